This design comes from an exercise in tuning for small area, a short achievable clock period and few clock cycles on the open sky130 flow, not from production work.
In this exercise RTL edits were held to simulation tests only and were not proved equivalent to the original.
Runs are listed by start time; runs that overlapped did not see each other's results, and the first one shown may already differ from the original design.
Some runs may be left out. An edit can pass the tests and still lose a function that they never use.

===== flow/design.v =====
`default_nettype none
package ucdsh_pkg;
  localparam int unsigned WordW   = 32;
  localparam int unsigned StepW   = 5;
  localparam int unsigned CfgIdxW = 1;
  localparam logic [CfgIdxW-1:0] CFG_SEED_EVEN = 1'b0;
  localparam logic [CfgIdxW-1:0] CFG_SEED_ODD  = 1'b1;
  localparam logic [StepW-1:0] PosOneBase = 5'd15;
  localparam logic [StepW-1:0] FinishStep = 5'd30;
  typedef struct packed {
    logic [WordW-1:0] data_word;
    logic             last;
  } in_beat_t;
  typedef struct packed {
    logic [WordW-1:0] hash_first;
    logic [WordW-1:0] hash_second;
    logic             hash_valid;
  } out_beat_t;
  localparam logic [WordW-1:0] ScrA0_0 = 32'hCF98B111, ScrA0_1 = 32'h87085B9F,
                               ScrA0_2 = 32'h12CEB96D, ScrA0_3 = 32'h257E1D83;
  localparam logic [WordW-1:0] ScrA1_0 = 32'hA27416F5, ScrA1_1 = 32'hD38396FF,
                               ScrA1_2 = 32'h7C932B89, ScrA1_3 = 32'hBFA49F69;
  localparam logic [WordW-1:0] ScrB0_0 = 32'hEF0569FB, ScrB0_1 = 32'h689B6B9F,
                               ScrB0_2 = 32'h79F8A395, ScrB0_3 = 32'hC3EFEA97;
  localparam logic [WordW-1:0] ScrB1_0 = 32'hC31713DB, ScrB1_1 = 32'hDDCD1F0F,
                               ScrB1_2 = 32'h59C3AF2D, ScrB1_3 = 32'h35BD1EC9;
  typedef enum logic [1:0] {
    SQ_NEXT,
    SQ_BR_EVEN,
    SQ_FINISH
  } seq_op_e;
  typedef enum logic [1:0] {
    H_HOLD,
    H_LOAD,
    H_MUL,
    H_ADD_P
  } h_op_e;
  typedef enum logic [2:0] {
    MS_H,
    MS_SWAP_H,
    MS_SHR_H,
    MS_X,
    MS_SWAP_X
  } mul_src_e;
  typedef enum logic [3:0] {
    MK_SEED,
    MK_A0,
    MK_A1,
    MK_A2,
    MK_A3,
    MK_B0,
    MK_B1,
    MK_B2,
    MK_B3
  } mul_k_e;
  typedef enum logic {
    W_HELD,
    W_CUR
  } w_sel_e;
  typedef struct packed {
    seq_op_e  seq;
    h_op_e    h_op;
    logic     p_mul;
    mul_src_e mul_src;
    mul_k_e   mul_k;
    logic     pos;
    w_sel_e   w_sel;
    logic     wb_a;
    logic     wb_b;
    logic     pair_done;
  } ctl_t;
  typedef struct packed {
    logic odd;
    logic fin_hold;
  } stat_t;
  localparam ctl_t CtlNop = '0;
  function automatic ctl_t ucode(logic [ucdsh_pkg::StepW-1:0] step);
    ctl_t             c;
    logic             pos;
    logic [ucdsh_pkg::StepW-1:0] s;
    c   = ucdsh_pkg::CtlNop;
    pos = (step >= ucdsh_pkg::PosOneBase);
    s   = pos ? step - ucdsh_pkg::PosOneBase : step;
    if (step == ucdsh_pkg::FinishStep) begin
      c.seq = ucdsh_pkg::SQ_FINISH;
    end else begin
      c.pos   = pos;
      c.w_sel = pos ? ucdsh_pkg::W_CUR : ucdsh_pkg::W_HELD;
      case (s)
        5'd0: begin
          c.h_op = ucdsh_pkg::H_LOAD;
          c.seq  = pos ? ucdsh_pkg::SQ_NEXT : ucdsh_pkg::SQ_BR_EVEN;
        end
        5'd1: begin
          c.h_op = ucdsh_pkg::H_MUL; c.mul_src = ucdsh_pkg::MS_H; c.mul_k = ucdsh_pkg::MK_SEED;
        end
        5'd2: begin
          c.h_op = ucdsh_pkg::H_MUL; c.mul_src = ucdsh_pkg::MS_SWAP_H; c.mul_k = ucdsh_pkg::MK_A0;
        end
        5'd3: begin
          c.h_op = ucdsh_pkg::H_MUL; c.mul_src = ucdsh_pkg::MS_SWAP_H; c.mul_k = ucdsh_pkg::MK_A1;
        end
        5'd4: begin
          c.h_op = ucdsh_pkg::H_MUL; c.mul_src = ucdsh_pkg::MS_SWAP_H; c.mul_k = ucdsh_pkg::MK_A2;
        end
        5'd5: begin
          c.h_op = ucdsh_pkg::H_MUL; c.mul_src = ucdsh_pkg::MS_SWAP_H; c.mul_k = ucdsh_pkg::MK_A3;
        end
        5'd6: begin
          c.wb_a = 1'b1;
          c.p_mul = 1'b1; c.mul_src = ucdsh_pkg::MS_SWAP_X; c.mul_k = ucdsh_pkg::MK_B0;
        end
        5'd7: begin
          c.h_op = ucdsh_pkg::H_MUL; c.mul_src = ucdsh_pkg::MS_X; c.mul_k = ucdsh_pkg::MK_SEED;
        end
        5'd8:  c.h_op = ucdsh_pkg::H_ADD_P;
        5'd9: begin
          c.p_mul = 1'b1; c.mul_src = ucdsh_pkg::MS_SHR_H; c.mul_k = ucdsh_pkg::MK_B1;
        end
        5'd10: begin
          c.h_op = ucdsh_pkg::H_MUL; c.mul_src = ucdsh_pkg::MS_H; c.mul_k = ucdsh_pkg::MK_B2;
        end
        5'd11: c.h_op = ucdsh_pkg::H_ADD_P;
        5'd12: begin
          c.p_mul = 1'b1; c.mul_src = ucdsh_pkg::MS_SWAP_H; c.mul_k = ucdsh_pkg::MK_B3;
        end
        5'd13: c.h_op = ucdsh_pkg::H_ADD_P;
        5'd14: begin
          c.wb_b      = 1'b1;
          c.pair_done = pos;
        end
        default: c.seq = ucdsh_pkg::SQ_FINISH;
      endcase
    end
    ucode = c;
  endfunction
endpackage
`default_nettype wire
`default_nettype none
module ucdsh_seq (
  input  wire                              clk_i,
  input  wire                              rst_ni,
  input  wire                              start_i,
  input  wire ucdsh_pkg::stat_t            stat_i,
  output logic                             busy_o,
  output ucdsh_pkg::ctl_t                  ctl_o
);
  logic                        busy_q, busy_d;
  logic [ucdsh_pkg::StepW-1:0] step_q, step_d;
  ucdsh_pkg::ctl_t             word;
  assign word   = ucdsh_pkg::ucode(step_q);
  assign ctl_o  = busy_q ? word : ucdsh_pkg::CtlNop;
  assign busy_o = busy_q;
  always_comb begin
    busy_d = busy_q;
    step_d = step_q;
    if (start_i) begin
      busy_d = 1'b1;
      step_d = '0;
    end else if (busy_q) begin
      unique case (word.seq)
        ucdsh_pkg::SQ_NEXT:    step_d = step_q + 1'b1;
        ucdsh_pkg::SQ_BR_EVEN: step_d = stat_i.odd ? step_q + 1'b1
                                                   : ucdsh_pkg::FinishStep;
        ucdsh_pkg::SQ_FINISH:  busy_d = stat_i.fin_hold;
        default:               busy_d = 1'b0;
      endcase
    end
  end
  always_ff @(posedge clk_i or negedge rst_ni) begin
    if (!rst_ni) begin
      busy_q <= 1'b0;
      step_q <= '0;
    end else begin
      busy_q <= busy_d;
      step_q <= step_d;
    end
  end
endmodule
`default_nettype wire
`default_nettype none
module ucdsh_dpath (
  input  wire                                clk_i,
  input  wire                                rst_ni,
  input  wire                                load_i,
  input  wire ucdsh_pkg::in_beat_t           beat_i,
  input  wire ucdsh_pkg::ctl_t               ctl_i,
  input  wire                                cfg_we_i,
  input  wire [ucdsh_pkg::CfgIdxW-1:0]       cfg_idx_i,
  input  wire [ucdsh_pkg::WordW-1:0]         cfg_wdata_i,
  output ucdsh_pkg::stat_t                   stat_o,
  output logic                               out_valid_o,
  input  wire                                out_stall_i,
  output ucdsh_pkg::out_beat_t               out_beat_o
);
  localparam int unsigned W = ucdsh_pkg::WordW;
  localparam int unsigned HalfW = W / 2;
  logic [W-1:0] seed_even_q, seed_odd_q;
  logic [W-1:0] sum_a_q, sum_b_q, tot_a_q, tot_b_q;
  logic [W-1:0] held_q, word_q, h_q, x_q, p_q;
  logic         odd_q, seen_q, last_q, out_valid_q;
  ucdsh_pkg::out_beat_t out_q;
  logic [W-1:0] w_val, op_a, op_b, mul_r, seed;
  logic         blocked, emit, br_hold;
  function automatic logic [W-1:0] swap(logic [W-1:0] v);
    swap = {v[HalfW-1:0], v[W-1:HalfW]};
  endfunction
  assign w_val   = (ctl_i.w_sel == ucdsh_pkg::W_CUR) ? word_q : held_q;
  assign seed    = (ctl_i.pos ? seed_odd_q : seed_even_q) | {{(W-1){1'b0}}, 1'b1};
  assign blocked = out_valid_q && out_stall_i;
  assign emit    = (ctl_i.seq == ucdsh_pkg::SQ_FINISH) && last_q && !blocked;
  assign br_hold = (ctl_i.seq == ucdsh_pkg::SQ_BR_EVEN) && !odd_q;
  always_comb begin
    unique case (ctl_i.mul_src)
      ucdsh_pkg::MS_H:      op_a = h_q;
      ucdsh_pkg::MS_SWAP_H: op_a = swap(h_q);
      ucdsh_pkg::MS_SHR_H:  op_a = {{HalfW{1'b0}}, h_q[W-1:HalfW]};
      ucdsh_pkg::MS_X:      op_a = x_q;
      ucdsh_pkg::MS_SWAP_X: op_a = swap(x_q);
      default:              op_a = h_q;
    endcase
  end
  always_comb begin
    unique case (ctl_i.mul_k)
      ucdsh_pkg::MK_SEED: op_b = seed;
      ucdsh_pkg::MK_A0:   op_b = ctl_i.pos ? ucdsh_pkg::ScrA1_0 : ucdsh_pkg::ScrA0_0;
      ucdsh_pkg::MK_A1:   op_b = ctl_i.pos ? ucdsh_pkg::ScrA1_1 : ucdsh_pkg::ScrA0_1;
      ucdsh_pkg::MK_A2:   op_b = ctl_i.pos ? ucdsh_pkg::ScrA1_2 : ucdsh_pkg::ScrA0_2;
      ucdsh_pkg::MK_A3:   op_b = ctl_i.pos ? ucdsh_pkg::ScrA1_3 : ucdsh_pkg::ScrA0_3;
      ucdsh_pkg::MK_B0:   op_b = ctl_i.pos ? ucdsh_pkg::ScrB1_0 : ucdsh_pkg::ScrB0_0;
      ucdsh_pkg::MK_B1:   op_b = ctl_i.pos ? ucdsh_pkg::ScrB1_1 : ucdsh_pkg::ScrB0_1;
      ucdsh_pkg::MK_B2:   op_b = ctl_i.pos ? ucdsh_pkg::ScrB1_2 : ucdsh_pkg::ScrB0_2;
      ucdsh_pkg::MK_B3:   op_b = ctl_i.pos ? ucdsh_pkg::ScrB1_3 : ucdsh_pkg::ScrB0_3;
      default:            op_b = seed;
    endcase
  end
  assign mul_r = op_a * op_b;
  assign stat_o.odd      = odd_q;
  assign stat_o.fin_hold = (ctl_i.seq == ucdsh_pkg::SQ_FINISH) && last_q && blocked;
  assign out_valid_o     = out_valid_q;
  assign out_beat_o      = out_q;
  always_ff @(posedge clk_i) begin
    if (load_i) begin
      word_q <= beat_i.data_word;
      last_q <= beat_i.last;
    end
    unique case (ctl_i.h_op)
      ucdsh_pkg::H_LOAD: begin
        h_q <= sum_a_q + w_val;
        x_q <= sum_b_q + w_val;
      end
      ucdsh_pkg::H_MUL:   h_q <= mul_r;
      ucdsh_pkg::H_ADD_P: h_q <= h_q + p_q;
      default: ;
    endcase
    if (ctl_i.p_mul) begin
      p_q <= mul_r;
    end
    if (br_hold) begin
      held_q <= word_q;
    end
    if (emit) begin
      out_q.hash_first  <= sum_a_q ^ sum_b_q;
      out_q.hash_second <= tot_a_q ^ tot_b_q;
      out_q.hash_valid  <= seen_q;
    end
  end
  always_ff @(posedge clk_i or negedge rst_ni) begin
    if (!rst_ni) begin
      seed_even_q <= {{(W-1){1'b0}}, 1'b1};
      seed_odd_q  <= {{(W-1){1'b0}}, 1'b1};
      sum_a_q     <= '0;
      sum_b_q     <= '0;
      tot_a_q     <= '0;
      tot_b_q     <= '0;
      odd_q       <= 1'b0;
      seen_q      <= 1'b0;
      out_valid_q <= 1'b0;
    end else begin
      if (cfg_we_i && cfg_idx_i == ucdsh_pkg::CFG_SEED_EVEN) begin
        seed_even_q <= cfg_wdata_i;
      end
      if (cfg_we_i && cfg_idx_i == ucdsh_pkg::CFG_SEED_ODD) begin
        seed_odd_q <= cfg_wdata_i;
      end
      out_valid_q <= blocked || emit;
      if (emit) begin
        sum_a_q <= '0;
        sum_b_q <= '0;
        tot_a_q <= '0;
        tot_b_q <= '0;
        odd_q   <= 1'b0;
        seen_q  <= 1'b0;
      end else begin
        if (ctl_i.wb_a) begin
          sum_a_q <= h_q;
          tot_a_q <= tot_a_q + h_q;
        end
        if (ctl_i.wb_b) begin
          sum_b_q <= h_q;
          tot_b_q <= tot_b_q + h_q;
        end
        if (br_hold) begin
          odd_q <= 1'b1;
        end
        if (ctl_i.pair_done) begin
          odd_q  <= 1'b0;
          seen_q <= 1'b1;
        end
      end
    end
  end
endmodule
`default_nettype wire
`default_nettype none
module userchoice_dual_scramble_hash_core (
  input  wire                              clk_i,
  input  wire                              rst_ni,
  input  wire                              in_valid_i,
  output logic                             in_stall_o,
  input  wire  [ucdsh_pkg::WordW-1:0]      in_data_i,
  input  wire                              in_last_i,
  output logic                             out_valid_o,
  input  wire                              out_stall_i,
  output logic [ucdsh_pkg::WordW-1:0]      out_hash_first_o,
  output logic [ucdsh_pkg::WordW-1:0]      out_hash_second_o,
  output logic                             out_hash_valid_o,
  input  wire                              cfg_we_i,
  input  wire  [ucdsh_pkg::CfgIdxW-1:0]    cfg_idx_i,
  input  wire  [ucdsh_pkg::WordW-1:0]      cfg_wdata_i
);
  ucdsh_pkg::in_beat_t  in_beat_i;
  ucdsh_pkg::out_beat_t out_beat_o;
  assign in_beat_i.data_word = in_data_i;
  assign in_beat_i.last      = in_last_i;
  assign out_hash_first_o    = out_beat_o.hash_first;
  assign out_hash_second_o   = out_beat_o.hash_second;
  assign out_hash_valid_o    = out_beat_o.hash_valid;
  logic             busy;
  logic             accept;
  ucdsh_pkg::ctl_t  ctl;
  ucdsh_pkg::stat_t stat;
  assign in_stall_o = busy;
  assign accept     = in_valid_i && !busy;
  ucdsh_seq u_seq (
    .clk_i   (clk_i),
    .rst_ni  (rst_ni),
    .start_i (accept),
    .stat_i  (stat),
    .busy_o  (busy),
    .ctl_o   (ctl)
  );
  ucdsh_dpath u_dpath (
    .clk_i       (clk_i),
    .rst_ni      (rst_ni),
    .load_i      (accept),
    .beat_i      (in_beat_i),
    .ctl_i       (ctl),
    .cfg_we_i    (cfg_we_i),
    .cfg_idx_i   (cfg_idx_i),
    .cfg_wdata_i (cfg_wdata_i),
    .stat_o      (stat),
    .out_valid_o (out_valid_o),
    .out_stall_i (out_stall_i),
    .out_beat_o  (out_beat_o)
  );
endmodule
`default_nettype wire

===== flow/run.sh =====
#!/bin/bash
# synth_recipe.tcl (not shown) runs the flow's synth.tcl, then flattens the netlist and writes it again
# the make line also repeats each setting of config.mk as NAME=value (left out here)
make -C /OpenROAD-flow-scripts/flow DESIGN_CONFIG=/design/flow/config.mk WORK_HOME=/design/flow/orfs CLKGATE_MAP_FILE= SYNTH_SCRIPT=/design/flow/synth_recipe.tcl finish

===== flow/config.mk =====
export PLATFORM = sky130hd
export DESIGN_NAME = userchoice_dual_scramble_hash_core
export DESIGN_NICKNAME = userchoice_dual_scramble_hash_core
export VERILOG_FILES = /design/flow/design.v
export SDC_FILE = /design/flow/constraint.sdc
export NUM_CORES = 4
export LEC_CHECK = 0
export CAP_MARGIN = 20
export CORE_MARGIN = 2
export CORE_UTILIZATION = 40
export SLEW_MARGIN = 20

===== flow/constraint.sdc =====
create_clock -name core_clock -period 14.0 [get_ports {clk_i}]
set_input_delay 2.8000 -clock core_clock [delete_from_list [all_inputs] [get_ports {clk_i}]]
set_output_delay 2.8000 -clock core_clock [all_outputs]
set_load 0.01 [all_outputs]

==> impl_results.md, run 1 <==
* Synth area leaders: fa_1 (20%), edfxtp_1 (17%), dfrtp_1 (12%)
* Distinct cell type count after synthesis at 102
* Crit Path Max Fanout at 20
* Commonest non-fill, non-tap cell in the layout: nand2_1
* Max Slew Vio Count at 0
* Ports at 138
* Fraction of layout cells with a size suffix above 1 at 7.93%
* Drt drc at 0
* Hold_sp: u_dpath.word_q[7]
* Mapped Avg Cell Area at 9.53 um2
* Number of max-cap violations at 0
* CTS buffer count at 49
* H-tree Lvls at 2
* WL/cell at 21.6 um
* Syn. warnings at 2
* Highest Signal Layer: met5
* Syn Inst Count at 4278
* Met3 WL post-DR at 9650 um
* Cell mode on critical path: fa_1
* Clock Tree Buf Depth at 3
* Top delay family on crit path: adder cells
* CTS tree: built
* PortBufs at 136
* Tmin final at 12.69 ns
* Met2 routed WL at 56500 um
* Reg-to-reg startpoint: u_seq.step_q[0]
* Core area at 101000 um2
* ANT nets after route at 0
* Gr usage total at 24.2%
* Final setup vio count at 0
* Post-synthesis net count at 5043
* Nets@finish at 5149
* Period utilisation layout at 90.6%
* Pin count of the biggest net entering global routing at 84
* Outcome: timing/DRC/antenna clean
* Post-DP HPWL at 95400 um
* Seq/Total Area, Yosys at 28.8%
* Hold-fix buffers, CTS at 0
* Post-synthesis instance area at 40800 um2
* Least-Margin Pin Slew at 1.13 ns
* Total grt overflow at 0
* Crit end category: flip-flop
* Startpoint types: flip-flop
* Worst min path class: flip-flop to flip-flop
* Initial Utilization at 40.2%
* Max Clock Freq at 78.8 MHz
* CTS Sinks at 425
* Clk root buf: clkbuf_16
* Critical path's slowest cell: a2111oi_4
* Post-CTS Resized at 0
* P&R area growth vs syn at 12.2%
* Vias in the first global route at 31900
* Clk slew on worst S/H paths at 0.08 ns
* Levels on crit path at 35
* Bufs and invs on worst path at 5
* Fraction of registers with async set/reset at 46.8%
* Max-slew headroom at 24.7%
* WHS Path Cells at 0
* 1st-iter DRT viols at 2970
* Worst endpoint required time at 14.38 ns
* Cell row count at 117
* R2R depth at 35
* Yosys reg bits at 425
* Slowest cell delay on critical path at 0.94 ns
* Total number of vias at 31800
* Hold EP: u_dpath.held_q[7]
* Die area at 105000 um2
* Final Hold Violating Endpoints at 0
* Ys flop type: edfxtp_1
* First-pass GRT wire length at 193000 um
* Most frequent cells in the layout: nand2_1 (508), inv_1 (480), nor2_1 (423)
* Worst skew pair latency at 0.64 ns
* R2r endpoint: u_dpath.h_q[31]
* Yosys top cell area share at 20.3%
* Kind of critical path: flip-flop to flip-flop
* Post-CTS setup buffer count at 0
* FILL cells at 9747
* Clock Skews at 0.0421 ns
* Vias per cell at 5.49
* Unrepaired setup endpoints after global routing: false
* Setup TNS Final at 0 ns
* Routability Congestion at 0.925
* Post-synth top area cell: fa_1
* Die H at 323 um
* Internal reg-to-reg setup slack at 1.31 ns
* Critical Path AT at 13.06 ns
* Drt total wl at 125000 um
* Pre-Repair DR Iteration Count at 8
* M1 wire length at 54200 um
* Post-synth EDFFs at 226
* Die X at 323 um
* Antenna violations before repair at 2
[cells in the mapped netlist (16+ instances only)]
master	number
nand2_1	510
inv_1	480
nor2_1	429
fa_1	413
ha_1	281
o21ai_0	240
edfxtp_1	226
dfrtp_1	199
a21oi_1	187
xnor2_1	138
clkbuf_1	130
xor2_1	121
nand3_1	93
nand2b_1	77
mux2_2	63
a21o_1	59
o21bai_1	39
or2_2	37
nor2b_1	31
o21a_1	31
nor3_1	30
and3_1	23
buf_2	23
a31oi_1	20
and2_1	20
or3_1	20
mux2i_1	19
buf_1	17
a22oi_1	16
[worst max path at each step]
| stage | endpoint | startpoint |
|---|---|---|
| 3_5_place_dp | u_dpath.h_q[31] | u_seq.step_q[0] |
| 3_3_place_gp | u_dpath.h_q[31] | u_seq.step_q[0] |
| 2_1_floorplan | u_dpath.h_q[31] | u_seq.step_q[1] |
| 4_1_cts | u_dpath.h_q[31] | u_seq.step_q[0] |
| 6_report | u_dpath.h_q[31] | u_seq.step_q[0] |
| 5_1_grt | u_dpath.p_q[31] | u_seq.step_q[0] |
[layer usage]
metal  up-vias  track usage, %
met2      1173            38.2
met1     15900            33.6
met3       215            3.86
met4         2            8.62
li1      14600               -
met5         -               0
[stage by stage]
stage                     util, %  setup slack (ns)  cell area [um2]  hold WS (ns)  std cells
after floorplan                 -              3.56            40800         0.426       4278
after global placement       43.4              1.46            44000         0.432       5700
after detailed placement     43.4              1.47            44000         0.431       5700
after CTS                    45.1              1.47            45700         0.435       5792
after global routing         45.1             0.681            45800         0.451       5794
final                        45.1              1.31            45800         0.439       5794
[sequential cells by signal (all words and copies together) (netlist names)]
name                 flops
u_dpath.x_q             32
u_dpath.h_q             32
u_dpath.tot_b_q         32
u_dpath.sum_a_q         32
u_dpath.last_q           1
u_dpath.p_q             32
u_dpath.seen_q           1
u_seq.step_q             5
u_dpath.odd_q            1
u_dpath.out_q           65
u_dpath.word_q          32
u_dpath.seed_even_q     31
u_dpath.sum_b_q         32
u_dpath.held_q          32
u_dpath.seed_odd_q      31
u_seq.busy_q             1
u_dpath.tot_a_q         32
u_dpath.out_valid_q      1
[cell families (layout without fill, tap and decap cells)]
kind of cell,count (synthesis),count (layout),share of synthesized area (%)
AND/OR/NAND/NOR,1311,1311,14.1
other,0,1,0
XOR/XNOR,269,269,6.12
flip-flops,425,425,28.8
buffers and inverters,664,811,6.28
adder cells (fa/ha/maj),694,694,28.9
AO/OA/AOI/OAI,832,832,13.6
multiplexers,83,83,2.24
[area by class of cell]
class / count / area (um2) / share of cell area, %
Timing Repair Buffer: 234 / 2100 / 4.59
Multi-Input combinational cell: 3189 / 26600 / 58.2
Tap cell: 1368 / 1710 / 3.74
Antenna cell: 1 / 2.50 / 0.00547
Clock inverter: 37 / 459 / 1.00
Sequential cell: 425 / 11800 / 25.7
Inverter: 485 / 1820 / 3.98
Clock buffer: 55 / 1270 / 2.77
Testbench counts, summed over its fixed seeds: cycles 49,682.
Power of run 1 is left out: the tool's default activity adds up to more than one toggle a clock period on the data nets, which glitch-free logic cannot reach.
==> inputs of run 2 (changes only) <==
==> flow/design.v (replaced) <==
`default_nettype none
package ucdsh_pkg;
  localparam int unsigned WordW   = 32;
  localparam int unsigned CfgIdxW = 1;
  localparam logic [WordW-1:0] ScrA0_0 = 32'hCF98B111, ScrA0_1 = 32'h87085B9F,
                               ScrA0_2 = 32'h12CEB96D, ScrA0_3 = 32'h257E1D83;
  localparam logic [WordW-1:0] ScrA1_0 = 32'hA27416F5, ScrA1_1 = 32'hD38396FF,
                               ScrA1_2 = 32'h7C932B89, ScrA1_3 = 32'hBFA49F69;
  localparam logic [WordW-1:0] ScrB0_0 = 32'hEF0569FB, ScrB0_1 = 32'h689B6B9F,
                               ScrB0_2 = 32'h79F8A395, ScrB0_3 = 32'hC3EFEA97;
  localparam logic [WordW-1:0] ScrB1_0 = 32'hC31713DB, ScrB1_1 = 32'hDDCD1F0F,
                               ScrB1_2 = 32'h59C3AF2D, ScrB1_3 = 32'h35BD1EC9;
endpackage
`default_nettype wire
`default_nettype none
module userchoice_dual_scramble_hash_core (
  input  wire                              clk_i,
  input  wire                              rst_ni,
  input  wire                              in_valid_i,
  output logic                             in_stall_o,
  input  wire  [ucdsh_pkg::WordW-1:0]      in_data_i,
  input  wire                              in_last_i,
  output logic                             out_valid_o,
  input  wire                              out_stall_i,
  output logic [ucdsh_pkg::WordW-1:0]      out_hash_first_o,
  output logic [ucdsh_pkg::WordW-1:0]      out_hash_second_o,
  output logic                             out_hash_valid_o,
  input  wire                              cfg_we_i,
  input  wire  [ucdsh_pkg::CfgIdxW-1:0]    cfg_idx_i,
  input  wire  [ucdsh_pkg::WordW-1:0]      cfg_wdata_i
);
  localparam int unsigned W = ucdsh_pkg::WordW;
  function automatic logic [W-1:0] swap(logic [W-1:0] v);
    swap = {v[15:0], v[31:16]};
  endfunction
  logic [W-1:0] seed_e_q, seed_o_q;
  logic [1:0]   q_v;
  logic [W-1:0] q_w0, q_w1;
  logic         q_l0, q_l1, q_n0, q_n1;
  logic         par_q, partial_q;
  logic [9:0]   s_q;
  logic         mlast_q, acc_q, emit_q;
  logic [W-1:0] ha_q, hb_q, pb_q, tot_a_q, tot_b_q, wf_q;
  logic         ov_q, ohv_q;
  logic [W-1:0] of_q, os_q;
  logic idle, t0, t1, t2, t3, t4, pos;
  logic out_free, emit_now, zero_emit, fresh;
  logic adv4, end9, fold, pop, run;
  assign idle = ~|s_q;
  assign t0   = s_q[0] | s_q[5];
  assign t1   = s_q[1] | s_q[6];
  assign t2   = s_q[2] | s_q[7];
  assign t3   = s_q[3] | s_q[8];
  assign t4   = s_q[4] | s_q[9];
  assign pos  = |s_q[9:5];
  assign out_free  = !ov_q || !out_stall_i;
  assign emit_now  = idle && emit_q && out_free;
  assign zero_emit = idle && !emit_q && out_free && q_v[0] && q_l0;
  assign fresh     = idle && (!emit_q || out_free) && q_v[0] && !q_l0;
  assign adv4 = (s_q[4] && q_v[0]) || (s_q[9] && (mlast_q || q_v[0]));
  assign end9 = s_q[9] && (mlast_q || (q_v[0] && q_l0));
  assign fold = (s_q[4] && q_v[0]) || (s_q[9] && !mlast_q && q_v[0] && !q_l0);
  assign pop  = fresh || zero_emit || (s_q[4] && q_v[0]) || (s_q[9] && !mlast_q && q_v[0]);
  assign run  = fresh || (!idle && (!t4 || adv4));
  logic [W-1:0] seed, fold_w;
  logic [W-1:0] a_op, a_k, a_y;
  logic [W-1:0] b_op, b_k, b_add, b_y;
  assign seed   = (pos ? seed_o_q : seed_e_q) | 32'd1;
  assign fold_w = fold ? q_w0 : '0;
  always_comb begin
    if (idle)        a_op = q_w0;
    else if (t0)     a_op = ha_q;
    else             a_op = swap(ha_q);
    a_k = seed;
    case (1'b1)
      s_q[1]: a_k = ucdsh_pkg::ScrA0_0;
      s_q[2]: a_k = ucdsh_pkg::ScrA0_1;
      s_q[3]: a_k = ucdsh_pkg::ScrA0_2;
      s_q[4]: a_k = ucdsh_pkg::ScrA0_3;
      s_q[6]: a_k = ucdsh_pkg::ScrA1_0;
      s_q[7]: a_k = ucdsh_pkg::ScrA1_1;
      s_q[8]: a_k = ucdsh_pkg::ScrA1_2;
      s_q[9]: a_k = ucdsh_pkg::ScrA1_3;
      default: ;
    endcase
  end
  assign a_y = a_op * a_k + fold_w;
  always_comb begin
    if (idle)            b_op = swap(q_w0);
    else if (t1 || t3)   b_op = hb_q;
    else if (t2)         b_op = {16'd0, hb_q[31:16]};
    else                 b_op = swap(hb_q);
    b_k = pos ? ucdsh_pkg::ScrB1_0 : ucdsh_pkg::ScrB0_0;
    if (t1)      b_k = seed;
    else if (t2) b_k = pos ? ucdsh_pkg::ScrB1_1 : ucdsh_pkg::ScrB0_1;
    else if (t3) b_k = pos ? ucdsh_pkg::ScrB1_2 : ucdsh_pkg::ScrB0_2;
    else if (t4) b_k = pos ? ucdsh_pkg::ScrB1_3 : ucdsh_pkg::ScrB0_3;
    if (t1 || t3)  b_add = pb_q;
    else if (t4)   b_add = hb_q;
    else           b_add = '0;
  end
  assign b_y = b_op * b_k + b_add + fold_w;
  logic [W-1:0] tot_a_eff, tot_b_eff;
  assign tot_a_eff = acc_q ? tot_a_q + ha_q - wf_q : tot_a_q;
  assign tot_b_eff = acc_q ? tot_b_q + hb_q - wf_q : tot_b_q;
  logic seed_busy, take, new_ns;
  assign seed_busy  = (|s_q[6:0]) || (q_v[0] && q_n0) || (q_v[1] && q_n1);
  assign in_stall_o = q_v[1] || (!partial_q && seed_busy);
  assign take       = in_valid_i && !in_stall_o;
  assign new_ns     = par_q || !in_last_i;
  always_ff @(posedge clk_i or negedge rst_ni) begin
    if (!rst_ni) begin
      seed_e_q  <= 32'd1;
      seed_o_q  <= 32'd1;
      q_v       <= '0;
      par_q     <= 1'b0;
      partial_q <= 1'b0;
      s_q       <= '0;
      mlast_q   <= 1'b0;
      acc_q     <= 1'b0;
      emit_q    <= 1'b0;
      ov_q      <= 1'b0;
    end else begin
      if (cfg_we_i && cfg_idx_i == 1'b0) seed_e_q <= cfg_wdata_i;
      if (cfg_we_i && cfg_idx_i == 1'b1) seed_o_q <= cfg_wdata_i;
      if (pop) begin
        q_v <= {1'b0, q_v[1]};
        if (take) begin
          if (q_v[1]) q_v <= 2'b11;
          else        q_v <= 2'b01;
        end
      end else if (take) begin
        if (q_v[0]) q_v <= 2'b11;
        else        q_v <= 2'b01;
      end
      if (take) begin
        par_q     <= in_last_i ? 1'b0 : !par_q;
        partial_q <= !in_last_i;
      end
      if (fresh) begin
        s_q     <= 10'b00_0000_0010;
        mlast_q <= 1'b0;
      end else if (s_q[4]) begin
        if (q_v[0]) begin
          s_q     <= s_q << 1;
          mlast_q <= q_l0;
        end
      end else if (s_q[9]) begin
        if (end9)         s_q <= '0;
        else if (q_v[0])  s_q <= 10'b00_0000_0001;
      end else if (!idle) begin
        s_q <= s_q << 1;
      end
      acc_q <= adv4;
      if (end9)          emit_q <= 1'b1;
      else if (emit_now) emit_q <= 1'b0;
      ov_q <= emit_now || zero_emit || (ov_q && out_stall_i);
    end
  end
  always_ff @(posedge clk_i) begin
    if (pop) begin
      q_w0 <= q_w1; q_l0 <= q_l1; q_n0 <= q_n1;
      if (take && !q_v[1]) begin
        q_w0 <= in_data_i; q_l0 <= in_last_i; q_n0 <= new_ns;
      end
      if (take && q_v[1]) begin
        q_w1 <= in_data_i; q_l1 <= in_last_i; q_n1 <= new_ns;
      end
    end else if (take) begin
      if (q_v[0]) begin
        q_w1 <= in_data_i; q_l1 <= in_last_i; q_n1 <= new_ns;
      end else begin
        q_w0 <= in_data_i; q_l0 <= in_last_i; q_n0 <= new_ns;
      end
    end
    if (run) ha_q <= a_y;
    if (run) begin
      if (fresh) begin
        hb_q <= q_w0;
        pb_q <= b_y;
      end else if (t0 || t2) begin
        pb_q <= b_y;
      end else begin
        hb_q <= b_y;
      end
    end
    wf_q <= fold_w;
    if (fresh) begin
      tot_a_q <= '0;
      tot_b_q <= '0;
    end else begin
      tot_a_q <= tot_a_eff;
      tot_b_q <= tot_b_eff;
    end
    if (emit_now) begin
      of_q  <= ha_q ^ hb_q;
      os_q  <= tot_a_eff ^ tot_b_eff;
      ohv_q <= 1'b1;
    end else if (zero_emit) begin
      of_q  <= '0;
      os_q  <= '0;
      ohv_q <= 1'b0;
    end
  end
  assign out_valid_o       = ov_q;
  assign out_hash_first_o  = of_q;
  assign out_hash_second_o = os_q;
  assign out_hash_valid_o  = ohv_q;
endmodule
`default_nettype wire
==> run 2 against run 1 <==
  * Area after synthesis increased by 39%
  * Worst setup slack improved by 1.3 ns
  * Non-clock buffer count increased by 8
  * Hold slack improved by 0.021 ns
  * Flip-flop and latch count decreased by 20
  * Clock skew decreased by 0.0048 ns
  * First-iteration DRC count increased by 40%
  * Largest cell class unchanged
  * Still clean on timing, DRC and antenna
  * Via count increased by 36%
  * Utilization decreased by 1.0 points
  * Die area increased by 38%
==> impl_results.md, run 2 <==
* Vias in the first global route at 44900
* Critical Path AT at 11.76 ns
* Commonest non-fill, non-tap cell in the layout: inv_1
* Clock Tree Buf Depth at 3
* Yosys reg bits at 405
* CTS tree: built
* Core area at 141000 um2
* Fraction of layout cells with a size suffix above 1 at 5.97%
* Clk slew on worst S/H paths at 0.06 ns
* Levels on crit path at 31
* Drt total wl at 193000 um
* Outcome: timing/DRC/antenna clean
* Design Area, Final at 62200 um2
* Pin count of the biggest net entering global routing at 80
* Initial Utilization at 40.1%
* WL/cell at 23.7 um
* Total number of vias at 43400
* Final Hold Violating Endpoints at 0
* Drt drc at 0
* DP Worst Slack at 2.81 ns
* Routability Congestion at 0.970
* Synth top cells by count: inv_1 (1308), fa_1 (967), nand2_1 (787)
* First-pass GRT wire length at 288000 um
* Top-count cell post-synth: inv_1
* Cell mode on critical path: fa_1
* Total grt overflow at 0
* Period utilisation layout at 81.4%
* Vias per cell at 5.33
* R2R depth at 31
* Bufs and invs on worst path at 7
* Adder-cell area share of the yosys netlist at 41.5%
* Most frequent cells in the layout: inv_1 (1307), fa_1 (967), nand2_1 (786)
* Die X at 380 um
* Setup TNS Final at 0 ns
* P&R area growth vs syn at 9.78%
* Largest family of logic cells by synthesized area: adder cells
* Simple-Gate Fraction of Synth Area at 13.1%
* Tmin final at 11.39 ns
* Die area at 145000 um2
* Crit Path Max Fanout at 25
* Nets@finish at 7572
* Post-synthesis mux area share at 3.81%
* Crit end category: flip-flop
* Die H at 380 um
* GRT met2 Usage at 41.8%
* Distinct cell type count after synthesis at 90
* Antenna violations before repair at 9
* Post-CTS Resized at 0
* Clock Skews at 0.0373 ns
* Worst endpoint required time at 14.37 ns
* Cell row count at 138
* Slowest cell delay on critical path at 0.82 ns
* PortBufs at 136
* 1st-iter DRT viols at 4150
* Post-synth EDFFs at 228
* Syn. warnings at 1
* Post-synthesis net count at 7526
* ANT nets after route at 0
* WHS Path Cells at 2
* Max Clock Freq at 87.8 MHz
* GR Util met3 at 6.55%
* Mapped Avg Cell Area at 9.20 um2
* Worst skew pair latency at 0.67 ns
* Ports at 138
* Yosys top cell area share at 34.2%
* Compound-cell area share of the yosys netlist at 7.33%
* Placed Area at 60300 um2
* Post-CTS setup buffer count at 0
* Syn Inst Count at 6156
* Pre-Repair DR Iteration Count at 7
* Met1 GRT Util at 35.7%
* H-tree Lvls at 2
* Ys flop type: edfxtp_1
* Final setup vio count at 0
* Worst min path class: flip-flop to flip-flop
* Kind of critical path: flip-flop to flip-flop
* Final WS setup at 2.61 ns
* FILL cells at 13800
* Seq/Total Area, Yosys at 19.1%
* Post-DP HPWL at 153000 um
* Unrepaired setup endpoints after global routing: false
* Post-synth top area cell: fa_1
* Top delay family on crit path: adder cells
* CTS Sinks at 405
* Fin util at 44.1%
* Number of max-cap violations at 0
* Xor/xnor share of the synthesized area at 4.55%
* Max-slew headroom at 21.7%
* Synth area leaders: fa_1 (34%), edfxtp_1 (12%), inv_1 (8.7%)
* Least-Margin Pin Slew at 1.18 ns
* Hold-fix buffers, CTS at 0
* Max Slew Vio Count at 0
* Clk root buf: clkbuf_16
* Gr usage total at 26.9%
* Fraction of registers with async set/reset at 19.8%
* Post-synthesis instance area at 56600 um2
* Grt peak-use layer: met2
* Critical path's slowest cell: nor4_4
* Startpoint types: flip-flop
* CTS buffer count at 52
-- run 2: cell count changes after synthesis, moves of 51 or more --
cell | before | now
mux2i_1 | 19 | 87
xor2_1 | 121 | 44
inv_1 | 480 | 1308
ha_1 | 281 | 332
nand2_1 | 510 | 787
dfrtp_1 | 199 | 80
xnor2_1 | 138 | 219
dfxtp_1 | 0 | 97
fa_1 | 413 | 967
o21ai_0 | 240 | 97
nor2_1 | 429 | 647
-- run 2: per-layer routing --
metal  vias to the layer above  share of wire, %
met4                         8               5.1
met5                         -             0.031
met2                      1921                44
li1                      19000                 -
met1                     22000                40
met3                       401                10
-- run 2: tightest hold or removal path: stages (launching register included) --
cell and delay, ns:
dfxtp_1 0.32, nand2_1 0.05, nand2_1 0.04
-- run 2: layout make-up --
cell class | count | area, um2 | share of cell area, %
clock buffers | 65 | 1420 | 2.29
flip-flops and latches | 405 | 10800 | 17.4
well taps | 1890 | 2360 | 3.80
multi-input cells | 4175 | 40000 | 64.4
diodes | 2 | 5.00 | 0.00805
repair buffers | 242 | 2150 | 3.47
clock inverters | 33 | 420 | 0.676
inverters | 1326 | 4980 | 8.01
-- run 2: cell families after synthesis --
| logic type | after synthesis |
|---|---|
| and+or+nand+nor | 1766 |
| muxes | 201 |
| DFF | 405 |
| AOI/OAI and AO/OA | 634 |
| xor gates and xnor gates | 275 |
| buffers and inverters | 1576 |
| adders and majority gates | 1299 |
-- run 2: stage by stage --
step	cells	hold WS (ns)
2_1_floorplan	6156	0.467
3_3_place_gp	8038	0.475
3_5_place_dp	8038	0.455
4_1_cts	8136	0.473
5_1_grt	8136	0.503
6_report	8138	0.460
-- run 2: worst paths after layout --
check / slack, ns / end / start
max in group asynchronous: 10.86 / s_q[3] / rst_ni
worst min-delay path: 0.46 / ohv_q / ohv_q
worst min register to register: 0.46 / ohv_q / ohv_q
worst max register to register: 2.61 / ha_q[31] / s_q[7]
min in group asynchronous: 2.02 / seed_e_q[9] / rst_ni
worst max-delay path: 2.61 / ha_q[31] / s_q[7]
Testbench counts for the RTL of run 2, summed over its fixed seeds: cycles 14,117.
Power of run 2 is not shown: the default activity estimate is doubtful for this run.
==> inputs of run 3 (changes only) <==
--- a/flow/config.mk
+++ b/flow/config.mk
@@ -6,6 +6,8 @@
 export NUM_CORES = 4
 export LEC_CHECK = 0
+export ABC_CLOCK_PERIOD_IN_PS = 4000
 export CAP_MARGIN = 20
 export CORE_MARGIN = 2
 export CORE_UTILIZATION = 40
+export SETUP_SLACK_MARGIN = 5
 export SLEW_MARGIN = 20
==> run 3 against run 2 <==
  * Via count increased by 3.7%
  * Clock skew increased by 0.0096 ns
  * Critical endpoint is now hb_q[31]
  * Critical path depth increased by 3
  * Synthesized cell count unchanged
  * Hold slack improved by 0.013 ns
  * Largest cell class unchanged
  * Non-clock buffer count increased by 187
  * First-iteration DRC count increased by 14%
  * Utilization increased by 2.4 points
  * Sequential share of layout area decreased by 0.87 points
==> impl_results.md, run 3 <==
* Vias in the first global route at 45400
* Distinct cell type count after synthesis at 90
* Clock Skews at 0.0469 ns
* First-pass GRT wire length at 293000 um
* P&R area growth vs syn at 15.8%
* Period utilisation layout at 64.6%
* Clk slew on worst S/H paths at 0.06 ns
* Gr usage total at 27.3%
* Clock Tree Buf Depth at 3
* Drt total wl at 202000 um
* Clk root buf: clkbuf_16
* Max Slew Vio Count at 0
* Total number of vias at 45000
* Post-synthesis instance area at 56600 um2
* Die area at 145000 um2
* Max Clock Freq at 111 MHz
* Max-slew headroom at 27.8%
* Drt drc at 0
* WL/cell at 24.2 um
* Worst skew pair latency at 0.67 ns
* Outcome: timing/DRC/antenna clean
* Crit Path Max Fanout at 7
* H-tree Lvls at 2
* Syn Inst Count at 6156
* Fraction of registers with async set/reset at 19.8%
* Syn. warnings at 1
* Cell Count Post-Placement at 8038
* Seq/Total Area, Yosys at 19.1%
* Post-synth top area cell: fa_1
* Pre-Repair DR Iteration Count at 6
* Top-count cell post-synth: inv_1
* Crit end category: flip-flop
* FILL cells at 13500
* Critical Path AT at 9.45 ns
* Nets@finish at 7764
* Tmin final at 9.05 ns
* CTS tree: built
* Placed Area at 60300 um2
* Fraction of layout cells with a size suffix above 1 at 11.4%
* Post-synthesis net count at 7526
* Slowest cell delay on critical path at 0.68 ns
* Kind of critical path: flip-flop to flip-flop
* Core area at 141000 um2
* PortBufs at 136
* Cell mode on critical path: fa_1
* CTS buffer count at 51
* Mapped Avg Cell Area at 9.20 um2
* Yosys top cell area share at 34.2%
* 1st-iter DRT viols at 4727
* Startpoint types: flip-flop
* Yosys reg bits at 405
* Total grt overflow at 0
* Final setup vio count at 0
* Worst min path class: flip-flop to flip-flop
* Final Hold Violating Endpoints at 0
* Commonest non-fill, non-tap cell in the layout: inv_1
* Initial Utilization at 40.1%
* Routability Congestion at 0.975
* Pin count of the biggest net entering global routing at 74
* Vias per cell at 5.40
* Critical path's slowest cell: or4_4
* CTS Sinks at 405
* Post-DP HPWL at 153000 um
* Unrepaired setup endpoints after global routing: true
* Finished Layout Cells at 8331
* Die H at 380 um
* Antenna violations before repair at 5
* Post-synth EDFFs at 228
* Setup TNS Final at 0 ns
* Synth top cells by count: inv_1 (1308), fa_1 (967), nand2_1 (787)
* Worst endpoint required time at 14.40 ns
* Design Area, Final at 65500 um2
* Ys flop type: edfxtp_1
* Synth area leaders: fa_1 (34%), edfxtp_1 (12%), inv_1 (8.7%)
* Die X at 380 um
* Cell row count at 138
* Most frequent cells in the layout: inv_1 (1282), fa_1 (953), nand2_1 (779)
* Number of max-cap violations at 0
* Least-Margin Pin Slew at 1.07 ns
* Ports at 138
* ANT nets after route at 0
[run 3: cell counts after synthesis]
Identical to the previous run, type by type.
[run 3: critical path: cells and delay by family, from the launching register on]
family | cells | cell delay [ns]
XOR/XNOR | 1 | 0.09
adder cells (fa/ha/maj) | 9 | 4.02
flip-flops | 1 | 0.56
buffers and inverters | 10 | 1.25
AO/OA/AOI/OAI | 8 | 1.45
AND/OR/NAND/NOR | 5 | 1.14
multiplexers | 1 | 0.27
[run 3: layout make-up]
type | instances | area [um2] | share of cell area [%]
Antenna cell | 4 | 10.0 | 0.0153
Clock buffer | 65 | 1360 | 2.07
Clock inverter | 31 | 413 | 0.630
Inverter | 1326 | 5090 | 7.76
Multi-Input combinational cell | 4179 | 41000 | 62.5
Sequential cell | 405 | 10800 | 16.5
Tap cell | 1890 | 2360 | 3.61
Timing Repair Buffer | 429 | 4500 | 6.86
Timing Repair inverter | 2 | 20.0 | 0.0305
[run 3: timing repair]
| item | CTS | global route |
|---|---|---|
| gates cloned | 9 | 18 |
| hold buffers | 0 | 0 |
| resized for setup | 173 | 219 |
| setup buffers | 61 | 105 |
| pin swaps | 13 | 103 |
| setup endpoints to repair | 62 | 19 |
[run 3: cell families (layout without fill, tap and decap cells)]
logic type               Yosys count  after routing  share of synthesized area (%)
buffers and inverters           1576           1853                           10.6
other                              0              4                              0
AO/OA/AOI/OAI                    634            634                           7.33
AND/OR/NAND/NOR                 1766           1770                           13.1
multiplexers                     201            201                           3.81
XOR/XNOR                         275            275                           4.55
flip-flops                       405            405                           19.1
adder cells (fa/ha/maj)         1299           1299                           41.5
[run 3: per-layer routing]
| metal | vias up | part of all wire (%) | track usage (%) |
|---|---|---|---|
| met5 | - | 0 | 0 |
| met4 | 0 | 6.1 | 13.3 |
| met3 | 504 | 11 | 6.78 |
| met2 | 2387 | 44 | 41.7 |
| met1 | 22700 | 39 | 36.3 |
| li1 | 19400 | - | - |
[run 3: stage by stage]
stage          worst slack [ns]  hold slack [ns]  util, %
2_1_floorplan              4.98            0.467        -
3_3_place_gp               2.90            0.475     42.7
3_5_place_dp               2.85            0.467     42.7
4_1_cts                    4.96            0.485     45.0
5_1_grt                    4.74            0.499     46.5
6_report                   4.95            0.472     46.5
[run 3: path summary, 6_finish.rpt]
path / cells after the start / slack [ns] / from / end
min: 2 / 0.47 / ohv_q / ohv_q
max reg2reg: 34 / 4.95 / s_q[6] / hb_q[31]
max in group asynchronous: 2 / 10.78 / rst_ni / s_q[2]
min in group asynchronous: 1 / 1.98 / rst_ni / partial_q
max: 34 / 4.95 / s_q[6] / hb_q[31]
min reg2reg: 2 / 0.47 / ohv_q / ohv_q
Power of run 3 is not shown: the default activity estimate is doubtful for this run.
--- run 4: outline of the changes from run 3 ---
flow/design.v: 210 -> 1962 lines; modules unchanged: 0
  ucdsh_mac1: new, 837 lines, not shown
  ucdsh_mac2: new, 902 lines, shown in part
  userchoice_dual_scramble_hash_core: edited, 194 -> 205 lines
  code outside the modules changed too, not shown
==> module ucdsh_mac2 as of run 4, first 37 of 902 lines <==
module ucdsh_mac2 (
  input  wire [31:0] a_i,
  input  wire [31:0] b_i,
  input  wire [31:0] c0_i,
  input  wire [31:0] c1_i,
  output wire [31:0] y_o
);
  wire [32:0] bx = {b_i, 1'b0};
  wire [15:0] one, two, neg;
  genvar gi;
  generate
    for (gi = 0; gi < 16; gi = gi + 1) begin : g_enc
      assign one[gi] = bx[2*gi+1] ^ bx[2*gi];
      assign two[gi] = (bx[2*gi+2] & ~bx[2*gi+1] & ~bx[2*gi]) |
                       (~bx[2*gi+2] & bx[2*gi+1] & bx[2*gi]);
      assign neg[gi] = bx[2*gi+2];
    end
  endgenerate
  wire pp0_0 = ((one[0] & a_i[0]) | (two[0] & 1'b0)) ^ neg[0];
  wire pp0_1 = ((one[0] & a_i[1]) | (two[0] & a_i[0])) ^ neg[0];
  wire pp0_2 = ((one[0] & a_i[2]) | (two[0] & a_i[1])) ^ neg[0];
  wire pp0_3 = ((one[0] & a_i[3]) | (two[0] & a_i[2])) ^ neg[0];
  wire pp0_4 = ((one[0] & a_i[4]) | (two[0] & a_i[3])) ^ neg[0];
  wire pp0_5 = ((one[0] & a_i[5]) | (two[0] & a_i[4])) ^ neg[0];
  wire pp0_6 = ((one[0] & a_i[6]) | (two[0] & a_i[5])) ^ neg[0];
  wire pp0_7 = ((one[0] & a_i[7]) | (two[0] & a_i[6])) ^ neg[0];
  wire pp0_8 = ((one[0] & a_i[8]) | (two[0] & a_i[7])) ^ neg[0];
  wire pp0_9 = ((one[0] & a_i[9]) | (two[0] & a_i[8])) ^ neg[0];
  wire pp0_10 = ((one[0] & a_i[10]) | (two[0] & a_i[9])) ^ neg[0];
  wire pp0_11 = ((one[0] & a_i[11]) | (two[0] & a_i[10])) ^ neg[0];
  wire pp0_12 = ((one[0] & a_i[12]) | (two[0] & a_i[11])) ^ neg[0];
  wire pp0_13 = ((one[0] & a_i[13]) | (two[0] & a_i[12])) ^ neg[0];
  wire pp0_14 = ((one[0] & a_i[14]) | (two[0] & a_i[13])) ^ neg[0];
  wire pp0_15 = ((one[0] & a_i[15]) | (two[0] & a_i[14])) ^ neg[0];
  wire pp0_16 = ((one[0] & a_i[16]) | (two[0] & a_i[15])) ^ neg[0];
  wire pp0_17 = ((one[0] & a_i[17]) | (two[0] & a_i[16])) ^ neg[0];
  wire pp0_18 = ((one[0] & a_i[18]) | (two[0] & a_i[17])) ^ neg[0];
==> module userchoice_dual_scramble_hash_core, changes in run 4 <==
@@ -24,5 +24,6 @@
   logic         q_l0, q_l1, q_n0, q_n1;
   logic         par_q, partial_q;
-  logic [9:0]   s_q;
+  logic         idle_q, pos_q;
+  logic [4:0]   t_q;
   logic         mlast_q, acc_q, emit_q;
   logic [W-1:0] ha_q, hb_q, pb_q, tot_a_q, tot_b_q, wf_q;
@@ -32,19 +33,19 @@
   logic out_free, emit_now, zero_emit, fresh;
   logic adv4, end9, fold, pop, run;
-  assign idle = ~|s_q;
-  assign t0   = s_q[0] | s_q[5];
-  assign t1   = s_q[1] | s_q[6];
-  assign t2   = s_q[2] | s_q[7];
-  assign t3   = s_q[3] | s_q[8];
-  assign t4   = s_q[4] | s_q[9];
-  assign pos  = |s_q[9:5];
+  assign idle = idle_q;
+  assign t0   = t_q[0];
+  assign t1   = t_q[1];
+  assign t2   = t_q[2];
+  assign t3   = t_q[3];
+  assign t4   = t_q[4];
+  assign pos  = pos_q;
   assign out_free  = !ov_q || !out_stall_i;
   assign emit_now  = idle && emit_q && out_free;
   assign zero_emit = idle && !emit_q && out_free && q_v[0] && q_l0;
   assign fresh     = idle && (!emit_q || out_free) && q_v[0] && !q_l0;
-  assign adv4 = (s_q[4] && q_v[0]) || (s_q[9] && (mlast_q || q_v[0]));
-  assign end9 = s_q[9] && (mlast_q || (q_v[0] && q_l0));
-  assign fold = (s_q[4] && q_v[0]) || (s_q[9] && !mlast_q && q_v[0] && !q_l0);
-  assign pop  = fresh || zero_emit || (s_q[4] && q_v[0]) || (s_q[9] && !mlast_q && q_v[0]);
+  assign adv4 = t4 && (!pos || mlast_q || q_v[0]) && (pos || q_v[0]);
+  assign end9 = t4 && pos && (mlast_q || (q_v[0] && q_l0));
+  assign fold = t4 && q_v[0] && (!pos || (!mlast_q && !q_l0));
+  assign pop  = fresh || zero_emit || (t4 && q_v[0] && (!pos || !mlast_q));
   assign run  = fresh || (!idle && (!t4 || adv4));
   logic [W-1:0] seed, fold_w;
@@ -58,17 +59,15 @@
     else             a_op = swap(ha_q);
     a_k = seed;
-    case (1'b1)
-      s_q[1]: a_k = ucdsh_pkg::ScrA0_0;
-      s_q[2]: a_k = ucdsh_pkg::ScrA0_1;
-      s_q[3]: a_k = ucdsh_pkg::ScrA0_2;
-      s_q[4]: a_k = ucdsh_pkg::ScrA0_3;
-      s_q[6]: a_k = ucdsh_pkg::ScrA1_0;
-      s_q[7]: a_k = ucdsh_pkg::ScrA1_1;
-      s_q[8]: a_k = ucdsh_pkg::ScrA1_2;
-      s_q[9]: a_k = ucdsh_pkg::ScrA1_3;
-      default: ;
-    endcase
-  end
-  assign a_y = a_op * a_k + fold_w;
+    if (t1)      a_k = pos ? ucdsh_pkg::ScrA1_0 : ucdsh_pkg::ScrA0_0;
+    else if (t2) a_k = pos ? ucdsh_pkg::ScrA1_1 : ucdsh_pkg::ScrA0_1;
+    else if (t3) a_k = pos ? ucdsh_pkg::ScrA1_2 : ucdsh_pkg::ScrA0_2;
+    else if (t4) a_k = pos ? ucdsh_pkg::ScrA1_3 : ucdsh_pkg::ScrA0_3;
+  end
+  ucdsh_mac1 u_mac_a (
+    .a_i  (a_op),
+    .b_i  (a_k),
+    .c0_i (fold_w),
+    .y_o  (a_y)
+  );
   always_comb begin
     if (idle)            b_op = swap(q_w0);
@@ -85,10 +84,16 @@
     else           b_add = '0;
   end
-  assign b_y = b_op * b_k + b_add + fold_w;
+  ucdsh_mac2 u_mac_b (
+    .a_i  (b_op),
+    .b_i  (b_k),
+    .c0_i (b_add),
+    .c1_i (fold_w),
+    .y_o  (b_y)
+  );
   logic [W-1:0] tot_a_eff, tot_b_eff;
   assign tot_a_eff = acc_q ? tot_a_q + ha_q - wf_q : tot_a_q;
   assign tot_b_eff = acc_q ? tot_b_q + hb_q - wf_q : tot_b_q;
   logic seed_busy, take, new_ns;
-  assign seed_busy  = (|s_q[6:0]) || (q_v[0] && q_n0) || (q_v[1] && q_n1);
+  assign seed_busy  = (!idle && (!pos || t0 || t1)) || (q_v[0] && q_n0) || (q_v[1] && q_n1);
   assign in_stall_o = q_v[1] || (!partial_q && seed_busy);
   assign take       = in_valid_i && !in_stall_o;
@@ -101,5 +106,7 @@
       par_q     <= 1'b0;
       partial_q <= 1'b0;
-      s_q       <= '0;
+      idle_q    <= 1'b1;
+      pos_q     <= 1'b0;
+      t_q       <= '0;
       mlast_q   <= 1'b0;
       acc_q     <= 1'b0;
@@ -124,16 +131,20 @@
       end
       if (fresh) begin
-        s_q     <= 10'b00_0000_0010;
+        idle_q  <= 1'b0;
+        pos_q   <= 1'b0;
+        t_q     <= 5'b00010;
         mlast_q <= 1'b0;
-      end else if (s_q[4]) begin
-        if (q_v[0]) begin
-          s_q     <= s_q << 1;
-          mlast_q <= q_l0;
+      end else if (t4) begin
+        if (end9) begin
+          idle_q <= 1'b1;
+          pos_q  <= 1'b0;
+          t_q    <= '0;
+        end else if (q_v[0]) begin
+          pos_q  <= !pos_q;
+          t_q    <= 5'b00001;
+          if (!pos_q) mlast_q <= q_l0;
         end
-      end else if (s_q[9]) begin
-        if (end9)         s_q <= '0;
-        else if (q_v[0])  s_q <= 10'b00_0000_0001;
       end else if (!idle) begin
-        s_q <= s_q << 1;
+        t_q <= t_q << 1;
       end
       acc_q <= adv4;
==> run 4 against run 3 <==
  * Fmax rose by 3.4%
  * Synthesized cell count decreased by 0.28%
  * Design area is 11% lower
  * Flip-flop and latch count is 3 lower
  * Hold slack better by 0.0095 ns
  * Worst setup slack better by 0.29 ns
  * Clock-buffer cell count decreased by 12
  * Register-to-register slack better by 0.29 ns
  * Final cell count fell by 5.8%
  * Sequential share of layout area increased by 1.9 points
  * Critical endpoint is now ha_q[31]
==> impl_results.md, run 4 <==
* WL/cell at 27.0 um
* Outcome: timing/DRC/antenna clean
* Distinct cell type count after synthesis at 105
* Post-synthesis net count at 6936
* Final Hold Violating Endpoints at 0
* Critical Path AT at 9.17 ns
* Yosys reg bits at 402
* R2r endpoint: ha_q[31]
* Tmin final at 8.75 ns
* P&R area growth vs syn at 10.9%
* Most frequent cells in the layout: inv_1 (812), fa_1 (525), xnor2_1 (456)
* WHS Path Cells at 1
* Initial Utilization at 40.2%
* Max Slew Vio Count at 0
* 1st-iter DRT viols at 6186
* CTS Sinks at 402
* Cell mode on critical path: xnor2_1
* Worst endpoint required time at 14.41 ns
* Post-synth EDFFs at 228
* Ys flop type: edfxtp_1
* CTS buffer count at 52
* Commonest non-fill, non-tap cell in the layout: inv_1
* Vias in the first global route at 45900
* Routability Congestion at 0.998
* Vias per cell at 6.13
* Worst skew pair latency at 0.70 ns
* Die X at 367 um
* Synth top cells by count: inv_1 (813), fa_1 (525), xnor2_1 (459)
* Mapped Avg Cell Area at 8.58 um2
* Startpoint types: flip-flop
* Setup TNS Final at 0 ns
* Number of max-cap violations at 0
* Clock Tree Buf Depth at 3
* ANT nets after route at 0
* First-pass GRT wire length at 307000 um
* Clk slew on worst S/H paths at 0.06 ns
* Top-count cell post-synth: inv_1
* Ports at 138
* Crit end category: flip-flop
* Internal reg-to-reg setup slack at 5.25 ns
* Drt total wl at 212000 um
* R2R depth at 31
* Cell row count at 133
* Clk root buf: clkbuf_16
* Hold EP: ohv_q
* Post-DP HPWL at 159000 um
* Gr usage total at 30.6%
* Slowest cell delay on critical path at 0.58 ns
* Fraction of registers with async set/reset at 19.2%
* Post-synthesis instance area at 52700 um2
* Total number of vias at 48100
* Max-slew headroom at 16.5%
* Hold_sp: ohv_q
* Reg-to-reg startpoint: pos_q
* Critical path's slowest cell: dfrtp_4
* CTS tree: built
* Worst min path class: flip-flop to flip-flop
* Die H at 367 um
* Drt drc at 0
* Final setup vio count at 0
* Crit Path Max Fanout at 29
* Fraction of layout cells with a size suffix above 1 at 9.15%
* Pin count of the biggest net entering global routing at 81
* Unrepaired setup endpoints after global routing: true
* Seq/Total Area, Yosys at 20.3%
* Least-Margin Pin Slew at 1.25 ns
* Core area at 131000 um2
* Kind of critical path: flip-flop to flip-flop
* Total grt overflow at 0
* Period utilisation layout at 62.5%
* Yosys top cell area share at 19.9%
* Nets@finish at 6844
* Clock Skews at 0.0500 ns
* Syn Inst Count at 6139
* Post-synth top area cell: fa_1
* Max Clock Freq at 114 MHz
* PortBufs at 136
* Pre-Repair DR Iteration Count at 7
* Antenna violations before repair at 8
* H-tree Lvls at 2
* Synth area leaders: fa_1 (20%), edfxtp_1 (13%), xnor2_1 (7.6%)
* Die area at 135000 um2
* Syn. warnings at 1
==> run 4: worst max path at each step <==
stage / start / to / slack [ns] / cells past startpoint
after CTS: pos_q / hb_q[31] / 5.01 / 30
after detailed placement: pos_q / hb_q[31] / 3.39 / 27
after global placement: pos_q / hb_q[31] / 3.53 / 27
after global routing: t_q[4] / hb_q[31] / 4.97 / 30
after floorplan: t_q[4] / hb_q[31] / 5.50 / 32
final: pos_q / ha_q[31] / 5.25 / 31
==> run 4: layout make-up <==
type / count / area (um2)
multi-input cells: 4444 / 37600
diodes: 3 / 7.51
inverters: 828 / 3130
clock buffers: 53 / 1310
flip-flops and latches: 402 / 10700
fillers: 13100 / 72700
repair inverters: 1 / 5.00
repair buffers: 318 / 2930
well taps: 1755 / 2200
clock inverters: 44 / 559
==> run 4: critical path, delay by kind of cell (launching register included) <==
family                   cells  cell delay (ns)
AO/OA/AOI/OAI                3             0.50
AND/OR/NAND/NOR              2             0.50
buffers and inverters        7             1.20
flip-flops                   1             0.58
adder cells (fa/ha/maj)      6             2.82
XOR/XNOR                    13             2.86
==> run 4: routing by layer <==
metal	vias up	global-route usage, %	wire [um]
met5	-	0	41
met4	6	16.7	14000
met3	653	8.82	26100
met2	2997	46.4	92000
met1	23500	39.1	79900
li1	20900	-	-
==> run 4: repair_timing <==
item / 4_1_cts / 5_1_grt
pin swaps: 0 / 2
hold buffers: 0 / 0
hold endpoints to repair: 0 / 0
endpoints found under the setup margin: 27 / 7
cloned: 1 / 1
setup buffers: 2 / 15
gates resized for setup: 46 / 58
==> run 4: cells by family (layout without fill, tap and decap cells) <==
group | Yosys count | count (layout) | synth area share [%]
buffers and inverters | 1294 | 1244 | 9.49
DFF | 402 | 402 | 20.3
other | 0 | 3 | 0
AOI/OAI and AO/OA | 1820 | 1820 | 21.9
adders and majority gates | 742 | 742 | 25.0
and+or+nand+nor | 1104 | 1105 | 9.40
xor gates and xnor gates | 585 | 585 | 9.92
muxes | 192 | 192 | 3.95
==> run 4: per-stage QoR <==
| step | utilization, % | cell area [um2] | setup slack, ns | instances | hold WS (ns) |
|---|---|---|---|---|---|
| final | 44.6 | 58500 | 5.25 | 7848 | 0.482 |
| after global routing | 44.6 | 58400 | 4.97 | 7845 | 0.509 |
| after CTS | 44.2 | 58000 | 5.01 | 7826 | 0.487 |
| after detailed placement | 42.7 | 55900 | 3.39 | 7726 | 0.471 |
| after global placement | 42.7 | 55900 | 3.53 | 7726 | 0.458 |
| after floorplan | - | 52700 | 5.50 | 6139 | 0.473 |
Testbench counts for the RTL of run 4, summed over its fixed seeds: cycles 14,117.
Power of run 4 is not shown: the default activity estimate is doubtful for this run.
==> inputs of run 5 (changes only) <==
--- a/flow/design.v
+++ b/flow/design.v
@@ -16,19 +16,11 @@
 module ucdsh_mac1 (
   input  wire [31:0] a_i,
-  input  wire [31:0] b_i,
+  input  wire [15:0] one_i,
+  input  wire [15:0] two_i,
+  input  wire [15:0] neg_i,
   input  wire [31:0] c0_i,
   output wire [31:0] y_o
 );
-  wire [32:0] bx = {b_i, 1'b0};
-  wire [15:0] one, two, neg;
-  genvar gi;
-  generate
-    for (gi = 0; gi < 16; gi = gi + 1) begin : g_enc
-      assign one[gi] = bx[2*gi+1] ^ bx[2*gi];
-      assign two[gi] = (bx[2*gi+2] & ~bx[2*gi+1] & ~bx[2*gi]) |
-                       (~bx[2*gi+2] & bx[2*gi+1] & bx[2*gi]);
-      assign neg[gi] = bx[2*gi+2];
-    end
-  endgenerate
+  wire [15:0] one = one_i, two = two_i, neg = neg_i;
   wire pp0_0 = ((one[0] & a_i[0]) | (two[0] & 1'b0)) ^ neg[0];
   wire pp0_1 = ((one[0] & a_i[1]) | (two[0] & a_i[0])) ^ neg[0];
@@ -853,20 +845,12 @@
 module ucdsh_mac2 (
   input  wire [31:0] a_i,
-  input  wire [31:0] b_i,
+  input  wire [15:0] one_i,
+  input  wire [15:0] two_i,
+  input  wire [15:0] neg_i,
   input  wire [31:0] c0_i,
   input  wire [31:0] c1_i,
   output wire [31:0] y_o
 );
-  wire [32:0] bx = {b_i, 1'b0};
-  wire [15:0] one, two, neg;
-  genvar gi;
-  generate
-    for (gi = 0; gi < 16; gi = gi + 1) begin : g_enc
-      assign one[gi] = bx[2*gi+1] ^ bx[2*gi];
-      assign two[gi] = (bx[2*gi+2] & ~bx[2*gi+1] & ~bx[2*gi]) |
-                       (~bx[2*gi+2] & bx[2*gi+1] & bx[2*gi]);
-      assign neg[gi] = bx[2*gi+2];
-    end
-  endgenerate
+  wire [15:0] one = one_i, two = two_i, neg = neg_i;
   wire pp0_0 = ((one[0] & a_i[0]) | (two[0] & 1'b0)) ^ neg[0];
   wire pp0_1 = ((one[0] & a_i[1]) | (two[0] & a_i[0])) ^ neg[0];
@@ -1775,4 +1759,14 @@
     swap = {v[15:0], v[31:16]};
   endfunction
+  function automatic logic [47:0] booth(logic [W-1:0] b);
+    logic [32:0] bx;
+    bx = {b, 1'b0};
+    for (int i = 0; i < 16; i++) begin
+      booth[i]      = bx[2*i+1] ^ bx[2*i];
+      booth[16 + i] = (bx[2*i+2] & ~bx[2*i+1] & ~bx[2*i]) |
+                      (~bx[2*i+2] & bx[2*i+1] & bx[2*i]);
+      booth[32 + i] = bx[2*i+2];
+    end
+  endfunction
   logic [W-1:0] seed_e_q, seed_o_q;
   logic [1:0]   q_v;
@@ -1782,75 +1776,98 @@
   logic         idle_q, pos_q;
   logic [4:0]   t_q;
-  logic         mlast_q, acc_q, emit_q;
-  logic [W-1:0] ha_q, hb_q, pb_q, tot_a_q, tot_b_q, wf_q;
+  logic         mlast_q, acc_q, fold_q, emit_q;
+  logic [W-1:0] ha_q, hb_q, pb_q, tot_a_q, tot_b_q;
+  logic [47:0]  ka_q, kb_q;
   logic         ov_q, ohv_q;
   logic [W-1:0] of_q, os_q;
-  logic idle, t0, t1, t2, t3, t4, pos;
   logic out_free, emit_now, zero_emit, fresh;
   logic adv4, end9, fold, pop, run;
-  assign idle = idle_q;
-  assign t0   = t_q[0];
-  assign t1   = t_q[1];
-  assign t2   = t_q[2];
-  assign t3   = t_q[3];
-  assign t4   = t_q[4];
-  assign pos  = pos_q;
+  logic idle_d, pos_d;
+  logic [4:0] t_d;
   assign out_free  = !ov_q || !out_stall_i;
-  assign emit_now  = idle && emit_q && out_free;
-  assign zero_emit = idle && !emit_q && out_free && q_v[0] && q_l0;
-  assign fresh     = idle && (!emit_q || out_free) && q_v[0] && !q_l0;
-  assign adv4 = t4 && (!pos || mlast_q || q_v[0]) && (pos || q_v[0]);
-  assign end9 = t4 && pos && (mlast_q || (q_v[0] && q_l0));
-  assign fold = t4 && q_v[0] && (!pos || (!mlast_q && !q_l0));
-  assign pop  = fresh || zero_emit || (t4 && q_v[0] && (!pos || !mlast_q));
-  assign run  = fresh || (!idle && (!t4 || adv4));
-  logic [W-1:0] seed, fold_w;
-  logic [W-1:0] a_op, a_k, a_y;
-  logic [W-1:0] b_op, b_k, b_add, b_y;
-  assign seed   = (pos ? seed_o_q : seed_e_q) | 32'd1;
+  assign emit_now  = idle_q && emit_q && out_free;
+  assign zero_emit = idle_q && !emit_q && out_free && q_v[0] && q_l0;
+  assign fresh     = idle_q && (!emit_q || out_free) && q_v[0] && !q_l0;
+  assign adv4 = t_q[4] && (pos_q ? (mlast_q || q_v[0]) : q_v[0]);
+  assign end9 = t_q[4] && pos_q && (mlast_q || (q_v[0] && q_l0));
+  assign fold = t_q[4] && q_v[0] && (!pos_q || (!mlast_q && !q_l0));
+  assign pop  = fresh || zero_emit || fold_q || (end9 && !mlast_q);
+  assign run  = fresh || (!idle_q && (!t_q[4] || adv4));
+  always_comb begin
+    idle_d = idle_q;
+    pos_d  = pos_q;
+    t_d    = t_q;
+    if (fresh) begin
+      idle_d = 1'b0;
+      pos_d  = 1'b0;
+      t_d    = 5'b00010;
+    end else if (t_q[4]) begin
+      if (end9) begin
+        idle_d = 1'b1;
+        pos_d  = 1'b0;
+        t_d    = '0;
+      end else if (q_v[0]) begin
+        pos_d  = !pos_q;
+        t_d    = 5'b00001;
+      end
+    end else if (!idle_q) begin
+      t_d = t_q << 1;
+    end
+  end
+  logic [W-1:0] seed_d, ka_d, kb_d;
+  always_comb begin
+    seed_d = (pos_d ? seed_o_q : seed_e_q) | 32'd1;
+    ka_d = seed_d;
+    if (t_d[1])      ka_d = pos_d ? ucdsh_pkg::ScrA1_0 : ucdsh_pkg::ScrA0_0;
+    else if (t_d[2]) ka_d = pos_d ? ucdsh_pkg::ScrA1_1 : ucdsh_pkg::ScrA0_1;
+    else if (t_d[3]) ka_d = pos_d ? ucdsh_pkg::ScrA1_2 : ucdsh_pkg::ScrA0_2;
+    else if (t_d[4]) ka_d = pos_d ? ucdsh_pkg::ScrA1_3 : ucdsh_pkg::ScrA0_3;
+    kb_d = pos_d ? ucdsh_pkg::ScrB1_0 : ucdsh_pkg::ScrB0_0;
+    if (t_d[1])      kb_d = seed_d;
+    else if (t_d[2]) kb_d = pos_d ? ucdsh_pkg::ScrB1_1 : ucdsh_pkg::ScrB0_1;
+    else if (t_d[3]) kb_d = pos_d ? ucdsh_pkg::ScrB1_2 : ucdsh_pkg::ScrB0_2;
+    else if (t_d[4]) kb_d = pos_d ? ucdsh_pkg::ScrB1_3 : ucdsh_pkg::ScrB0_3;
+  end
+  logic [W-1:0] fold_w;
+  logic [W-1:0] a_op, a_y;
+  logic [W-1:0] b_op, b_add, b_y;
   assign fold_w = fold ? q_w0 : '0;
   always_comb begin
-    if (idle)        a_op = q_w0;
-    else if (t0)     a_op = ha_q;
-    else             a_op = swap(ha_q);
-    a_k = seed;
-    if (t1)      a_k = pos ? ucdsh_pkg::ScrA1_0 : ucdsh_pkg::ScrA0_0;
-    else if (t2) a_k = pos ? ucdsh_pkg::ScrA1_1 : ucdsh_pkg::ScrA0_1;
-    else if (t3) a_k = pos ? ucdsh_pkg::ScrA1_2 : ucdsh_pkg::ScrA0_2;
-    else if (t4) a_k = pos ? ucdsh_pkg::ScrA1_3 : ucdsh_pkg::ScrA0_3;
+    if (idle_q)              a_op = q_w0;
+    else if (t_q[0])         a_op = ha_q;
+    else                     a_op = swap(ha_q);
+    if (idle_q)              b_op = swap(q_w0);
+    else if (t_q[1] || t_q[3]) b_op = hb_q;
+    else if (t_q[2])         b_op = {16'd0, hb_q[31:16]};
+    else                     b_op = swap(hb_q);
+    if (t_q[1] || t_q[3])    b_add = pb_q;
+    else if (t_q[4])         b_add = hb_q;
+    else                     b_add = '0;
   end
   ucdsh_mac1 u_mac_a (
-    .a_i  (a_op),
-    .b_i  (a_k),
-    .c0_i (fold_w),
-    .y_o  (a_y)
+    .a_i   (a_op),
+    .one_i (ka_q[15:0]),
+    .two_i (ka_q[31:16]),
+    .neg_i (ka_q[47:32]),
+    .c0_i  (fold_w),
+    .y_o   (a_y)
   );
-  always_comb begin
-    if (idle)            b_op = swap(q_w0);
-    else if (t1 || t3)   b_op = hb_q;
-    else if (t2)         b_op = {16'd0, hb_q[31:16]};
-    else                 b_op = swap(hb_q);
-    b_k = pos ? ucdsh_pkg::ScrB1_0 : ucdsh_pkg::ScrB0_0;
-    if (t1)      b_k = seed;
-    else if (t2) b_k = pos ? ucdsh_pkg::ScrB1_1 : ucdsh_pkg::ScrB0_1;
-    else if (t3) b_k = pos ? ucdsh_pkg::ScrB1_2 : ucdsh_pkg::ScrB0_2;
-    else if (t4) b_k = pos ? ucdsh_pkg::ScrB1_3 : ucdsh_pkg::ScrB0_3;
-    if (t1 || t3)  b_add = pb_q;
-    else if (t4)   b_add = hb_q;
-    else           b_add = '0;
-  end
   ucdsh_mac2 u_mac_b (
-    .a_i  (b_op),
-    .b_i  (b_k),
-    .c0_i (b_add),
-    .c1_i (fold_w),
-    .y_o  (b_y)
+    .a_i   (b_op),
+    .one_i (kb_q[15:0]),
+    .two_i (kb_q[31:16]),
+    .neg_i (kb_q[47:32]),
+    .c0_i  (b_add),
+    .c1_i  (fold_w),
+    .y_o   (b_y)
   );
-  logic [W-1:0] tot_a_eff, tot_b_eff;
-  assign tot_a_eff = acc_q ? tot_a_q + ha_q - wf_q : tot_a_q;
-  assign tot_b_eff = acc_q ? tot_b_q + hb_q - wf_q : tot_b_q;
+  logic [W-1:0] wf, tot_a_eff, tot_b_eff;
+  assign wf        = fold_q ? q_w0 : '0;
+  assign tot_a_eff = acc_q ? tot_a_q + ha_q - wf : tot_a_q;
+  assign tot_b_eff = acc_q ? tot_b_q + hb_q - wf : tot_b_q;
   logic seed_busy, take, new_ns;
-  assign seed_busy  = (!idle && (!pos || t0 || t1)) || (q_v[0] && q_n0) || (q_v[1] && q_n1);
-  assign in_stall_o = q_v[1] || (!partial_q && seed_busy);
+  assign seed_busy  = (!idle_q && (!pos_q || t_q[0] || t_q[1])) ||
+                      (q_v[0] && q_n0) || (q_v[1] && q_n1);
+  assign in_stall_o = (q_v[1] && !fold_q) || (!partial_q && seed_busy);
   assign take       = in_valid_i && !in_stall_o;
   assign new_ns     = par_q || !in_last_i;
@@ -1867,4 +1884,5 @@
       mlast_q   <= 1'b0;
       acc_q     <= 1'b0;
+      fold_q    <= 1'b0;
       emit_q    <= 1'b0;
       ov_q      <= 1'b0;
@@ -1886,23 +1904,11 @@
         partial_q <= !in_last_i;
       end
-      if (fresh) begin
-        idle_q  <= 1'b0;
-        pos_q   <= 1'b0;
-        t_q     <= 5'b00010;
-        mlast_q <= 1'b0;
-      end else if (t4) begin
-        if (end9) begin
-          idle_q <= 1'b1;
-          pos_q  <= 1'b0;
-          t_q    <= '0;
-        end else if (q_v[0]) begin
-          pos_q  <= !pos_q;
-          t_q    <= 5'b00001;
-          if (!pos_q) mlast_q <= q_l0;
-        end
-      end else if (!idle) begin
-        t_q <= t_q << 1;
-      end
-      acc_q <= adv4;
+      idle_q <= idle_d;
+      pos_q  <= pos_d;
+      t_q    <= t_d;
+      if (fresh) mlast_q <= 1'b0;
+      else if (t_q[4] && !pos_q && q_v[0]) mlast_q <= q_l0;
+      acc_q  <= adv4;
+      fold_q <= fold;
       if (end9)          emit_q <= 1'b1;
       else if (emit_now) emit_q <= 1'b0;
@@ -1926,4 +1932,6 @@
       end
     end
+    ka_q <= booth(ka_d);
+    kb_q <= booth(kb_d);
     if (run) ha_q <= a_y;
     if (run) begin
@@ -1931,5 +1939,5 @@
         hb_q <= q_w0;
         pb_q <= b_y;
-      end else if (t0 || t2) begin
+      end else if (t_q[0] || t_q[2]) begin
         pb_q <= b_y;
       end else begin
@@ -1937,5 +1945,4 @@
       end
     end
-    wf_q <= fold_w;
     if (fresh) begin
       tot_a_q <= '0;
==> run 5 against run 4 <==
  * Synthesized cell count shrank 13%
  * Worst setup slack better by 0.22 ns
  * Utilization is 0.26 points lower
  * Final cell count fell by 10%
  * Critical path depth decreased by 4
  * Global-route usage shrank 3.7 points
  * Area after synthesis down 3.9%
  * Routed wire length fell by 17%
  * Via count is 17% lower
  * Sequential share of layout area up 3.1 points
  * Die area down 3.8%
  * Non-clock buffer count down 55
  * Critical endpoint is now hb_q[31]
  * Highest routed layer unchanged
==> impl_results.md, run 5 <==
* Outcome: timing/DRC/antenna clean
* R2r endpoint: hb_q[31]
* CTS Sinks at 463
* CTS tree: built
* Drt drc at 0
* 1st-iter DRT viols at 4421
* Clock Tree Buf Depth at 3
* Seq/Total Area, Yosys at 23.6%
* Unrepaired setup endpoints after global routing: false
* Post-synthesis instance area at 50700 um2
* Hold EP: ohv_q
* WHS Path Cells at 2
* Yosys top cell area share at 20.9%
* Top-count cell post-synth: inv_1
* Period utilisation layout at 60.9%
* Core area at 126000 um2
* Multi-input logic area at 34400 um2
* Syn Inst Count at 5371
* Initial Utilization at 40.3%
* Fraction of registers with async set/reset at 16.8%
* Final Hold Violating Endpoints at 0
* Max Clock Freq at 117 MHz
* Commonest non-fill, non-tap cell in the layout: inv_1
* Gr usage total at 26.9%
* Worst skew pair latency at 0.71 ns
* Max Slew Vio Count at 0
* Fraction of layout cells with a size suffix above 1 at 7.90%
* Pre-Repair DR Iteration Count at 8
* Clock Skews at 0.0626 ns
* Number of max-cap violations at 0
* Max-slew headroom at 33.4%
* Die H at 360 um
* Reg-to-reg startpoint: t_q[1]
* CTS buffer count at 54
* Post-CTS setup buffer count at 0
* Die X at 360 um
* P&R area growth vs syn at 9.98%
* Post-DP HPWL at 129000 um
* Final setup vio count at 0
* Die area at 130000 um2
* Synth top cells by count: inv_1 (826), xnor2_1 (556), fa_1 (528)
* Internal reg-to-reg setup slack at 5.47 ns
* Routability Congestion at 0.963
* Register area at 12000 um2
* H-tree Lvls at 2
* Vias in the first global route at 40300
* Pin count of the biggest net entering global routing at 67
* Yosys reg bits at 463
* Worst endpoint required time at 14.41 ns
* Post-synthesis net count at 6169
* Drt total wl at 176000 um
* Nets@finish at 6147
* Cell row count at 130
* Ports at 138
* Total number of vias at 40100
* Crit end category: flip-flop
* Startpoint types: flip-flop
* FILL cells at 12100
* R2R depth at 27
* PortBufs at 136
* Post-synth top area cell: fa_1
* Worst min path class: flip-flop to flip-flop
* Clk slew on worst S/H paths at 0.06 ns
* Crit Path Max Fanout at 51
* Clk root buf: clkbuf_16
* Most frequent cells in the layout: inv_1 (825), xnor2_1 (556), fa_1 (528)
* Vias per cell at 5.69
* ANT nets after route at 0
* Critical Path AT at 8.94 ns
* Setup TNS Final at 0 ns
* Synth area leaders: fa_1 (21%), edfxtp_1 (14%), xnor2_1 (9.6%)
* Least-Margin Pin Slew at 1.00 ns
* First-pass GRT wire length at 262000 um
* WL/cell at 25.0 um
* Ys flop type: edfxtp_1
* Hold_sp: ohv_q
* Mapped Avg Cell Area at 9.43 um2
* Post-synth EDFFs at 228
* Tmin final at 8.53 ns
* Antenna violations before repair at 8
* Largest registers: ka_q: 46 flops, kb_q: 46 flops
* Kind of critical path: flip-flop to flip-flop
* Distinct cell type count after synthesis at 97
* Total grt overflow at 0
* Syn. warnings at 1
[run 5: cell types whose count changed after synthesis, sizes merged, moves of 115 or more]
cell / before / now
nor2: 407 / 292
o21ai: 406 / 149
o22ai: 308 / 14
a22oi: 139 / 454
xor2: 118 / 233
a21oi: 438 / 200
[run 5: worst max path at each step]
stage	depth (start not counted)	slack [ns]	to	from
2_1_floorplan	28	6.72	hb_q[31]	idle_q
5_1_grt	26	5.18	hb_q[31]	t_q[1]
3_5_place_dp	24	5.31	hb_q[31]	idle_q
3_3_place_gp	24	5.34	hb_q[31]	idle_q
6_report	27	5.47	hb_q[31]	t_q[1]
4_1_cts	24	5.25	hb_q[31]	idle_q
[run 5: logic make-up (layout without fill, tap and decap cells)]
logic type	count (synthesis)	count (layout)	share of synthesized area, %
AOI/OAI and AO/OA	1099	1099	15.1
other	0	4	0
adders and majority gates	727	727	25.8
DFF	463	463	23.6
buffers and inverters	1174	1198	8.87
and+or+nand+nor	899	899	8.34
xor gates and xnor gates	793	793	13.8
muxes	216	216	4.55
[run 5: per-layer routing]
metal / routed length (um) / track usage [%]
met5: 83 / 0.222
met4: 10800 / 14.5
met3: 17400 / 5.78
met2: 77000 / 41.6
met1: 71000 / 35.1
[run 5: cell type report]
cell class | instances | area share, %
Antenna cell | 4 | 0.0180
Tap cell | 1650 | 3.71
Clock buffer | 77 | 2.80
Inverter | 833 | 5.61
Sequential cell | 463 | 21.5
Multi-Input combinational cell | 3734 | 61.8
Clock inverter | 25 | 0.458
Timing Repair Buffer | 263 | 4.16
[run 5: critical path: stages, from the launching register on]
cell      delay [ns]
dfrtp_1         0.32
buf_4           0.41
or2_2           0.37
buf_4           0.52
nand2_1         0.18
a31oi_4         0.21
buf_4           0.38
a22oi_1         0.17
xor2_1          0.18
fa_1            0.42
fa_1            0.55
inv_1           0.06
fa_1            0.44
fa_1            0.52
inv_1           0.05
fa_1            0.50
inv_1           0.04
ha_1            0.34
and4_1          0.24
and3_1          0.22
a221o_1         0.37
o21ai_1         0.17
a211oi_1        0.12
a311o_1         0.46
a221o_1         0.38
a21oi_1         0.18
xnor2_1         0.11
mux2_4          0.26
[run 5: what timing repair did]
action                                  4_1_cts  5_1_grt
endpoints found under the setup margin        0        3
hold buffers                                  0        0
endpoints found under the hold margin         0        0
gates resized for setup                       0        3
[run 5: metrics by stage]
stage	utilization, %	setup WS [ns]	hold WS, ns	cells	area [um2]
floorplan	-	6.72	0.467	5371	50700
global placement	42.9	5.34	0.438	6943	53900
detailed placement	42.9	5.31	0.442	6943	53900
CTS	44.3	5.25	0.450	7045	55700
global route	44.3	5.18	0.469	7045	55700
finish	44.3	5.47	0.452	7049	55700
Testbench counts for the RTL of run 5, summed over its fixed seeds: cycles 14,117.
Power of run 5 is left out: the tool's default activity adds up to more than one toggle a clock period on the data nets, which glitch-free logic cannot reach.
==> inputs of run 6 (changes only) <==
==> flow/flow/run.sh (new file) <==
#!/bin/bash
set -euo pipefail
bash standard.sh SETUP_SLACK_MARGIN=8 finish > flow.log 2>&1
==> flow/standard.sh (new file) <==
#!/bin/bash
# synth_recipe.tcl (not shown) runs the flow's synth.tcl, then flattens the netlist and writes it again
# the make line also repeats each setting of config.mk as NAME=value (left out here)
make -C /OpenROAD-flow-scripts/flow DESIGN_CONFIG=/design/flow/config.mk WORK_HOME=/design/flow/orfs CLKGATE_MAP_FILE= SYNTH_SCRIPT=/design/flow/synth_recipe.tcl "${@:-finish}"
removed: flow/run.sh
==> run 6 against run 5 <==
  * Clock-buffer cell count shrank 14
  * Routed wire length grew 10%
  * Design area is 10% higher
  * Synthesized cell count did not move
  * Flip-flop and latch count is the same
  * Sequential share of layout area shrank 2.0 points
  * Die area unchanged
==> impl_results.md, run 6 <==
* Outcome: timing/DRC/antenna clean
* Commonest non-fill, non-tap cell in the layout: inv_1
* Routability Congestion at 0.965
* Worst endpoint required time at 14.41 ns
* Tmin final at 7.25 ns
* Cell mode on critical path: fa_1
* Seq/Total Area, Yosys at 23.6%
* Final Hold Violating Endpoints at 0
* Drt total wl at 194000 um
* Worst min path class: flip-flop to flip-flop
* Most frequent cells in the layout: inv_1 (790), xnor2_1 (535), fa_1 (476)
* PortBufs at 136
* Vias in the first global route at 41800
* ANT nets after route at 0
* Yosys top cell area share at 20.9%
* Fraction of layout cells with a size suffix above 1 at 18.7%
* Cell row count at 130
* Total grt overflow at 0
* Synth area leaders: fa_1 (21%), edfxtp_1 (14%), xnor2_1 (9.6%)
* CTS tree: built
* Startpoint types: flip-flop
* Period utilisation layout at 51.8%
* Post-DP HPWL at 130000 um
* Mapped Avg Cell Area at 9.43 um2
* FILL cells at 11600
* Hold-fix buffers, CTS at 0
* Max-slew headroom at 20.0%
* Die X at 360 um
* Die H at 360 um
* Die area at 130000 um2
* Ports at 138
* Top delay family on crit path: adder cells
* Core area at 126000 um2
* Crit-path cells: buf_12 > bufbuf_16 > or4b_1 > a31oi_4 > xnor2_1 > fa_1 > inv_1 > fa_1 > inv_1 > fa_1 > inv_1 > fa_1 > fa_1 > inv_1 > fa_1 > ha_4 > o21a_1 > a311o_1 > a221o_1 > a21oi_2 > xnor2_1 > mux2_4
* Vias per cell at 5.78
* Distinct cell type count after synthesis at 97
* Total number of vias at 42500
* Critical path's slowest cell: fa_1
* Number of max-cap violations at 0
* Top-count cell post-synth: inv_1
* Setup TNS Final at 0 ns
* Gr usage total at 29.1%
* Clk root buf: clkbuf_16
* Crit Path Max Fanout at 6
* Drt drc at 0
* First-pass GRT wire length at 280000 um
* Bufs and invs on worst path at 6
* Fraction of registers with async set/reset at 16.8%
* WL/cell at 26.4 um
* H-tree Lvls at 2
* Syn. warnings at 1
* Post-synthesis instance area at 50700 um2
* Worst skew pair latency at 0.70 ns
* Slowest cell delay on critical path at 0.60 ns
* Critical Path AT at 7.66 ns
* Largest registers: ka_q: 46 flops, kb_q: 46 flops
* Max Slew Vio Count at 0
* Clock Skews at 0.0662 ns
* Clock Tree Buf Depth at 3
* Least-Margin Pin Slew at 1.20 ns
* Pin count of the biggest net entering global routing at 69
* Post-synth top area cell: fa_1
* P&R area growth vs syn at 21.5%
* Crit end category: flip-flop
* 1st-iter DRT viols at 5159
* Post-synthesis net count at 6169
* Max Clock Freq at 138 MHz
* Unrepaired setup endpoints after global routing: true
* CTS Sinks at 463
* Post-synth EDFFs at 228
* CTS buffer count at 54
* Kind of critical path: flip-flop to flip-flop
* Pre-Repair DR Iteration Count at 6
* Final setup vio count at 0
* Clk slew on worst S/H paths at 0.07 ns
* Syn Inst Count at 5371
* Initial Utilization at 40.3%
* Nets@finish at 6443
* Antenna violations before repair at 5
* Synth top cells by count: inv_1 (826), xnor2_1 (556), fa_1 (528)
* Ys flop type: edfxtp_1
* Yosys reg bits at 463
-- run 6: changes by cell type in the layout (fill, tap and decap cells not counted), moves of 38 or more --
cell	before	now
buf_12	0	46
buf_4	127	290
a21oi_1	182	144
fa_1	528	476
fa_2	0	52
buf_6	1	52
-- run 6: kinds of logic after synthesis --
kind of cell	Yosys count	share of synthesized area (%)
compound gates	1099	15.1
xor+xnor	793	13.8
fa+ha+maj	727	25.8
buf+inv	1174	8.87
flops	463	23.6
mux	216	4.55
simple gates	899	8.34
-- run 6: path summary, 6_finish.rpt --
check,from,to,slack (ns),cells past startpoint
worst min-delay path,ohv_q,ohv_q,0.45,2
min in group asynchronous,rst_ni,seed_e_q[20],1.97,1
worst max register to register,t_q[1],hb_q[31],6.75,22
worst max-delay path,t_q[1],hb_q[31],6.75,22
worst min register to register,ohv_q,ohv_q,0.45,2
max in group asynchronous,rst_ni,t_q[0],10.69,2
-- run 6: cell type report --
type | instances | area [um2] | share of cell area, %
tap | 1650 | 2060 | 3.35
multi-input combinational | 3738 | 36600 | 59.5
antenna | 5 | 12.5 | 0.0203
sequential | 463 | 12000 | 19.4
inverter | 833 | 3150 | 5.12
clock inverter | 37 | 444 | 0.722
timing repair buffer | 554 | 5830 | 9.47
clock buffer | 63 | 1470 | 2.38
timing repair inverter | 1 | 8.76 | 0.0142
-- run 6: worst min-delay path, delay by kind of cell (launching register included) --
family           cells  cell delay (ns)
and+or+nand+nor      2             0.10
DFF                  1             0.31
-- run 6: per-layer routing --
layer	track usage (%)	vias up	share of wire (%)
met5	0	-	0.019
met1	37.7	21000	39
li1	-	18300	-
met3	6.61	626	11
met2	44.5	2524	43
met4	16.9	6	7.4
-- run 6: what timing repair did --
action / in CTS / in global routing
pin swaps: 150 / 155
setup endpoints to repair: 132 / 81
resized for setup: 364 / 170
cloned: 22 / 5
setup buffers: 207 / 79
-- run 6: per-stage QoR --
stage          cells  cell area [um2]  util (%)  setup WS (ns)  hold WS (ns)
2_1_floorplan   5371            51400         -           7.35         0.467
4_1_cts         7255            60000      47.8           6.93         0.457
3_3_place_gp    6926            54200      43.1           5.58         0.431
6_report        7344            61600      49.0           6.75         0.451
5_1_grt         7339            61500      49.0           6.64         0.469
3_5_place_dp    6926            54200      43.1           5.49         0.448
Power of run 6 is left out for the same reason.
==> inputs of run 7 (changes only) <==
--- a/flow/design.v
+++ b/flow/design.v
@@ -1779,18 +1779,16 @@
   logic [W-1:0] ha_q, hb_q, pb_q, tot_a_q, tot_b_q;
   logic [47:0]  ka_q, kb_q;
-  logic         ov_q, ohv_q;
-  logic [W-1:0] of_q, os_q;
-  logic out_free, emit_now, zero_emit, fresh;
+  logic         ohv_q;
+  logic out_free, zero_msg, fresh;
   logic adv4, end9, fold, pop, run;
   logic idle_d, pos_d;
   logic [4:0] t_d;
-  assign out_free  = !ov_q || !out_stall_i;
-  assign emit_now  = idle_q && emit_q && out_free;
-  assign zero_emit = idle_q && !emit_q && out_free && q_v[0] && q_l0;
-  assign fresh     = idle_q && (!emit_q || out_free) && q_v[0] && !q_l0;
+  assign out_free  = !emit_q || !out_stall_i;
+  assign zero_msg  = idle_q && out_free && q_v[0] && q_l0;
+  assign fresh     = idle_q && out_free && q_v[0] && !q_l0;
   assign adv4 = t_q[4] && (pos_q ? (mlast_q || q_v[0]) : q_v[0]);
   assign end9 = t_q[4] && pos_q && (mlast_q || (q_v[0] && q_l0));
   assign fold = t_q[4] && q_v[0] && (!pos_q || (!mlast_q && !q_l0));
-  assign pop  = fresh || zero_emit || fold_q || (end9 && !mlast_q);
+  assign pop  = fresh || zero_msg || fold_q || (end9 && !mlast_q);
   assign run  = fresh || (!idle_q && (!t_q[4] || adv4));
   always_comb begin
@@ -1886,5 +1884,5 @@
       fold_q    <= 1'b0;
       emit_q    <= 1'b0;
-      ov_q      <= 1'b0;
+      ohv_q     <= 1'b0;
     end else begin
       if (cfg_we_i && cfg_idx_i == 1'b0) seed_e_q <= cfg_wdata_i;
@@ -1911,7 +1909,10 @@
       acc_q  <= adv4;
       fold_q <= fold;
-      if (end9)          emit_q <= 1'b1;
-      else if (emit_now) emit_q <= 1'b0;
-      ov_q <= emit_now || zero_emit || (ov_q && out_stall_i);
+      if (end9 || zero_msg) begin
+        emit_q <= 1'b1;
+        ohv_q  <= end9;
+      end else if (!out_stall_i) begin
+        emit_q <= 1'b0;
+      end
     end
   end
@@ -1952,17 +1953,8 @@
       tot_b_q <= tot_b_eff;
     end
-    if (emit_now) begin
-      of_q  <= ha_q ^ hb_q;
-      os_q  <= tot_a_eff ^ tot_b_eff;
-      ohv_q <= 1'b1;
-    end else if (zero_emit) begin
-      of_q  <= '0;
-      os_q  <= '0;
-      ohv_q <= 1'b0;
-    end
   end
-  assign out_valid_o       = ov_q;
-  assign out_hash_first_o  = of_q;
-  assign out_hash_second_o = os_q;
+  assign out_valid_o       = emit_q;
+  assign out_hash_first_o  = (ha_q ^ hb_q) & {W{ohv_q}};
+  assign out_hash_second_o = (tot_a_eff ^ tot_b_eff) & {W{ohv_q}};
   assign out_hash_valid_o  = ohv_q;
 endmodule
==> run 7 against run 6 <==
  * Non-clock buffer count up 65
  * Design area decreased by 1.3%
  * First-iteration DRC count fell by 8.4%
  * Largest cell class unchanged
  * Utilization up 1.8 points
  * Area after synthesis is 4.9% lower
  * Register-to-register slack improved by 0.097 ns
  * Die area shrank 4.9%
  * Sequential share of layout area shrank 3.0 points
  * Still clean
  * Global-route usage rose by 1.3 points
  * Critical path depth is 2 lower
  * Flip-flop and latch count shrank 65
==> impl_results.md, run 7 <==
* CTS tree: built
* Post-DP HPWL at 127000 um
* Yosys top cell area share at 21.9%
* Fin util at 50.8%
* Final Hold Violating Endpoints at 0
* Cell row count at 127
* Yosys reg bits at 398
* Clk slew on worst S/H paths at 0.06 ns
* Most frequent cells in the layout: inv_1 (775), xnor2_1 (504), fa_1 (464)
* Crit Path Max Fanout at 6
* Crit-path cells: buf_12 > buf_8 > buf_16 > and2_4 > fa_1 > inv_2 > ha_4 > nand3_2 > or3_4 > o311ai_4 > o311ai_4 > and2_4 > o221a_1 > o211ai_1 > buf_4 > o31ai_4 > a311oi_4 > xnor2_2 > nor2_1 > buf_2
* 1st-iter DRT viols at 4725
* Synth area leaders: fa_1 (22%), edfxtp_1 (10%), xnor2_1 (9.8%)
* Top delay family on crit path: compound AO/OA/AOI/OAI gates
* Adder-cell area share of the yosys netlist at 27.1%
* Ports at 138
* Least-Margin Pin Slew at 1.22 ns
* Post-synthesis instance area at 48200 um2
* Slowest cell delay on critical path at 0.50 ns
* Drt total wl at 191000 um
* WL/cell at 26.3 um
* Commonest non-fill, non-tap cell in the layout: inv_1
* Max-slew headroom at 18.3%
* Compound-cell area share of the yosys netlist at 15.3%
* Die area at 123000 um2
* Mapped Avg Cell Area at 9.14 um2
* Critical path's slowest cell: dfrtp_2
* PortBufs at 136
* Kind of critical path: flip-flop to primary output
* Core area at 120000 um2
* Final setup vio count at 0
* Critical Path AT at 5.16 ns
* Drt drc at 0
* Hold_sp: par_q
* R2R depth at 27
* Internal reg-to-reg setup slack at 6.85 ns
* Hold EP: par_q
* Syn. warnings at 1
* Number of max-cap violations at 0
* Clock Tree Buf Depth at 3
* Outcome: timing/DRC/antenna clean
* Initial Utilization at 40.3%
* Ys flop type: edfxtp_1
* Setup TNS Final at 0 ns
* Worst skew pair latency at 0.69 ns
* Nets@finish at 6416
* Largest family of logic cells by synthesized area: adder cells
* Vias per cell at 5.76
* Fin Hold WS at 0.493 ns
* Pin count of the biggest net entering global routing at 79
* Pre-Repair DR Iteration Count at 6
* WHS Path Cells at 1
* Clk root buf: clkbuf_16
* Die H at 351 um
* Unrepaired setup endpoints after global routing: true
* Antenna violations before repair at 8
* Vias in the first global route at 41700
* FILL cells at 10800
* Top-count cell post-synth: inv_1
* Max Slew Vio Count at 0
* Total number of vias at 41900
* R2r endpoint: hb_q[29]
* Fraction of layout cells with a size suffix above 1 at 23.6%
* Worst min path class: flip-flop to flip-flop
* Post-synthesis mux area share at 4.66%
* Max Clock Freq at 126 MHz
* Die X at 351 um
* Levels on crit path at 20
* Bufs and invs on worst path at 6
* Tmin final at 7.96 ns
* Post-synthesis net count at 6070
* Xor/xnor share of the synthesized area at 14.6%
* Clock Skews at 0.0588 ns
* Crit end category: primary output
* Largest registers: ka_q: 46 flops, kb_q: 46 flops
* Post-synth top area cell: fa_1
* Fraction of registers with async set/reset at 19.6%
* CTS Sinks at 398
* Period utilisation layout at 56.8%
* Startpoint types: flip-flop
* Simple-Gate Fraction of Synth Area at 8.32%
* First-pass GRT wire length at 277000 um
* ANT nets after route at 0
* CTS buffer count at 50
* Gr usage total at 30.4%
* Worst endpoint required time at 11.20 ns
* Post-synth EDFFs at 164
* Syn Inst Count at 5272
* P&R area growth vs syn at 26.2%
* Synth top cells by count: inv_1 (817), xnor2_1 (541), fa_1 (528)
* Routability Congestion at 0.998
* Hold-fix buffers, CTS at 0
* H-tree Lvls at 2
* Total grt overflow at 0
* Distinct cell type count after synthesis at 89
* Reg-to-reg startpoint: t_q[3]
* Seq/Total Area, Yosys at 20.8%
## run 7: cell count changes in the layout (fill, tap and decap cells not counted), moves of 21 or more
cell,delta
o21ai_0,-57
buf_4,+30
edfxtp_1,-64
buf_6,+26
xor2_1,+22
a22oi_1,-21
buf_2,+28
clkdlybuf4s50_1,-31
nand3_1,+23
a21oi_2,+39
ha_1,-30
a22oi_2,+21
nand2_1,+22
xnor2_1,-31
## run 7: kinds of logic after synthesis
| group | after synthesis |
|---|---|
| adders and majority gates | 727 |
| buffers and inverters | 1161 |
| and+or+nand+nor | 899 |
| muxes | 211 |
| AOI/OAI and AO/OA | 1077 |
| xor gates and xnor gates | 799 |
| DFF | 398 |
## run 7: worst max-delay path by stage
| stage | from | endpoint | slack [ns] |
|---|---|---|---|
| 2_1_floorplan | fold_q | out_hash_second_o[30] | 7.51 |
| 3_3_place_gp | idle_q | hb_q[29] | 5.74 |
| 3_5_place_dp | idle_q | hb_q[31] | 5.67 |
| 4_1_cts | fold_q | out_hash_second_o[30] | 6.05 |
| 5_1_grt | fold_q | out_hash_second_o[31] | 5.94 |
| 6_report | fold_q | out_hash_second_o[30] | 6.04 |
## run 7: through the flow
stage / setup WS [ns] / area [um2] / std cells
6_report: 6.04 / 60800 / 7276
5_1_grt: 5.94 / 60800 / 7273
4_1_cts: 6.05 / 59000 / 7194
3_5_place_dp: 5.67 / 52000 / 6800
3_3_place_gp: 5.74 / 52000 / 6800
2_1_floorplan: 7.51 / 49200 / 5272
## run 7: what timing repair did
action                     in CTS  in global routing
pin swaps                     285                231
setup endpoints to repair     145                107
gates cloned                   29                  2
setup buffers                 271                 76
resized for setup             631                252
## run 7: per-layer routing
layer / GRT usage, % / wire length (um) / vias to the layer above
met4: 18.9 / 14200 / 4
li1: - / - / 18000
met1: 39.3 / 73800 / 20700
met2: 45.2 / 81100 / 2523
met5: 0 / 27 / -
met3: 8.12 / 22000 / 662
## run 7: area by class of cell
type                            instances  area [um2]  share of cell area (%)
Tap cell                             1612        2020                    3.32
Clock inverter                         21         216                   0.356
Multi-Input combinational cell       3716       37500                    61.6
Inverter                              829        3130                    5.15
Timing Repair inverter                  4        78.8                   0.130
Timing Repair Buffer                  619        6430                    10.6
Clock buffer                           73        1430                    2.35
Sequential cell                       398       10000                    16.5
Antenna cell                            4        10.0                  0.0165
Testbench counts for the RTL of run 7, summed over its fixed seeds: cycles 14,042.
Power of run 7 is not shown: the default activity estimate is doubtful for this run.
==> inputs of run 8 (changes only) <==
==> flow/flow/run.sh (replaced) <==
#!/bin/bash
set -euo pipefail
bash standard.sh SETUP_SLACK_MARGIN=10 finish > flow.log 2>&1
==> run 8 against run 7 <==
  * Still clean
  * First-iteration DRC count is 13% higher
  * Non-clock buffer count is 320 higher
  * Clock skew is 0.033 ns higher
  * Sequential share of layout area is 1.8 points lower
  * Via count is 6.7% higher
  * Register-to-register slack better by 0.23 ns
  * Hold slack better by 0.017 ns
  * Design area is 12% higher
  * Area after synthesis stayed put
  * Global-route usage is 2.4 points higher
  * Routed wire length is 11% higher
==> impl_results.md, run 8 <==
* Outcome: timing/DRC/antenna clean
* Synth area leaders: fa_1 (22%), edfxtp_1 (10%), xnor2_1 (9.8%)
* Period utilisation layout at 56.4%
* Drt total wl at 213000 um
* Max Clock Freq at 127 MHz
* WL/cell at 28.0 um
* 1st-iter DRT viols at 5340
* CTS Sinks at 398
* Core area at 120000 um2
* Max Slew Vio Count at 0
* Hold-fix buffers, CTS at 0
* Clk root buf: clkbuf_16
* Grt peak-use layer: met2
* Clock Skews at 0.0915 ns
* Distinct cell type count after synthesis at 89
* Initial Utilization at 40.3%
* Ports at 138
* Vias per cell at 5.88
* Critical path's slowest cell: fa_1
* Final setup vio count at 0
* Synth top cells by count: inv_1 (817), xnor2_1 (541), fa_1 (528)
* GR Util met3 at 9.97%
* Met1 GRT Util at 41.3%
* Xor/xnor share of the synthesized area at 14.6%
* Simple-Gate Fraction of Synth Area at 8.32%
* CTS buffer count at 51
* Startpoint types: flip-flop
* Slowest cell delay on critical path at 0.51 ns
* Least-Margin Pin Slew at 1.26 ns
* Gr usage total at 32.8%
* Post-synthesis mux area share at 4.66%
* Ys flop type: edfxtp_1
* Nets@finish at 6741
* Compound-cell area share of the yosys netlist at 15.3%
* Post-DP HPWL at 130000 um
* Post-synth EDFFs at 164
* Post-synthesis instance area at 48200 um2
* Pre-Repair DR Iteration Count at 8
* Clk slew on worst S/H paths at 0.07 ns
* Reg-to-reg startpoint: t_q[3]
* Crit end category: primary output
* Total number of vias at 44700
* Die H at 351 um
* Most frequent cells in the layout: inv_1 (742), xnor2_1 (474), fa_1 (447)
* Setup TNS Final at 0 ns
* GRT met2 Usage at 47.8%
* Clock Tree Buf Depth at 3
* P&R area growth vs syn at 41.5%
* Yosys reg bits at 398
* Unrepaired setup endpoints after global routing: true
* Seq/Total Area, Yosys at 20.8%
* Vias in the first global route at 44100
* First-pass GRT wire length at 296000 um
* R2r endpoint: hb_q[29]
* Critical Path AT at 5.10 ns
* Syn Inst Count at 5272
* Post-synth top area cell: fa_1
* H-tree Lvls at 2
* Crit Path Max Fanout at 5
* CTS tree: built
* Internal reg-to-reg setup slack at 7.08 ns
* Tmin final at 7.90 ns
* Die X at 351 um
* Hold EP: par_q
* Fraction of layout cells with a size suffix above 1 at 34.9%
* Largest registers: ka_q: 46 flops, kb_q: 46 flops
* WHS Path Cells at 1
* Largest family of logic cells by synthesized area: adder cells
* Total grt overflow at 0
* Post-synthesis net count at 6070
* Worst skew pair latency at 0.71 ns
* Kind of critical path: flip-flop to primary output
* PortBufs at 136
* Hold_sp: par_q
* Final Hold Violating Endpoints at 0
* Yosys top cell area share at 21.9%
* Pin count of the biggest net entering global routing at 80
* Die area at 123000 um2
* Commonest non-fill, non-tap cell in the layout: inv_1
* Cell row count at 127
* Routability Congestion at 0.954
* R2R depth at 29
* Mapped Avg Cell Area at 9.14 um2
* ANT nets after route at 0
* Drt drc at 0
* Top-count cell post-synth: inv_1
* Antenna violations before repair at 8
* Fraction of registers with async set/reset at 19.6%
* Crit-path cells: buf_12 > buf_16 > and2_4 > fa_1 > inv_2 > ha_4 > nand3_2 > or3_4 > o311ai_4 > o311ai_4 > and2_4 > o221a_1 > o211ai_1 > a21oi_1 > xnor2_1 > mux2i_2 > mux2i_2 > buf_2
* Syn. warnings at 1
* Worst endpoint required time at 11.20 ns
* Adder-cell area share of the yosys netlist at 27.1%
* Max-slew headroom at 16.0%
* Worst min path class: flip-flop to flip-flop
* Number of max-cap violations at 0
==> run 8: cell counts after synthesis <==
No cell type changed its count.
==> run 8: layer usage <==
metal,wire [um],vias to the layer above
met1,78000,22100
met2,88700,3062
li1,-,18700
met4,18400,10
met3,27200,822
met5,169,-
==> run 8: repair_timing <==
item	in CTS	in global routing
cloned	49	13
setup endpoints to repair	517	360
pin swaps	413	349
gates resized for setup	1321	517
setup buffers	473	172
==> run 8: cell families (layout without fill, tap and decap cells) <==
family	count (synthesis)	count (layout)
buffers and inverters	1161	1870
AOI/OAI and AO/OA	1077	1078
and+or+nand+nor	899	902
xor gates and xnor gates	799	799
adders and majority gates	727	727
DFF	398	398
muxes	211	211
other	0	5
==> run 8: final cells by class <==
cell class | instances | area, um2
Tap cell | 1612 | 2020
Timing Repair inverter | 7 | 75.1
Clock inverter | 26 | 340
Timing Repair Buffer | 939 | 10500
Antenna cell | 5 | 12.5
Clock buffer | 69 | 1430
Sequential cell | 398 | 10000
Fill cell | 9764 | 51500
Inverter | 829 | 3190
Multi-Input combinational cell | 3717 | 40500
==> run 8: worst max path at each step <==
stage	cells after the start	to	slack, ns	from
3_3_place_gp	24	hb_q[29]	5.71	idle_q
6_report	18	out_hash_second_o[28]	6.10	fold_q
2_1_floorplan	16	out_hash_second_o[30]	7.51	fold_q
5_1_grt	20	out_hash_second_o[31]	6.01	fold_q
4_1_cts	17	out_hash_second_o[30]	6.15	fold_q
3_5_place_dp	24	hb_q[31]	5.70	idle_q
==> run 8: critical path: cells and delay by family (launching register included) <==
family          cells  cell delay (ns)
xor+xnor            1             0.16
compound gates      5             1.07
mux                 2             0.56
simple gates        4             0.76
fa+ha+maj           2             0.80
flops               1             0.50
buf+inv             4             0.56
==> run 8: through the flow <==
stage | hold WS (ns) | cells | setup WS, ns | instance area, um2 | util (%)
floorplan | 0.464 | 5272 | 7.51 | 50300 | -
global placement | 0.475 | 6794 | 5.71 | 52700 | 44.0
detailed placement | 0.481 | 6795 | 5.70 | 52700 | 44.1
CTS | 0.496 | 7412 | 6.15 | 64200 | 53.7
global route | 0.541 | 7597 | 6.01 | 68100 | 56.9
finish | 0.510 | 7602 | 6.10 | 68100 | 56.9
Power of run 8 is not shown: the default activity estimate is doubtful for this run.
==> run 9: too many edits to list; what changed since run 8 <==
flow/design.v: 1961 -> 1952 lines; modules unchanged: 0
  ucdsh_mac1: edited, 829 -> 829 lines, not shown
  ucdsh_mac2: edited, 894 -> 894 lines, shown in part
  userchoice_dual_scramble_hash_core: edited, 220 -> 211 lines
==> module ucdsh_mac2 as of run 9, first 33 of 894 lines <==
module ucdsh_mac2 (
  input  wire [31:0] a_i,
  input  wire [15:0] one_i,
  input  wire [15:0] two_i,
  input  wire [15:0] neg_i,
  input  wire [31:0] c0_i,
  input  wire [31:0] c1_i,
  output wire [31:0] y_o
);
  wire [15:0] one = one_i, two = two_i, neg = neg_i;
  wire pp0_0 = ((one[0] & a_i[0]) | (two[0] & 1'b0)) ^ neg[0];
  wire pp0_1 = ((one[0] & a_i[1]) | (two[0] & a_i[0])) ^ neg[0];
  wire pp0_2 = ((one[0] & a_i[2]) | (two[0] & a_i[1])) ^ neg[0];
  wire pp0_3 = ((one[0] & a_i[3]) | (two[0] & a_i[2])) ^ neg[0];
  wire pp0_4 = ((one[0] & a_i[4]) | (two[0] & a_i[3])) ^ neg[0];
  wire pp0_5 = ((one[0] & a_i[5]) | (two[0] & a_i[4])) ^ neg[0];
  wire pp0_6 = ((one[0] & a_i[6]) | (two[0] & a_i[5])) ^ neg[0];
  wire pp0_7 = ((one[0] & a_i[7]) | (two[0] & a_i[6])) ^ neg[0];
  wire pp0_8 = ((one[0] & a_i[8]) | (two[0] & a_i[7])) ^ neg[0];
  wire pp0_9 = ((one[0] & a_i[9]) | (two[0] & a_i[8])) ^ neg[0];
  wire pp0_10 = ((one[0] & a_i[10]) | (two[0] & a_i[9])) ^ neg[0];
  wire pp0_11 = ((one[0] & a_i[11]) | (two[0] & a_i[10])) ^ neg[0];
  wire pp0_12 = ((one[0] & a_i[12]) | (two[0] & a_i[11])) ^ neg[0];
  wire pp0_13 = ((one[0] & a_i[13]) | (two[0] & a_i[12])) ^ neg[0];
  wire pp0_14 = ((one[0] & a_i[14]) | (two[0] & a_i[13])) ^ neg[0];
  wire pp0_15 = ((one[0] & a_i[15]) | (two[0] & a_i[14])) ^ neg[0];
  wire pp0_16 = ((one[0] & a_i[16]) | (two[0] & a_i[15])) ^ neg[0];
  wire pp0_17 = ((one[0] & a_i[17]) | (two[0] & a_i[16])) ^ neg[0];
  wire pp0_18 = ((one[0] & a_i[18]) | (two[0] & a_i[17])) ^ neg[0];
  wire pp0_19 = ((one[0] & a_i[19]) | (two[0] & a_i[18])) ^ neg[0];
  wire pp0_20 = ((one[0] & a_i[20]) | (two[0] & a_i[19])) ^ neg[0];
  wire pp0_21 = ((one[0] & a_i[21]) | (two[0] & a_i[20])) ^ neg[0];
  wire pp0_22 = ((one[0] & a_i[22]) | (two[0] & a_i[21])) ^ neg[0];
==> module userchoice_dual_scramble_hash_core, changes in run 9 <==
@@ -30,13 +30,15 @@
   endfunction
   logic [W-1:0] seed_e_q, seed_o_q;
-  logic [1:0]   q_v;
-  logic [W-1:0] q_w0, q_w1;
-  logic         q_l0, q_l1, q_n0, q_n1;
+  logic [0:0]   q_v;
+  logic [W-1:0] q_w0;
+  logic         q_l0, q_n0;
   logic         par_q, partial_q;
   logic         idle_q, pos_q;
   logic [4:0]   t_q;
-  logic         mlast_q, acc_q, fold_q, emit_q;
+  logic         mlast_q, acc_q, fold_q, sub_q, emit_q;
   logic [W-1:0] ha_q, hb_q, pb_q, tot_a_q, tot_b_q;
   logic [47:0]  ka_q, kb_q;
+  logic         sa_w_q, sa_h_q, sa_s_q;
+  logic         sb_w_q, sb_h_q, sb_r_q, sb_s_q, sc_p_q, sc_h_q;
   logic         ohv_q;
   logic out_free, zero_msg, fresh;
@@ -50,5 +52,5 @@
   assign end9 = t_q[4] && pos_q && (mlast_q || (q_v[0] && q_l0));
   assign fold = t_q[4] && q_v[0] && (!pos_q || (!mlast_q && !q_l0));
-  assign pop  = fresh || zero_msg || fold_q || (end9 && !mlast_q);
+  assign pop  = fresh || zero_msg || sub_q || (end9 && !mlast_q);
   assign run  = fresh || (!idle_q && (!t_q[4] || adv4));
   always_comb begin
@@ -91,16 +93,9 @@
   logic [W-1:0] b_op, b_add, b_y;
   assign fold_w = fold ? q_w0 : '0;
-  always_comb begin
-    if (idle_q)              a_op = q_w0;
-    else if (t_q[0])         a_op = ha_q;
-    else                     a_op = swap(ha_q);
-    if (idle_q)              b_op = swap(q_w0);
-    else if (t_q[1] || t_q[3]) b_op = hb_q;
-    else if (t_q[2])         b_op = {16'd0, hb_q[31:16]};
-    else                     b_op = swap(hb_q);
-    if (t_q[1] || t_q[3])    b_add = pb_q;
-    else if (t_q[4])         b_add = hb_q;
-    else                     b_add = '0;
-  end
+  assign a_op  = ({W{sa_w_q}} & q_w0) | ({W{sa_h_q}} & ha_q) |
+                 ({W{sa_s_q}} & swap(ha_q));
+  assign b_op  = ({W{sb_w_q}} & swap(q_w0)) | ({W{sb_h_q}} & hb_q) |
+                 ({W{sb_r_q}} & {16'd0, hb_q[31:16]}) | ({W{sb_s_q}} & swap(hb_q));
+  assign b_add = ({W{sc_p_q}} & pb_q) | ({W{sc_h_q}} & hb_q);
   ucdsh_mac1 u_mac_a (
     .a_i   (a_op),
@@ -120,12 +115,17 @@
     .y_o   (b_y)
   );
-  logic [W-1:0] wf, tot_a_eff, tot_b_eff;
-  assign wf        = fold_q ? q_w0 : '0;
-  assign tot_a_eff = acc_q ? tot_a_q + ha_q - wf : tot_a_q;
-  assign tot_b_eff = acc_q ? tot_b_q + hb_q - wf : tot_b_q;
-  logic seed_busy, take, new_ns;
+  logic [W-1:0] tot_a_eff, tot_b_eff, ta_op, tb_op;
+  logic [W:0]   ta_sum, tb_sum;
+  assign ta_op     = ({W{acc_q}} & ha_q) | ({W{sub_q}} & ~q_w0);
+  assign tb_op     = ({W{acc_q}} & hb_q) | ({W{sub_q}} & ~q_w0);
+  assign ta_sum    = {tot_a_q, 1'b1} + {ta_op, sub_q};
+  assign tb_sum    = {tot_b_q, 1'b1} + {tb_op, sub_q};
+  assign tot_a_eff = ta_sum[W:1];
+  assign tot_b_eff = tb_sum[W:1];
+  logic seed_busy, take, new_ns, qfree;
   assign seed_busy  = (!idle_q && (!pos_q || t_q[0] || t_q[1])) ||
-                      (q_v[0] && q_n0) || (q_v[1] && q_n1);
-  assign in_stall_o = (q_v[1] && !fold_q) || (!partial_q && seed_busy);
+                      (q_v[0] && q_n0);
+  assign qfree      = !q_v[0] || sub_q || (end9 && !mlast_q);
+  assign in_stall_o = !qfree || (!partial_q && seed_busy);
   assign take       = in_valid_i && !in_stall_o;
   assign new_ns     = par_q || !in_last_i;
@@ -143,4 +143,5 @@
       acc_q     <= 1'b0;
       fold_q    <= 1'b0;
+      sub_q     <= 1'b0;
       emit_q    <= 1'b0;
       ohv_q     <= 1'b0;
@@ -148,14 +149,6 @@
       if (cfg_we_i && cfg_idx_i == 1'b0) seed_e_q <= cfg_wdata_i;
       if (cfg_we_i && cfg_idx_i == 1'b1) seed_o_q <= cfg_wdata_i;
-      if (pop) begin
-        q_v <= {1'b0, q_v[1]};
-        if (take) begin
-          if (q_v[1]) q_v <= 2'b11;
-          else        q_v <= 2'b01;
-        end
-      end else if (take) begin
-        if (q_v[0]) q_v <= 2'b11;
-        else        q_v <= 2'b01;
-      end
+      if (take)     q_v[0] <= 1'b1;
+      else if (pop) q_v[0] <= 1'b0;
       if (take) begin
         par_q     <= in_last_i ? 1'b0 : !par_q;
@@ -169,4 +162,5 @@
       acc_q  <= adv4;
       fold_q <= fold;
+      sub_q  <= fold_q;
       if (end9 || zero_msg) begin
         emit_q <= 1'b1;
@@ -178,19 +172,16 @@
   end
   always_ff @(posedge clk_i) begin
-    if (pop) begin
-      q_w0 <= q_w1; q_l0 <= q_l1; q_n0 <= q_n1;
-      if (take && !q_v[1]) begin
-        q_w0 <= in_data_i; q_l0 <= in_last_i; q_n0 <= new_ns;
-      end
-      if (take && q_v[1]) begin
-        q_w1 <= in_data_i; q_l1 <= in_last_i; q_n1 <= new_ns;
-      end
-    end else if (take) begin
-      if (q_v[0]) begin
-        q_w1 <= in_data_i; q_l1 <= in_last_i; q_n1 <= new_ns;
-      end else begin
-        q_w0 <= in_data_i; q_l0 <= in_last_i; q_n0 <= new_ns;
-      end
-    end
+    if (take) begin
+      q_w0 <= in_data_i; q_l0 <= in_last_i; q_n0 <= new_ns;
+    end
+    sa_w_q <= idle_d;
+    sa_h_q <= !idle_d && t_d[0];
+    sa_s_q <= |t_d[4:1];
+    sb_w_q <= idle_d;
+    sb_h_q <= t_d[1] || t_d[3];
+    sb_r_q <= t_d[2];
+    sb_s_q <= !idle_d && (t_d[0] || t_d[4]);
+    sc_p_q <= t_d[1] || t_d[3];
+    sc_h_q <= t_d[4];
     ka_q <= booth(ka_d);
     kb_q <= booth(kb_d);
==> flow/flow/run.sh (replaced) <==
#!/bin/bash
set -euo pipefail
bash standard.sh SETUP_SLACK_MARGIN=8 finish > flow.log 2>&1
==> run 9 against run 8 <==
  * Utilization decreased by 6.2 points
  * Register-to-register slack improved by 0.22 ns
  * Global-route usage decreased by 2.0 points
  * Critical path depth decreased by 2
  * Die area decreased by 8.9%
  * Routed wire length decreased by 16%
  * Sequential share of layout area increased by 1.9 points
  * Fmax increased by 14%
  * Largest cell class unchanged
  * Clock-buffer cell count decreased by 3
==> impl_results.md, run 9 <==
* Commonest non-fill, non-tap cell in the layout: xnor2_1
* Seq/Total Area, Yosys at 20.8%
* Yosys reg bits at 371
* Hold-fix buffers, CTS at 0
* H-tree Lvls at 2
* CTS Sinks at 371
* PortBufs at 136
* First-pass GRT wire length at 256000 um
* Gr usage total at 30.8%
* Post-synthesis instance area at 43800 um2
* Pre-Repair DR Iteration Count at 10
* Finished Layout Cells at 6446
* Worst endpoint required time at 11.20 ns
* Routability Congestion at 0.977
* Pin count of the biggest net entering global routing at 79
* Post-synth top area cell: fa_1
* Drt drc at 0
* Bufs and invs on worst path at 4
* Total number of vias at 39000
* Most frequent cells in the layout: xnor2_1 (432), a22oi_1 (428), fa_1 (406)
* CP Launch Point: sub_q
* Mapped Avg Cell Area at 9.33 um2
* Critical path's slowest cell: dfrtp_2
* Clk slew on worst S/H paths at 0.06 ns
* Post-DP HPWL at 120000 um
* Max Clock Freq at 144 MHz
* Cell Count Post-Placement at 6048
* Final setup vio count at 0
* CTS buffer count at 46
* Crit-path cells: clkbuf_16 > nand2b_4 > nand2_2 > ha_4 > nand2_2 > or3_4 > and4b_2 > o21bai_4 > a41oi_2 > buf_4 > o21ai_4 > buf_6 > a211oi_4 > xnor2_4 > nor2_1 > buf_2
* Ys flop type: dfxtp_1
* Yosys top cell area share at 21.4%
* Worst min path class: flip-flop to flip-flop
* Distinct cell type count after synthesis at 101
* Nets@finish at 5728
* Max-slew headroom at 26.1%
* Die area at 112000 um2
* Critical Path AT at 4.15 ns
* Least-Margin Pin Slew at 1.11 ns
* Clock Tree Buf Depth at 3
* Multi-input logic area at 35300 um2
* Cell mode on critical path: nand2_2
* Syn. warnings at 1
* Setup TNS Final at 0 ns
* Unrepaired setup endpoints after global routing: true
* ANT nets after route at 0
* Crit end category: primary output
* Register area at 9150 um2
* Synth area leaders: fa_1 (21%), xnor2_1 (9.2%), edfxtp_1 (8.9%)
* Top-count cell post-synth: a22oi_1
* Synth top cells by count: a22oi_1 (504), fa_1 (468), nand2_1 (467)
* Die H at 335 um
* Final Hold Violating Endpoints at 0
* Fraction of registers with async set/reset at 21.0%
* Crit Path Max Fanout at 8
* P&R area growth vs syn at 25.8%
* Number of max-cap violations at 0
* Syn Inst Count at 4695
* Reg-to-reg startpoint: hb_q[23]
* Slowest cell delay on critical path at 0.50 ns
* Ports at 138
* Period utilisation layout at 49.7%
* CTS tree: built
* FILL cells at 9877
* Drt total wl at 179000 um
* Total grt overflow at 0
* Post-synthesis net count at 5430
* Kind of critical path: flip-flop to primary output
* Worst skew pair latency at 0.63 ns
* Top delay family on crit path: simple AND/OR/NAND/NOR gates
* 1st-iter DRT viols at 5313
* Vias in the first global route at 37900
* Cell row count at 121
* Post-synth EDFFs at 130
* Tmin final at 6.95 ns
* Antenna violations before repair at 6
* Clock Skews at 0.0436 ns
* Die X at 335 um
* Vias per cell at 6.05
* Max Slew Vio Count at 0
* Initial Utilization at 40.3%
* WL/cell at 27.8 um
* Fraction of layout cells with a size suffix above 1 at 23.9%
* Largest registers: ka_q: 46 flops, kb_q: 46 flops
* Outcome: timing/DRC/antenna clean
* Clk root buf: clkbuf_16
* Hold_sp: fold_q
* Core area at 109000 um2
* Startpoint types: flip-flop
* Fin Hold WS at 0.358 ns
==> run 9: final cells by class <==
type	count	area share (%)
clock buffers	66	2.47
diodes	3	0.0136
clock inverters	18	0.352
inverters	413	2.83
multi-input cells	3603	64.0
repair buffers	558	10.5
well taps	1414	3.21
flip-flops and latches	371	16.6
==> run 9: path summary, 6_finish.rpt <==
path	endpoint	slack, ns	cells past startpoint
min reg2reg	sub_q	0.36	0
max reg2reg	hb_q[28]	7.30	21
max in group asynchronous	acc_q	10.97	1
min	sub_q	0.36	0
min in group asynchronous	seed_e_q[28]	2.34	1
max	out_hash_second_o[31]	7.05	16
==> run 9: layer usage <==
| layer | share of wire [%] | vias up | wire length [um] | GRT usage, % |
|---|---|---|---|---|
| li1 | - | 16500 | - | - |
| met1 | 38 | 19300 | 67500 | 39.9 |
| met2 | 42 | 2567 | 75800 | 45.5 |
| met3 | 13 | 683 | 23400 | 10.4 |
| met4 | 6.8 | 9 | 12100 | 15.8 |
| met5 | 0.12 | - | 220 | 1.13 |
==> run 9: cells by family after synthesis <==
| kind of cell | synth area share [%] |
|---|---|
| compound gates | 16.9 |
| simple gates | 9.95 |
| xor+xnor | 15.9 |
| buf+inv | 6.41 |
| fa+ha+maj | 27.0 |
| flops | 20.8 |
| mux | 2.99 |
==> run 9: worst reg2reg max path, cell delays in order, from the launching register on <==
cell	delay, ns
edfxtp_1	0.75
o21ai_1	0.17
nand3_1	0.21
buf_8	0.28
a22oi_2	0.12
xnor2_1	0.17
fa_1	0.57
fa_2	0.46
fa_2	0.38
fa_2	0.49
fa_1	0.57
inv_2	0.05
ha_4	0.26
nand4_1	0.18
a2111oi_4	0.33
o21ai_2	0.13
o221ai_4	0.30
a211oi_4	0.12
or2_4	0.28
o211ai_4	0.20
xor2_2	0.14
mux2_2	0.27
==> run 9: stage by stage <==
| step | instance area, um2 | utilization, % | setup slack [ns] |
|---|---|---|---|
| 4_1_cts | 52600 | 48.3 | 7.02 |
| 3_3_place_gp | 46700 | 43.0 | 6.61 |
| 3_5_place_dp | 46700 | 43.0 | 6.58 |
| 2_1_floorplan | 44100 | - | 7.93 |
| 6_report | 55100 | 50.7 | 7.05 |
| 5_1_grt | 55100 | 50.7 | 6.94 |
==> run 9: timing repair <==
action                                  in CTS  in global routing
setup buffers                              186                 96
pin swaps                                  170                245
endpoints found under the setup margin      94                 78
gates cloned                                21                  8
resized for setup                          532                373
Testbench counts for the RTL of run 9, summed over its fixed seeds: cycles 14,117.
Power of run 9 is not shown: default switching activity piles up to over one toggle a cycle in this logic, so the estimate is an artifact.
==> inputs of run 10 (changes only) <==
--- a/flow/design.v
+++ b/flow/design.v
@@ -1780,5 +1780,5 @@
   logic [47:0]  ka_q, kb_q;
   logic         sa_w_q, sa_h_q, sa_s_q;
-  logic         sb_w_q, sb_h_q, sb_r_q, sb_s_q, sc_p_q, sc_h_q;
+  logic         sb_w_q, sb_q_q, sb_h_q, sb_r_q, sb_s_q, sc_p_q, sc_h_q;
   logic         ohv_q;
   logic out_free, zero_msg, fresh;
@@ -1792,5 +1792,5 @@
   assign end9 = t_q[4] && pos_q && (mlast_q || (q_v[0] && q_l0));
   assign fold = t_q[4] && q_v[0] && (!pos_q || (!mlast_q && !q_l0));
-  assign pop  = fresh || zero_msg || sub_q || (end9 && !mlast_q);
+  assign pop  = zero_msg || t_q[1] || (end9 && !mlast_q);
   assign run  = fresh || (!idle_q && (!t_q[4] || adv4));
   always_comb begin
@@ -1835,5 +1835,5 @@
   assign a_op  = ({W{sa_w_q}} & q_w0) | ({W{sa_h_q}} & ha_q) |
                  ({W{sa_s_q}} & swap(ha_q));
-  assign b_op  = ({W{sb_w_q}} & swap(q_w0)) | ({W{sb_h_q}} & hb_q) |
+  assign b_op  = ({W{sb_w_q}} & swap(q_w0)) | ({W{sb_q_q}} & q_w0) | ({W{sb_h_q}} & hb_q) |
                  ({W{sb_r_q}} & {16'd0, hb_q[31:16]}) | ({W{sb_s_q}} & swap(hb_q));
   assign b_add = ({W{sc_p_q}} & pb_q) | ({W{sc_h_q}} & hb_q);
@@ -1866,5 +1866,5 @@
   assign seed_busy  = (!idle_q && (!pos_q || t_q[0] || t_q[1])) ||
                       (q_v[0] && q_n0);
-  assign qfree      = !q_v[0] || sub_q || (end9 && !mlast_q);
+  assign qfree      = !q_v[0] || t_q[1] || (end9 && !mlast_q);
   assign in_stall_o = !qfree || (!partial_q && seed_busy);
   assign take       = in_valid_i && !in_stall_o;
@@ -1919,5 +1919,6 @@
     sa_s_q <= |t_d[4:1];
     sb_w_q <= idle_d;
-    sb_h_q <= t_d[1] || t_d[3];
+    sb_q_q <= fresh;
+    sb_h_q <= (t_d[1] && !fresh) || t_d[3];
     sb_r_q <= t_d[2];
     sb_s_q <= !idle_d && (t_d[0] || t_d[4]);
@@ -1928,12 +1929,6 @@
     if (run) ha_q <= a_y;
     if (run) begin
-      if (fresh) begin
-        hb_q <= q_w0;
-        pb_q <= b_y;
-      end else if (t_q[0] || t_q[2]) begin
-        pb_q <= b_y;
-      end else begin
-        hb_q <= b_y;
-      end
+      if (fresh || t_q[0] || t_q[2]) pb_q <= b_y;
+      else                           hb_q <= b_y;
     end
     if (fresh) begin
--- a/flow/config.mk
+++ b/flow/config.mk
@@ -6,5 +6,5 @@
 export NUM_CORES = 4
 export LEC_CHECK = 0
-export ABC_CLOCK_PERIOD_IN_PS = 4000
+export ABC_AREA = 1
 export CAP_MARGIN = 20
 export CORE_MARGIN = 2
==> run 10 against run 9 <==
  * Design area increased by 3.7%
  * Die area increased by 1.6%
  * First-iteration DRC count increased by 3.1%
  * Clock-buffer cell count decreased by 6
  * Critical path depth increased by 1
  * Global-route usage increased by 3.9 points
  * Non-clock buffer count increased by 56
  * Clock skew decreased by 0.0050 ns
  * Highest routed layer unchanged
==> impl_results.md, run 10 <==
* Startpoint types: flip-flop
* Fraction of registers with async set/reset at 20.9%
* Fraction of layout cells with a size suffix above 1 at 22.4%
* Cell row count at 122
* Final setup vio count at 0
* Slowest cell delay on critical path at 0.45 ns
* Post-synth top area cell: fa_1
* Post-DP HPWL at 149000 um
* CTS tree: built
* Mapped Avg Cell Area at 7.93 um2
* Pre-Repair DR Iteration Count at 8
* Ports at 138
* Least-Margin Pin Slew at 1.28 ns
* Kind of critical path: flip-flop to primary output
* Cell mode on critical path: nand2_1
* CP Launch Point: acc_q
* Die area at 114000 um2
* Clock Skews at 0.0385 ns
* Clk root buf: clkbuf_16
* Top delay family on crit path: simple AND/OR/NAND/NOR gates
* Crit-path cells: buf_4 > clkbuf_16 > nand2_1 > o21ai_2 > ha_2 > nand2_1 > inv_1 > nand2_1 > nor3_1 > nand3_2 > nand3_4 > nand2_2 > nand2_4 > xnor2_4 > buf_4 > a21oi_2 > buf_2
* Outcome: timing/DRC/antenna clean
* Max-slew headroom at 14.0%
* 1st-iter DRT viols at 5480
* Unrepaired setup endpoints after global routing: true
* Reg-to-reg startpoint: q_w0[14]
* Clk slew on worst S/H paths at 0.06 ns
* Final Hold Violating Endpoints at 0
* R2R depth at 24
* Gr usage total at 34.8%
* Syn. warnings at 1
* PortBufs at 136
* Total number of vias at 43900
* Post-synth EDFFs at 130
* Crit Path Max Fanout at 6
* Worst endpoint required time at 11.20 ns
* Total grt overflow at 0
* Synth top cells by count: nand2_1 (1051), inv_1 (804), xor2_1 (613)
* Commonest non-fill, non-tap cell in the layout: nand2_1
* Bufs and invs on worst path at 5
* Nets@finish at 6771
* Hold-fix buffers, CTS at 0
* WL/cell at 27.0 um
* Core area at 111000 um2
* Critical path's slowest cell: dfrtp_2
* Distinct cell type count after synthesis at 59
* First-pass GRT wire length at 287000 um
* Synth area leaders: fa_1 (21%), xor2_1 (12%), nand2_1 (8.9%)
* Vias per cell at 5.80
* ANT nets after route at 0
* Setup TNS Final at 0 ns
* Levels on crit path at 17
* Drt drc at 0
* Post-synthesis instance area at 44500 um2
* WHS Path Cells at 0
* Die X at 338 um
* Post-synthesis net count at 6351
* Die H at 338 um
* Pin count of the biggest net entering global routing at 69
* P&R area growth vs syn at 28.3%
* Antenna violations before repair at 6
* Max Clock Freq at 152 MHz
* CTS Sinks at 373
* Most frequent cells in the layout: nand2_1 (941), inv_1 (736), xor2_1 (575)
* Worst skew pair latency at 0.63 ns
* Period utilisation layout at 47.1%
* Worst min path class: flip-flop to flip-flop
* Yosys top cell area share at 21.0%
* CTS buffer count at 44
* Hold_sp: fold_q
* Routability Congestion at 1.02
* Ys flop type: dfxtp_1
* Drt total wl at 204000 um
* Largest registers: ka_q: 46 flops, kb_q: 46 flops
* H-tree Lvls at 2
* Tmin final at 6.60 ns
* Number of max-cap violations at 0
* Critical Path AT at 3.80 ns
* Max Slew Vio Count at 0
* Vias in the first global route at 42300
* Yosys reg bits at 373
* Seq/Total Area, Yosys at 20.6%
* Top-count cell post-synth: nand2_1
* Syn Inst Count at 5616
* Crit end category: primary output
* Clock Tree Buf Depth at 3
* Initial Utilization at 40.3%
==> run 10: routing by layer <==
layer	share of wire (%)	global-route usage [%]	wire, um
met1	38	44.7	78200
met5	0.076	0	156
met3	12	10.1	24800
met4	7.6	20.2	15400
met2	42	52.0	85900
==> run 10: cell families after synthesis <==
group           count (synthesis)  synth area share [%]
simple gates                 1614                  14.7
compound gates               1142                  14.8
buf+inv                      1128                  9.62
xor+xnor                      683                  13.4
fa+ha+maj                     664                  26.5
flops                         373                  20.6
mux                            12                 0.281
==> run 10: worst paths after layout <==
kind	endpoint	slack (ns)
worst max-delay path	out_hash_second_o[26]	7.40
worst min-delay path	sub_q	0.36
worst max register to register	pb_q[31]	7.48
worst min register to register	sub_q	0.36
max in group asynchronous	ohv_q	10.89
min in group asynchronous	seed_o_q[25]	2.13
==> run 10: final cells by class <==
| class | instances | area (um2) |
|---|---|---|
| sequential | 373 | 9190 |
| fill | 10400 | 53400 |
| clock buffer | 60 | 1200 |
| timing repair inverter | 5 | 36.3 |
| antenna | 5 | 12.5 |
| inverter | 883 | 3550 |
| tap | 1488 | 1860 |
| timing repair buffer | 614 | 6000 |
| multi-input combinational | 4115 | 35100 |
| clock inverter | 22 | 236 |
==> run 10: per-stage QoR <==
stage	area, um2	util (%)	hold WS (ns)	instances	worst slack [ns]
after floorplan	44600	-	0.331	5616	8.01
after global placement	47400	42.9	0.332	7067	6.02
after detailed placement	47400	42.9	0.350	7067	5.95
after CTS	53900	48.8	0.363	7407	7.48
after global routing	57100	51.7	0.369	7560	7.28
final	57100	51.7	0.361	7565	7.40
==> run 10: repair_timing <==
item	4_1_cts	5_1_grt
setup buffers	242	145
cloned	16	7
resized for setup	758	463
pin swaps	129	206
setup endpoints to repair	148	89
Testbench counts for the RTL of run 10, summed over its fixed seeds: cycles 14,117.
Power of run 10 is left out for the same reason.
==> inputs of run 11 (changes only) <==
--- a/flow/config.mk
+++ b/flow/config.mk
@@ -9,5 +9,6 @@
 export CAP_MARGIN = 20
 export CORE_MARGIN = 2
-export CORE_UTILIZATION = 40
+export CORE_UTILIZATION = 60
+export PLACE_DENSITY = 0.72
 export SETUP_SLACK_MARGIN = 5
 export SLEW_MARGIN = 20
==> run 11 against run 10 <==
  * Worst setup slack worse by 0.58 ns
  * Final cell count is 4.3% lower
  * Area after synthesis stayed put
  * Register-to-register slack lost 0.18 ns
  * Hold slack worse by 0.011 ns
  * Non-clock buffer count is 201 higher
  * Design area increased by 5.4%
  * Routed wire length up 8.8%
  * Fmax is 8.1% lower
  * Critical path type unchanged
  * Flip-flop and latch count stayed put
  * Die area fell by 33%
  * First-iteration DRC count rose by 72%
==> impl_results.md, run 11 <==
* Unrepaired setup endpoints after global routing: true
* Top-count cell post-synth: nand2_1
* Final setup vio count at 0
* Post-synthesis instance area at 44500 um2
* Largest registers: ka_q: 46 flops, kb_q: 46 flops
* FILL cells at 4319
* Crit-path cells: buf_12 > clkinvlp_4 > buf_8 > buf_16 > o22ai_4 > ha_4 > nand2_4 > inv_4 > a21oi_2 > o21ai_2 > nand2_1 > nand3_2 > nand2_2 > nand3_4 > xor2_4 > nand2_1 > nand2_1 > nor2_2 > buf_2
* Worst min path class: flip-flop to flip-flop
* Critical path's slowest cell: nor2_2
* Most frequent cells in the layout: nand2_1 (883), inv_1 (694), xor2_1 (570)
* Commonest non-fill, non-tap cell in the layout: nand2_1
* 1st-iter DRT viols at 9425
* P&R area growth vs syn at 35.3%
* Total grt overflow at 0
* Max Clock Freq at 139 MHz
* CP Launch Point: acc_q
* Ys flop type: dfxtp_1
* Gr usage total at 53.0%
* Clock Tree Buf Depth at 3
* Hold_sp: fold_q
* Cell mode on critical path: nand2_1
* Bufs and invs on worst path at 6
* Max Slew Vio Count at 0
* Ports at 138
* Cell row count at 99
* R2r endpoint: tot_b_q[18]
* Pin count of the biggest net entering global routing at 79
* Hold-fix buffers, CTS at 0
* H-tree Lvls at 2
* Die X at 276 um
* Initial Utilization at 60.8%
* Yosys reg bits at 373
* CTS tree: built
* WL/cell at 30.7 um
* Yosys top cell area share at 21.0%
* Distinct cell type count after synthesis at 59
* Period utilisation layout at 51.3%
* Mapped Avg Cell Area at 7.93 um2
* Post-synth top area cell: fa_1
* Vias per cell at 6.84
* WHS Path Cells at 0
* R2R depth at 47
* Die area at 76400 um2
* Kind of critical path: flip-flop to primary output
* Pre-Repair DR Iteration Count at 36
* CTS Sinks at 373
* Antenna violations before repair at 10
* Number of max-cap violations at 0
* Die H at 276 um
* Fraction of layout cells with a size suffix above 1 at 29.0%
* Startpoint types: flip-flop
* Slowest cell delay on critical path at 0.51 ns
* CTS buffer count at 43
* Post-synthesis net count at 6351
* Core area at 73200 um2
* First-pass GRT wire length at 298000 um
* Routability Congestion at 1.07
* Crit Path Max Fanout at 6
* PortBufs at 136
* Hold EP: sub_q
* Internal reg-to-reg setup slack at 7.30 ns
* Crit end category: primary output
* Reg-to-reg startpoint: acc_q
* Clock Skews at 0.0706 ns
* Least-Margin Pin Slew at 1.16 ns
* Nets@finish at 6969
* Tmin final at 7.18 ns
* Vias in the first global route at 46000
* Setup TNS Final at 0 ns
* Outcome: timing/DRC/antenna clean
* Drt drc at 0
* Worst skew pair latency at 0.67 ns
* Synth area leaders: fa_1 (21%), xor2_1 (12%), nand2_1 (8.9%)
* Seq/Total Area, Yosys at 20.6%
* Syn Inst Count at 5616
* Synth top cells by count: nand2_1 (1051), inv_1 (804), xor2_1 (613)
* Final Hold Violating Endpoints at 0
* ANT nets after route at 0
* Critical Path AT at 4.38 ns
* Post-DP HPWL at 141000 um
* Worst endpoint required time at 11.20 ns
* Drt total wl at 222000 um
* Clk slew on worst S/H paths at 0.07 ns
* Max-slew headroom at 22.5%
* Top delay family on crit path: simple AND/OR/NAND/NOR gates
* Clk root buf: clkbuf_16
* Syn. warnings at 1
* Fraction of registers with async set/reset at 20.9%
* Post-synth EDFFs at 130
* Total number of vias at 49500
==> run 11: how the worst max path moves through the flow <==
stage	end	slack, ns	cells past startpoint
global placement	hb_q[30]	6.03	23
finish	out_hash_second_o[27]	6.82	19
detailed placement	hb_q[30]	5.90	23
floorplan	hb_q[31]	8.01	25
CTS	out_hash_second_o[28]	7.53	16
global route	out_hash_second_o[27]	6.76	18
==> run 11: cell type report <==
cell class / count / area (um2) / area share [%]
timing repair buffer: 815 / 8150 / 13.5
clock inverter: 24 / 299 / 0.496
inverter: 883 / 3560 / 5.91
multi-input combinational: 4115 / 36600 / 60.7
sequential: 373 / 9200 / 15.3
tap: 959 / 1200 / 1.99
clock buffer: 56 / 1190 / 1.97
timing repair inverter: 3 / 20.0 / 0.0332
antenna: 15 / 37.5 / 0.0623
==> run 11: cell families after synthesis <==
kind of cell             Yosys count  share of synthesized area [%]
flip-flops                       373                           20.6
multiplexers                      12                          0.281
XOR/XNOR                         683                           13.4
AO/OA/AOI/OAI                   1142                           14.8
buffers and inverters           1128                           9.62
adder cells (fa/ha/maj)          664                           26.5
AND/OR/NAND/NOR                 1614                           14.7
==> run 11: metrics by stage <==
step,setup slack (ns),hold slack (ns),cell area [um2],utilization (%),cells
floorplan,8.01,0.331,44600,-,5616
global placement,6.03,0.334,46600,63.6,6519
detailed placement,5.90,0.336,46600,63.6,6520
CTS,7.53,0.351,56300,77.0,7039
global route,6.76,0.360,60200,82.3,7229
finish,6.82,0.350,60200,82.3,7243
==> run 11: repair_timing <==
item                       in CTS  in global routing
pin swaps                     272                311
hold endpoints to repair        0                  0
setup buffers                 416                182
setup endpoints to repair     134                118
cloned                         23                  6
gates resized for setup      1154                531
==> run 11: routing by layer <==
| layer | vias up | track usage [%] | share of wire [%] |
|---|---|---|---|
| li1 | 19400 | - | - |
| met3 | 2031 | 24.5 | 17 |
| met4 | 32 | 43.8 | 13 |
| met5 | - | 2.69 | 0.39 |
| met2 | 4982 | 75.4 | 39 |
| met1 | 23000 | 60.4 | 31 |
Power of run 11 is left out for the same reason.
==> inputs of run 12 (changes only) <==
--- a/flow/design.v
+++ b/flow/design.v
@@ -1778,5 +1778,4 @@
   logic         mlast_q, acc_q, fold_q, sub_q, emit_q;
   logic [W-1:0] ha_q, hb_q, pb_q, tot_a_q, tot_b_q;
-  logic [47:0]  ka_q, kb_q;
   logic         sa_w_q, sa_h_q, sa_s_q;
   logic         sb_w_q, sb_q_q, sb_h_q, sb_r_q, sb_s_q, sc_p_q, sc_h_q;
@@ -1815,18 +1814,27 @@
     end
   end
-  logic [W-1:0] seed_d, ka_d, kb_d;
-  always_comb begin
-    seed_d = (pos_d ? seed_o_q : seed_e_q) | 32'd1;
-    ka_d = seed_d;
-    if (t_d[1])      ka_d = pos_d ? ucdsh_pkg::ScrA1_0 : ucdsh_pkg::ScrA0_0;
-    else if (t_d[2]) ka_d = pos_d ? ucdsh_pkg::ScrA1_1 : ucdsh_pkg::ScrA0_1;
-    else if (t_d[3]) ka_d = pos_d ? ucdsh_pkg::ScrA1_2 : ucdsh_pkg::ScrA0_2;
-    else if (t_d[4]) ka_d = pos_d ? ucdsh_pkg::ScrA1_3 : ucdsh_pkg::ScrA0_3;
-    kb_d = pos_d ? ucdsh_pkg::ScrB1_0 : ucdsh_pkg::ScrB0_0;
-    if (t_d[1])      kb_d = seed_d;
-    else if (t_d[2]) kb_d = pos_d ? ucdsh_pkg::ScrB1_1 : ucdsh_pkg::ScrB0_1;
-    else if (t_d[3]) kb_d = pos_d ? ucdsh_pkg::ScrB1_2 : ucdsh_pkg::ScrB0_2;
-    else if (t_d[4]) kb_d = pos_d ? ucdsh_pkg::ScrB1_3 : ucdsh_pkg::ScrB0_3;
-  end
+  localparam logic [47:0] KA00 = booth(ucdsh_pkg::ScrA0_0), KA01 = booth(ucdsh_pkg::ScrA0_1),
+                          KA02 = booth(ucdsh_pkg::ScrA0_2), KA03 = booth(ucdsh_pkg::ScrA0_3),
+                          KA10 = booth(ucdsh_pkg::ScrA1_0), KA11 = booth(ucdsh_pkg::ScrA1_1),
+                          KA12 = booth(ucdsh_pkg::ScrA1_2), KA13 = booth(ucdsh_pkg::ScrA1_3);
+  localparam logic [47:0] KB00 = booth(ucdsh_pkg::ScrB0_0), KB01 = booth(ucdsh_pkg::ScrB0_1),
+                          KB02 = booth(ucdsh_pkg::ScrB0_2), KB03 = booth(ucdsh_pkg::ScrB0_3),
+                          KB10 = booth(ucdsh_pkg::ScrB1_0), KB11 = booth(ucdsh_pkg::ScrB1_1),
+                          KB12 = booth(ucdsh_pkg::ScrB1_2), KB13 = booth(ucdsh_pkg::ScrB1_3);
+  logic [47:0] k_seed, ka, kb;
+  logic [4:0]  tp0, tp1;
+  assign k_seed = booth((pos_q ? seed_o_q : seed_e_q) | 32'd1);
+  assign tp0    = t_q & {5{!pos_q}};
+  assign tp1    = t_q & {5{pos_q}};
+  assign ka = ({48{idle_q | t_q[0]}} & k_seed) |
+              ({48{tp0[1]}} & KA00) | ({48{tp0[2]}} & KA01) |
+              ({48{tp0[3]}} & KA02) | ({48{tp0[4]}} & KA03) |
+              ({48{tp1[1]}} & KA10) | ({48{tp1[2]}} & KA11) |
+              ({48{tp1[3]}} & KA12) | ({48{tp1[4]}} & KA13);
+  assign kb = ({48{t_q[1]}} & k_seed) |
+              ({48{idle_q | tp0[0]}} & KB00) | ({48{tp0[2]}} & KB01) |
+              ({48{tp0[3]}} & KB02) | ({48{tp0[4]}} & KB03) |
+              ({48{tp1[0]}} & KB10) | ({48{tp1[2]}} & KB11) |
+              ({48{tp1[3]}} & KB12) | ({48{tp1[4]}} & KB13);
   logic [W-1:0] fold_w;
   logic [W-1:0] a_op, a_y;
@@ -1840,7 +1848,7 @@
   ucdsh_mac1 u_mac_a (
     .a_i   (a_op),
-    .one_i (ka_q[15:0]),
-    .two_i (ka_q[31:16]),
-    .neg_i (ka_q[47:32]),
+    .one_i (ka[15:0]),
+    .two_i (ka[31:16]),
+    .neg_i (ka[47:32]),
     .c0_i  (fold_w),
     .y_o   (a_y)
@@ -1848,7 +1856,7 @@
   ucdsh_mac2 u_mac_b (
     .a_i   (b_op),
-    .one_i (kb_q[15:0]),
-    .two_i (kb_q[31:16]),
-    .neg_i (kb_q[47:32]),
+    .one_i (kb[15:0]),
+    .two_i (kb[31:16]),
+    .neg_i (kb[47:32]),
     .c0_i  (b_add),
     .c1_i  (fold_w),
@@ -1925,6 +1933,4 @@
     sc_p_q <= t_d[1] || t_d[3];
     sc_h_q <= t_d[4];
-    ka_q <= booth(ka_d);
-    kb_q <= booth(kb_d);
     if (run) ha_q <= a_y;
     if (run) begin
--- a/flow/config.mk
+++ b/flow/config.mk
@@ -9,6 +9,5 @@
 export CAP_MARGIN = 20
 export CORE_MARGIN = 2
-export CORE_UTILIZATION = 60
-export PLACE_DENSITY = 0.72
+export CORE_UTILIZATION = 40
 export SETUP_SLACK_MARGIN = 5
 export SLEW_MARGIN = 20
==> run 12 against run 11 <==
  * Still clean
  * Final cell count fell by 1.1%
  * Global-route usage fell by 19 points
  * Clock-buffer cell count fell by 10
  * Clock skew fell by 0.0079 ns
  * Synthesized cell count fell by 2.2%
  * Flip-flop and latch count fell by 92
  * Worst setup slack improved by 0.10 ns
  * Critical path type is now flip-flop to flip-flop
  * Largest cell class unchanged
  * Highest routed layer is now met4
==> impl_results.md, run 12 <==
* Crit end category: flip-flop
* Adder-cell area share of the yosys netlist at 27.4%
* Syn Inst Count at 5495
* CTS Sinks at 281
* Placed Area at 45400 um2
* Antenna violations before repair at 2
* Largest family of logic cells by synthesized area: adder cells
* Setup TNS Final at 0 ns
* First-pass GRT wire length at 273000 um
* Die X at 330 um
* Die area at 109000 um2
* Compound-cell area share of the yosys netlist at 14.4%
* Final setup vio count at 0
* Die H at 330 um
* Post-synthesis instance area at 42500 um2
* Top-count cell post-synth: nand2_1
* Total grt overflow at 0
* Mapped Avg Cell Area at 7.74 um2
* Yosys top cell area share at 22.0%
* Period utilisation layout at 50.6%
* Least-Margin Pin Slew at 1.23 ns
* Syn. warnings at 1
* Ports at 138
* Post-synthesis net count at 6217
* Vias per cell at 5.83
* Seq/Total Area, Yosys at 17.2%
* Core area at 105000 um2
* WL/cell at 26.4 um
* Outcome: timing/DRC/antenna clean
* Post-synth top area cell: fa_1
* Startpoint types: flip-flop
* PortBufs at 136
* Pre-Repair DR Iteration Count at 26
* Ys flop type: edfxtp_1
* Pin count of the biggest net entering global routing at 67
* Commonest non-fill, non-tap cell in the layout: nand2_1
* Synth area leaders: fa_1 (22%), xor2_1 (11%), nand2_1 (9.5%)
* CTS buffer count at 38
* Crit Path Max Fanout at 22
* Distinct cell type count after synthesis at 66
* Design Area, Final at 51900 um2
* Clk root buf: clkbuf_16
* Post-synth EDFFs at 130
* Yosys reg bits at 281
* Final Hold Violating Endpoints at 0
* Vias in the first global route at 40900
* Routability Congestion at 1.04
* Hold-fix buffers, CTS at 0
* Worst min path class: flip-flop to flip-flop
* Nets@finish at 6461
* Cell row count at 119
* Max-slew headroom at 17.6%
* Simple-Gate Fraction of Synth Area at 16.0%
* Drt total wl at 189000 um
* Crit-path cells: inv_1 > buf_4 > o22ai_1 > nor2_1 > o22ai_1 > xor2_1 > fa_1 > inv_1 > fa_1 > fa_2 > fa_1 > inv_1 > fa_1 > inv_1 > fa_1 > inv_1 > ha_1 > inv_2 > nor3_1 > a221oi_2 > nand2_4 > nand3_1 > nand2_2
* Critical path's slowest cell: nor2_1
* 1st-iter DRT viols at 5052
* Unrepaired setup endpoints after global routing: true
* Fraction of registers with async set/reset at 27.8%
* H-tree Lvls at 2
* Clock Tree Buf Depth at 3
* Slowest cell delay on critical path at 0.67 ns
* Critical Path AT at 7.44 ns
* Post-DP HPWL at 139000 um
* ANT nets after route at 0
* N_diodes at 0
* Kind of critical path: flip-flop to flip-flop
* Worst skew pair latency at 0.64 ns
* Fraction of layout cells with a size suffix above 1 at 17.4%
* Synth top cells by count: nand2_1 (1079), inv_1 (832), xor2_1 (511)
* Worst endpoint required time at 14.36 ns
* CTS tree: built
* Clock Skews at 0.0626 ns
* Number of max-cap violations at 0
* Xor/xnor share of the synthesized area at 14.3%
* Max Clock Freq at 141 MHz
* Initial Utilization at 40.3%
* Max Slew Vio Count at 0
* Post-synthesis mux area share at 0.121%
* Tmin final at 7.08 ns
* Drt drc at 0
* Fin util at 49.2%
* Clk slew on worst S/H paths at 0.07 ns
* P&R area growth vs syn at 21.9%
* Most frequent cells in the layout: nand2_1 (1000), inv_1 (778), xor2_1 (481)
* Total number of vias at 41700
* Fin Hold WS at 0.350 ns
* Gr usage total at 34.2%
run 12: cell type report:
class,instances,area (um2)
clock buffer,46,1010
clock inverter,24,236
fill,10200,53600
inverter,880,3600
multi-input combinational,4063,33600
sequential,281,7330
tap,1391,1740
timing repair buffer,455,4230
timing repair inverter,20,144
run 12: cell families after synthesis:
| group | after synthesis |
|---|---|
| and+or+nand+nor | 1665 |
| buffers and inverters | 1152 |
| AOI/OAI and AO/OA | 1050 |
| xor gates and xnor gates | 691 |
| adders and majority gates | 651 |
| DFF | 281 |
| muxes | 5 |
run 12: path summary, 6_finish.rpt:
kind                            slack (ns)  cells after the start  startpoint      endpoint
worst max-delay path                  6.92                     23      sb_h_q      hb_q[31]
worst min-delay path                  0.35                      0      fold_q         sub_q
worst max register to register        6.92                     23      sb_h_q      hb_q[31]
worst min register to register        0.35                      0      fold_q         sub_q
max in group asynchronous            10.77                      2      rst_ni         sub_q
min in group asynchronous             2.18                      1      rst_ni  seed_o_q[10]
run 12: routing by layer:
| metal | track usage, % | part of all wire, % |
|---|---|---|
| met1 | 44.6 | 38 |
| met2 | 51.2 | 42 |
| met3 | 8.81 | 12 |
| met4 | 20.3 | 7.5 |
| met5 | 0 | 0 |
run 12: worst max-delay path: cells and delay by family (launching register included):
| family | cells | cell delay (ns) |
|---|---|---|
| xor+xnor | 1 | 0.19 |
| buf+inv | 7 | 0.88 |
| compound gates | 3 | 0.75 |
| flops | 1 | 0.43 |
| fa+ha+maj | 7 | 3.34 |
| simple gates | 5 | 1.18 |
run 12: timing repair:
action                     CTS  global route
cloned                      29             0
gates resized for setup    743           160
setup endpoints to repair  107           151
pin swaps                  104            53
setup buffers              196            36
run 12: stage by stage:
stage,setup WS (ns),instances
detailed placement,5.34,6828
CTS,7.11,7123
finish,6.92,7160
global route,6.76,7160
floorplan,7.96,5495
global placement,5.39,6828
Testbench counts for the RTL of run 12, summed over its fixed seeds: cycles 14,117.
Power of run 12 is left out for the same reason.
==> inputs of run 13 (changes only) <==
==> flow/flow/run.sh (replaced) <==
#!/bin/bash
set -euo pipefail
bash standard.sh SETUP_SLACK_MARGIN=9 finish > flow.log 2>&1
==> run 13 against run 12 <==
  * Critical path type unchanged
  * Highest routed layer unchanged
  * Via count is 3.1% higher
  * Final cell count rose by 3.0%
  * Die area unchanged
  * Critical endpoint is now pb_q[31]
  * Still clean
==> impl_results.md, run 13 <==
* Die X at 330 um
* Clock Tree Buf Depth at 3
* Clock Skews at 0.0291 ns
* Max Slew Vio Count at 0
* Mapped Avg Cell Area at 7.74 um2
* Critical path's slowest cell: fa_1
* Startpoint types: flip-flop
* Vias in the first global route at 41200
* Crit Path Max Fanout at 22
* Final Hold Violating Endpoints at 0
* Slowest cell delay on critical path at 0.60 ns
* Worst min path class: flip-flop to flip-flop
* Yosys reg bits at 281
* Max Clock Freq at 144 MHz
* P&R area growth vs syn at 35.3%
* Die H at 330 um
* Hold-fix buffers, CTS at 0
* Number of max-cap violations at 0
* Synth top cells by count: nand2_1 (1079), inv_1 (832), xor2_1 (511)
* Setup TNS Final at 0 ns
* Tmin final at 6.93 ns
* Post-synthesis instance area at 42500 um2
* Distinct cell type count after synthesis at 66
* Post-synth top area cell: fa_1
* Crit end category: flip-flop
* Fraction of registers with async set/reset at 27.8%
* WL/cell at 26.9 um
* PortBufs at 136
* Max-slew headroom at 12.5%
* Post-DP HPWL at 141000 um
* Cell row count at 119
* Vias per cell at 5.83
* Worst endpoint required time at 14.36 ns
* Total number of vias at 43000
* Gr usage total at 34.9%
* Unrepaired setup endpoints after global routing: true
* ANT nets after route at 0
* Worst skew pair latency at 0.62 ns
* Seq/Total Area, Yosys at 17.2%
* Ys flop type: edfxtp_1
* First-pass GRT wire length at 279000 um
* Reg-to-reg startpoint: hb_q[8]
* Syn Inst Count at 5495
* Fraction of layout cells with a size suffix above 1 at 28.7%
* Core area at 105000 um2
* Drt drc at 0
* Most frequent cells in the layout: nand2_1 (932), inv_1 (718), xor2_1 (459)
* Clk root buf: clkbuf_16
* Nets@finish at 6674
* Commonest non-fill, non-tap cell in the layout: nand2_1
* CTS Sinks at 281
* Period utilisation layout at 49.5%
* CTS tree: built
* Kind of critical path: flip-flop to flip-flop
* Antenna violations before repair at 2
* Ports at 138
* CP Launch Point: hb_q[8]
* Total grt overflow at 0
* Drt total wl at 198000 um
* Clk slew on worst S/H paths at 0.06 ns
* Cell mode on critical path: inv_1
* Post-synth EDFFs at 130
* 1st-iter DRT viols at 5423
* Least-Margin Pin Slew at 1.31 ns
* Crit-path cells: inv_1 > o211ai_1 > nor2_1 > buf_4 > o22ai_2 > xor2_1 > fa_1 > fa_1 > fa_2 > fa_1 > inv_1 > fa_1 > inv_1 > fa_2 > inv_1 > ha_4 > inv_4 > nor4_4 > nand4_1 > nand2_4 > inv_1 > nand3_2 > nand2_4
* Routability Congestion at 1.03
* Post-synthesis net count at 6217
* Outcome: timing/DRC/antenna clean
* CTS buffer count at 39
* Yosys top cell area share at 22.0%
* Initial Utilization at 40.3%
* Top-count cell post-synth: nand2_1
* Die area at 109000 um2
* Pin count of the biggest net entering global routing at 71
* Syn. warnings at 1
* Pre-Repair DR Iteration Count at 27
* Critical Path AT at 7.28 ns
* Hold_sp: fold_q
* Synth area leaders: fa_1 (22%), xor2_1 (11%), nand2_1 (9.5%)
* Final setup vio count at 0
* H-tree Lvls at 2
-- run 13: cell counts after synthesis --
No cell type changed its count.
-- run 13: kinds of logic after synthesis --
kind of cell | synth area share [%]
AND/OR/NAND/NOR | 16.0
AO/OA/AOI/OAI | 14.4
XOR/XNOR | 14.3
buffers and inverters | 10.5
multiplexers | 0.121
adder cells (fa/ha/maj) | 27.4
flip-flops | 17.2
-- run 13: stage by stage --
stage / setup slack (ns) / hold WS [ns] / area (um2) / utilization [%] / instances
detailed placement: 5.37 / 0.342 / 46400 / 44.1 / 6829
global placement: 5.38 / 0.332 / 46400 / 44.1 / 6829
finish: 7.07 / 0.354 / 57500 / 54.6 / 7375
floorplan: 7.97 / 0.331 / 44200 / - / 5495
global route: 6.95 / 0.369 / 57500 / 54.6 / 7374
CTS: 7.16 / 0.356 / 53700 / 50.9 / 7207
-- run 13: what timing repair did --
action	in CTS	in global routing
cloned	26	9
gates resized for setup	883	583
pin swaps	223	253
endpoints found under the setup margin	247	221
setup buffers	280	156
-- run 13: final timing paths --
kind	slack, ns	cells after the start	endpoint
worst max-delay path	7.07	23	pb_q[31]
worst min-delay path	0.35	0	sub_q
worst max register to register	7.07	23	pb_q[31]
worst min register to register	0.35	0	sub_q
max in group asynchronous	10.95	2	pos_q
min in group asynchronous	2.00	1	seed_o_q[25]
-- run 13: routing by layer --
layer	vias up	GRT usage, %	part of all wire, %
met2	2809	52.6	43
met3	701	8.89	12
met1	20900	44.9	37
met5	-	0	0
li1	18600	-	-
met4	0	21.5	8.0
-- run 13: worst max-delay path: cells and delay by family (launching register included) --
family	cells	cell delay [ns]
AOI/OAI and AO/OA	2	0.48
xor gates and xnor gates	1	0.19
adders and majority gates	7	3.34
buffers and inverters	7	1.05
DFF	1	0.52
and+or+nand+nor	6	1.06
-- run 13: layout make-up --
class                      count  area (um2)
tap                         1391        1740
antenna                        1        2.50
timing repair buffer         671        6620
fill                        9496       47900
timing repair inverter        16         154
multi-input combinational   4063       36700
clock inverter                23         206
clock buffer                  49        1050
inverter                     880        3710
sequential                   281        7340
Power of run 13 is left out for the same reason.
==> inputs of run 14 (changes only) <==
==> flow/flow/run.sh (replaced) <==
#!/bin/bash
set -euo pipefail
bash standard.sh SETUP_SLACK_MARGIN=7 finish > flow.log 2>&1
==> run 14 against run 13 <==
  * Still clean
  * Critical path depth fell by 6
  * Clock-buffer cell count increased by 9
  * Synthesized cell count is the same
  * First-iteration DRC count decreased by 8.1%
  * Critical path type is now flip-flop to primary output
  * Highest routed layer is now met5
==> impl_results.md, run 14 <==
* Synth area leaders: fa_1 (22%), xor2_1 (11%), nand2_1 (9.5%)
* Final Hold Violating Endpoints at 0
* Top-count cell post-synth: nand2_1
* Xor/xnor share of the synthesized area at 14.3%
* Initial Utilization at 40.3%
* Total grt overflow at 0
* Worst skew pair latency at 0.61 ns
* ANT nets after route at 0
* Cell row count at 119
* Gr usage total at 33.9%
* Die area at 109000 um2
* Outcome: timing/DRC/antenna clean
* Adder-cell area share of the yosys netlist at 27.4%
* Worst min path class: flip-flop to flip-flop
* Number of max-cap violations at 0
* Final WS setup at 6.95 ns
* Fraction of registers with async set/reset at 27.8%
* P&R area growth vs syn at 21.6%
* Internal reg-to-reg setup slack at 6.97 ns
* Post-synthesis mux area share at 0.121%
* Most frequent cells in the layout: nand2_1 (987), inv_1 (781), xor2_1 (491)
* Setup TNS Final at 0 ns
* Ys flop type: edfxtp_1
* Critical path's slowest cell: clkdlybuf4s50_1
* Placed Area at 45200 um2
* Reg-to-reg startpoint: pos_q
* Largest family of logic cells by synthesized area: adder cells
* Syn. warnings at 1
* CTS buffer count at 38
* Finished Layout Cells at 7176
* Yosys top cell area share at 22.0%
* Core area at 105000 um2
* FILL cells at 10300
* Drt total wl at 191000 um
* Design Area, Final at 51700 um2
* Crit Path Max Fanout at 8
* Hold_sp: fold_q
* Synth top cells by count: nand2_1 (1079), inv_1 (832), xor2_1 (511)
* Unrepaired setup endpoints after global routing: true
* CTS tree: built
* Vias per cell at 5.81
* Clk root buf: clkbuf_16
* WHS Path Cells at 0
* Cell Count Post-Placement at 6837
* Clock Tree Buf Depth at 3
* Nets@finish at 6475
* First-pass GRT wire length at 270000 um
* Post-DP HPWL at 142000 um
* Clk slew on worst S/H paths at 0.07 ns
* Die X at 330 um
* Distinct cell type count after synthesis at 66
* Yosys reg bits at 281
* Total number of vias at 41700
* Worst endpoint required time at 11.20 ns
* Period utilisation layout at 50.3%
* Kind of critical path: flip-flop to primary output
* H-tree Lvls at 2
* Seq/Total Area, Yosys at 17.2%
* 1st-iter DRT viols at 4986
* R2R depth at 28
* Simple-Gate Fraction of Synth Area at 16.0%
* Startpoint types: flip-flop
* Antenna violations before repair at 5
* Max Slew Vio Count at 0
* Clock Skews at 0.0454 ns
* Post-synthesis instance area at 42500 um2
* Max-slew headroom at 18.8%
* Routability Congestion at 1.00
* Compound-cell area share of the yosys netlist at 14.4%
* Syn Inst Count at 5495
* DP Worst Slack at 5.19 ns
* Drt drc at 0
* Least-Margin Pin Slew at 1.21 ns
* Post-synth top area cell: fa_1
* Vias in the first global route at 39800
* CTS Sinks at 281
* Hold-fix buffers, CTS at 0
* Commonest non-fill, non-tap cell in the layout: nand2_1
* Post-synth EDFFs at 130
* WL/cell at 26.7 um
* PortBufs at 136
* Slowest cell delay on critical path at 0.56 ns
* Hold EP: sub_q
* Final setup vio count at 0
* Crit-path cells: clkinv_4 > buf_16 > o22ai_4 > inv_2 > fa_2 > o21ai_2 > nand2_1 > nand2_2 > a21boi_4 > buf_12 > o21bai_4 > buf_4 > xor2_1 > inv_1 > o21ai_0 > a21oi_1 > clkdlybuf4s50_1
* Crit end category: primary output
* Tmin final at 7.05 ns
* Die H at 330 um
* Post-synthesis net count at 6217
* Critical Path AT at 4.25 ns
* Pre-Repair DR Iteration Count at 28
* Mapped Avg Cell Area at 7.74 um2
* Max Clock Freq at 142 MHz
* Fraction of layout cells with a size suffix above 1 at 16.3%
* R2r endpoint: hb_q[31]
* Ports at 138
* Pin count of the biggest net entering global routing at 67
## run 14: cell counts after synthesis
No cell type changed its count.
## run 14: what timing repair did
item,4_1_cts,5_1_grt
pin swaps,45,150
resized for setup,392,393
cloned,22,10
setup endpoints to repair,93,52
setup buffers,98,136
## run 14: worst max-delay path, delay by kind of cell (launching register included)
kind	cells	cell delay (ns)
buffers and inverters	7	1.51
AO/OA/AOI/OAI	6	0.93
flip-flops	1	0.54
adder cells (fa/ha/maj)	1	0.40
AND/OR/NAND/NOR	2	0.19
XOR/XNOR	1	0.05
## run 14: cell families (layout without fill, tap and decap cells)
kind of cell | after synthesis | after routing
adders and majority gates | 651 | 651
muxes | 5 | 5
xor gates and xnor gates | 691 | 691
AOI/OAI and AO/OA | 1050 | 1050
and+or+nand+nor | 1665 | 1665
other | 0 | 2
buffers and inverters | 1152 | 1440
DFF | 281 | 281
## run 14: metrics by stage
stage / utilization, % / hold slack (ns)
floorplan: - / 0.331
global placement: 42.9 / 0.334
detailed placement: 42.9 / 0.337
CTS: 46.4 / 0.332
global route: 49.1 / 0.339
finish: 49.1 / 0.332
## run 14: cell type report
cell class / instances / area, um2 / area share, %
multi-input combinational: 4062 / 33200 / 64.1
clock inverter: 12 / 113 / 0.218
timing repair buffer: 470 / 4470 / 8.64
sequential: 281 / 7330 / 14.2
timing repair inverter: 20 / 139 / 0.269
clock buffer: 58 / 1120 / 2.16
tap: 1391 / 1740 / 3.37
antenna: 2 / 5.00 / 0.00968
inverter: 880 / 3650 / 7.05
## run 14: how the worst max path moves through the flow
stage / from / endpoint / slack (ns) / cells past startpoint
after CTS: pos_q / hb_q[31] / 6.86 / 28
final: sub_q / out_hash_second_o[13] / 6.95 / 17
after global placement: pos_q / hb_q[31] / 5.26 / 26
after floorplan: idle_q / hb_q[28] / 7.51 / 26
after detailed placement: pos_q / hb_q[28] / 5.19 / 29
after global routing: pos_q / ha_q[31] / 6.77 / 32
## run 14: routing by layer
layer | global-route usage, % | up-vias | wire length [um]
met1 | 44.2 | 20300 | 74700
met3 | 7.30 | 575 | 19600
met4 | 19.9 | 2 | 14100
li1 | - | 18200 | -
met5 | 0.0435 | - | 11
met2 | 51.8 | 2589 | 82900
Power of run 14 is left out for the same reason.
==> inputs of run 15 (changes only) <==
==> flow/flow/run.sh (replaced) <==
#!/bin/bash
set -euo pipefail
bash standard.sh SETUP_SLACK_MARGIN=8 finish > flow.log 2>&1
--- a/flow/config.mk
+++ b/flow/config.mk
@@ -10,4 +10,5 @@
 export CORE_MARGIN = 2
 export CORE_UTILIZATION = 40
+export PLACE_DENSITY = 0.7
 export SETUP_SLACK_MARGIN = 5
 export SLEW_MARGIN = 20
==> run 15 against run 14 <==
  * Still clean on timing, DRC and antenna
  * Non-clock buffer count grew 204
  * Sequential share of layout area fell by 1.3 points
  * Global-route usage up 1.1 points
  * Fmax rose by 2.4%
  * Flip-flop and latch count unchanged
  * Register-to-register slack better by 0.14 ns
  * Largest cell class unchanged
  * Highest routed layer unchanged
==> impl_results.md, run 15 <==
* Outcome: timing/DRC/antenna clean
* Hold-fix buffers, CTS at 0
* Routability Congestion at 1.03
* Top-count cell post-synth: nand2_1
* Cell Count Post-Placement at 6831
* Post-DP HPWL at 136000 um
* Die X at 330 um
* CTS buffer count at 38
* Internal reg-to-reg setup slack at 7.11 ns
* Core area at 105000 um2
* Total grt overflow at 0
* Ports at 138
* Multi-input logic area at 36000 um2
* Total number of vias at 44700
* Max-slew headroom at 14.0%
* P&R area growth vs syn at 33.7%
* Yosys reg bits at 281
* Fraction of layout cells with a size suffix above 1 at 26.5%
* Post-synthesis instance area at 42500 um2
* Die area at 109000 um2
* ANT nets after route at 0
* 1st-iter DRT viols at 5965
* Crit Path Max Fanout at 5
* Die H at 330 um
* M1 wire length at 71300 um
* Yosys top cell area share at 22.0%
* Post-synth EDFFs at 130
* Final Hold Violating Endpoints at 0
* Final setup vio count at 0
* Clock Tree Buf Depth at 3
* Syn. warnings at 1
* Tmin final at 6.89 ns
* Synth top cells by count: nand2_1 (1079), inv_1 (832), xor2_1 (511)
* Ys flop type: edfxtp_1
* CTS Sinks at 281
* Met2 routed WL at 83000 um
* Drt total wl at 200000 um
* Drt drc at 0
* Setup TNS Final at 0 ns
* Seq/Total Area, Yosys at 17.2%
* Distinct cell type count after synthesis at 66
* Period utilisation layout at 49.2%
* Clk slew on worst S/H paths at 0.07 ns
* Worst min path class: flip-flop to flip-flop
* Clk root buf: clkbuf_16
* Register area at 7340 um2
* Fraction of registers with async set/reset at 27.8%
* Least-Margin Pin Slew at 1.28 ns
* Post-synthesis net count at 6217
* Synth area leaders: fa_1 (22%), xor2_1 (11%), nand2_1 (9.5%)
* Vias per cell at 6.06
* Antenna violations before repair at 5
* Vias in the first global route at 43200
* Cell row count at 119
* Kind of critical path: flip-flop to flip-flop
* Fin util at 54.0%
* Met3 WL post-DR at 26900 um
* Pin count of the biggest net entering global routing at 79
* Mapped Avg Cell Area at 7.74 um2
* Clock Skews at 0.0332 ns
* Syn Inst Count at 5495
* Highest Signal Layer: met5
* Unrepaired setup endpoints after global routing: true
* Commonest non-fill, non-tap cell in the layout: nand2_1
* First-pass GRT wire length at 282000 um
* Initial Utilization at 40.3%
* Finished Layout Cells at 7381
* Most frequent cells in the layout: nand2_1 (926), inv_1 (751), xor2_1 (463)
* Post-synth top area cell: fa_1
* CTS tree: built
* Pre-Repair DR Iteration Count at 19
* WL/cell at 27.1 um
* Crit end category: flip-flop
* Nets@finish at 6680
* Gr usage total at 35.0%
* Worst skew pair latency at 0.63 ns
* Max Slew Vio Count at 0
* PortBufs at 136
* Max Clock Freq at 145 MHz
* Number of max-cap violations at 0
* Worst endpoint required time at 14.38 ns
* FILL cells at 9221
* Startpoint types: flip-flop
* Critical Path AT at 7.27 ns
* H-tree Lvls at 2
run 15: cell counts after synthesis:
No cell type changed its count.
run 15: layout make-up:
type	count	share of cell area (%)
Inverter	880	6.46
Clock inverter	23	0.458
Timing Repair Buffer	674	11.7
Tap cell	1391	3.06
Antenna cell	3	0.0132
Multi-Input combinational cell	4062	63.3
Sequential cell	281	12.9
Clock buffer	46	1.85
Timing Repair inverter	21	0.337
run 15: critical path, cell delays in order (launching register included):
cell	delay, ns
edfxtp_1	0.53
inv_1	0.46
o22ai_1	0.12
nand3b_1	0.39
inv_1	0.29
o22ai_2	0.13
xor2_1	0.19
fa_1	0.58
inv_2	0.06
fa_1	0.48
fa_2	0.40
fa_1	0.55
inv_1	0.05
fa_1	0.50
inv_2	0.05
fa_2	0.57
inv_2	0.05
ha_4	0.28
inv_4	0.05
nor4_4	0.31
buf_4	0.18
a221oi_4	0.06
nand2_4	0.16
inv_2	0.05
nand3_2	0.07
nand2_4	0.08
run 15: worst paths after layout:
path	from	end	cells after the start
setup reg to reg	hb_q[24]	pb_q[31]	25
hold / removal	fold_q	sub_q	0
min in group asynchronous	rst_ni	seed_e_q[21]	1
setup / recovery	hb_q[24]	pb_q[31]	25
max in group asynchronous	rst_ni	t_q[4]	1
hold reg to reg	fold_q	sub_q	0
run 15: through the flow:
stage | instance area (um2) | setup slack [ns] | hold slack (ns)
2_1_floorplan | 42900 | 7.96 | 0.331
3_3_place_gp | 45400 | 5.34 | 0.333
3_5_place_dp | 45400 | 5.27 | 0.342
4_1_cts | 53500 | 7.29 | 0.357
5_1_grt | 56900 | 7.02 | 0.368
6_report | 56900 | 7.11 | 0.360
run 15: metal layers:
layer  track usage [%]  vias up
li1                  -    18700
met1              43.6    21400
met2              51.9     3634
met3              10.6     1057
met4              24.4        6
met5             0.348        -
run 15: logic make-up after synthesis:
family,share of synthesized area [%]
xor gates and xnor gates,14.3
DFF,17.2
and+or+nand+nor,16.0
muxes,0.121
buffers and inverters,10.5
AOI/OAI and AO/OA,14.4
adders and majority gates,27.4
run 15: what timing repair did:
item / in CTS / in global routing
setup buffers: 313 / 128
cloned: 35 / 2
pin swaps: 262 / 257
resized for setup: 1025 / 526
endpoints found under the setup margin: 109 / 120
Power of run 15 is left out for the same reason.
==> inputs of run 16 (changes only) <==
==> flow/flow/run.sh (replaced) <==
#!/bin/bash
set -euo pipefail
bash standard.sh SYNTH_ARGS=-noabc SETUP_SLACK_MARGIN=8 finish > flow.log 2>&1
--- a/flow/config.mk
+++ b/flow/config.mk
@@ -10,5 +10,4 @@
 export CORE_MARGIN = 2
 export CORE_UTILIZATION = 40
-export PLACE_DENSITY = 0.7
 export SETUP_SLACK_MARGIN = 5
 export SLEW_MARGIN = 20
==> run 16 against run 15 <==
  * Non-clock buffer count up 33
  * Still clean
  * Design area down 0.31%
  * Clock skew up 0.018 ns
  * Utilization up 1.6 points
  * Routed wire length up 4.9%
  * Via count down 3.9%
  * Die area down 3.0%
  * Critical path type unchanged
  * Area after synthesis down 3.1%
  * Global-route usage up 2.7 points
  * Register-to-register slack worse by 0.26 ns
==> impl_results.md, run 16 <==
* Outcome: timing/DRC/antenna clean
* Top delay family on crit path: adder cells
* Ports at 138
* Setup crit end: hb_q[31]
* Critical Path AT at 7.45 ns
* Seq/Total Area, Yosys at 17.8%
* Routability Congestion at 1.07
* Max Clock Freq at 140 MHz
* CTS tree: built
* Post-synth EDFFs at 130
* Most frequent cells in the layout: nand2_1 (937), xor2_1 (510), buf_4 (425)
* Post-synthesis instance area at 41200 um2
* Clk root buf: clkbuf_16
* Slowest cell delay on critical path at 0.60 ns
* Crit Path Max Fanout at 8
* P&R area growth vs syn at 37.6%
* Pin count of the biggest net entering global routing at 79
* 1st-iter DRT viols at 5533
* Fraction of registers with async set/reset at 27.8%
* Yosys top cell area share at 23.5%
* First-pass GRT wire length at 290000 um
* PortBufs at 136
* CTS buffer count at 37
* Crit end category: flip-flop
* Vias per cell at 6.14
* Startpoint types: flip-flop
* Top-count cell post-synth: nand2_1
* ANT nets after route at 0
* Mapped Avg Cell Area at 8.11 um2
* CTS Sinks at 281
* Post-synthesis net count at 5830
* Commonest non-fill, non-tap cell in the layout: nand2_1
* Drt drc at 0
* Cell row count at 117
* Number of max-cap violations at 0
* Antenna violations before repair at 10
* Gr usage total at 37.7%
* Reg-to-reg startpoint: pos_q
* Least-Margin Pin Slew at 1.25 ns
* R2R depth at 31
* Syn Inst Count at 5082
* Unrepaired setup endpoints after global routing: true
* Final setup vio count at 0
* Critical path's slowest cell: fa_1
* Distinct cell type count after synthesis at 59
* Cell mode on critical path: nand2_1
* Kind of critical path: flip-flop to flip-flop
* Ys flop type: edfxtp_1
* WL/cell at 30.0 um
* CP Launch Point: pos_q
* M1 wire length at 76100 um
* H-tree Lvls at 2
* Die area at 106000 um2
* Initial Utilization at 40.4%
* Met3 WL post-DR at 27700 um
* Fraction of layout cells with a size suffix above 1 at 30.6%
* Setup TNS Final at 0 ns
* Hold_sp: fold_q
* Met2 routed WL at 85800 um
* Worst endpoint required time at 14.31 ns
* Syn. warnings at 1
* Highest Signal Layer: met5
* Max-slew headroom at 16.4%
* Synth top cells by count: nand2_1 (1108), xor2_1 (579), fa_1 (484)
* Die H at 325 um
* Bufs and invs on worst path at 6
* Worst min path class: flip-flop to flip-flop
* Worst skew pair latency at 0.62 ns
* Cell Count Post-Placement at 6410
* Clock Skews at 0.0516 ns
* Clk slew on worst S/H paths at 0.06 ns
* Synth area leaders: fa_1 (24%), xor2_1 (12%), nand2_1 (10%)
* Tmin final at 7.14 ns
* Pre-Repair DR Iteration Count at 10
* Yosys reg bits at 281
* FILL cells at 9006
* Clock Tree Buf Depth at 3
* Vias in the first global route at 41100
* Period utilisation layout at 51.0%
* Finished Layout Cells at 6995
* Nets@finish at 6344
* Die X at 325 um
* Post-synth top area cell: fa_1
* Levels on crit path at 31
* Total number of vias at 43000
* Max Slew Vio Count at 0
* Post-DP HPWL at 145000 um
* Drt total wl at 210000 um
* R2r endpoint: hb_q[31]
* Total grt overflow at 0
* Core area at 102000 um2
* Final Hold Violating Endpoints at 0
* Internal reg-to-reg setup slack at 6.86 ns
run 16: cell count changes in the layout (fill, tap and decap cells not counted), sizes merged, moves of 16 or more:
cell,delta
fa,+16
o21ai,-42
buf,+30
nand2,+41
xor2,+66
and3,-17
inv,-403
xnor2,-85
run 16: how the worst min path moves through the flow:
stage / slack [ns] / endpoint / cells after the start
2_1_floorplan: 0.33 / sub_q / 0
3_3_place_gp: 0.33 / sub_q / 0
3_5_place_dp: 0.34 / sub_q / 0
4_1_cts: 0.36 / sub_q / 0
5_1_grt: 0.37 / sub_q / 0
6_report: 0.35 / sub_q / 0
run 16: per-layer routing:
metal | up-vias | track usage, %
met5 | - | 0
met4 | 12 | 26.5
met3 | 842 | 13.2
met2 | 3121 | 54.2
met1 | 21100 | 47.2
li1 | 17900 | -
run 16: repair_timing:
action | 4_1_cts | 5_1_grt
pin swaps | 247 | 367
endpoints found under the setup margin | 111 | 90
setup buffers | 316 | 159
cloned | 37 | 3
hold buffers | 0 | 0
resized for setup | 1012 | 632
run 16: area by class of cell:
cell class | instances | area, um2 | share of cell area (%)
Sequential cell | 281 | 7340 | 12.9
Timing Repair inverter | 19 | 196 | 0.346
Clock inverter | 20 | 244 | 0.430
Tap cell | 1368 | 1710 | 3.02
Multi-Input combinational cell | 4068 | 37200 | 65.6
Inverter | 482 | 2150 | 3.79
Clock buffer | 45 | 966 | 1.70
Antenna cell | 5 | 12.5 | 0.0221
Timing Repair Buffer | 707 | 6870 | 12.1
run 16: logic make-up (layout without fill, tap and decap cells):
family | Yosys count | count (layout) | synth area share [%]
other | 0 | 5 | 0
AOI/OAI and AO/OA | 1031 | 1032 | 14.9
adders and majority gates | 677 | 677 | 29.4
buffers and inverters | 736 | 1273 | 7.01
and+or+nand+nor | 1685 | 1687 | 16.7
DFF | 281 | 281 | 17.8
xor gates and xnor gates | 672 | 672 | 14.3
run 16: per-stage QoR:
stage | instance area, um2 | setup slack [ns] | util, % | hold slack [ns]
after floorplan | 41500 | 7.90 | - | 0.331
after global placement | 44100 | 5.20 | 43.2 | 0.332
after detailed placement | 44100 | 5.16 | 43.2 | 0.342
after CTS | 52500 | 7.11 | 51.4 | 0.358
after global routing | 56700 | 6.72 | 55.6 | 0.370
final | 56700 | 6.86 | 55.6 | 0.352
Power of run 16 is left out for the same reason.
==> inputs of run 17 (changes only) <==
--- a/flow/design.v
+++ b/flow/design.v
@@ -1822,19 +1822,23 @@
                           KB10 = booth(ucdsh_pkg::ScrB1_0), KB11 = booth(ucdsh_pkg::ScrB1_1),
                           KB12 = booth(ucdsh_pkg::ScrB1_2), KB13 = booth(ucdsh_pkg::ScrB1_3);
-  logic [47:0] k_seed, ka, kb;
-  logic [4:0]  tp0, tp1;
-  assign k_seed = booth((pos_q ? seed_o_q : seed_e_q) | 32'd1);
-  assign tp0    = t_q & {5{!pos_q}};
-  assign tp1    = t_q & {5{pos_q}};
-  assign ka = ({48{idle_q | t_q[0]}} & k_seed) |
-              ({48{tp0[1]}} & KA00) | ({48{tp0[2]}} & KA01) |
-              ({48{tp0[3]}} & KA02) | ({48{tp0[4]}} & KA03) |
-              ({48{tp1[1]}} & KA10) | ({48{tp1[2]}} & KA11) |
-              ({48{tp1[3]}} & KA12) | ({48{tp1[4]}} & KA13);
-  assign kb = ({48{t_q[1]}} & k_seed) |
-              ({48{idle_q | tp0[0]}} & KB00) | ({48{tp0[2]}} & KB01) |
-              ({48{tp0[3]}} & KB02) | ({48{tp0[4]}} & KB03) |
-              ({48{tp1[0]}} & KB10) | ({48{tp1[2]}} & KB11) |
-              ({48{tp1[3]}} & KB12) | ({48{tp1[4]}} & KB13);
+  logic [9:0]  ksa_q, ksb_q, ksa_d, ksb_d;
+  logic [4:0]  tn0, tn1;
+  logic [47:0] k_se, k_so, ka, kb;
+  assign tn0   = t_d & {5{!pos_d}};
+  assign tn1   = t_d & {5{pos_d}};
+  assign ksa_d = {tn1[4:1], tn0[4:1], tn1[0], idle_d | tn0[0]};
+  assign ksb_d = {tn1[4:2], tn1[0], tn0[4:2], idle_d | tn0[0], tn1[1], tn0[1]};
+  assign k_se  = booth(seed_e_q | 32'd1);
+  assign k_so  = booth(seed_o_q | 32'd1);
+  assign ka = ({48{ksa_q[0]}} & k_se) | ({48{ksa_q[1]}} & k_so) |
+              ({48{ksa_q[2]}} & KA00) | ({48{ksa_q[3]}} & KA01) |
+              ({48{ksa_q[4]}} & KA02) | ({48{ksa_q[5]}} & KA03) |
+              ({48{ksa_q[6]}} & KA10) | ({48{ksa_q[7]}} & KA11) |
+              ({48{ksa_q[8]}} & KA12) | ({48{ksa_q[9]}} & KA13);
+  assign kb = ({48{ksb_q[0]}} & k_se) | ({48{ksb_q[1]}} & k_so) |
+              ({48{ksb_q[2]}} & KB00) | ({48{ksb_q[3]}} & KB01) |
+              ({48{ksb_q[4]}} & KB02) | ({48{ksb_q[5]}} & KB03) |
+              ({48{ksb_q[6]}} & KB10) | ({48{ksb_q[7]}} & KB11) |
+              ({48{ksb_q[8]}} & KB12) | ({48{ksb_q[9]}} & KB13);
   logic [W-1:0] fold_w;
   logic [W-1:0] a_op, a_y;
@@ -1923,4 +1927,6 @@
       q_w0 <= in_data_i; q_l0 <= in_last_i; q_n0 <= new_ns;
     end
+    ksa_q  <= ksa_d;
+    ksb_q  <= ksb_d;
     sa_w_q <= idle_d;
     sa_h_q <= !idle_d && t_d[0];
==> flow/flow/run.sh (replaced) <==
#!/bin/bash
set -euo pipefail
bash standard.sh SETUP_SLACK_MARGIN=7 finish > flow.log 2>&1
==> run 17 against run 16 <==
  * Still clean on timing, DRC and antenna
  * Worst setup slack improved by 0.073 ns
  * Design area fell by 11%
  * First-iteration DRC count fell by 0.89%
  * Global-route usage fell by 3.7 points
  * Via count fell by 1.0%
  * Die area rose by 4.1%
  * Register-to-register slack improved by 0.30 ns
  * Clock skew fell by 0.021 ns
  * Clock-buffer cell count rose by 12
  * Largest cell class unchanged
  * Highest routed layer unchanged
==> impl_results.md, run 17 <==
* Met2 routed WL at 81900 um
* Hold-fix buffers, CTS at 0
* Crit end category: primary output
* P&R area growth vs syn at 17.7%
* Die X at 332 um
* Post-synth top area cell: fa_1
* Final Hold Violating Endpoints at 0
* Slowest cell delay on critical path at 0.56 ns
* Post-synthesis instance area at 42900 um2
* FILL cells at 10500
* Core area at 107000 um2
* Synth top cells by count: nand2_1 (1086), inv_1 (828), xor2_1 (537)
* Post-synthesis net count at 6304
* Setup TNS Final at 0 ns
* Fin Hold WS at 0.346 ns
* Unrepaired setup endpoints after global routing: true
* Vias in the first global route at 40000
* Fraction of layout cells with a size suffix above 1 at 11.8%
* Syn. warnings at 1
* First-pass GRT wire length at 275000 um
* Max Slew Vio Count at 0
* Worst min path class: flip-flop to flip-flop
* CTS tree: built
* Synth area leaders: fa_1 (22%), xor2_1 (11%), nand2_1 (9.5%)
* Clk root buf: clkbuf_16
* Total grt overflow at 0
* Critical path's slowest cell: clkdlybuf4s50_1
* Period utilisation layout at 50.5%
* Startpoint types: flip-flop
* Critical Path AT at 4.27 ns
* Ys flop type: edfxtp_1
* Ports at 138
* Pre-Repair DR Iteration Count at 6
* Cell mode on critical path: nand2_1
* Highest Signal Layer: met5
* Met3 WL post-DR at 25100 um
* Least-Margin Pin Slew at 1.16 ns
* Pin count of the biggest net entering global routing at 79
* Clock Tree Buf Depth at 3
* Crit Path Max Fanout at 30
* Max-slew headroom at 22.2%
* Fraction of registers with async set/reset at 26.8%
* Drt total wl at 197000 um
* WL/cell at 27.1 um
* Worst endpoint required time at 11.20 ns
* Number of max-cap violations at 0
* Distinct cell type count after synthesis at 62
* Clk slew on worst S/H paths at 0.06 ns
* Yosys top cell area share at 21.8%
* Top-count cell post-synth: nand2_1
* Tmin final at 7.07 ns
* Syn Inst Count at 5582
* Die H at 332 um
* Worst skew pair latency at 0.61 ns
* Antenna violations before repair at 3
* Post-DP HPWL at 146000 um
* 1st-iter DRT viols at 5484
* N_diodes at 0
* PortBufs at 136
* Vias per cell at 5.87
* Seq/Total Area, Yosys at 17.5%
* Outcome: timing/DRC/antenna clean
* ANT nets after route at 0
* Yosys reg bits at 291
* Commonest non-fill, non-tap cell in the layout: nand2_1
* H-tree Lvls at 2
* M1 wire length at 77100 um
* Drt drc at 0
* Nets@finish at 6543
* Routability Congestion at 1.02
* Post-synth EDFFs at 130
* Gr usage total at 34.0%
* Bufs and invs on worst path at 3
* Most frequent cells in the layout: nand2_1 (1070), inv_1 (785), xor2_1 (532)
* Clock Skews at 0.0308 ns
* Max Clock Freq at 141 MHz
* Top delay family on crit path: buffers and inverters
* Total number of vias at 42500
* Final setup vio count at 0
* Crit-path cells: clkinv_4 > bufbuf_16 > o21ai_1 > ha_1 > nand2_1 > nor2_1 > a21oi_4 > o21bai_2 > a21oi_2 > o21ai_2 > nand2_1 > nand3_1 > nand2_1 > nand2_1 > nand2_1 > nor2_2 > clkdlybuf4s50_1
* CTS buffer count at 37
* Cell row count at 120
* CTS Sinks at 291
* Die area at 110000 um2
* Mapped Avg Cell Area at 7.69 um2
* Kind of critical path: flip-flop to primary output
* Initial Utilization at 40.2%
==> run 17: cell type report <==
cell class / count / area [um2] / area share [%]
Timing Repair inverter: 12 / 70.1 / 0.139
Tap cell: 1403 / 1760 / 3.47
Multi-Input combinational cell: 4168 / 32100 / 63.5
Sequential cell: 291 / 7560 / 15.0
Clock buffer: 57 / 1100 / 2.19
Timing Repair Buffer: 433 / 4260 / 8.43
Clock inverter: 10 / 115 / 0.228
Inverter: 878 / 3570 / 7.06
==> run 17: final timing paths <==
kind,start,endpoint,slack (ns),cells past startpoint
worst min-delay path,fold_q,sub_q,0.35,0
max in group asynchronous,rst_ni,seed_e_q[1],11.20,1
min in group asynchronous,rst_ni,seed_o_q[26],2.26,1
worst max register to register,ksb_q[5],pb_q[31],7.16,29
worst min register to register,fold_q,sub_q,0.35,0
worst max-delay path,sub_q,out_hash_second_o[26],6.93,17
==> run 17: metrics by stage <==
stage	utilization, %	std cells	setup slack (ns)	instance area [um2]
after global placement	42.8	6948	5.70	45700
final	47.3	7252	6.93	50500
after floorplan	-	5582	7.59	42900
after global routing	47.3	7252	6.75	50500
after detailed placement	42.8	6948	5.69	45700
after CTS	45.3	7112	6.84	48400
==> run 17: kinds of logic after synthesis <==
group	Yosys count	synth area share (%)
XOR/XNOR	637	13.0
adder cells (fa/ha/maj)	651	27.1
AO/OA/AOI/OAI	1108	15.0
AND/OR/NAND/NOR	1768	17.3
flip-flops	291	17.5
multiplexers	3	0.0758
buffers and inverters	1124	10.0
==> run 17: layer usage <==
| layer | track usage [%] | vias up |
|---|---|---|
| li1 | - | 18700 |
| met1 | 45.3 | 20500 |
| met2 | 50.5 | 2747 |
| met3 | 9.72 | 572 |
| met4 | 16.3 | 4 |
| met5 | 0.478 | - |
==> run 17: timing repair <==
item / CTS / global route
cloned: 13 / 16
setup endpoints to repair: 77 / 50
resized for setup: 200 / 225
pin swaps: 29 / 43
setup buffers: 84 / 123
Testbench counts for the RTL of run 17, summed over its fixed seeds: cycles 14,117.
Power of run 17 is left out for the same reason.
==> inputs of run 18 (changes only) <==
--- a/flow/design.v
+++ b/flow/design.v
@@ -1822,23 +1822,19 @@
                           KB10 = booth(ucdsh_pkg::ScrB1_0), KB11 = booth(ucdsh_pkg::ScrB1_1),
                           KB12 = booth(ucdsh_pkg::ScrB1_2), KB13 = booth(ucdsh_pkg::ScrB1_3);
-  logic [9:0]  ksa_q, ksb_q, ksa_d, ksb_d;
-  logic [4:0]  tn0, tn1;
-  logic [47:0] k_se, k_so, ka, kb;
-  assign tn0   = t_d & {5{!pos_d}};
-  assign tn1   = t_d & {5{pos_d}};
-  assign ksa_d = {tn1[4:1], tn0[4:1], tn1[0], idle_d | tn0[0]};
-  assign ksb_d = {tn1[4:2], tn1[0], tn0[4:2], idle_d | tn0[0], tn1[1], tn0[1]};
-  assign k_se  = booth(seed_e_q | 32'd1);
-  assign k_so  = booth(seed_o_q | 32'd1);
-  assign ka = ({48{ksa_q[0]}} & k_se) | ({48{ksa_q[1]}} & k_so) |
-              ({48{ksa_q[2]}} & KA00) | ({48{ksa_q[3]}} & KA01) |
-              ({48{ksa_q[4]}} & KA02) | ({48{ksa_q[5]}} & KA03) |
-              ({48{ksa_q[6]}} & KA10) | ({48{ksa_q[7]}} & KA11) |
-              ({48{ksa_q[8]}} & KA12) | ({48{ksa_q[9]}} & KA13);
-  assign kb = ({48{ksb_q[0]}} & k_se) | ({48{ksb_q[1]}} & k_so) |
-              ({48{ksb_q[2]}} & KB00) | ({48{ksb_q[3]}} & KB01) |
-              ({48{ksb_q[4]}} & KB02) | ({48{ksb_q[5]}} & KB03) |
-              ({48{ksb_q[6]}} & KB10) | ({48{ksb_q[7]}} & KB11) |
-              ({48{ksb_q[8]}} & KB12) | ({48{ksb_q[9]}} & KB13);
+  logic [47:0] k_seed, ka, kb;
+  logic [4:0]  tp0, tp1;
+  assign k_seed = booth((pos_q ? seed_o_q : seed_e_q) | 32'd1);
+  assign tp0    = t_q & {5{!pos_q}};
+  assign tp1    = t_q & {5{pos_q}};
+  assign ka = ({48{idle_q | t_q[0]}} & k_seed) |
+              ({48{tp0[1]}} & KA00) | ({48{tp0[2]}} & KA01) |
+              ({48{tp0[3]}} & KA02) | ({48{tp0[4]}} & KA03) |
+              ({48{tp1[1]}} & KA10) | ({48{tp1[2]}} & KA11) |
+              ({48{tp1[3]}} & KA12) | ({48{tp1[4]}} & KA13);
+  assign kb = ({48{t_q[1]}} & k_seed) |
+              ({48{idle_q | tp0[0]}} & KB00) | ({48{tp0[2]}} & KB01) |
+              ({48{tp0[3]}} & KB02) | ({48{tp0[4]}} & KB03) |
+              ({48{tp1[0]}} & KB10) | ({48{tp1[2]}} & KB11) |
+              ({48{tp1[3]}} & KB12) | ({48{tp1[4]}} & KB13);
   logic [W-1:0] fold_w;
   logic [W-1:0] a_op, a_y;
@@ -1927,6 +1923,4 @@
       q_w0 <= in_data_i; q_l0 <= in_last_i; q_n0 <= new_ns;
     end
-    ksa_q  <= ksa_d;
-    ksb_q  <= ksb_d;
     sa_w_q <= idle_d;
     sa_h_q <= !idle_d && t_d[0];
==> flow/flow/run.sh (replaced) <==
#!/bin/bash
set -euo pipefail
bash standard.sh SETUP_SLACK_MARGIN=6 finish > flow.log 2>&1
==> run 18 against run 17 <==
  * Final cell count down 4.1%
  * Clock skew up 0.016 ns
  * Register-to-register slack worse by 1.1 ns
  * Flip-flop and latch count down 10
  * Fmax down 11%
  * Synthesized cell count down 1.6%
  * Die area down 0.95%
  * First-iteration DRC count down 16%
  * Largest cell class unchanged
  * Hold slack worse by 0.018 ns
  * Via count down 6.1%
  * Non-clock buffer count down 176
  * Area after synthesis down 0.96%
==> impl_results.md, run 18 <==
* Seq/Total Area, Yosys at 17.2%
* M1 wire length at 72800 um
* Mapped Avg Cell Area at 7.74 um2
* Number of max-cap violations at 0
* H-tree Lvls at 2
* Gr usage total at 32.7%
* Hold-fix buffers, CTS at 0
* Kind of critical path: flip-flop to flip-flop
* Ys flop type: edfxtp_1
* Ports at 138
* Post-synth top area cell: fa_1
* Distinct cell type count after synthesis at 66
* Syn. warnings at 1
* Core area at 105000 um2
* Vias in the first global route at 38600
* Initial Utilization at 40.3%
* Pin count of the biggest net entering global routing at 67
* Clk root buf: clkbuf_16
* Worst endpoint required time at 14.34 ns
* Final Hold Violating Endpoints at 0
* Clock Skews at 0.0466 ns
* Crit Path Max Fanout at 39
* WL/cell at 26.1 um
* CP Launch Point: pos_q
* Commonest non-fill, non-tap cell in the layout: nand2_1
* Setup crit end: ha_q[31]
* Tmin final at 7.91 ns
* PortBufs at 136
* Post-synthesis net count at 6217
* Final setup vio count at 0
* Met3 WL post-DR at 17600 um
* Worst skew pair latency at 0.61 ns
* Outcome: timing/DRC/antenna clean
* CTS tree: built
* Drt drc at 0
* Die X at 330 um
* Nets@finish at 6251
* Clock Tree Buf Depth at 3
* Internal reg-to-reg setup slack at 6.09 ns
* Yosys reg bits at 281
* Post-synthesis instance area at 42500 um2
* P&R area growth vs syn at 10.8%
* Die area at 109000 um2
* Pre-Repair DR Iteration Count at 24
* Period utilisation layout at 56.5%
* First-pass GRT wire length at 261000 um
* Syn Inst Count at 5495
* Worst min path class: flip-flop to flip-flop
* CTS buffer count at 38
* Total number of vias at 40000
* Post-DP HPWL at 142000 um
* WHS Path Cells at 0
* Max Slew Vio Count at 0
* Least-Margin Pin Slew at 1.15 ns
* ANT nets after route at 0
* Unrepaired setup endpoints after global routing: true
* Die H at 330 um
* R2R depth at 29
* Cell row count at 119
* Startpoint types: flip-flop
* Slowest cell delay on critical path at 0.61 ns
* CTS Sinks at 281
* Reg-to-reg startpoint: pos_q
* Cell mode on critical path: nand2_1
* Vias per cell at 5.75
* Top-count cell post-synth: nand2_1
* Total grt overflow at 0
* Fraction of registers with async set/reset at 27.8%
* Most frequent cells in the layout: nand2_1 (1067), inv_1 (819), xor2_1 (508)
* FILL cells at 10700
* R2r endpoint: ha_q[31]
* 1st-iter DRT viols at 4591
* Met2 routed WL at 79000 um
* Synth top cells by count: nand2_1 (1079), inv_1 (832), xor2_1 (511)
* Antenna violations before repair at 3
* Highest Signal Layer: met5
* Fraction of layout cells with a size suffix above 1 at 6.06%
* Crit end category: flip-flop
* Max Clock Freq at 126 MHz
* Synth area leaders: fa_1 (22%), xor2_1 (11%), nand2_1 (9.5%)
* Post-synth EDFFs at 130
* Clk slew on worst S/H paths at 0.08 ns
* Yosys top cell area share at 22.0%
* Drt total wl at 181000 um
* Setup TNS Final at 0 ns
* Critical path's slowest cell: inv_1
* Routability Congestion at 1.00
* Critical Path AT at 8.25 ns
* Fin Hold WS at 0.329 ns
* Max-slew headroom at 22.9%
* Fin util at 44.7%
-- run 18: cell count changes after synthesis, moves of 17 or more --
cell | previous run | this run
nand3_1 | 301 | 175
xnor2_1 | 100 | 177
nor2_1 | 246 | 295
o21ai_0 | 320 | 274
xor2_1 | 537 | 511
or2_2 | 24 | 6
and3_1 | 1 | 18
-- run 18: final cells by class --
type | count | area (um2) | share of cell area [%]
Antenna cell | 2 | 5.00 | 0.0106
Inverter | 880 | 3400 | 7.21
Clock inverter | 12 | 113 | 0.239
Clock buffer | 58 | 1120 | 2.37
Timing Repair Buffer | 257 | 2320 | 4.93
Tap cell | 1391 | 1740 | 3.69
Sequential cell | 281 | 7320 | 15.5
Timing Repair inverter | 9 | 50.0 | 0.106
Multi-Input combinational cell | 4062 | 31000 | 65.9
-- run 18: per-stage QoR --
stage	setup slack, ns	instances	instance area (um2)
floorplan	7.51	5495	42500
global placement	5.26	6837	45200
detailed placement	5.19	6837	45200
CTS	5.96	6908	46600
global route	5.98	6950	47100
finish	6.09	6952	47100
-- run 18: cells by family after synthesis --
| group | count (synthesis) | share of synthesized area, % |
|---|---|---|
| buffers and inverters | 1152 | 10.5 |
| adder cells (fa/ha/maj) | 651 | 27.4 |
| multiplexers | 5 | 0.121 |
| AND/OR/NAND/NOR | 1665 | 16.0 |
| XOR/XNOR | 691 | 14.3 |
| flip-flops | 281 | 17.2 |
| AO/OA/AOI/OAI | 1050 | 14.4 |
-- run 18: worst min path at each step --
stage                     endpoint  startpoint  slack (ns)
after floorplan              sub_q      fold_q        0.33
after global placement       sub_q      fold_q        0.33
after detailed placement     sub_q      fold_q        0.34
after CTS                    sub_q      fold_q        0.33
after global routing         sub_q      fold_q        0.34
final                        sub_q      fold_q        0.33
-- run 18: worst max-delay path, delay by kind of cell, from the launching register on --
family / cells / cell delay, ns
flops: 1 / 0.51
compound gates: 6 / 1.42
fa+ha+maj: 6 / 2.81
buf+inv: 6 / 1.21
xor+xnor: 1 / 0.20
simple gates: 10 / 1.45
-- run 18: what timing repair did --
action / in CTS / in global routing
resized for setup: 51 / 67
pin swaps: 1 / 3
cloned: 1 / 8
setup buffers: 0 / 33
endpoints found under the setup margin: 44 / 25
-- run 18: metal layers --
| layer | vias up | GRT usage, % |
|---|---|---|
| met4 | 4 | 17.5 |
| met1 | 19300 | 43.2 |
| met5 | - | 0.0870 |
| met3 | 461 | 6.46 |
| li1 | 17800 | - |
| met2 | 2375 | 50.4 |
Testbench counts for the RTL of run 18, summed over its fixed seeds: cycles 14,117.
Power of run 18 is left out for the same reason.
==> inputs of run 19 (changes only) <==
--- a/flow/design.v
+++ b/flow/design.v
@@ -1822,19 +1822,23 @@
                           KB10 = booth(ucdsh_pkg::ScrB1_0), KB11 = booth(ucdsh_pkg::ScrB1_1),
                           KB12 = booth(ucdsh_pkg::ScrB1_2), KB13 = booth(ucdsh_pkg::ScrB1_3);
-  logic [47:0] k_seed, ka, kb;
-  logic [4:0]  tp0, tp1;
-  assign k_seed = booth((pos_q ? seed_o_q : seed_e_q) | 32'd1);
-  assign tp0    = t_q & {5{!pos_q}};
-  assign tp1    = t_q & {5{pos_q}};
-  assign ka = ({48{idle_q | t_q[0]}} & k_seed) |
-              ({48{tp0[1]}} & KA00) | ({48{tp0[2]}} & KA01) |
-              ({48{tp0[3]}} & KA02) | ({48{tp0[4]}} & KA03) |
-              ({48{tp1[1]}} & KA10) | ({48{tp1[2]}} & KA11) |
-              ({48{tp1[3]}} & KA12) | ({48{tp1[4]}} & KA13);
-  assign kb = ({48{t_q[1]}} & k_seed) |
-              ({48{idle_q | tp0[0]}} & KB00) | ({48{tp0[2]}} & KB01) |
-              ({48{tp0[3]}} & KB02) | ({48{tp0[4]}} & KB03) |
-              ({48{tp1[0]}} & KB10) | ({48{tp1[2]}} & KB11) |
-              ({48{tp1[3]}} & KB12) | ({48{tp1[4]}} & KB13);
+  logic [9:0]  ksa_q, ksb_q, ksa_d, ksb_d;
+  logic [4:0]  tn0, tn1;
+  logic [47:0] k_se, k_so, ka, kb;
+  assign tn0   = t_d & {5{!pos_d}};
+  assign tn1   = t_d & {5{pos_d}};
+  assign ksa_d = {tn1[4:1], tn0[4:1], tn1[0], idle_d | tn0[0]};
+  assign ksb_d = {tn1[4:2], tn1[0], tn0[4:2], idle_d | tn0[0], tn1[1], tn0[1]};
+  assign k_se  = booth(seed_e_q | 32'd1);
+  assign k_so  = booth(seed_o_q | 32'd1);
+  assign ka = ({48{ksa_q[0]}} & k_se) | ({48{ksa_q[1]}} & k_so) |
+              ({48{ksa_q[2]}} & KA00) | ({48{ksa_q[3]}} & KA01) |
+              ({48{ksa_q[4]}} & KA02) | ({48{ksa_q[5]}} & KA03) |
+              ({48{ksa_q[6]}} & KA10) | ({48{ksa_q[7]}} & KA11) |
+              ({48{ksa_q[8]}} & KA12) | ({48{ksa_q[9]}} & KA13);
+  assign kb = ({48{ksb_q[0]}} & k_se) | ({48{ksb_q[1]}} & k_so) |
+              ({48{ksb_q[2]}} & KB00) | ({48{ksb_q[3]}} & KB01) |
+              ({48{ksb_q[4]}} & KB02) | ({48{ksb_q[5]}} & KB03) |
+              ({48{ksb_q[6]}} & KB10) | ({48{ksb_q[7]}} & KB11) |
+              ({48{ksb_q[8]}} & KB12) | ({48{ksb_q[9]}} & KB13);
   logic [W-1:0] fold_w;
   logic [W-1:0] a_op, a_y;
@@ -1923,4 +1927,6 @@
       q_w0 <= in_data_i; q_l0 <= in_last_i; q_n0 <= new_ns;
     end
+    ksa_q  <= ksa_d;
+    ksb_q  <= ksb_d;
     sa_w_q <= idle_d;
     sa_h_q <= !idle_d && t_d[0];
@@ -1938,5 +1944,5 @@
       else                           hb_q <= b_y;
     end
-    if (fresh) begin
+    if (fresh || zero_msg) begin
       tot_a_q <= '0;
       tot_b_q <= '0;
@@ -1948,5 +1954,5 @@
   assign out_valid_o       = emit_q;
   assign out_hash_first_o  = (ha_q ^ hb_q) & {W{ohv_q}};
-  assign out_hash_second_o = (tot_a_eff ^ tot_b_eff) & {W{ohv_q}};
+  assign out_hash_second_o = tot_a_eff ^ tot_b_eff;
   assign out_hash_valid_o  = ohv_q;
 endmodule
==> flow/flow/run.sh (replaced) <==
#!/bin/bash
set -euo pipefail
bash standard.sh SETUP_SLACK_MARGIN=7 finish > flow.log 2>&1
==> run 19 against run 18 <==
  * Critical path depth fell by 5
  * Worst setup slack improved by 0.95 ns
  * Final cell count increased by 4.2%
  * Synthesized cell count up 1.3%
  * Flip-flop and latch count up 10
  * Sequential share of layout area shrank 0.52 points
  * Utilization up 2.5 points
  * Critical path type unchanged
  * Highest routed layer unchanged
==> impl_results.md, run 19 <==
* Tmin final at 6.97 ns
* Critical Path AT at 7.29 ns
* Max-slew headroom at 23.7%
* Worst skew pair latency at 0.62 ns
* Bufs and invs on worst path at 6
* Vias in the first global route at 40100
* Top delay family on crit path: adder cells
* Initial Utilization at 40.2%
* FILL cells at 10700
* 1st-iter DRT viols at 5428
* Die H at 331 um
* Kind of critical path: flip-flop to flip-flop
* Unrepaired setup endpoints after global routing: true
* Startpoint types: flip-flop
* Crit end category: flip-flop
* Core area at 107000 um2
* Top-count cell post-synth: nand2_1
* Die X at 331 um
* Pin count of the biggest net entering global routing at 65
* Cell row count at 120
* Internal reg-to-reg setup slack at 7.03 ns
* WL/cell at 27.1 um
* Max Slew Vio Count at 0
* Mapped Avg Cell Area at 7.69 um2
* Distinct cell type count after synthesis at 53
* Nets@finish at 6538
* Most frequent cells in the layout: nand2_1 (1090), inv_1 (756), xor2_1 (576)
* Hold_sp: fold_q
* Slowest cell delay on critical path at 0.65 ns
* Hold-fix buffers, CTS at 0
* Post-synthesis instance area at 42800 um2
* Drt drc at 0
* CTS tree: built
* Gr usage total at 34.6%
* Antenna violations before repair at 5
* First-pass GRT wire length at 275000 um
* Yosys reg bits at 291
* Cell mode on critical path: fa_1
* WHS Path Cells at 0
* Seq/Total Area, Yosys at 17.6%
* Pre-Repair DR Iteration Count at 7
* Crit Path Max Fanout at 19
* Max Clock Freq at 144 MHz
* Syn Inst Count at 5564
* Post-synth top area cell: fa_1
* Clk root buf: clkbuf_16
* Final Hold Violating Endpoints at 0
* Fin Hold WS at 0.354 ns
* Fraction of registers with async set/reset at 26.8%
* Clock Skews at 0.0411 ns
* PortBufs at 136
* ANT nets after route at 0
* Total number of vias at 42600
* Least-Margin Pin Slew at 1.14 ns
* Post-synthesis net count at 6286
* Synth area leaders: fa_1 (22%), xor2_1 (12%), nand2_1 (9.7%)
* Clock Tree Buf Depth at 3
* CP Launch Point: ksa_q[9]
* Drt total wl at 197000 um
* Ports at 138
* Worst endpoint required time at 14.32 ns
* CTS buffer count at 38
* Reg-to-reg startpoint: ksa_q[9]
* Clk slew on worst S/H paths at 0.05 ns
* Post-synth EDFFs at 130
* Post-DP HPWL at 144000 um
* Die area at 110000 um2
* Outcome: timing/DRC/antenna clean
* Routability Congestion at 1.01
* Number of max-cap violations at 0
* Vias per cell at 5.88
* R2r endpoint: hb_q[31]
* Worst min path class: flip-flop to flip-flop
* Commonest non-fill, non-tap cell in the layout: nand2_1
* Setup TNS Final at 0 ns
* P&R area growth vs syn at 17.6%
* CTS Sinks at 291
* Synth top cells by count: nand2_1 (1101), inv_1 (802), xor2_1 (591)
* R2R depth at 24
* Critical path's slowest cell: fa_2
* Period utilisation layout at 49.8%
* H-tree Lvls at 2
* Syn. warnings at 1
* Hold EP: sub_q
* Fraction of layout cells with a size suffix above 1 at 11.6%
* Crit-path cells: buf_4 > nor2_2 > nand3_1 > nor2_4 > buf_8 > inv_4 > xor2_1 > fa_1 > inv_1 > fa_1 > fa_1 > fa_1 > fa_1 > fa_2 > inv_1 > ha_4 > a21oi_2 > o21bai_1 > a221oi_2 > o21a_1 > and2_4 > inv_1 > nand3_1 > nand2_1
* Ys flop type: edfxtp_1
* Final setup vio count at 0
* Yosys top cell area share at 21.9%
* Total grt overflow at 0
run 19: worst max path at each step:
stage | end | cells past startpoint | slack, ns
finish | hb_q[31] | 24 | 7.03
detailed placement | hb_q[31] | 23 | 5.68
global route | hb_q[31] | 24 | 6.87
global placement | hb_q[31] | 23 | 5.66
floorplan | hb_q[31] | 26 | 7.71
CTS | out_hash_second_o[20] | 17 | 6.97
run 19: per-layer routing:
layer | up-vias | track usage (%) | share of wire (%)
met3 | 592 | 10.0 | 13
li1 | 18600 | - | -
met5 | - | 0 | 0.026
met1 | 20700 | 45.6 | 39
met4 | 8 | 17.4 | 6.4
met2 | 2726 | 51.6 | 42
run 19: per-stage QoR:
step	util, %	instance area [um2]	worst slack, ns	std cells
6_report	47.2	50400	7.03	7246
5_1_grt	47.2	50400	6.87	7245
4_1_cts	45.6	48700	6.97	7129
3_5_place_dp	42.7	45500	5.68	6929
3_3_place_gp	42.7	45500	5.66	6929
2_1_floorplan	-	42800	7.71	5564
run 19: final cells by class:
class / instances / area, um2 / share of cell area (%)
multi-input combinational: 4173 / 32000 / 63.5
sequential: 291 / 7560 / 15.0
timing repair buffer: 442 / 4210 / 8.37
inverter: 855 / 3480 / 6.92
tap: 1403 / 1760 / 3.49
clock buffer: 48 / 1030 / 2.04
clock inverter: 18 / 233 / 0.462
timing repair inverter: 15 / 97.6 / 0.194
antenna: 1 / 2.50 / 0.00497
run 19: repair_timing:
item / CTS / global route
gates cloned: 15 / 11
pin swaps: 21 / 31
setup buffers: 119 / 104
resized for setup: 220 / 172
setup endpoints to repair: 67 / 47
run 19: logic make-up after synthesis:
kind of cell               synth area share [%]
xor gates and xnor gates                   13.6
and+or+nand+nor                            17.6
AOI/OAI and AO/OA                          14.1
buffers and inverters                      9.81
muxes                                    0.0789
DFF                                        17.6
adders and majority gates                  27.2
Testbench counts for the RTL of run 19, summed over its fixed seeds: cycles 14,117.
Power of run 19 is left out for the same reason.
==> inputs of run 20 (changes only) <==
--- a/flow/design.v
+++ b/flow/design.v
@@ -1822,7 +1822,8 @@
                           KB10 = booth(ucdsh_pkg::ScrB1_0), KB11 = booth(ucdsh_pkg::ScrB1_1),
                           KB12 = booth(ucdsh_pkg::ScrB1_2), KB13 = booth(ucdsh_pkg::ScrB1_3);
-  logic [9:0]  ksa_q, ksb_q, ksa_d, ksb_d;
+  logic [9:0]  ksa_d, ksb_d;
   logic [4:0]  tn0, tn1;
-  logic [47:0] k_se, k_so, ka, kb;
+  logic [47:0] k_se, k_so, ka_d, kb_d;
+  logic [47:0] ka_q, kb_q;
   assign tn0   = t_d & {5{!pos_d}};
   assign tn1   = t_d & {5{pos_d}};
@@ -1831,14 +1832,14 @@
   assign k_se  = booth(seed_e_q | 32'd1);
   assign k_so  = booth(seed_o_q | 32'd1);
-  assign ka = ({48{ksa_q[0]}} & k_se) | ({48{ksa_q[1]}} & k_so) |
-              ({48{ksa_q[2]}} & KA00) | ({48{ksa_q[3]}} & KA01) |
-              ({48{ksa_q[4]}} & KA02) | ({48{ksa_q[5]}} & KA03) |
-              ({48{ksa_q[6]}} & KA10) | ({48{ksa_q[7]}} & KA11) |
-              ({48{ksa_q[8]}} & KA12) | ({48{ksa_q[9]}} & KA13);
-  assign kb = ({48{ksb_q[0]}} & k_se) | ({48{ksb_q[1]}} & k_so) |
-              ({48{ksb_q[2]}} & KB00) | ({48{ksb_q[3]}} & KB01) |
-              ({48{ksb_q[4]}} & KB02) | ({48{ksb_q[5]}} & KB03) |
-              ({48{ksb_q[6]}} & KB10) | ({48{ksb_q[7]}} & KB11) |
-              ({48{ksb_q[8]}} & KB12) | ({48{ksb_q[9]}} & KB13);
+  assign ka_d = ({48{ksa_d[0]}} & k_se) | ({48{ksa_d[1]}} & k_so) |
+                ({48{ksa_d[2]}} & KA00) | ({48{ksa_d[3]}} & KA01) |
+                ({48{ksa_d[4]}} & KA02) | ({48{ksa_d[5]}} & KA03) |
+                ({48{ksa_d[6]}} & KA10) | ({48{ksa_d[7]}} & KA11) |
+                ({48{ksa_d[8]}} & KA12) | ({48{ksa_d[9]}} & KA13);
+  assign kb_d = ({48{ksb_d[0]}} & k_se) | ({48{ksb_d[1]}} & k_so) |
+                ({48{ksb_d[2]}} & KB00) | ({48{ksb_d[3]}} & KB01) |
+                ({48{ksb_d[4]}} & KB02) | ({48{ksb_d[5]}} & KB03) |
+                ({48{ksb_d[6]}} & KB10) | ({48{ksb_d[7]}} & KB11) |
+                ({48{ksb_d[8]}} & KB12) | ({48{ksb_d[9]}} & KB13);
   logic [W-1:0] fold_w;
   logic [W-1:0] a_op, a_y;
@@ -1852,7 +1853,7 @@
   ucdsh_mac1 u_mac_a (
     .a_i   (a_op),
-    .one_i (ka[15:0]),
-    .two_i (ka[31:16]),
-    .neg_i (ka[47:32]),
+    .one_i (ka_q[15:0]),
+    .two_i (ka_q[31:16]),
+    .neg_i (ka_q[47:32]),
     .c0_i  (fold_w),
     .y_o   (a_y)
@@ -1860,7 +1861,7 @@
   ucdsh_mac2 u_mac_b (
     .a_i   (b_op),
-    .one_i (kb[15:0]),
-    .two_i (kb[31:16]),
-    .neg_i (kb[47:32]),
+    .one_i (kb_q[15:0]),
+    .two_i (kb_q[31:16]),
+    .neg_i (kb_q[47:32]),
     .c0_i  (b_add),
     .c1_i  (fold_w),
@@ -1927,6 +1928,6 @@
       q_w0 <= in_data_i; q_l0 <= in_last_i; q_n0 <= new_ns;
     end
-    ksa_q  <= ksa_d;
-    ksb_q  <= ksb_d;
+    ka_q   <= ka_d;
+    kb_q   <= kb_d;
     sa_w_q <= idle_d;
     sa_h_q <= !idle_d && t_d[0];
==> run 20 against run 19 <==
  * Critical endpoint is now out_hash_second_o[24]
  * Global-route usage increased by 0.14 points
  * Via count shrank 0.23%
  * Non-clock buffer count is 109 lower
  * Still clean
  * Final cell count is 1.1% higher
  * Critical path type is now flip-flop to primary output
==> impl_results.md, run 20 <==
* Max Clock Freq at 139 MHz
* H-tree Lvls at 2
* Kind of critical path: flip-flop to primary output
* GR Util met3 at 8.96%
* Final setup vio count at 0
* Tmin final at 7.19 ns
* Synth area leaders: fa_1 (21%), xor2_1 (12%), nand2_1 (9.3%)
* Initial Utilization at 40.4%
* Total number of vias at 42500
* WHS Path Cells at 0
* Post-synth EDFFs at 130
* CTS buffer count at 48
* Worst endpoint required time at 11.20 ns
* Outcome: timing/DRC/antenna clean
* Clock Skews at 0.0408 ns
* Distinct cell type count after synthesis at 56
* 1st-iter DRT viols at 5245
* Commonest non-fill, non-tap cell in the layout: nand2_1
* Hold-fix buffers, CTS at 0
* Nets@finish at 6519
* Multi-input logic area at 32600 um2
* Synth top cells by count: nand2_1 (1105), inv_1 (802), xor2_1 (614)
* Cell row count at 122
* R2R depth at 20
* Total grt overflow at 0
* Reg-to-reg startpoint: q_w0[22]
* Fraction of layout cells with a size suffix above 1 at 9.69%
* Post-synth top area cell: fa_1
* P&R area growth vs syn at 15.9%
* Clock Tree Buf Depth at 3
* First-pass GRT wire length at 289000 um
* Die H at 339 um
* Die X at 339 um
* Clk root buf: clkbuf_16
* Post-synthesis instance area at 44800 um2
* Pre-Repair DR Iteration Count at 6
* Period utilisation layout at 51.4%
* WL/cell at 27.9 um
* Yosys top cell area share at 20.9%
* Ys flop type: dfxtp_1
* Fraction of registers with async set/reset at 20.8%
* Vias per cell at 5.80
* Antenna violations before repair at 13
* Die area at 115000 um2
* Post-synthesis net count at 6389
* Post-DP HPWL at 159000 um
* Critical Path AT at 4.39 ns
* Clk slew on worst S/H paths at 0.06 ns
* Yosys reg bits at 375
* Number of max-cap violations at 0
* Setup TNS Final at 0 ns
* Most frequent cells in the layout: nand2_1 (1081), inv_1 (791), xor2_1 (580)
* Gr usage total at 34.7%
* Unrepaired setup endpoints after global routing: true
* Max-slew headroom at 33.9%
* Mapped Avg Cell Area at 7.90 um2
* Met1 GRT Util at 45.0%
* Max Slew Vio Count at 0
* Startpoint types: flip-flop
* Routability Congestion at 1.07
* Seq/Total Area, Yosys at 20.6%
* Drt total wl at 204000 um
* Hold_sp: fold_q
* Worst skew pair latency at 0.67 ns
* Final Hold Violating Endpoints at 0
* Ports at 138
* ANT nets after route at 0
* Register area at 9210 um2
* GRT met2 Usage at 50.5%
* Core area at 111000 um2
* Vias in the first global route at 40700
* Grt peak-use layer: met2
* Syn Inst Count at 5663
* CTS Sinks at 375
* CP Launch Point: acc_q
* Pin count of the biggest net entering global routing at 65
* Drt drc at 0
* Least-Margin Pin Slew at 0.988 ns
* Crit Path Max Fanout at 17
* PortBufs at 136
* Syn. warnings at 1
* FILL cells at 11000
* Worst min path class: flip-flop to flip-flop
* Crit end category: primary output
* Largest registers: ka_q: 47 flops, kb_q: 47 flops
* CTS tree: built
* Top-count cell post-synth: nand2_1
-- run 20: changes by cell type after synthesis, sizes merged, moves of 12 or more --
| cell | delta |
|---|---|
| nand3 | -113 |
| dfxtp | +84 |
| nor2 | +52 |
| xor2 | +23 |
| a22oi | +20 |
| or2 | -17 |
| a21oi | +15 |
| inv | +14 |
| o2111ai | +12 |
-- run 20: worst max-delay path, cell delays in order (launching register included) --
cell and delay (ns):
dfrtp_2 0.42, buf_4 0.17, clkbuf_16 0.20, nand2_1 0.13, o21ai_0 0.10, ha_1 0.38
a21oi_1 0.25, o21a_1 0.23, o21ai_0 0.14, a221oi_1 0.26, nand2_1 0.22, xnor2_2 0.37
nand2_1 0.10, nand2_1 0.18, clkdlybuf4s50_1 0.58
-- run 20: logic make-up after synthesis --
| logic type | after synthesis | synth area share, % |
|---|---|---|
| simple gates | 1723 | 15.7 |
| buf+inv | 1117 | 9.51 |
| compound gates | 1098 | 14.5 |
| xor+xnor | 686 | 13.4 |
| fa+ha+maj | 655 | 26.2 |
| flops | 375 | 20.6 |
| mux | 9 | 0.212 |
-- run 20: repair_timing --
action                     in CTS  in global routing
setup buffers                  47                 55
setup endpoints to repair      59                 46
hold endpoints to repair        0                  0
gates cloned                    1                  5
pin swaps                      16                 46
resized for setup             139                176
-- run 20: final cells by class --
class	instances	share of cell area, %
multi-input cells	4171	62.8
flip-flops and latches	375	17.7
inverters	864	6.37
repair buffers	333	6.22
well taps	1488	3.59
clock buffers	64	2.67
clock inverters	26	0.564
diodes	5	0.0241
-- run 20: worst paths after layout --
path                                          to  slack, ns
min in group asynchronous           seed_o_q[17]       2.01
max in group asynchronous                  sub_q      10.92
setup reg to reg                        ha_q[29]       7.16
hold / removal                             sub_q       0.35
setup / recovery           out_hash_second_o[24]       6.81
hold reg to reg                            sub_q       0.35
-- run 20: layer usage --
metal  up-vias  part of all wire, %
li1      18600                    -
met1     20600                   38
met2      2641                   41
met3       595                   12
met4        12                  8.4
met5         -                0.087
-- run 20: through the flow --
step	std cells	instance area, um2	hold slack (ns)	util [%]	setup slack, ns
6_report	7326	51900	0.352	46.8	6.81
5_1_grt	7321	51900	0.355	46.8	6.67
3_5_place_dp	7123	47700	0.337	43.0	6.05
4_1_cts	7261	50500	0.356	45.5	6.84
3_3_place_gp	7123	47700	0.334	43.0	5.98
2_1_floorplan	5663	44800	0.331	-	7.96
Testbench counts for the RTL of run 20, summed over its fixed seeds: cycles 14,117.
Power of run 20 is left out for the same reason.
==> inputs of run 21 (changes only) <==
==> flow/design.v: back to that of run 19 <==
==> flow/flow/run.sh (replaced) <==
#!/bin/bash
set -euo pipefail
bash standard.sh SETUP_SLACK_MARGIN=7.5 finish > flow.log 2>&1
==> run 21 against run 20 <==
  * Via count up 6.1%
  * Clock-buffer cell count fell by 16
  * Flip-flop and latch count decreased by 84
  * Clock skew down 0.0046 ns
  * Non-clock buffer count grew 455
  * Critical path depth grew 3
  * Synthesized cell count shrank 1.7%
  * Routed wire length grew 2.7%
  * Die area fell by 4.3%
  * Worst setup slack better by 0.59 ns
  * Fmax is 9.0% higher
  * First-iteration DRC count rose by 20%
  * Critical endpoint is now out_hash_second_o[20]
==> impl_results.md, run 21 <==
* Outcome: timing/DRC/antenna clean
* Final setup vio count at 0
* Worst skew pair latency at 0.62 ns
* Fraction of registers with async set/reset at 26.8%
* Critical path's slowest cell: dfrtp_2
* Nets@finish at 6889
* GR Util met3 at 11.6%
* Post-synth EDFFs at 130
* 1st-iter DRT viols at 6312
* Clk root buf: clkbuf_16
* Hold-fix buffers, CTS at 0
* Ys flop type: edfxtp_1
* Drt total wl at 210000 um
* Met1 GRT Util at 47.1%
* Die area at 110000 um2
* CTS buffer count at 38
* Number of max-cap violations at 0
* CTS Sinks at 291
* ANT nets after route at 0
* Commonest non-fill, non-tap cell in the layout: nand2_1
* PortBufs at 136
* Clk slew on worst S/H paths at 0.05 ns
* Most frequent cells in the layout: nand2_1 (1016), inv_1 (713), xor2_1 (553)
* Crit end category: primary output
* Mapped Avg Cell Area at 7.69 um2
* Worst min path class: flip-flop to flip-flop
* Internal reg-to-reg setup slack at 7.43 ns
* Initial Utilization at 40.2%
* Setup TNS Final at 0 ns
* Bufs and invs on worst path at 4
* GRT met2 Usage at 53.8%
* First-pass GRT wire length at 289000 um
* Least-Margin Pin Slew at 1.10 ns
* Die H at 331 um
* P&R area growth vs syn at 32.4%
* Worst endpoint required time at 11.20 ns
* R2r endpoint: hb_q[31]
* Max-slew headroom at 25.7%
* Fraction of layout cells with a size suffix above 1 at 24.0%
* CP Launch Point: acc_q
* R2R depth at 27
* Final Hold Violating Endpoints at 0
* Post-synthesis instance area at 42800 um2
* Setup crit end: out_hash_second_o[20]
* Levels on crit path at 17
* Startpoint types: flip-flop
* Yosys top cell area share at 21.9%
* Routability Congestion at 1.01
* Tmin final at 6.60 ns
* Period utilisation layout at 47.1%
* CTS tree: built
* Post-synthesis net count at 6286
* Total number of vias at 45100
* Seq/Total Area, Yosys at 17.6%
* Vias in the first global route at 41900
* Syn. warnings at 1
* Drt drc at 0
* Pre-Repair DR Iteration Count at 7
* Antenna violations before repair at 4
* Top delay family on crit path: compound AO/OA/AOI/OAI gates
* Post-DP HPWL at 144000 um
* Reg-to-reg startpoint: ksb_q[5]
* Pin count of the biggest net entering global routing at 65
* Kind of critical path: flip-flop to primary output
* Crit Path Max Fanout at 6
* Synth area leaders: fa_1 (22%), xor2_1 (12%), nand2_1 (9.7%)
* Yosys reg bits at 291
* Synth top cells by count: nand2_1 (1101), inv_1 (802), xor2_1 (591)
* Cell row count at 120
* Critical Path AT at 3.80 ns
* Distinct cell type count after synthesis at 53
* Ports at 138
* Post-synth top area cell: fa_1
* Top-count cell post-synth: nand2_1
* Slowest cell delay on critical path at 0.38 ns
* Crit-path cells: buf_12 > clkinvlp_4 > buf_6 > o22ai_4 > ha_4 > a21oi_2 > nand2_1 > nand2_1 > nand2_2 > nand2_2 > nand2_2 > a21o_1 > a21o_1 > a21o_1 > xor2_2 > xor2_1 > buf_2
* Max Slew Vio Count at 0
* H-tree Lvls at 2
* Grt peak-use layer: met2
* Unrepaired setup endpoints after global routing: true
* Syn Inst Count at 5564
* Die X at 331 um
* Gr usage total at 36.5%
* Clock Tree Buf Depth at 3
* WL/cell at 27.6 um
* Clock Skews at 0.0362 ns
* Max Clock Freq at 152 MHz
* Core area at 107000 um2
* Vias per cell at 5.93
* Total grt overflow at 0
## run 21: cell type report
type	count	area, um2
Timing Repair Buffer	788	7700
Sequential cell	291	7590
Clock inverter	18	233
Fill cell	9932	49900
Timing Repair inverter	20	141
Inverter	855	3690
Tap cell	1403	1760
Multi-Input combinational cell	4173	34500
Antenna cell	4	10.0
Clock buffer	48	1030
## run 21: per-stage QoR
stage | utilization [%] | instances | hold WS (ns) | setup WS (ns) | cell area, um2
after floorplan | - | 5564 | 0.331 | 7.71 | 42800
after global placement | 42.7 | 6929 | 0.336 | 5.66 | 45500
after detailed placement | 42.7 | 6929 | 0.343 | 5.68 | 45500
after CTS | 49.0 | 7348 | 0.355 | 7.41 | 52200
after global routing | 53.2 | 7597 | 0.366 | 7.30 | 56700
final | 53.2 | 7600 | 0.354 | 7.40 | 56700
## run 21: worst min path at each step
| stage | cells after the start | end | start |
|---|---|---|---|
| global placement | 0 | sub_q | fold_q |
| finish | 0 | sub_q | fold_q |
| floorplan | 0 | sub_q | fold_q |
| CTS | 0 | sub_q | fold_q |
| detailed placement | 0 | sub_q | fold_q |
| global route | 0 | sub_q | fold_q |
## run 21: kinds of logic after synthesis
group / Yosys count / share of synthesized area [%]
buf+inv: 1100 / 9.81
fa+ha+maj: 651 / 27.2
simple gates: 1811 / 17.6
xor+xnor: 666 / 13.6
compound gates: 1042 / 14.1
flops: 291 / 17.6
mux: 3 / 0.0789
## run 21: layer usage
metal | part of all wire, % | up-vias
met5 | 0.0062 | -
met1 | 38 | 21700
met4 | 7.7 | 2
met3 | 13 | 845
met2 | 41 | 3233
li1 | - | 19300
## run 21: repair_timing
action | CTS | global route
pin swaps | 131 | 213
setup endpoints to repair | 90 | 57
setup buffers | 317 | 237
gates cloned | 36 | 10
gates resized for setup | 630 | 547
## run 21: worst register-to-register path, cell delays in order, from the launching register on
cell and delay, ns:
dfxtp_4 0.43, clkinvlp_4 0.19, nand2_2 0.13, nor2_4 0.05
nand3_4 0.16, clkinvlp_4 0.12, buf_4 0.19, buf_4 0.16
o22ai_2 0.15, xor2_1 0.11, fa_1 0.57, inv_1 0.07
fa_1 0.55, inv_1 0.07, fa_2 0.48, fa_2 0.40
fa_1 0.58, fa_1 0.45, inv_2 0.17, ha_4 0.24
inv_4 0.07, o21bai_1 0.08, a221oi_2 0.33, o21a_1 0.18
and2_4 0.20, inv_1 0.07, nand3_2 0.07, nand2_2 0.06
Testbench counts for the RTL of run 21, summed over its fixed seeds: cycles 14,117.
Power of run 21 is left out for the same reason.
==> inputs of run 22 (changes only) <==
==> flow/flow/run.sh (replaced) <==
#!/bin/bash
set -euo pipefail
bash standard.sh SETUP_SLACK_MARGIN=7 finish > flow.log 2>&1
--- a/flow/config.mk
+++ b/flow/config.mk
@@ -10,4 +10,5 @@
 export CORE_MARGIN = 2
 export CORE_UTILIZATION = 40
+export GPL_ROUTABILITY_DRIVEN = 0
 export SETUP_SLACK_MARGIN = 5
 export SLEW_MARGIN = 20
==> run 22 against run 21 <==
  * Non-clock buffer count shrank 374
  * Sequential share of layout area grew 1.7 points
  * Critical endpoint is now out_hash_second_o[30]
  * Utilization shrank 6.2 points
  * Design area fell by 12%
  * First-iteration DRC count up 0.84%
  * Worst setup slack lost 0.47 ns
  * Clock skew shrank 0.0031 ns
  * Largest cell class unchanged
==> impl_results.md, run 22 <==
* CTS buffer count at 36
* Total number of vias at 43000
* Post-synthesis instance area at 42800 um2
* CTS Sinks at 291
* Syn. warnings at 1
* WL/cell at 26.0 um
* Max-slew headroom at 22.4%
* Least-Margin Pin Slew at 1.16 ns
* Die area at 110000 um2
* Gr usage total at 32.6%
* Core area at 107000 um2
* Setup TNS Final at 0 ns
* Slowest cell delay on critical path at 0.62 ns
* Unrepaired setup endpoints after global routing: true
* Yosys top cell area share at 21.9%
* Clk root buf: clkbuf_16
* Vias in the first global route at 39800
* Critical Path AT at 4.26 ns
* Yosys reg bits at 291
* Synth area leaders: fa_1 (22%), xor2_1 (12%), nand2_1 (9.7%)
* Pre-Repair DR Iteration Count at 11
* Drt total wl at 188000 um
* Pin count of the biggest net entering global routing at 65
* Fin Hold WS at 0.354 ns
* Die H at 331 um
* Number of max-cap violations at 0
* Clk slew on worst S/H paths at 0.06 ns
* Period utilisation layout at 50.5%
* Worst skew pair latency at 0.60 ns
* CTS tree: built
* Worst min path class: flip-flop to flip-flop
* GRT met2 Usage at 47.6%
* Synth top cells by count: nand2_1 (1101), inv_1 (802), xor2_1 (591)
* Ports at 138
* Fin util at 47.0%
* Final Hold Violating Endpoints at 0
* Grt peak-use layer: met2
* Hold-fix buffers, CTS at 0
* Kind of critical path: flip-flop to primary output
* GR Util met3 at 9.25%
* Top-count cell post-synth: nand2_1
* Met1 GRT Util at 43.3%
* Final setup vio count at 0
* Max Slew Vio Count at 0
* Outcome: timing/DRC/antenna clean
* Die X at 331 um
* H-tree Lvls at 2
* Clock Tree Buf Depth at 3
* Startpoint types: flip-flop
* Critical path's slowest cell: clkdlybuf4s50_1
* Nets@finish at 6510
* First-pass GRT wire length at 263000 um
* Total grt overflow at 0
* Post-synth EDFFs at 130
* Antenna violations before repair at 5
* Most frequent cells in the layout: nand2_1 (1093), inv_1 (760), xor2_1 (579)
* Drt drc at 0
* Post-synthesis net count at 6286
* Vias per cell at 5.96
* Syn Inst Count at 5564
* ANT nets after route at 0
* Crit end category: primary output
* Mapped Avg Cell Area at 7.69 um2
* Ys flop type: edfxtp_1
* 1st-iter DRT viols at 6365
* Max Clock Freq at 142 MHz
* Crit Path Max Fanout at 16
* PortBufs at 136
* Distinct cell type count after synthesis at 53
* Cell Count Post-Placement at 6928
* Post-synth top area cell: fa_1
* Finished Layout Cells at 7220
* Fraction of layout cells with a size suffix above 1 at 10.9%
* Post-DP HPWL at 138000 um
* Worst endpoint required time at 11.20 ns
* Clock Skews at 0.0331 ns
* Initial Utilization at 40.2%
* Seq/Total Area, Yosys at 17.6%
* Crit-path cells: clkinv_4 > buf_16 > o21ai_0 > ha_1 > a21o_1 > a31oi_1 > o221ai_1 > a21oi_1 > xor2_2 > xor2_1 > clkdlybuf4s50_1
* P&R area growth vs syn at 16.9%
* Cell row count at 120
* Fraction of registers with async set/reset at 26.8%
* Commonest non-fill, non-tap cell in the layout: nand2_1
* Tmin final at 7.06 ns
[run 22: cell types whose count changed in the layout (fill, tap and decap cells not counted), sizes merged, moves of 6 or more]
| cell | delta |
|---|---|
| clkdlybuf4s50 | +14 |
| inv | +20 |
| clkinv | -6 |
| buf | -381 |
| clkinvlp | -11 |
| dlymetal6s2s | +6 |
| clkbuf | -9 |
| bufbuf | -10 |
[run 22: worst paths after layout]
path | start | cells past startpoint | to | slack (ns)
max | sub_q | 11 | out_hash_second_o[30] | 6.94
min | fold_q | 0 | sub_q | 0.35
max reg2reg | hb_q[19] | 22 | hb_q[29] | 7.10
min reg2reg | fold_q | 0 | sub_q | 0.35
max in group asynchronous | rst_ni | 2 | acc_q | 10.75
min in group asynchronous | rst_ni | 1 | seed_e_q[11] | 2.20
[run 22: final cells by class]
class	count	area, um2
timing repair inverter	16	108
clock buffer	40	937
antenna	4	10.0
clock inverter	23	223
sequential	291	7550
tap	1403	1760
multi-input combinational	4174	31900
inverter	855	3500
fill	10500	56500
timing repair buffer	414	4070
[run 22: cells by family (layout without fill, tap and decap cells)]
group / count (synthesis) / count (layout) / synth area share, %
AND/OR/NAND/NOR: 1811 / 1812 / 17.6
adder cells (fa/ha/maj): 651 / 651 / 27.2
multiplexers: 3 / 3 / 0.0789
buffers and inverters: 1100 / 1348 / 9.81
flip-flops: 291 / 291 / 17.6
AO/OA/AOI/OAI: 1042 / 1042 / 14.1
other: 0 / 4 / 0
XOR/XNOR: 666 / 666 / 13.6
[run 22: repair_timing]
action,CTS,global route
pin swaps,13,35
endpoints found under the setup margin,68,47
cloned,14,14
setup buffers,77,118
gates resized for setup,177,183
[run 22: worst max-delay path: cells and delay by family (launching register included)]
family                     cells  cell delay, ns
xor gates and xnor gates       2            0.50
DFF                            1            0.43
buffers and inverters          3            0.96
AOI/OAI and AO/OA              5            1.38
adders and majority gates      1            0.40
[run 22: stage by stage]
stage               area (um2)  setup WS [ns]
floorplan                42800           7.71
global placement         45500           5.71
CTS                      48100           6.91
finish                   50100           6.94
global route             50100           6.84
detailed placement       45500           5.65
[run 22: per-layer routing]
metal  part of all wire, %  routed length, um
met1                    38              70600
met2                    41              77400
met3                    14              26400
met4                   7.2              13600
met5                0.0048                  9
Power of run 22 is left out for the same reason.
==> inputs of run 23 (changes only) <==
--- a/flow/config.mk
+++ b/flow/config.mk
@@ -9,6 +9,5 @@
 export CAP_MARGIN = 20
 export CORE_MARGIN = 2
-export CORE_UTILIZATION = 40
-export GPL_ROUTABILITY_DRIVEN = 0
+export CORE_UTILIZATION = 50
 export SETUP_SLACK_MARGIN = 5
 export SLEW_MARGIN = 20
==> run 23 against run 22 <==
  * Still clean
  * Utilization is 11 points higher
  * First-iteration DRC count is 15% lower
  * Hold slack worse by 0.0058 ns
  * Routed wire length hardly changed
==> impl_results.md, run 23 <==
* Final Hold Violating Endpoints at 0
* Period utilisation layout at 50.4%
* Worst endpoint required time at 14.28 ns
* Nets@finish at 6467
* Setup TNS Final at 0 ns
* Clock Skews at 0.0617 ns
* Distinct cell type count after synthesis at 53
* Max Clock Freq at 142 MHz
* Die H at 297 um
* Reg-to-reg startpoint: q_w0[20]
* Synth top cells by count: nand2_1 (1101), inv_1 (802), xor2_1 (591)
* Startpoint types: flip-flop
* Unrepaired setup endpoints after global routing: true
* Synth area leaders: fa_1 (22%), xor2_1 (12%), nand2_1 (9.7%)
* Crit-path cells: nand2_1 > nand4_1 > clkinvlp_4 > o22ai_1 > xor2_1 > fa_1 > inv_1 > fa_1 > inv_1 > fa_1 > fa_1 > fa_1 > fa_1 > inv_1 > ha_1 > a21oi_1 > o21ai_0 > a221oi_1 > o21a_1 > and2_2 > inv_1 > nand3_1 > nand2_1
* Pre-Repair DR Iteration Count at 9
* Clk root buf: clkbuf_16
* Fin Hold WS at 0.348 ns
* N_diodes at 0
* Gr usage total at 42.0%
* Least-Margin Pin Slew at 1.18 ns
* Cell Count Post-Placement at 6676
* Crit end category: flip-flop
* Total number of vias at 41900
* Bufs and invs on worst path at 5
* Outcome: timing/DRC/antenna clean
* Worst min path class: flip-flop to flip-flop
* Max-slew headroom at 20.8%
* Post-synth EDFFs at 130
* Top-count cell post-synth: nand2_1
* Ports at 138
* Die area at 88000 um2
* Yosys reg bits at 291
* Placed Area at 45300 um2
* Fraction of registers with async set/reset at 26.8%
* Most frequent cells in the layout: nand2_1 (1089), inv_1 (759), xor2_1 (581)
* Crit Path Max Fanout at 10
* R2R depth at 23
* CTS tree: built
* WL/cell at 27.2 um
* Routability Congestion at 1.04
* Post-DP HPWL at 141000 um
* Drt total wl at 188000 um
* CTS Sinks at 291
* First-pass GRT wire length at 266000 um
* Yosys top cell area share at 21.9%
* Kind of critical path: flip-flop to flip-flop
* 1st-iter DRT viols at 5440
* Final setup vio count at 0
* Hold_sp: fold_q
* Fraction of layout cells with a size suffix above 1 at 10.3%
* Number of max-cap violations at 0
* FILL cells at 8112
* Tmin final at 7.06 ns
* Levels on crit path at 23
* Cell mode on critical path: fa_1
* Drt drc at 0
* Commonest non-fill, non-tap cell in the layout: nand2_1
* Syn Inst Count at 5564
* Clock Tree Buf Depth at 3
* Critical path's slowest cell: edfxtp_1
* Clk slew on worst S/H paths at 0.06 ns
* Die X at 297 um
* Cell row count at 107
* Core area at 85000 um2
* ANT nets after route at 0
* P&R area growth vs syn at 15.2%
* Design Area, Final at 49300 um2
* Vias in the first global route at 39400
* Vias per cell at 6.05
* CTS buffer count at 37
* Worst skew pair latency at 0.61 ns
* Mapped Avg Cell Area at 7.69 um2
* Initial Utilization at 50.4%
* Antenna violations before repair at 4
* PortBufs at 136
* Post-synthesis net count at 6286
* CP Launch Point: q_w0[20]
* Syn. warnings at 1
* Post-synth top area cell: fa_1
* Critical Path AT at 7.34 ns
* WHS Path Cells at 0
* Ys flop type: edfxtp_1
* H-tree Lvls at 2
* Pin count of the biggest net entering global routing at 65
* Slowest cell delay on critical path at 0.60 ns
* Top delay family on crit path: adder cells
* Post-synthesis instance area at 42800 um2
* Total grt overflow at 0
* Max Slew Vio Count at 0
* Finished Layout Cells at 6918
* Seq/Total Area, Yosys at 17.6%
run 23: cell counts after synthesis:
No cell type changed its count.
run 23: path summary, 6_finish.rpt:
path	end	slack, ns
min in group asynchronous	emit_q	2.11
worst max register to register	hb_q[31]	6.94
worst max-delay path	hb_q[31]	6.94
max in group asynchronous	seed_o_q[3]	10.80
worst min register to register	sub_q	0.35
worst min-delay path	sub_q	0.35
run 23: logic make-up (layout without fill, tap and decap cells):
| kind of cell | count (synthesis) | in the layout | synth area share, % |
|---|---|---|---|
| DFF | 291 | 291 | 17.6 |
| muxes | 3 | 3 | 0.0789 |
| and+or+nand+nor | 1811 | 1811 | 17.6 |
| AOI/OAI and AO/OA | 1042 | 1042 | 14.1 |
| xor gates and xnor gates | 666 | 666 | 13.6 |
| adders and majority gates | 651 | 651 | 27.2 |
| buffers and inverters | 1100 | 1310 | 9.81 |
run 23: metal layers:
layer | global-route usage [%] | vias up | share of wire, %
met5 | 0 | - | 0.014
met4 | 24.8 | 4 | 7.6
met3 | 9.67 | 608 | 12
met2 | 62.3 | 2631 | 42
met1 | 55.9 | 20200 | 39
li1 | - | 18400 | -
run 23: timing repair:
item,in CTS,in global routing
pin swaps,17,25
setup buffers,100,50
resized for setup,205,158
gates cloned,15,7
hold buffers,0,0
endpoints found under the setup margin,72,45
run 23: area by class of cell:
cell class	count	area, um2	share of cell area (%)
repair inverters	15	103	0.208
clock buffers	50	1020	2.08
clock inverters	18	265	0.538
flip-flops and latches	291	7540	15.3
inverters	855	3530	7.16
multi-input cells	4173	31900	64.6
repair buffers	372	3570	7.23
well taps	1144	1430	2.90
run 23: metrics by stage:
stage / utilization, % / setup slack [ns]
floorplan: - / 7.71
global placement: 53.2 / 5.65
detailed placement: 53.2 / 5.56
CTS: 56.6 / 6.96
global route: 58.0 / 6.75
finish: 58.0 / 6.94
Power of run 23 is left out for the same reason.
==> inputs of run 24 (changes only) <==
--- a/flow/config.mk
+++ b/flow/config.mk
@@ -12,2 +12,3 @@
 export SETUP_SLACK_MARGIN = 5
 export SLEW_MARGIN = 20
+export TNS_END_PERCENT = 5
==> run 24 against run 23 <==
  * Still clean
  * Register-to-register slack worse by 0.04 ns
  * Global-route usage is 0.23 points lower
  * Clock-buffer cell count stayed put
  * Critical path depth is 8 lower
  * Sequential share of layout area is 0.36 points higher
  * Routed wire length is 1.8% lower
  * Critical path type is now flip-flop to primary output
==> impl_results.md, run 24 <==
* Outcome: timing/DRC/antenna clean
* Worst min path class: flip-flop to flip-flop
* Final setup vio count at 0
* Pin count of the biggest net entering global routing at 65
* P&R area growth vs syn at 12.5%
* Kind of critical path: flip-flop to primary output
* CTS buffer count at 37
* Top-count cell post-synth: nand2_1
* Yosys reg bits at 291
* Fraction of registers with async set/reset at 26.8%
* Internal reg-to-reg setup slack at 6.90 ns
* Crit end category: primary output
* Crit Path Max Fanout at 32
* Distinct cell type count after synthesis at 53
* Placed Area at 45300 um2
* Die area at 88000 um2
* WHS Path Cells at 0
* Yosys top cell area share at 21.9%
* Synth area leaders: fa_1 (22%), xor2_1 (12%), nand2_1 (9.7%)
* Post-synth EDFFs at 130
* ANT nets after route at 0
* Post-DP HPWL at 141000 um
* Vias per cell at 6.02
* Antenna violations before repair at 5
* Post-synthesis instance area at 42800 um2
* H-tree Lvls at 2
* Least-Margin Pin Slew at 1.24 ns
* Mapped Avg Cell Area at 7.69 um2
* Initial Utilization at 50.4%
* Fraction of layout cells with a size suffix above 1 at 8.01%
* Ports at 138
* Cell row count at 107
* Worst skew pair latency at 0.61 ns
* Final Hold Violating Endpoints at 0
* R2R depth at 23
* Drt total wl at 185000 um
* PortBufs at 136
* Critical Path AT at 4.40 ns
* Post-synthesis net count at 6286
* Synth top cells by count: nand2_1 (1101), inv_1 (802), xor2_1 (591)
* Routability Congestion at 1.04
* Most frequent cells in the layout: nand2_1 (1094), inv_1 (764), xor2_1 (589)
* WL/cell at 26.9 um
* Unrepaired setup endpoints after global routing: true
* Nets@finish at 6410
* Die X at 297 um
* Setup TNS Final at 0 ns
* Total grt overflow at 0
* Drt drc at 0
* Syn Inst Count at 5564
* Gr usage total at 41.7%
* Design Area, Final at 48100 um2
* Number of max-cap violations at 0
* Clock Tree Buf Depth at 3
* Post-synth top area cell: fa_1
* CTS Sinks at 291
* Clock Skews at 0.0605 ns
* Die H at 297 um
* Vias in the first global route at 39200
* Pre-Repair DR Iteration Count at 9
* Max Clock Freq at 139 MHz
* R2r endpoint: ha_q[31]
* Hold EP: sub_q
* Core area at 85000 um2
* Clk root buf: clkbuf_16
* First-pass GRT wire length at 265000 um
* Clk slew on worst S/H paths at 0.06 ns
* Period utilisation layout at 51.4%
* Startpoint types: flip-flop
* 1st-iter DRT viols at 5249
* Worst endpoint required time at 11.20 ns
* Hold-fix buffers, CTS at 0
* Max-slew headroom at 17.3%
* Ys flop type: edfxtp_1
* Commonest non-fill, non-tap cell in the layout: nand2_1
* Max Slew Vio Count at 0
* Total number of vias at 41300
* CTS tree: built
* Reg-to-reg startpoint: q_w0[12]
* Syn. warnings at 1
* Seq/Total Area, Yosys at 17.6%
* Tmin final at 7.20 ns
* Fin util at 56.6%
* Hold_sp: fold_q
[run 24: cell type report]
cell class / count / area (um2)
Fill cell: 8232 / 36900
Timing Repair inverter: 13 / 72.6
Multi-Input combinational cell: 4173 / 31400
Tap cell: 1144 / 1430
Inverter: 855 / 3470
Clock buffer: 50 / 1020
Timing Repair Buffer: 317 / 2910
Clock inverter: 18 / 265
Sequential cell: 291 / 7530
Antenna cell: 1 / 2.50
[run 24: stage by stage]
stage          hold WS (ns)  worst slack (ns)  cells
3_5_place_dp          0.335              5.56   6676
5_1_grt               0.356              6.69   6861
3_3_place_gp          0.334              5.65   6675
4_1_cts               0.349              6.88   6839
6_report              0.349              6.80   6862
2_1_floorplan         0.331              7.71   5564
[run 24: kinds of logic (layout without fill, tap and decap cells)]
group,count (synthesis),in the layout,synth area share (%)
fa+ha+maj,651,651,27.2
other cells,0,1,0
simple gates,1811,1811,17.6
compound gates,1042,1042,14.1
flops,291,291,17.6
buf+inv,1100,1253,9.81
xor+xnor,666,666,13.6
mux,3,3,0.0789
[run 24: repair_timing]
item                                    CTS  global route
pin swaps                                 9             4
gates resized for setup                 166            52
setup buffers                            83            18
gates cloned                             12             2
endpoints found under the setup margin   72            55
[run 24: worst max path at each step]
stage	cells past startpoint	startpoint	endpoint	slack, ns
after global routing	26	ksb_q[2]	pb_q[31]	6.69
after global placement	24	sb_s_q	hb_q[31]	5.65
final	15	sub_q	out_hash_second_o[27]	6.80
after detailed placement	24	sb_s_q	pb_q[31]	5.56
after floorplan	26	sb_s_q	hb_q[31]	7.71
after CTS	15	sub_q	out_hash_second_o[29]	6.88
[run 24: worst max-delay path, stage by stage, from the launching register on]
cell and delay [ns]:
dfrtp_2 0.48, clkinv_4 0.14, buf_12 0.19, o21ai_0 0.22, ha_1 0.31, a21oi_1 0.19, o21ai_2 0.11, nand2_1 0.08
nand2_1 0.12, a21boi_2 0.29, o21ai_2 0.14, nand4_1 0.12, nand2_1 0.08, xnor2_1 0.56, xor2_1 0.23, clkdlybuf4s50_1 0.56
[run 24: per-layer routing]
layer | wire length [um] | up-vias | global-route usage, % | share of wire, %
li1 | - | 18300 | - | -
met2 | 78400 | 2599 | 62.3 | 42
met5 | 16 | - | 0 | 0.0087
met3 | 21400 | 559 | 9.79 | 12
met4 | 13300 | 2 | 24.0 | 7.2
met1 | 71700 | 19800 | 55.5 | 39
Power of run 24 is left out for the same reason.
==> inputs of run 25 (changes only) <==
--- a/flow/config.mk
+++ b/flow/config.mk
@@ -12,3 +12,3 @@
 export SETUP_SLACK_MARGIN = 5
 export SLEW_MARGIN = 20
-export TNS_END_PERCENT = 5
+export TNS_END_PERCENT = 30
==> run 25 against run 24 <==
  * Design area is 1.6% higher
  * Synthesized cell count stayed put
  * Worst setup slack better by 0.015 ns
  * Critical path depth stayed put
  * Global-route usage is 0.19 points higher
  * Fmax is 0.20% higher
  * Clock skew is 0.0011 ns higher
  * Critical endpoint unchanged
==> impl_results.md, run 25 <==
* ANT nets after route at 0
* FILL cells at 8153
* Most frequent cells in the layout: nand2_1 (1092), inv_1 (759), xor2_1 (588)
* Final WS setup at 6.82 ns
* P&R area growth vs syn at 14.2%
* DP Worst Slack at 5.56 ns
* Startpoint types: flip-flop
* Crit-path cells: clkinv_4 > buf_12 > o21ai_0 > ha_1 > a21oi_1 > o21ai_2 > nand2_1 > nand2_1 > a21boi_2 > o21ai_2 > nand4_1 > nand2_1 > xnor2_1 > xor2_1 > clkdlybuf4s50_1
* Drt total wl at 188000 um
* Ys flop type: edfxtp_1
* Clock Skews at 0.0616 ns
* Crit Path Max Fanout at 32
* Cell row count at 107
* 1st-iter DRT viols at 5317
* Post-synth EDFFs at 130
* Worst min path class: flip-flop to flip-flop
* Drt drc at 0
* Synth area leaders: fa_1 (22%), xor2_1 (12%), nand2_1 (9.7%)
* Outcome: timing/DRC/antenna clean
* Die X at 297 um
* Seq/Total Area, Yosys at 17.6%
* Routability Congestion at 1.04
* Antenna violations before repair at 3
* Tmin final at 7.18 ns
* Max Slew Vio Count at 0
* Clk slew on worst S/H paths at 0.06 ns
* Nets@finish at 6453
* Internal reg-to-reg setup slack at 6.94 ns
* Pre-Repair DR Iteration Count at 7
* Number of max-cap violations at 0
* Critical path's slowest cell: xnor2_1
* CTS buffer count at 37
* Die H at 297 um
* Least-Margin Pin Slew at 1.18 ns
* Post-synth top area cell: fa_1
* Max Clock Freq at 139 MHz
* Die area at 88000 um2
* Syn Inst Count at 5564
* Total number of vias at 42000
* Period utilisation layout at 51.3%
* Fraction of layout cells with a size suffix above 1 at 9.41%
* Cell mode on critical path: nand2_1
* WL/cell at 27.2 um
* Clk root buf: clkbuf_16
* Initial Utilization at 50.4%
* Distinct cell type count after synthesis at 53
* Unrepaired setup endpoints after global routing: true
* Post-synthesis instance area at 42800 um2
* Critical Path AT at 4.38 ns
* Post-DP HPWL at 141000 um
* Synth top cells by count: nand2_1 (1101), inv_1 (802), xor2_1 (591)
* Syn. warnings at 1
* Commonest non-fill, non-tap cell in the layout: nand2_1
* Final setup vio count at 0
* Setup TNS Final at 0 ns
* First-pass GRT wire length at 266000 um
* Clock Tree Buf Depth at 3
* Fraction of registers with async set/reset at 26.8%
* Worst skew pair latency at 0.61 ns
* Vias in the first global route at 39300
* Mapped Avg Cell Area at 7.69 um2
* CTS Sinks at 291
* Total grt overflow at 0
* PortBufs at 136
* Multi-input logic area at 31600 um2
* Final Hold Violating Endpoints at 0
* Vias per cell at 6.08
* Crit end category: primary output
* Max-slew headroom at 20.9%
* Yosys top cell area share at 21.9%
* Bufs and invs on worst path at 3
* Ports at 138
* Gr usage total at 41.9%
* Pin count of the biggest net entering global routing at 65
* Worst endpoint required time at 11.20 ns
* Post-synthesis net count at 6286
* Slowest cell delay on critical path at 0.57 ns
* Kind of critical path: flip-flop to primary output
* Yosys reg bits at 291
* Top-count cell post-synth: nand2_1
* Register area at 7540 um2
* H-tree Lvls at 2
* CTS tree: built
* Top delay family on crit path: compound AO/OA/AOI/OAI gates
* Core area at 85000 um2
run 25: area by class of cell:
type / count / share of cell area (%)
Tap cell: 1144 / 2.93
Clock buffer: 50 / 2.10
Timing Repair Buffer: 358 / 6.98
Timing Repair inverter: 15 / 0.205
Inverter: 855 / 7.21
Sequential cell: 291 / 15.4
Clock inverter: 18 / 0.542
Multi-Input combinational cell: 4173 / 64.6
Antenna cell: 2 / 0.0102
run 25: worst paths after layout:
path | endpoint | depth (start not counted) | start
max | out_hash_second_o[27] | 15 | sub_q
min | sub_q | 0 | fold_q
max reg2reg | pb_q[31] | 21 | q_w0[16]
min reg2reg | sub_q | 0 | fold_q
max in group asynchronous | seed_e_q[3] | 2 | rst_ni
min in group asynchronous | emit_q | 1 | rst_ni
run 25: metal layers:
layer	up-vias	wire length [um]	global-route usage, %
li1	18400	-	-
met1	20200	72300	55.8
met2	2747	79400	62.5
met3	619	22000	9.71
met4	2	14000	24.2
met5	-	12	0
run 25: per-stage QoR:
step,std cells,area [um2],util [%],hold WS (ns)
2_1_floorplan,5564,42800,-,0.331
3_3_place_gp,6675,45300,53.2,0.334
3_5_place_dp,6676,45300,53.2,0.335
4_1_cts,6858,48000,56.5,0.349
5_1_grt,6904,48900,57.5,0.356
6_report,6906,48900,57.5,0.349
run 25: timing repair:
| item | in CTS | in global routing |
|---|---|---|
| gates resized for setup | 197 | 104 |
| endpoints found under the hold margin | 0 | 0 |
| endpoints found under the setup margin | 72 | 47 |
| pin swaps | 15 | 7 |
| cloned | 14 | 7 |
| hold buffers | 0 | 0 |
| setup buffers | 100 | 37 |
run 25: cells by family after synthesis:
logic type | share of synthesized area [%]
multiplexers | 0.0789
XOR/XNOR | 13.6
flip-flops | 17.6
buffers and inverters | 9.81
adder cells (fa/ha/maj) | 27.2
AND/OR/NAND/NOR | 17.6
AO/OA/AOI/OAI | 14.1
Power of run 25 is left out for the same reason.
==> inputs of run 26 (changes only) <==
--- a/flow/config.mk
+++ b/flow/config.mk
@@ -12,3 +12,3 @@
 export SETUP_SLACK_MARGIN = 5
 export SLEW_MARGIN = 20
-export TNS_END_PERCENT = 30
+export TNS_END_PERCENT = 0
==> run 26 against run 25 <==
  * Design area down 1.6%
  * Routed wire length down 1.4%
  * Area after synthesis unchanged
  * Worst setup slack worse by 0.0047 ns
==> impl_results.md, run 26 <==
* Critical Path AT at 4.39 ns
* Tmin final at 7.19 ns
* Syn. warnings at 1
* Routability Congestion at 1.04
* R2r endpoint: pb_q[31]
* Top-count cell post-synth: nand2_1
* Cell row count at 107
* Initial Utilization at 50.4%
* Total number of vias at 41500
* Yosys top cell area share at 21.9%
* Crit end category: primary output
* Highest Signal Layer: met5
* FILL cells at 8219
* Clock Skews at 0.0613 ns
* Ports at 138
* Die H at 297 um
* Core area at 85000 um2
* P&R area growth vs syn at 12.4%
* Reg-to-reg startpoint: ksa_q[9]
* Seq/Total Area, Yosys at 17.6%
* Max Clock Freq at 139 MHz
* Post-synthesis net count at 6286
* Max Slew Vio Count at 0
* H-tree Lvls at 2
* Drt total wl at 185000 um
* Startpoint types: flip-flop
* CTS tree: built
* Die area at 88000 um2
* Final setup vio count at 0
* Drt drc at 0
* Post-synth EDFFs at 130
* Yosys reg bits at 291
* Unrepaired setup endpoints after global routing: true
* Clk slew on worst S/H paths at 0.06 ns
* Worst skew pair latency at 0.60 ns
* Ys flop type: edfxtp_1
* Commonest non-fill, non-tap cell in the layout: nand2_1
* Post-DP HPWL at 141000 um
* Outcome: timing/DRC/antenna clean
* WHS Path Cells at 0
* Worst min path class: flip-flop to flip-flop
* Post-synth top area cell: fa_1
* Period utilisation layout at 51.3%
* Total grt overflow at 0
* Die X at 297 um
* Least-Margin Pin Slew at 1.22 ns
* M1 wire length at 72300 um
* Worst endpoint required time at 11.20 ns
* Most frequent cells in the layout: nand2_1 (1094), inv_1 (767), xor2_1 (589)
* CTS buffer count at 37
* Gr usage total at 41.6%
* Synth area leaders: fa_1 (22%), xor2_1 (12%), nand2_1 (9.7%)
* CTS Sinks at 291
* Final Hold Violating Endpoints at 0
* Internal reg-to-reg setup slack at 6.83 ns
* Post-synthesis instance area at 42800 um2
* Syn Inst Count at 5564
* Met2 routed WL at 78100 um
* Fraction of layout cells with a size suffix above 1 at 7.86%
* Met3 WL post-DR at 21000 um
* Vias per cell at 6.06
* Hold_sp: fold_q
* Clock Tree Buf Depth at 3
* Kind of critical path: flip-flop to primary output
* Pre-Repair DR Iteration Count at 7
* Pin count of the biggest net entering global routing at 65
* ANT nets after route at 0
* WL/cell at 27.0 um
* Crit Path Max Fanout at 32
* 1st-iter DRT viols at 5455
* Clk root buf: clkbuf_16
* PortBufs at 136
* Mapped Avg Cell Area at 7.69 um2
* Hold-fix buffers, CTS at 0
* Fraction of registers with async set/reset at 26.8%
* R2R depth at 26
* Hold EP: sub_q
* Distinct cell type count after synthesis at 53
* Vias in the first global route at 39200
* Setup TNS Final at 0 ns
* Max-slew headroom at 18.4%
* Antenna violations before repair at 5
* Synth top cells by count: nand2_1 (1101), inv_1 (802), xor2_1 (591)
* Number of max-cap violations at 0
* First-pass GRT wire length at 264000 um
* Nets@finish at 6402
-- run 26: area by class of cell --
| cell class | count | area [um2] | area share [%] |
|---|---|---|---|
| Timing Repair inverter | 13 | 77.6 | 0.161 |
| Tap cell | 1144 | 1430 | 2.97 |
| Clock inverter | 18 | 265 | 0.551 |
| Inverter | 855 | 3460 | 7.20 |
| Antenna cell | 5 | 12.5 | 0.0260 |
| Multi-Input combinational cell | 4173 | 31400 | 65.4 |
| Sequential cell | 291 | 7530 | 15.7 |
| Timing Repair Buffer | 309 | 2860 | 5.94 |
| Clock buffer | 50 | 1020 | 2.13 |
-- run 26: cells by family (layout without fill, tap and decap cells) --
group                    Yosys count  count (layout)  share of synthesized area (%)
adder cells (fa/ha/maj)          651             651                           27.2
XOR/XNOR                         666             666                           13.6
AO/OA/AOI/OAI                   1042            1042                           14.1
flip-flops                       291             291                           17.6
AND/OR/NAND/NOR                 1811            1811                           17.6
other                              0               5                              0
buffers and inverters           1100            1245                           9.81
multiplexers                       3               3                         0.0789
-- run 26: layer usage --
metal	up-vias	GRT usage, %
met3	585	9.26
met2	2681	61.7
met5	-	0
met4	2	24.7
met1	19900	55.7
li1	18400	-
-- run 26: worst max-delay path, cell delays in order, from the launching register on --
cell and delay [ns]:
dfrtp_2 0.49, clkinv_4 0.14, buf_12 0.19, o21ai_0 0.46
ha_1 0.40, nand2_1 0.16, o21ai_0 0.15, nand2_1 0.09
nand2_1 0.06, a221oi_1 0.23, nand2_1 0.11, xnor2_1 0.55
xor2_1 0.23, clkdlybuf4s50_1 0.56
-- run 26: worst max-delay path by stage --
stage,slack (ns),cells after the start,to,from
after floorplan,7.71,26,hb_q[31],sb_s_q
after global placement,5.65,24,hb_q[31],sb_s_q
after detailed placement,5.56,24,pb_q[31],sb_s_q
after CTS,6.88,15,out_hash_second_o[29],sub_q
after global routing,6.68,28,pb_q[31],ksb_q[2]
final,6.81,13,out_hash_second_o[27],sub_q
-- run 26: through the flow --
step	hold slack (ns)	cells	instance area [um2]	worst slack [ns]	utilization, %
after floorplan	0.331	5564	42800	7.71	-
after global placement	0.334	6675	45300	5.65	53.2
after detailed placement	0.335	6676	45300	5.56	53.2
after CTS	0.349	6820	47600	6.88	55.9
after global routing	0.356	6853	48100	6.68	56.6
final	0.349	6858	48100	6.81	56.6
-- run 26: timing repair --
action	CTS	global route
setup buffers	64	28
hold endpoints to repair	0	0
resized for setup	148	72
endpoints found under the setup margin	72	56
pin swaps	9	7
cloned	12	3
Power of run 26 is left out for the same reason.
==> inputs of run 27 (changes only) <==
==> flow/flow/run.sh (replaced) <==
#!/bin/bash
set -euo pipefail
bash standard.sh SETUP_SLACK_MARGIN=8 finish > flow.log 2>&1
--- a/flow/config.mk
+++ b/flow/config.mk
@@ -12,3 +12,3 @@
 export SETUP_SLACK_MARGIN = 5
 export SLEW_MARGIN = 20
-export TNS_END_PERCENT = 0
+export TNS_END_PERCENT = 5
==> run 27 against run 26 <==
  * Highest routed layer unchanged
  * Critical path depth increased by 4
  * Final cell count increased by 5.7%
  * Worst setup slack improved by 0.64 ns
  * Critical endpoint is now out_hash_second_o[24]
  * Utilization up 8.1 points
  * Synthesized cell count stayed put
==> impl_results.md, run 27 <==
* Outcome: timing/DRC/antenna clean
* Post-synth top area cell: fa_1
* Die H at 297 um
* Critical path's slowest cell: dfrtp_2
* Multi-input logic area at 34100 um2
* PortBufs at 136
* Kind of critical path: flip-flop to primary output
* Cell Count Post-Placement at 6677
* Clk slew on worst S/H paths at 0.06 ns
* FILL cells at 7489
* Unrepaired setup endpoints after global routing: true
* Final Hold Violating Endpoints at 0
* Max Clock Freq at 153 MHz
* Distinct cell type count after synthesis at 53
* Tmin final at 6.55 ns
* Clock Skews at 0.0328 ns
* Synth top cells by count: nand2_1 (1101), inv_1 (802), xor2_1 (591)
* Cell row count at 107
* WHS Path Cells at 0
* Vias in the first global route at 41400
* Commonest non-fill, non-tap cell in the layout: nand2_1
* Post-synthesis net count at 6286
* Post-DP HPWL at 141000 um
* 1st-iter DRT viols at 6393
* Total number of vias at 44600
* WL/cell at 28.2 um
* Antenna violations before repair at 6
* CTS Sinks at 291
* Cell mode on critical path: nand2_1
* Syn Inst Count at 5564
* ANT nets after route at 0
* Pin count of the biggest net entering global routing at 65
* Crit Path Max Fanout at 17
* Clk root buf: clkbuf_16
* Total grt overflow at 0
* P&R area growth vs syn at 28.5%
* Yosys reg bits at 291
* Most frequent cells in the layout: nand2_1 (1024), inv_1 (720), xor2_1 (561)
* Hold-fix buffers, CTS at 0
* Startpoint types: flip-flop
* Post-synthesis instance area at 42800 um2
* Initial Utilization at 50.4%
* Pre-Repair DR Iteration Count at 13
* Worst skew pair latency at 0.60 ns
* Setup TNS Final at 0 ns
* Final setup vio count at 0
* Core area at 85000 um2
* Vias per cell at 6.16
* Worst endpoint required time at 11.20 ns
* Top-count cell post-synth: nand2_1
* Fraction of registers with async set/reset at 26.8%
* Routability Congestion at 1.03
* CTS tree: built
* H-tree Lvls at 2
* Number of max-cap violations at 0
* Clock Tree Buf Depth at 3
* Die X at 297 um
* Yosys top cell area share at 21.9%
* Synth area leaders: fa_1 (22%), xor2_1 (12%), nand2_1 (9.7%)
* Max-slew headroom at 23.5%
* CTS buffer count at 38
* Die area at 88000 um2
* Nets@finish at 6796
* Ys flop type: edfxtp_1
* Syn. warnings at 1
* Ports at 138
* Period utilisation layout at 46.8%
* Crit end category: primary output
* Seq/Total Area, Yosys at 17.6%
* Finished Layout Cells at 7250
* Mapped Avg Cell Area at 7.69 um2
* Max Slew Vio Count at 0
* R2R depth at 25
* Gr usage total at 44.4%
* Worst min path class: flip-flop to flip-flop
* Final WS setup at 7.45 ns
* Drt drc at 0
* Fraction of layout cells with a size suffix above 1 at 21.8%
* DP Worst Slack at 5.91 ns
* Post-synth EDFFs at 130
* Critical Path AT at 3.75 ns
* Drt total wl at 205000 um
* Crit-path cells: buf_12 > bufbuf_16 > nand2_1 > o21ai_0 > ha_2 > a21oi_2 > o21ai_0 > a21o_1 > a21o_1 > a21o_1 > nand2_2 > nand2_1 > nand2_1 > nand2_1 > nand2_1 > nand2_1 > buf_2
* Least-Margin Pin Slew at 1.15 ns
* Register area at 7590 um2
* Slowest cell delay on critical path at 0.46 ns
* First-pass GRT wire length at 281000 um
## run 27: cell counts after synthesis
No cell type changed its count.
## run 27: final timing paths
check	from	end	slack, ns
min	fold_q	sub_q	0.36
max in group asynchronous	rst_ni	seed_e_q[5]	10.79
min reg2reg	fold_q	sub_q	0.36
min in group asynchronous	rst_ni	seed_o_q[28]	2.13
max	acc_q	out_hash_second_o[24]	7.45
max reg2reg	sb_w_q	hb_q[30]	7.52
## run 27: worst max-delay path, delay by kind of cell (launching register included)
kind | cells | cell delay [ns]
AOI/OAI and AO/OA | 6 | 1.13
buffers and inverters | 3 | 0.61
and+or+nand+nor | 7 | 0.61
DFF | 1 | 0.46
adders and majority gates | 1 | 0.37
## run 27: per-layer routing
| layer | track usage (%) | wire length (um) |
|---|---|---|
| met5 | 0 | 53 |
| met4 | 28.9 | 18000 |
| met3 | 12.7 | 26100 |
| met2 | 64.3 | 83900 |
| met1 | 58.0 | 76600 |
## run 27: metrics by stage
step	utilization, %	hold slack, ns	instance area (um2)
2_1_floorplan	-	0.331	42900
6_report	64.7	0.358	55000
3_3_place_gp	53.3	0.333	45300
4_1_cts	61.2	0.355	52000
3_5_place_dp	53.3	0.342	45300
5_1_grt	64.7	0.364	55000
## run 27: area by class of cell
class | instances | area share (%)
Inverter | 855 | 6.67
Timing Repair inverter | 18 | 0.236
Antenna cell | 2 | 0.00910
Timing Repair Buffer | 697 | 12.2
Multi-Input combinational cell | 4173 | 62.0
Clock buffer | 45 | 1.87
Tap cell | 1144 | 2.60
Clock inverter | 25 | 0.655
Sequential cell | 291 | 13.8
## run 27: kinds of logic (layout without fill, tap and decap cells)
group	Yosys count	count (layout)	synth area share, %
and+or+nand+nor	1811	1811	17.6
adders and majority gates	651	651	27.2
buffers and inverters	1100	1640	9.81
DFF	291	291	17.6
other	0	2	0
muxes	3	3	0.0789
AOI/OAI and AO/OA	1042	1042	14.1
xor gates and xnor gates	666	666	13.6
## run 27: timing repair
| item | CTS | global route |
|---|---|---|
| gates resized for setup | 718 | 364 |
| setup buffers | 289 | 170 |
| gates cloned | 31 | 10 |
| endpoints found under the hold margin | 0 | 0 |
| endpoints found under the setup margin | 102 | 85 |
| pin swaps | 166 | 144 |
Power of run 27 is left out for the same reason.

## re-timing with driven ports
Ports are ideal in the flow. The routed layouts listed here were re-timed in OpenROAD. Step 1 (the two cells are an assumption about what drives the block):
set clk [get_ports {clk_i}]
set_driving_cell -lib_cell sky130_fd_sc_hd__clkbuf_16 $clk
set_driving_cell -lib_cell sky130_fd_sc_hd__buf_2 [delete_from_list [all_inputs] $clk]
Step 2, shift: input delay + t, output delay - t, t = (earliest + latest rising clock arrival at the registers) / 2. This alone moves slack from input paths to output paths. Three values: no drivers, after step 1, after step 2; two values: the first two.
run | shift t [ns] | setup WS [ns] | worst setup path after step 2
run 1 | 0.687 | 1.313 / 1.313 / 1.313 | register to register
run 2 | 0.722 | 2.607 / 2.607 / 2.607 | register to register
run 3 | 0.718 | 4.951 / 4.951 / 4.951 | register to register
run 4 | 0.753 | 5.246 / 5.246 / 5.246 | register to register
run 5 | 0.748 | 5.469 / 5.469 / 5.469 | register to register
run 6 | 0.746 | 6.753 / 6.753 / 6.753 | register to register
run 7 | 0.735 | 6.043 / 5.970 / 6.705 | register to output
run 8 | 0.743 | 6.099 / 6.022 / 6.765 | register to output
run 9 | 0.680 | 7.048 / 6.976 / 7.298 | register to register
run 10 | 0.673 | 7.402 / 7.337 / 7.475 | register to register
run 11 | 0.711 | 6.821 / 6.746 / 7.295 | input to register
run 12 | 0.679 | 6.921 / 6.921 / 6.921 | register to register
run 13 | 0.686 | 7.075 / 7.075 / 7.075 | register to register
run 14 | 0.658 | 6.951 / 6.880 / 6.967 | register to register
run 15 | 0.691 | 7.114 / 7.083 / 7.114 | register to register
run 16 | 0.670 | 6.856 / 6.856 / 6.856 | register to register
run 17 | 0.678 | 6.929 / 6.849 / 7.156 | register to register
run 18 | 0.653 | 6.087 / 6.087 / 6.087 | register to register
run 19 | 0.665 | 7.033 / 7.022 / 7.033 | register to register
run 20 | 0.723 | 6.808 / 6.734 / 7.157 | register to register
run 21 | 0.667 | 7.403 / 7.333 / 7.427 | register to register
run 22 | 0.657 | 6.935 / 6.863 / 7.102 | register to register
run 23 | 0.647 | 6.939 / 6.939 / 6.939 | register to register
run 24 | 0.645 | 6.801 / 6.732 / 6.896 | register to register
run 25 | 0.645 | 6.816 / 6.747 / 6.941 | register to register
run 26 | 0.643 | 6.811 / 6.743 / 6.827 | register to register
run 27 | 0.655 | 7.447 / 7.377 / 7.520 | register to register
After both steps setup and hold are still met in every run listed.
